Source: an optimization exercise on an open RTL-to-GDS flow (aim: small area, a short achievable clock period and few clock cycles per item). Production flows keep margins and buffers that such runs may drop.
At most, simulation tests tie the RTL to the original design; equivalence was not proved.
Runs are listed by start time; runs that overlapped did not see each other's results, and the first one shown may already differ from the original design.
Some runs may be left out. An edit can pass the tests and still lose a function that they never use.
Function not checked in runs 3 to 9 and 13 to 15: the RTL went through the layout flow alone.
No activity file was given, so power comes from the tool's default toggle rates.

--- run.sh ---
#!/bin/bash
# synth_recipe.tcl (not shown) runs the flow's synth.tcl, then flattens the netlist and writes it again
# the make line also repeats each setting of config.mk as NAME=value (left out here)
make -C /OpenROAD-flow-scripts/flow DESIGN_CONFIG=/design/flow/config.mk WORK_HOME=/design/flow/orfs CLKGATE_MAP_FILE= SYNTH_SCRIPT=/design/flow/synth_recipe.tcl finish
--- config.mk ---
export PLATFORM = sky130hd
export DESIGN_NAME = moving_average_warmup
export DESIGN_NICKNAME = moving_average_warmup
export VERILOG_FILES = /design/flow/design.v
export SDC_FILE = /design/flow/constraint.sdc
export NUM_CORES = 4
export LEC_CHECK = 0
export CAP_MARGIN = 20
export CORE_MARGIN = 2
export CORE_UTILIZATION = 35
export SLEW_MARGIN = 20
--- constraint.sdc ---
create_clock -name core_clock -period 6.0 [get_ports {clk}]
set_input_delay 1.2000 -clock core_clock [delete_from_list [all_inputs] [get_ports {clk}]]
set_output_delay 1.2000 -clock core_clock [all_outputs]
set_load 0.01 [all_outputs]
--- design.v ---
package mavg_pkg;
  localparam int WIN_W  = 7;
  localparam int CNT_W  = 7;
  localparam int FRAC_W = 8;
  localparam int AVG_W  = 24;
  localparam logic [WIN_W-1:0] WIN_RESET = WIN_W'(3);
  typedef enum logic [1:0] {
    ST_IDLE,
    ST_DIV,
    ST_DONE
  } state_t;
endpackage
module moving_average_warmup #(
  parameter int MAX_WINDOW  = 64,
  parameter int SAMPLE_BITS = 16
) (
  input  logic                         clk,
  input  logic                         rst_n,
  input  logic                         in_valid,
  output logic                         in_stall,
  input  logic [SAMPLE_BITS-1:0]       in_sample,
  input  logic                         in_series_start,
  output logic                         out_valid,
  input  logic                         out_stall,
  output logic [mavg_pkg::AVG_W-1:0]   out_average,
  input  logic                         cfg_wr_en,
  input  logic [mavg_pkg::WIN_W-1:0]   cfg_wr_data
);
  localparam int WIN_MAX = (MAX_WINDOW < 127) ? MAX_WINDOW : 127;
  localparam int SUM_W   = SAMPLE_BITS + $clog2(WIN_MAX);
  localparam int DIV_W   = SUM_W + mavg_pkg::FRAC_W;
  localparam int BCNT_W  = $clog2(DIV_W + 1);
  localparam int PTR_W   = (MAX_WINDOW > 1) ? $clog2(MAX_WINDOW) : 1;
  localparam int AW      = PTR_W + 1;
  localparam int EXT_W   = (DIV_W > mavg_pkg::AVG_W) ? DIV_W : mavg_pkg::AVG_W;
  localparam logic [mavg_pkg::WIN_W-1:0] WIN_CAP = mavg_pkg::WIN_W'(WIN_MAX);
  localparam logic [AW-1:0]    DEPTH_A  = AW'(MAX_WINDOW);
  localparam logic [PTR_W-1:0] PTR_LAST = PTR_W'(MAX_WINDOW - 1);
  mavg_pkg::state_t state_r, state_nxt;
  logic [mavg_pkg::WIN_W-1:0] win_r;
  logic [mavg_pkg::CNT_W-1:0] cnt_r;
  logic [SUM_W-1:0]           sum_r;
  logic [PTR_W-1:0]           wp_r;
  logic [SAMPLE_BITS-1:0]     ring_mem [MAX_WINDOW];
  logic [SAMPLE_BITS-1:0]     rd_data_r;
  logic [SAMPLE_BITS-1:0]     smp_r;
  logic                       self_r;
  logic                       sub_pend_r;
  logic [DIV_W-1:0]           div_q_r;
  logic [mavg_pkg::CNT_W-1:0] rem_r;
  logic [mavg_pkg::CNT_W-1:0] dvsr_r;
  logic [BCNT_W-1:0]          bit_cnt_r;
  logic                       out_valid_r;
  logic [mavg_pkg::AVG_W-1:0] out_average_r;
  logic                       in_acc;
  logic                       out_load;
  logic [mavg_pkg::WIN_W-1:0] win_eff;
  logic [mavg_pkg::CNT_W-1:0] cnt_base;
  logic [mavg_pkg::CNT_W-1:0] cnt_new;
  logic [SUM_W-1:0]           sum_new;
  logic [mavg_pkg::WIN_W-1:0] back;
  logic [AW-1:0]              old_tmp;
  logic [AW-1:0]              old_wrap;
  logic [PTR_W-1:0]           oldest;
  logic [SAMPLE_BITS-1:0]     sub_val;
  logic [mavg_pkg::CNT_W:0]   rem_sh;
  logic                       q_bit;
  logic [mavg_pkg::CNT_W:0]   rem_diff;
  logic [EXT_W-1:0]           q_ext;
  always_comb begin
    if (win_r == '0) begin
      win_eff = mavg_pkg::WIN_W'(1);
    end else if (win_r > WIN_CAP) begin
      win_eff = WIN_CAP;
    end else begin
      win_eff = win_r;
    end
  end
  assign cnt_base = in_series_start ? '0 : cnt_r;
  assign cnt_new  = (cnt_base < win_eff) ? cnt_base + 1'b1 : win_eff;
  assign sum_new  = (in_series_start ? '0 : sum_r) + SUM_W'(in_sample);
  assign back     = win_eff - 1'b1;
  assign old_tmp  = AW'(wp_r) + DEPTH_A - AW'(back);
  assign old_wrap = (old_tmp >= DEPTH_A) ? old_tmp - DEPTH_A : old_tmp;
  assign oldest   = old_wrap[PTR_W-1:0];
  assign sub_val  = self_r ? smp_r : rd_data_r;
  assign rem_sh   = {rem_r, div_q_r[DIV_W-1]};
  assign rem_diff = rem_sh - {1'b0, dvsr_r};
  assign q_bit    = (rem_sh >= {1'b0, dvsr_r});
  assign q_ext    = EXT_W'(div_q_r);
  assign in_stall    = (state_r != mavg_pkg::ST_IDLE);
  assign in_acc      = in_valid && !in_stall;
  assign out_valid   = out_valid_r;
  assign out_average = out_average_r;
  always_comb begin
    state_nxt = state_r;
    out_load  = 1'b0;
    case (state_r)
      mavg_pkg::ST_IDLE: begin
        if (in_acc) begin
          state_nxt = mavg_pkg::ST_DIV;
        end
      end
      mavg_pkg::ST_DIV: begin
        if (bit_cnt_r == BCNT_W'(1)) begin
          state_nxt = mavg_pkg::ST_DONE;
        end
      end
      mavg_pkg::ST_DONE: begin
        if (!out_valid_r || !out_stall) begin
          out_load  = 1'b1;
          state_nxt = mavg_pkg::ST_IDLE;
        end
      end
      default: begin
        state_nxt = mavg_pkg::ST_IDLE;
      end
    endcase
  end
  always_ff @(posedge clk) begin
    if (!rst_n) begin
      state_r <= mavg_pkg::ST_IDLE;
    end else begin
      state_r <= state_nxt;
    end
  end
  always_ff @(posedge clk) begin
    if (!rst_n) begin
      win_r       <= mavg_pkg::WIN_RESET;
      cnt_r       <= '0;
      sum_r       <= '0;
      wp_r        <= '0;
      sub_pend_r  <= 1'b0;
      bit_cnt_r   <= '0;
      out_valid_r <= 1'b0;
    end else begin
      out_valid_r <= out_load || (out_valid_r && out_stall);
      if (cfg_wr_en) begin
        win_r <= cfg_wr_data;
        cnt_r <= '0;
        sum_r <= '0;
      end else if (in_acc) begin
        cnt_r <= cnt_new;
        sum_r <= sum_new;
      end else if (sub_pend_r) begin
        sum_r <= sum_r - SUM_W'(sub_val);
      end
      if (in_acc) begin
        wp_r       <= (wp_r == PTR_LAST) ? '0 : wp_r + 1'b1;
        sub_pend_r <= (cnt_new >= win_eff);
        bit_cnt_r  <= BCNT_W'(DIV_W);
      end else begin
        sub_pend_r <= 1'b0;
        if (state_r == mavg_pkg::ST_DIV) begin
          bit_cnt_r <= bit_cnt_r - 1'b1;
        end
      end
    end
  end
  always_ff @(posedge clk) begin
    if (in_acc) begin
      ring_mem[wp_r] <= in_sample;
      rd_data_r      <= ring_mem[oldest];
    end
  end
  always_ff @(posedge clk) begin
    if (in_acc) begin
      smp_r   <= in_sample;
      self_r  <= (back == '0);
      div_q_r <= {sum_new, mavg_pkg::FRAC_W'(0)};
      rem_r   <= '0;
      dvsr_r  <= cnt_new;
    end else if (state_r == mavg_pkg::ST_DIV) begin
      div_q_r <= {div_q_r[DIV_W-2:0], q_bit};
      rem_r   <= q_bit ? rem_diff[mavg_pkg::CNT_W-1:0] : rem_sh[mavg_pkg::CNT_W-1:0];
    end
    if (out_load) begin
      out_average_r <= q_ext[mavg_pkg::AVG_W-1:0];
    end
  end
endmodule
==> results.yml, run 1 <==
final_layout:
  multi_input_area_um2: 12500
  nets: 2713
  synthToLayoutAreaGrowth_pct: 14.3
  n_fill_cell: 11900
  layout-drive-gt1-share_pct: 23.3
  seq_area_um2: 34700
timing:
  period_share_pct: 91.1
  skew_ns: 0.0687
  slew_viol_final: 0
  relSlewSlack_pct: 22.9
  tightest_slew_ns: 1.16
  setup_viol: 0
  finalSetupTns_ns: 0
  final-hold-violation-count: 0
  fmax_mhz: 183
  period_needed_ns: 5.46
  rsz0062_at_grt: "false"
  worst_slack_ns: 0.537
global_routing:
  grt_pass1_wl_mm: 175
  grt.total_usage_pct: 17.3
  grt_pass1_vias: 24700
  grt_max_degree: 67
  antenna_found_initial: 11
  grt-ovfl-total: 0
synthesis:
  synth-compound-area-share_pct: 3.29
  synthSimpleGateAreaFrac_pct: 3.74
  synth_comb_area_leader: "multiplexers"
  syn-cell-area_um2: 47900
  synthTopCellsByCount: "1,110 x edfxtp_1, 320 x mux4_2, 116 x nor2_1"
  synthCells: 2452
  synth_edf_count: 1110
  ys_seq_area_share_pct: 72.4
  async_flop_share_pct: 0
  yosysMostFrequentCell: "edfxtp_1"
  synth_xor_area_share_pct: 0.931
  yosys.area.top_type: "edfxtp_1"
  ys_ff_latch: 1176
  synthAdderAreaFrac_pct: 1.81
  synth.distinct_cells: 64
  yosys_most_used_dff: "edfxtp_1"
  synthTopCellsByArea: "edfxtp_1 70%, mux4_2 15%, dfxtp_1 2.8%, ha_1 1.6%, mux2i_1 1.0%"
  yosys_warnings: 1
  yosysTopAreaCellShare_pct: 69.6
  syn-mean-instance-area_um2: 19.5
  synth.mux.area_fraction_pct: 16.2
floorplanning:
  die_x_um: 374
  fp.dieArea_um2: 140000
  num_io_pins: 55
  start_util_pct: 35.3
  dieHeight_um: 374
  rows: 135
  core_area_um2: 136000
route:
  drc: 0
  totalWireLength_mm: 121
  avgViaCountPerCell: 5.43
  drt-initial-drc-count: 2734
  ant_nets: 0
  vias: 24400
  post_drt_wl_per_cell_um: 27.0
  firstDrtPassIters: 7
power:
  powerDensity_nw_per_um2: 361
  vdd_drop_max_mv: 0.295
  leakagePower_nw: 17.7
worst_setup_path:
  r2r_cells: 12
  r2r_end: "rd_data_r[1]$_DFFE_PP_"
  path_class: "register to register"
  crit_path_start_kind: "register"
  end_kind: "register"
  worst-path-max-fanout: 54
  rr_startpoint: "win_r[0]$_SDFFE_PN1P_"
  cp.arrival_ns: 5.90
  worstPathRequired_ns: 6.44
  r2r_setup_slack_ns: 0.54
cts:
  cts_made_buffers: 113
  clk_latency_ns: 0.75
  post_cts_buffers: 0
  cts_buffer_depth: 3
  cts-resized-gates: 0
  clk_pin_slew_ns: 0.06
  clockRootBuffer: "clkbuf_16"
  cts_tree: "built"
  clock-sinks: 1176
  htreeDepth: 3
  cts.hold.buffers_added: 0
place:
  hpwl_mm: 71.9
  place_ws_ns: 0.540
  place_congestion: 0.811
  io_buffers: 54
run_status:
  status: "no timing/DRC/antenna violations"
flow_run:
  cap_violations: 0
min_path:
  whs_path_depth: 0
  hp-class: "register to register"
  min_from: "div_q_r[7]$_SDFFE_PP0P_"
  hold_end: "out_average_r[7]$_DFFE_PP_"
## cells by family after synthesis
| kind of cell | after synthesis |
|---|---|
| AOI/OAI and AO/OA | 244 |
| adders and majority gates | 67 |
| xor gates and xnor gates | 50 |
| and+or+nand+nor | 377 |
| buffers and inverters | 164 |
| DFF | 1176 |
| muxes | 374 |
## worst max-delay path, stage by stage, from the launching register on
cell	delay [ns]
dfxtp_1	0.33
or3_1	0.42
nor4_1	0.21
o21ai_0	0.29
ha_1	0.42
fa_4	1.03
buf_12	0.33
buf_12	0.33
mux4_2	0.36
mux4_2	0.51
nor2b_1	0.16
a211oi_1	0.65
a21oi_1	0.10
## worst max path at each step
stage	slack (ns)	start	to
finish	0.54	win_r[0]$_SDFFE_PN1P_	rd_data_r[1]$_DFFE_PP_
global placement	0.49	win_r[0]$_SDFFE_PN1P_	rd_data_r[4]$_DFFE_PP_
global route	0.37	win_r[0]$_SDFFE_PN1P_	rd_data_r[4]$_DFFE_PP_
CTS	0.53	win_r[0]$_SDFFE_PN1P_	rd_data_r[4]$_DFFE_PP_
floorplan	1.39	in_series_start	sub_pend_r$_SDFF_PN0_
detailed placement	0.54	win_r[0]$_SDFFE_PN1P_	rd_data_r[4]$_DFFE_PP_
## metal layers
metal / vias to the layer above / part of all wire [%] / wire (µm) / GRT usage [%]
met5: - / 0.021 / 26 / 0
met4: 4 / 2.5 / 3010 / 4.51
met3: 181 / 7.3 / 8880 / 3.04
met2: 958 / 50 / 60100 / 29.0
met1: 12900 / 41 / 49300 / 23.2
li1: 10300 / - / - / -
## flip-flops by register name, summed over array words and instances (netlist names), 5 cells and up
register and count:
bit_cnt_r 5, cnt_r 7, div_q_r 30, dvsr_r 7, out_average_r 24, rd_data_r 16, rem_r 7, ring_mem 1024
smp_r 16, sum_r 22, win_r 7, wp_r 6
## stage by stage
stage	util, %	cell area (µm²)	hold WS (ns)	total power [W]	instances
after floorplan	-	47900	0.408	0.0117	2452
after global placement	37.6	51100	0.424	0.0129	4282
after detailed placement	37.7	51100	0.426	0.0129	4282
after CTS	40.3	54700	0.444	0.0199	4492
after global routing	40.3	54700	0.453	0.0204	4493
final	40.3	54700	0.443	0.0197	4495
## power breakdown
part | switching [W] | internal (W)
registers | 0.000114 | 0.00913
clock network | 0.00310 | 0.00394
logic | 0.00188 | 0.00158
## layout make-up
cell class	count	share of cell area [%]
flip-flops and latches	1176	63.3
multi-input cells	1112	22.9
clock buffers	142	5.40
well taps	1781	4.07
repair buffers	174	2.79
clock inverters	68	1.25
inverters	40	0.274
diodes	2	0.00914
## placed cells by master (no fill, tap or decap), types with 17 or more instances in the layout
| cell type | n |
|---|---|
| xor2_1 | 20 |
| mux2i_1 | 49 |
| dfxtp_1 | 66 |
| o21ai_0 | 50 |
| nand3_1 | 27 |
| inv_1 | 38 |
| nor2b_1 | 56 |
| clkinv_1 | 32 |
| clkdlybuf4s50_1 | 38 |
| clkbuf_16 | 114 |
| ha_1 | 62 |
| clkbuf_1 | 28 |
| nor2_1 | 113 |
| a211oi_1 | 35 |
| a21o_1 | 25 |
| nor3_1 | 17 |
| edfxtp_1 | 1110 |
| xnor2_1 | 26 |
| mux4_2 | 320 |
| a21oi_1 | 63 |
| buf_4 | 106 |
| nand2_1 | 94 |
| nand2b_1 | 17 |
Testbench counts, summed over its fixed seeds: cycles 102,416, items 3,200.
==> run 2: changes to the inputs <==
==> design.v (replaced) <==
package mavg_pkg;
  localparam int WIN_W  = 7;
  localparam int CNT_W  = 7;
  localparam int FRAC_W = 8;
  localparam int AVG_W  = 24;
  localparam logic [WIN_W-1:0] WIN_RESET = WIN_W'(3);
  typedef enum logic [1:0] {
    ST_IDLE,
    ST_DIV,
    ST_DONE
  } state_t;
endpackage
module moving_average_warmup #(
  parameter int MAX_WINDOW  = 64,
  parameter int SAMPLE_BITS = 16
) (
  input  logic                         clk,
  input  logic                         rst_n,
  input  logic                         in_valid,
  output logic                         in_stall,
  input  logic [SAMPLE_BITS-1:0]       in_sample,
  input  logic                         in_series_start,
  output logic                         out_valid,
  input  logic                         out_stall,
  output logic [mavg_pkg::AVG_W-1:0]   out_average,
  input  logic                         cfg_wr_en,
  input  logic [mavg_pkg::WIN_W-1:0]   cfg_wr_data
);
  localparam int ROWS = 3;             
  localparam int NST  = 24 / ROWS;     
  logic en_r;           
  logic stall_r;        
  logic ov_r, sv_r;     
  logic [23:0] oq_r, sq_r;
  logic [5:0] em1_r;    
  logic [6:0] c_r;      
  logic       acc;
  logic       c_full;
  logic       first_n, drop_n;
  logic [5:0] cm1_n;
  logic [5:0] em1_cfg;
  assign acc     = in_valid & en_r;
  assign c_full  = (c_r == ({1'b0, em1_r} + 7'd1));
  assign first_n = in_series_start | (c_r == 7'd0);
  assign drop_n  = ~first_n & c_full;
  assign cm1_n   = in_series_start ? 6'd0 : (c_full ? em1_r : c_r[5:0]);
  assign em1_cfg = (cfg_wr_data == 7'd0) ? 6'd0 :
                   (cfg_wr_data > 7'd64) ? 6'd63 : 6'(cfg_wr_data - 7'd1);
  always_ff @(posedge clk) begin
    if (!rst_n) begin
      em1_r <= 6'd2;
      c_r   <= 7'd0;
    end else if (cfg_wr_en) begin
      em1_r <= em1_cfg;
      c_r   <= 7'd0;
    end else if (acc) begin
      c_r   <= {1'b0, cm1_n} + 7'd1;
    end
  end
  logic                   v0;
  logic [15:0]            x0;
  logic                   first0, drop0;
  logic [5:0]             cm1_0, em1_0;
  always_ff @(posedge clk) begin
    if (!rst_n) v0 <= 1'b0;
    else if (en_r) v0 <= in_valid;
  end
  always_ff @(posedge clk) begin
    if (en_r) begin
      x0     <= in_sample;
      first0 <= first_n;
      drop0  <= drop_n;
      cm1_0  <= cm1_n;
      em1_0  <= em1_r;
    end
  end
  logic [15:0] sr [64];
  logic [15:0] old;
  logic        v1, first1;
  logic [16:0] d1;
  logic [5:0]  cm1_1;
  assign old = sr[{3'd7, em1_0[2:0]}];
  always_ff @(posedge clk) begin
    if (en_r && v0) begin
      for (int k = 0; k < 64; k++) begin
        if (k == 0) begin
          sr[k] <= x0;
        end else if (k % 8 == 0) begin
          sr[k] <= (em1_0[5:3] == 3'(7 - k / 8)) ? x0 : sr[k-1];
        end else begin
          sr[k] <= sr[k-1];
        end
      end
    end
  end
  always_ff @(posedge clk) begin
    if (!rst_n) v1 <= 1'b0;
    else if (en_r) v1 <= v0;
  end
  always_ff @(posedge clk) begin
    if (en_r) begin
      d1     <= {1'b0, x0} - (drop0 ? {1'b0, old} : 17'd0);
      first1 <= first0;
      cm1_1  <= cm1_0;
    end
  end
  logic        vs;
  logic [21:0] s_r;
  logic [5:0]  cm1_s;
  always_ff @(posedge clk) begin
    if (!rst_n) vs <= 1'b0;
    else if (en_r) vs <= v1;
  end
  always_ff @(posedge clk) begin
    if (en_r) begin
      cm1_s <= cm1_1;
      if (v1) s_r <= (first1 ? 22'd0 : s_r) + {{5{d1[16]}}, d1};
    end
  end
  logic        dv   [NST+1];
  logic [5:0]  drem [NST+1];
  logic [23:0] dw   [NST+1];
  logic [5:0]  dcm1 [NST+1];
  assign dv[0]   = vs;
  assign drem[0] = s_r[21:16];
  assign dw[0]   = {s_r[15:0], 8'd0};
  assign dcm1[0] = cm1_s;
  for (genvar j = 0; j < NST; j++) begin : g_div
    logic [5:0]  rem_c [ROWS+1];
    logic [23:0] w_c   [ROWS+1];
    assign rem_c[0] = drem[j];
    assign w_c[0]   = dw[j];
    for (genvar r = 0; r < ROWS; r++) begin : g_row
      logic [6:0] t;
      logic [7:0] diff;
      assign t    = {rem_c[r], w_c[r][23]};
      assign diff = {1'b0, t} + {2'b01, ~dcm1[j]};
      assign rem_c[r+1] = diff[7] ? diff[5:0] : t[5:0];
      assign w_c[r+1]   = {w_c[r][22:0], diff[7]};
    end
    if (j < NST - 1) begin : g_reg
      logic        v_q;
      logic [5:0]  rem_q, cm1_q;
      logic [23:0] w_q;
      always_ff @(posedge clk) begin
        if (!rst_n) v_q <= 1'b0;
        else if (en_r) v_q <= dv[j];
      end
      always_ff @(posedge clk) begin
        if (en_r) begin
          rem_q <= rem_c[ROWS];
          w_q   <= w_c[ROWS];
          cm1_q <= dcm1[j];
        end
      end
      assign dv[j+1]   = v_q;
      assign drem[j+1] = rem_q;
      assign dw[j+1]   = w_q;
      assign dcm1[j+1] = cm1_q;
    end else begin : g_last
      assign dv[j+1]   = dv[j];
      assign drem[j+1] = rem_c[ROWS];
      assign dw[j+1]   = w_c[ROWS];
      assign dcm1[j+1] = dcm1[j];
    end
  end
  logic push, take, ov_n, sv_n;
  assign push = en_r & dv[NST];
  assign take = ~ov_r | ~out_stall;
  assign ov_n = take ? (sv_r | push) : 1'b1;
  assign sv_n = take ? (sv_r & push) : (sv_r | push);
  always_ff @(posedge clk) begin
    if (!rst_n) begin
      ov_r    <= 1'b0;
      sv_r    <= 1'b0;
      en_r    <= 1'b1;
      stall_r <= 1'b0;
    end else begin
      ov_r    <= ov_n;
      sv_r    <= sv_n;
      en_r    <= ~(ov_n & sv_n);
      stall_r <= ov_n & sv_n;
    end
  end
  always_ff @(posedge clk) begin
    if (take) oq_r <= sv_r ? sq_r : dw[NST];
    if (en_r && (sv_r ? take : 1'b1)) sq_r <= dw[NST];
  end
  assign in_stall    = stall_r;
  assign out_valid   = ov_r;
  assign out_average = oq_r;
endmodule
==> run 2 against run 1 <==
Compared with the run above:
- area after synthesis is 10% higher
- worst hold slack worse by 0.058 ns
- global-route usage is 6.1 points lower
- still clean
- sequential power is 32% higher
- highest routed layer is now met4
- critical path type unchanged
- power is 47% higher
- wire length is 29% lower
- largest cell class unchanged
==> results.yml, run 2 <==
synthesis:
  synthTopCellsByArea: "edfxtp_1 77%, mux2_2 4.6%, ha_1 4.2%, xnor2_1 1.5%, a21oi_1 1.1%"
  synth.distinct_cells: 67
  synthTopCellsByCount: "1,357 x edfxtp_1, 216 x mux2_2, 176 x ha_1"
  yosysTopAreaCellShare_pct: 77.1
  synthCells: 2847
  async_flop_share_pct: 0
  ys_ff_latch: 1384
  yosys_most_used_dff: "edfxtp_1"
  synth_edf_count: 1357
  syn-cell-area_um2: 52900
  ys_seq_area_share_pct: 78.1
  yosys.area.top_type: "edfxtp_1"
  syn-mean-instance-area_um2: 18.6
  yosys_warnings: 22
  yosysMostFrequentCell: "edfxtp_1"
route:
  totalWireLength_mm: 86.1
  vias: 24000
  ant_nets: 0
  post_drt_wl_per_cell_um: 16.6
  drc: 0
  drt-met1-wl_mm: 41.9
  dr_wl_met3_mm: 3.38
  firstDrtPassIters: 7
  drt-initial-drc-count: 1735
  wl_met2_mm: 38.4
  avgViaCountPerCell: 4.64
  highest_layer: "met4"
min_path:
  hp-class: "register to register"
floorplanning:
  dieHeight_um: 393
  fp.dieArea_um2: 154000
  rows: 142
  start_util_pct: 35.3
  core_area_um2: 150000
  die_x_um: 393
  num_io_pins: 55
final_layout:
  layout_common_cells: "1,357 x edfxtp_1, 216 x mux2_2, 176 x ha_1"
  seq_area_um2: 41300
  largest_reg_flops: 1024
  n_antenna_cell: 0
  nets: 3282
  layout-drive-gt1-share_pct: 16.5
  postLayoutCellArea_um2: 60900
  multi_input_area_um2: 11000
  synthToLayoutAreaGrowth_pct: 15.2
  top_register: "sr"
  finalCoreUtilization_pct: 40.6
  layout_commonest_cell: "edfxtp_1"
  n_fill_cell: 13400
worst_setup_path:
  cp_num_buf_inv: 2
  path_cells: "inv_2 > ha_1 > a21o_1 > a21o_1 > a211oi_2 > o21ai_1 > mux2_2 > ha_1 > a21o_1 > a21oi_1 > nor2_1 > o31a_1 > a211o_1 > mux2i_2 > inv_1 > ha_1 > a21o_1 > a21oi_1 > o21bai_1 > a21oi_1 > nand2b_1 > nand3b_1 > mux2_2"
  path_class: "register to register"
  worst-path-max-fanout: 8
  crit_slowest_cell: "edfxtp_1"
  critPathTopFamily: "compound AO/OA/AOI/OAI gates"
  slowest_delay_ns: 0.42
  end_kind: "register"
  cp.arrival_ns: 6.11
  worstPathRequired_ns: 6.50
  crit_path_start_kind: "register"
  path_common_cell: "a21o_1"
cts:
  cts_made_buffers: 142
  cts_buffer_depth: 3
  clk_pin_slew_ns: 0.06
  cts_tree: "built"
  clock-sinks: 1384
  clockRootBuffer: "clkbuf_16"
  htreeDepth: 4
  clk_latency_ns: 0.77
global_routing:
  antenna_found_initial: 1
  grt.total_usage_pct: 11.1
  grt_pass1_vias: 23900
  grt_pass1_wl_mm: 135
  grt-ovfl-total: 0
  grt_max_degree: 207
timing:
  rsz0062_at_grt: "false"
  relSlewSlack_pct: 27.2
  final-hold-violation-count: 0
  skew_ns: 0.0554
  fmax_mhz: 178
  period_needed_ns: 5.61
  whs_ns: 0.385
  slew_viol_final: 0
  tightest_slew_ns: 1.09
  setup_viol: 0
  period_share_pct: 93.5
place:
  hpwl_mm: 50.5
  io_buffers: 54
  place_congestion: 0.806
  placed_area_um2: 56200
flow_run:
  cap_violations: 0
power:
  vdd_drop_max_mv: 0.308
  powerDensity_nw_per_um2: 476
  leakagePower_nw: 20.7
  p_total_w: 0.0290
run_status:
  status: "no timing/DRC/antenna violations"
run 2: cell types whose count changed after synthesis, sizes merged, moves of 41 or more:
cell    previous run  this run
edfxtp          1110      1357
mux4             320        12
a21oi             67       119
xnor2             29        93
ha                63       176
inv               39       124
buf               53        12
mux2               5       218
run 2: power breakdown:
part           internal [W]  leakage [nW]  total, W  switching, W
registers            0.0119          13.2    0.0122      0.000319
logic               0.00421          5.34   0.00823       0.00402
clock network       0.00484          2.19   0.00856       0.00373
total                0.0209          20.7    0.0290       0.00807
run 2: final timing paths:
kind                                     startpoint                                 to  slack [ns]  cells past startpoint
setup / recovery  g_div[3].g_reg.cm1_q[1]$_DFFE_PP_  g_div[4].g_reg.rem_q[2]$_DFFE_PP_        0.39                     23
hold / removal                  sr[2][10]$_DFFE_PP_                sr[3][10]$_DFFE_PP_        0.39                      0
setup reg to reg  g_div[3].g_reg.cm1_q[1]$_DFFE_PP_  g_div[4].g_reg.rem_q[2]$_DFFE_PP_        0.39                     23
hold reg to reg                 sr[2][10]$_DFFE_PP_                sr[3][10]$_DFFE_PP_        0.39                      0
run 2: stage by stage:
step	setup TNS (ns)	worst slack, ns	std cells
after floorplan	-4215.91	-4.11	2847
after global placement	0	0.283	4911
after detailed placement	0	0.132	4911
after CTS	0	0.111	5168
after global routing	0	0.0283	5181
final	0	0.392	5181
run 2: kinds of logic (layout without fill, tap and decap cells):
logic type / Yosys count / after routing / share of synthesized area [%]
flip-flops: 1384 / 1384 / 78.1
adder cells (fa/ha/maj): 201 / 201 / 5.11
buffers and inverters: 178 / 496 / 1.28
XOR/XNOR: 122 / 122 / 2.02
AO/OA/AOI/OAI: 363 / 363 / 4.43
AND/OR/NAND/NOR: 327 / 327 / 3.08
multiplexers: 272 / 272 / 5.96
run 2: per-layer routing:
layer | track usage (%) | vias to the layer above
met5 | 0 | -
met4 | 4.41 | 0
met3 | 2.37 | 160
met2 | 16.7 | 394
met1 | 15.8 | 12100
li1 | - | 11400
run 2: what timing repair did:
action / 4_1_cts / 5_1_grt
hold buffers: 0 / 0
gates resized for setup: 0 / 11
endpoints found under the setup margin: 0 / 32
setup buffers: 0 / 13
run 2: final cells by class:
cell class	count	area share (%)
well taps	2016	4.14
repair buffers	115	1.78
flip-flops and latches	1384	67.8
clock buffers	169	6.04
multi-input cells	1285	18.0
clock inverters	88	1.50
inverters	124	0.764
Testbench counts for the RTL of run 2, summed over its fixed seeds: cycles 3,320, items 3,200.
==> run 3: changes to the inputs <==
--- a/design.v
+++ b/design.v
@@ -26,7 +26,7 @@
   input  logic                         cfg_wr_en,
   input  logic [mavg_pkg::WIN_W-1:0]   cfg_wr_data
 );
-  localparam int ROWS = 3;             
+  localparam int ROWS = 2;             
   localparam int NST  = 24 / ROWS;     
   logic en_r;           
   logic stall_r;        
--- a/config.mk
+++ b/config.mk
@@ -5,7 +5,9 @@
 export SDC_FILE = /design/flow/constraint.sdc
 export NUM_CORES = 4
 export LEC_CHECK = 0
+export ABC_CLOCK_PERIOD_IN_PS = 2800
 export CAP_MARGIN = 20
 export CORE_MARGIN = 2
 export CORE_UTILIZATION = 35
+export SETUP_SLACK_MARGIN = 3.0
 export SLEW_MARGIN = 20
==> run 3 against run 2 <==
Compared with the run above:
- largest cell class unchanged
- global-route usage hardly changed
- critical path type unchanged
- first-iteration DRC count is 18% higher
- worst setup slack better by 1.8 ns
==> results.yml, run 3 <==
flow_run:
  cap_violations: 0
timing:
  final-hold-violation-count: 0
  relSlewSlack_pct: 30.2
  rsz0062_at_grt: "true"
  finalSetupTns_ns: 0
  period_share_pct: 64.0
  skew_ns: 0.0370
  setup_viol: 0
  slew_viol_final: 0
  tightest_slew_ns: 1.05
  period_needed_ns: 3.84
  fmax_mhz: 260
cts:
  cts_made_buffers: 154
  htreeDepth: 4
  cts_tree: "built"
  clock-sinks: 1505
  clk_latency_ns: 0.78
  clk_pin_slew_ns: 0.06
  cts_buffer_depth: 3
  clockRootBuffer: "clkbuf_16"
floorplanning:
  core_area_um2: 160000
  start_util_pct: 35.2
  rows: 147
  fp.dieArea_um2: 165000
  num_io_pins: 55
  die_x_um: 406
  dieHeight_um: 406
synthesis:
  ys_ff_latch: 1505
  synthTopCellsByArea: "edfxtp_1 78%, ha_1 3.9%, mux2_2 3.8%, xnor2_1 1.5%, dfxtp_1 1.1%"
  yosys_warnings: 30
  yosysMostFrequentCell: "edfxtp_1"
  syn-cell-area_um2: 56500
  yosys.area.top_type: "edfxtp_1"
  syn-mean-instance-area_um2: 19.1
  synthTopCellsByCount: "1,474 x edfxtp_1, 193 x mux2_2, 177 x ha_1"
  yosysTopAreaCellShare_pct: 78.4
  ys_seq_area_share_pct: 79.5
  synth_edf_count: 1474
  async_flop_share_pct: 0
  synthCells: 2952
  yosys_most_used_dff: "edfxtp_1"
  synth.distinct_cells: 70
run_status:
  status: "no timing/DRC/antenna violations"
global_routing:
  grt.total_usage_pct: 11.2
  grt-ovfl-total: 0
  grt_pass1_vias: 26300
  grt_max_degree: 189
  grt_pass1_wl_mm: 146
  antenna_found_initial: 4
place:
  hpwl_mm: 50.4
  place_congestion: 0.778
  dp_cells: 5147
  io_buffers: 54
final_layout:
  layout_commonest_cell: "edfxtp_1"
  layout_common_cells: "1,474 x edfxtp_1, 240 x buf_4, 182 x mux2_2"
  largest_reg_flops: 1024
  synthToLayoutAreaGrowth_pct: 21.5
  nets: 3642
  top_register: "sr"
  final_cells: 5696
  n_antenna_cell: 0
  layout-drive-gt1-share_pct: 28.4
route:
  drc: 0
  avgViaCountPerCell: 4.60
  drt-initial-drc-count: 2053
  firstDrtPassIters: 6
  vias: 26200
  ant_nets: 0
  totalWireLength_mm: 94.2
  post_drt_wl_per_cell_um: 16.5
worst_setup_path:
  r2r_cells: 19
  critPathLaunch: "g_div[6].g_reg.cm1_q[1]$_DFFE_PP_"
  worst-path-max-fanout: 3
  path_class: "register to register"
  cp-endpoint: "g_div[7].g_reg.rem_q[0]$_DFFE_PP_"
  worstPathRequired_ns: 6.50
  r2r_setup_slack_ns: 2.16
  cp.arrival_ns: 4.34
  r2r_end: "g_div[7].g_reg.rem_q[0]$_DFFE_PP_"
  rr_startpoint: "g_div[6].g_reg.cm1_q[1]$_DFFE_PP_"
  end_kind: "register"
  crit_path_start_kind: "register"
power:
  powerDensity_nw_per_um2: 451
  vdd_drop_max_mv: 0.284
  leakagePower_nw: 23.8
min_path:
  hp-class: "register to register"
==> run 3: cell types whose count changed in the layout (fill, tap and decap cells not counted), moves of 17 or more <==
cell / delta
buf_4: +186
edfxtp_1: +117
nor2_1: -53
a21oi_1: -52
mux2_4: +50
ha_1: -47
buf_6: +43
ha_4: +37
mux2_2: -34
o21ai_0: -34
a21oi_2: +33
inv_2: +31
inv_1: -17
==> run 3: kinds of logic (layout without fill, tap and decap cells) <==
group	Yosys count	in the layout	share of synthesized area (%)
mux	292	292	5.79
fa+ha+maj	202	202	4.81
compound gates	344	344	4.12
flops	1505	1505	79.5
simple gates	302	302	2.70
xor+xnor	122	122	1.89
buf+inv	185	769	1.23
==> run 3: through the flow <==
| step | power [W] | cell area [µm²] | setup WS [ns] | utilization, % | hold WS, ns |
|---|---|---|---|---|---|
| 2_1_floorplan | 0.0176 | 56500 | -5.06 | - | 0.400 |
| 3_3_place_gp | 0.0186 | 59900 | 1.53 | 37.3 | 0.401 |
| 3_5_place_dp | 0.0187 | 59900 | 1.43 | 37.3 | 0.405 |
| 4_1_cts | 0.0304 | 67500 | 2.28 | 42.1 | 0.400 |
| 5_1_grt | 0.0325 | 68600 | 1.94 | 42.8 | 0.406 |
| 6_report | 0.0309 | 68600 | 2.16 | 42.8 | 0.403 |
==> run 3: critical path: stages (launching register included) <==
cell and delay (ns):
edfxtp_1 0.41, inv_2 0.10, ha_4 0.19, a21o_1 0.16
a21oi_2 0.16, nor2b_1 0.06, o21a_1 0.19, o21ai_2 0.15
nand2_2 0.14, mux2i_4 0.23, inv_2 0.07, ha_4 0.21
a21o_1 0.20, a21oi_2 0.17, o21bai_1 0.11, a21oi_2 0.18
nor2b_1 0.08, a211oi_2 0.28, buf_4 0.19, mux2_4 0.29
==> run 3: how the worst min path moves through the flow <==
| stage | start | end | cells past startpoint |
|---|---|---|---|
| 6_report | sr[53][8]$_DFFE_PP_ | sr[54][8]$_DFFE_PP_ | 0 |
| 3_5_place_dp | dw[9][3]$_DFFE_PP_ | dw[10][5]$_DFFE_PP_ | 0 |
| 3_3_place_gp | sr[10][7]$_DFFE_PP_ | sr[11][7]$_DFFE_PP_ | 0 |
| 2_1_floorplan | cm1_0[0]$_DFFE_PP_ | cm1_1[0]$_DFFE_PP_ | 0 |
| 5_1_grt | sr[13][13]$_DFFE_PP_ | sr[14][13]$_DFFE_PP_ | 0 |
| 4_1_cts | sr[35][11]$_DFFE_PP_ | sr[36][11]$_DFFE_PP_ | 0 |
==> run 3: metal layers <==
layer / up-vias / GRT usage (%) / part of all wire (%) / wire length (µm)
met4: 2 / 4.03 / 2.5 / 2400
met2: 411 / 17.7 / 47 / 44500
met5: - / 0 / 0.014 / 13
li1: 12300 / - / - / -
met1: 13300 / 15.3 / 47 / 43800
met3: 193 / 2.31 / 3.6 / 3410
==> run 3: power breakdown <==
part           internal, W  total (W)  switching [W]  leakage [nW]
Clock              0.00539    0.00942        0.00403          2.45
Combinational      0.00480    0.00822        0.00342          6.89
Sequential          0.0129     0.0133       0.000401          14.4
==> run 3: what timing repair did <==
action	4_1_cts	5_1_grt
setup buffers	182	84
hold buffers	0	0
endpoints found under the setup margin	109	214
gates cloned	2	0
pin swaps	123	90
resized for setup	257	109
==> run 3: layout make-up <==
cell class                 count  area, µm²
multi-input combinational   1262      12300
clock inverter                93       1050
timing repair buffer         349       3090
fill                       13900      91800
clock buffer                 188       4010
sequential                  1505      44900
tap                         2160       2700
inverter                     139        524
==> run 4: changes to the inputs <==
--- a/config.mk
+++ b/config.mk
@@ -9,5 +9,4 @@
 export CAP_MARGIN = 20
 export CORE_MARGIN = 2
 export CORE_UTILIZATION = 35
-export SETUP_SLACK_MARGIN = 3.0
 export SLEW_MARGIN = 20
==> run 4 against run 3 <==
Compared with the run above:
- worst hold slack got worse by 0.0027 ns
- clock skew increased by 0.0056 ns
- design area decreased by 5.3%
- sequential power about the same
- largest cell class unchanged
==> results.yml, run 4 <==
place:
  io_buffers: 54
  hpwl_mm: 50.6
  place_ws_ns: 1.42
  place_congestion: 0.770
cts:
  clk_latency_ns: 0.78
  clock-sinks: 1505
  cts_made_buffers: 152
  cts_buffer_depth: 3
  cts_tree: "built"
  post_cts_buffers: 0
  clockRootBuffer: "clkbuf_16"
  clk_pin_slew_ns: 0.06
  htreeDepth: 4
  cts-resized-gates: 0
  cts.hold.buffers_added: 0
worst_setup_path:
  end_kind: "register"
  cp_num_buf_inv: 1
  slowest_delay_ns: 0.84
  crit_slowest_cell: "edfxtp_1"
  worstPathRequired_ns: 6.51
  path_cells: "buf_4 > nor2b_1 > a21oi_1 > nor2_1 > a221o_1 > nand2_1 > ha_1 > nor3_1 > o211a_1 > o31ai_1 > o41ai_1 > o31ai_1 > a21oi_1 > xnor2_1"
  crit_path_start_kind: "register"
  cp.arrival_ns: 5.19
  worst-path-max-fanout: 26
  path_class: "register to register"
  critPathTopFamily: "compound AO/OA/AOI/OAI gates"
global_routing:
  antenna_found_initial: 6
  grt_pass1_vias: 24400
  grt.total_usage_pct: 10.7
  grt_max_degree: 178
  grt-ovfl-total: 0
  grt_pass1_wl_mm: 138
synthesis:
  yosysTopAreaCellShare_pct: 78.4
  yosys.area.top_type: "edfxtp_1"
  yosysMostFrequentCell: "edfxtp_1"
  syn-cell-area_um2: 56500
  ys_ff_latch: 1505
  syn-mean-instance-area_um2: 19.1
  synthTopCellsByArea: "edfxtp_1 78%, ha_1 3.9%, mux2_2 3.8%, xnor2_1 1.5%, dfxtp_1 1.1%"
  ys_seq_area_share_pct: 79.5
  yosys_warnings: 30
  async_flop_share_pct: 0
  synth_edf_count: 1474
  synthCells: 2952
  synthTopCellsByCount: "1,474 x edfxtp_1, 193 x mux2_2, 177 x ha_1"
  synth.distinct_cells: 70
  yosys_most_used_dff: "edfxtp_1"
timing:
  relSlewSlack_pct: 29.9
  rsz0062_at_grt: "false"
  period_needed_ns: 4.68
  period_share_pct: 78.0
  final-hold-violation-count: 0
  setup_viol: 0
  whs_ns: 0.400
  fmax_mhz: 214
  skew_ns: 0.0426
  tightest_slew_ns: 1.05
  slew_viol_final: 0
  worst_slack_ns: 1.32
final_layout:
  layout-drive-gt1-share_pct: 14.8
  layout_common_cells: "1,474 x edfxtp_1, 193 x mux2_2, 177 x ha_1"
  nets: 3377
  finalCoreUtilization_pct: 40.5
  top_register: "sr"
  n_antenna_cell: 0
  synthToLayoutAreaGrowth_pct: 15.0
  layout_commonest_cell: "edfxtp_1"
  largest_reg_flops: 1024
  n_fill_cell: 14300
route:
  firstDrtPassIters: 7
  drc: 0
  drt-met1-wl_mm: 42.1
  ant_nets: 0
  vias: 24600
  dr_wl_met3_mm: 3.49
  wl_met2_mm: 39.6
  avgViaCountPerCell: 4.53
  totalWireLength_mm: 87.4
  post_drt_wl_per_cell_um: 16.1
  drt-initial-drc-count: 1922
  highest_layer: "met4"
floorplanning:
  fp.dieArea_um2: 165000
  dieHeight_um: 406
  rows: 147
  core_area_um2: 160000
  die_x_um: 406
  start_util_pct: 35.2
  num_io_pins: 55
power:
  powerDensity_nw_per_um2: 430
  vdd_drop_max_mv: 0.302
  leakagePower_nw: 22.0
run_status:
  status: "no timing/DRC/antenna violations"
min_path:
  hp-class: "register to register"
flow_run:
  cap_violations: 0
run 4: where the power goes:
group          leakage, nW  switching [W]  internal [W]
Sequential            14.4       0.000388        0.0129
Combinational         5.15        0.00253       0.00265
Clock                 2.44        0.00398       0.00547
run 4: area by class of cell:
cell class              count  area [µm²]  area share [%]
clock buffers             184        4010            6.17
repair buffers             86         856            1.32
clock inverters            88        1030            1.59
multi-input cells        1262       10900            16.8
inverters                 139         522           0.803
well taps                2160        2700            4.16
flip-flops and latches   1505       44900            69.1
run 4: cells by family after synthesis:
kind of cell	count (synthesis)	synth area share, %
AO/OA/AOI/OAI	344	4.12
adder cells (fa/ha/maj)	202	4.81
flip-flops	1505	79.5
multiplexers	292	5.79
AND/OR/NAND/NOR	302	2.70
buffers and inverters	185	1.23
XOR/XNOR	122	1.89
run 4: path summary, 6_finish.rpt:
check | startpoint | to | slack, ns | depth (start not counted)
worst max-delay path | em1_0[1]$_DFFE_PP_ | d1[15]$_DFFE_PP_ | 1.32 | 14
worst min-delay path | sr[17][5]$_DFFE_PP_ | sr[18][5]$_DFFE_PP_ | 0.40 | 0
worst max register to register | em1_0[1]$_DFFE_PP_ | d1[15]$_DFFE_PP_ | 1.32 | 14
worst min register to register | sr[17][5]$_DFFE_PP_ | sr[18][5]$_DFFE_PP_ | 0.40 | 0
run 4: per-stage QoR:
step	area, µm²	cells	TNS [ns]	power (W)
after floorplan	56500	2952	-5190.64	0.0176
after global placement	59900	5152	0	0.0186
final	64900	5424	0	0.0279
after detailed placement	59900	5152	0	0.0187
after CTS	64900	5424	0	0.0283
after global routing	64900	5424	0	0.0294
run 4: per-layer routing:
metal	vias to the layer above	global-route usage, %
li1	11800	-
met1	12200	15.0
met2	377	16.2
met3	158	2.42
met4	0	3.73
met5	-	0
==> run 5: changes to the inputs <==
--- a/design.v
+++ b/design.v
@@ -26,41 +26,89 @@
   input  logic                         cfg_wr_en,
   input  logic [mavg_pkg::WIN_W-1:0]   cfg_wr_data
 );
-  localparam int ROWS = 2;             
-  localparam int NST  = 24 / ROWS;     
+  localparam int NST = 12;   
+  function automatic logic [24:0] add24(input logic [23:0] a, input logic [23:0] b,
+                                        input logic cin);
+    logic [23:0] gg, pp;
+    logic [24:0] cy;
+    gg = a & b;
+    pp = a | b;
+    gg[0] = gg[0] | (pp[0] & cin);
+    for (int d = 1; d < 24; d = d * 2) begin
+      for (int i = 23; i >= d; i--) begin
+        gg[i] = gg[i] | (pp[i] & gg[i-d]);
+        pp[i] = pp[i] & pp[i-d];
+      end
+    end
+    cy = {gg, cin};
+    add24 = {cy[24], a ^ (b ^ cy[23:0])};
+  endfunction
+  function automatic logic [6:0] sub8(input logic [7:0] t, input logic [7:0] k);
+    logic [7:0] nk, gg, pp;
+    nk = ~k;
+    gg = t & nk;
+    pp = t | nk;
+    for (int d = 1; d < 8; d = d * 2) begin
+      for (int i = 7; i >= d; i--) begin
+        gg[i] = gg[i] | (pp[i] & gg[i-d]);
+        pp[i] = pp[i] & pp[i-d];
+      end
+    end
+    sub8 = {gg[7], t[5:0] ^ (nk[5:0] ^ {gg[4:0], 1'b0})};
+  endfunction
+  function automatic logic [7:0] digit(input logic [5:0] rem, input logic [1:0] b,
+                                       input logic [5:0] m, input logic [7:0] k3);
+    logic [7:0] t;
+    logic [6:0] s1, s2, s3;
+    t  = {rem, b};
+    s1 = sub8(t, {2'b00, m});         
+    s2 = sub8(t, {1'b0, m, 1'b1});    
+    s3 = sub8(t, k3);                 
+    if (s3[6])      digit = {2'd3, s3[5:0]};
+    else if (s2[6]) digit = {2'd2, s2[5:0]};
+    else if (s1[6]) digit = {2'd1, s1[5:0]};
+    else            digit = {2'd0, t[5:0]};
+  endfunction
   logic en_r;           
   logic stall_r;        
   logic ov_r, sv_r;     
   logic [23:0] oq_r, sq_r;
   logic [5:0] em1_r;    
   logic [6:0] c_r;      
+  logic       full_r;   
   logic       acc;
-  logic       c_full;
   logic       first_n, drop_n;
   logic [5:0] cm1_n;
   logic [5:0] em1_cfg;
+  logic [6:0] c_inc;
   assign acc     = in_valid & en_r;
-  assign c_full  = (c_r == ({1'b0, em1_r} + 7'd1));
   assign first_n = in_series_start | (c_r == 7'd0);
-  assign drop_n  = ~first_n & c_full;
-  assign cm1_n   = in_series_start ? 6'd0 : (c_full ? em1_r : c_r[5:0]);
+  assign drop_n  = ~first_n & full_r;
+  assign cm1_n   = in_series_start ? 6'd0 : (full_r ? em1_r : c_r[5:0]);
   assign em1_cfg = (cfg_wr_data == 7'd0) ? 6'd0 :
                    (cfg_wr_data > 7'd64) ? 6'd63 : 6'(cfg_wr_data - 7'd1);
+  assign c_inc   = {1'b0, cm1_n} + 7'd1;
   always_ff @(posedge clk) begin
     if (!rst_n) begin
-      em1_r <= 6'd2;
-      c_r   <= 7'd0;
+      em1_r  <= 6'd2;
+      c_r    <= 7'd0;
+      full_r <= 1'b0;
     end else if (cfg_wr_en) begin
-      em1_r <= em1_cfg;
-      c_r   <= 7'd0;
+      em1_r  <= em1_cfg;
+      c_r    <= 7'd0;
+      full_r <= 1'b0;
     end else if (acc) begin
-      c_r   <= {1'b0, cm1_n} + 7'd1;
+      c_r    <= c_inc;
+      full_r <= (cm1_n == em1_r);
     end
   end
   logic                   v0;
   logic [15:0]            x0;
-  logic                   first0, drop0;
-  logic [5:0]             cm1_0, em1_0;
+  logic                   first0;
+  logic [7:0]             rsel0;    
+  logic [7:0]             isel0;    
+  logic [5:0]             cm1_0;
+  logic [7:0]             k3_0;
   always_ff @(posedge clk) begin
     if (!rst_n) v0 <= 1'b0;
     else if (en_r) v0 <= in_valid;
@@ -69,9 +117,12 @@
     if (en_r) begin
       x0     <= in_sample;
       first0 <= first_n;
-      drop0  <= drop_n;
+      for (int k = 0; k < 8; k++) begin
+        rsel0[k] <= drop_n && (em1_r[2:0] == 3'(k));
+        isel0[k] <= (em1_r[5:3] == 3'(7 - k));
+      end
       cm1_0  <= cm1_n;
-      em1_0  <= em1_r;
+      k3_0   <= {1'b0, cm1_n, 1'b0} + {2'b00, cm1_n} + 8'd2;
     end
   end
   logic [15:0] sr [64];
@@ -79,14 +130,18 @@
   logic        v1, first1;
   logic [16:0] d1;
   logic [5:0]  cm1_1;
-  assign old = sr[{3'd7, em1_0[2:0]}];
+  logic [7:0]  k3_1;
+  always_comb begin
+    old = '0;
+    for (int k = 0; k < 8; k++) old = old | ({16{rsel0[k]}} & sr[56 + k]);
+  end
   always_ff @(posedge clk) begin
     if (en_r && v0) begin
       for (int k = 0; k < 64; k++) begin
         if (k == 0) begin
           sr[k] <= x0;
         end else if (k % 8 == 0) begin
-          sr[k] <= (em1_0[5:3] == 3'(7 - k / 8)) ? x0 : sr[k-1];
+          sr[k] <= isel0[k / 8] ? x0 : sr[k-1];
         end else begin
           sr[k] <= sr[k-1];
         end
@@ -99,14 +154,16 @@
   end
   always_ff @(posedge clk) begin
     if (en_r) begin
-      d1     <= {1'b0, x0} - (drop0 ? {1'b0, old} : 17'd0);
+      d1     <= 17'(add24({8'd0, x0}, ~{8'd0, old}, 1'b1));
       first1 <= first0;
       cm1_1  <= cm1_0;
+      k3_1   <= k3_0;
     end
   end
   logic        vs;
   logic [21:0] s_r;
   logic [5:0]  cm1_s;
+  logic [7:0]  k3_s;
   always_ff @(posedge clk) begin
     if (!rst_n) vs <= 1'b0;
     else if (en_r) vs <= v1;
@@ -114,33 +171,31 @@
   always_ff @(posedge clk) begin
     if (en_r) begin
       cm1_s <= cm1_1;
-      if (v1) s_r <= (first1 ? 22'd0 : s_r) + {{5{d1[16]}}, d1};
+      k3_s  <= k3_1;
+      if (v1) s_r <= 22'(add24({2'd0, first1 ? 22'd0 : s_r}, {{7{d1[16]}}, d1}, 1'b0));
     end
   end
   logic        dv   [NST+1];
   logic [5:0]  drem [NST+1];
   logic [23:0] dw   [NST+1];
   logic [5:0]  dcm1 [NST+1];
+  logic [7:0]  dk3  [NST+1];
   assign dv[0]   = vs;
   assign drem[0] = s_r[21:16];
   assign dw[0]   = {s_r[15:0], 8'd0};
   assign dcm1[0] = cm1_s;
+  assign dk3[0]  = k3_s;
   for (genvar j = 0; j < NST; j++) begin : g_div
-    logic [5:0]  rem_c [ROWS+1];
-    logic [23:0] w_c   [ROWS+1];
-    assign rem_c[0] = drem[j];
-    assign w_c[0]   = dw[j];
-    for (genvar r = 0; r < ROWS; r++) begin : g_row
-      logic [6:0] t;
-      logic [7:0] diff;
-      assign t    = {rem_c[r], w_c[r][23]};
-      assign diff = {1'b0, t} + {2'b01, ~dcm1[j]};
-      assign rem_c[r+1] = diff[7] ? diff[5:0] : t[5:0];
-      assign w_c[r+1]   = {w_c[r][22:0], diff[7]};
-    end
+    logic [7:0]  res;
+    logic [5:0]  rem_c;
+    logic [23:0] w_c;
+    assign res   = digit(drem[j], dw[j][23:22], dcm1[j], dk3[j]);
+    assign rem_c = res[5:0];
+    assign w_c   = {dw[j][21:0], res[7:6]};
     if (j < NST - 1) begin : g_reg
       logic        v_q;
       logic [5:0]  rem_q, cm1_q;
+      logic [7:0]  k3_q;
       logic [23:0] w_q;
       always_ff @(posedge clk) begin
         if (!rst_n) v_q <= 1'b0;
@@ -148,20 +203,23 @@
       end
       always_ff @(posedge clk) begin
         if (en_r) begin
-          rem_q <= rem_c[ROWS];
-          w_q   <= w_c[ROWS];
+          rem_q <= rem_c;
+          w_q   <= w_c;
           cm1_q <= dcm1[j];
+          k3_q  <= dk3[j];
         end
       end
       assign dv[j+1]   = v_q;
       assign drem[j+1] = rem_q;
       assign dw[j+1]   = w_q;
       assign dcm1[j+1] = cm1_q;
+      assign dk3[j+1]  = k3_q;
     end else begin : g_last
       assign dv[j+1]   = dv[j];
-      assign drem[j+1] = rem_c[ROWS];
-      assign dw[j+1]   = w_c[ROWS];
+      assign drem[j+1] = rem_c;
+      assign dw[j+1]   = w_c;
       assign dcm1[j+1] = dcm1[j];
+      assign dk3[j+1]  = dk3[j];
     end
   end
   logic push, take, ov_n, sv_n;
--- a/config.mk
+++ b/config.mk
@@ -9,4 +9,5 @@
 export CAP_MARGIN = 20
 export CORE_MARGIN = 2
 export CORE_UTILIZATION = 35
+export SETUP_SLACK_MARGIN = 3.0
 export SLEW_MARGIN = 20
==> run 5 against run 4 <==
Compared with the run above:
- critical path depth rose by 3
- utilization rose by 1.5 points
- clock skew rose by 0.019 ns
- design area rose by 12%
- critical endpoint is now s_r[18]$_DFFE_PP_
- largest cell class unchanged
==> results.yml, run 5 <==
synthesis:
  synth-compound-area-share_pct: 5.17
  yosys_most_used_dff: "edfxtp_1"
  synthAdderAreaFrac_pct: 4.37
  synthSimpleGateAreaFrac_pct: 3.71
  yosys_warnings: 7
  yosys.area.top_type: "edfxtp_1"
  async_flop_share_pct: 0
  synthCells: 3570
  yosysTopAreaCellShare_pct: 77.3
  synthTopCellsByArea: "edfxtp_1 77%, mux2_2 2.7%, xnor2_1 2.7%, maj3_1 2.3%, o21ai_0 1.6%"
  syn-mean-instance-area_um2: 17.2
  ys_seq_area_share_pct: 78.3
  synth_edf_count: 1578
  synth.mux.area_fraction_pct: 3.16
  synth_comb_area_leader: "compound AO/OA/AOI/OAI gates"
  synthTopCellsByCount: "1,578 x edfxtp_1, 201 x o21ai_0, 196 x nand2_1"
  yosysMostFrequentCell: "edfxtp_1"
  syn-cell-area_um2: 61300
  synth.distinct_cells: 75
  synth_xor_area_share_pct: 3.21
  ys_ff_latch: 1610
route:
  firstDrtPassIters: 5
  avgViaCountPerCell: 4.70
  vias: 29800
  ant_nets: 0
  dr_wl_met3_mm: 4.12
  drc: 0
  wl_met2_mm: 47.3
  drt-met1-wl_mm: 47.7
  post_drt_wl_per_cell_um: 16.2
  highest_layer: "met4"
  totalWireLength_mm: 102
  drt-initial-drc-count: 2159
min_path:
  hp-class: "register to register"
  whs_path_depth: 0
  hold_end: "sr[51][10]$_DFFE_PP_"
  min_from: "sr[50][10]$_DFFE_PP_"
final_layout:
  synthToLayoutAreaGrowth_pct: 19.1
  n_antenna_cell: 0
  final_cells: 6335
  layout_commonest_cell: "edfxtp_1"
  nets: 4001
  layout_common_cells: "1,578 x edfxtp_1, 186 x inv_1, 178 x xnor2_1"
  layout-drive-gt1-share_pct: 23.9
  top_register: "sr"
  largest_reg_flops: 1024
  postLayoutCellArea_um2: 73000
  n_fill_cell: 15300
floorplanning:
  rows: 153
  num_io_pins: 55
  start_util_pct: 35.2
  dieHeight_um: 423
  fp.dieArea_um2: 179000
  die_x_um: 423
  core_area_um2: 174000
power:
  share_comb_of_total_power_pct: 7.4
  leakagePower_nw: 24.2
  powerDensity_nw_per_um2: 343
  vdd_drop_max_mv: 0.297
  clkPwrFrac_pct: 38.7
  intPower_w: 0.0194
  power_switching_w: 0.00563
  p_total_w: 0.0250
  swShare_pct: 22.5
  pwr-share-seq_pct: 53.9
worst_setup_path:
  cp.arrival_ns: 4.04
  crit_path_start_kind: "register"
  end_kind: "register"
  worst-path-max-fanout: 5
  rr_startpoint: "first1$_DFFE_PP_"
  slowest_delay_ns: 0.49
  critPathTopFamily: "compound AO/OA/AOI/OAI gates"
  cp_num_buf_inv: 3
  crit_slowest_cell: "edfxtp_1"
  path_common_cell: "a21oi_2"
  path_cells: "nor2b_2 > ha_2 > inv_2 > fa_2 > a21oi_2 > o221ai_2 > o21ai_2 > o211ai_1 > o41ai_2 > buf_4 > nand3_4 > a2111oi_4 > or3_4 > buf_6 > a21oi_2 > a32oi_1 > o21ai_1"
  path_class: "register to register"
  r2r_cells: 17
  r2r_setup_slack_ns: 2.46
  r2r_end: "s_r[18]$_DFFE_PP_"
  worstPathRequired_ns: 6.51
global_routing:
  grt-ovfl-total: 0
  antenna_found_initial: 2
  grt_pass1_vias: 29200
  grt_max_degree: 214
  grt.total_usage_pct: 11.1
  grt_pass1_wl_mm: 160
cts:
  clk_pin_slew_ns: 0.06
  cts_tree: "built"
  clk_latency_ns: 0.80
  cts.hold.buffers_added: 0
  cts_buffer_depth: 3
  cts_made_buffers: 160
  htreeDepth: 4
  clockRootBuffer: "clkbuf_16"
  clock-sinks: 1610
place:
  placed_area_um2: 64600
  dp_cells: 5849
  hpwl_mm: 57.0
  place_congestion: 0.838
  io_buffers: 54
timing:
  skew_ns: 0.0615
  tightest_slew_ns: 1.13
  fmax_mhz: 283
  slew_viol_final: 0
  rsz0062_at_grt: "true"
  relSlewSlack_pct: 24.8
  final-hold-violation-count: 0
  period_needed_ns: 3.54
  finalSetupTns_ns: 0
  setup_viol: 0
  period_share_pct: 58.9
run_status:
  status: "no timing/DRC/antenna violations"
flow_run:
  cap_violations: 0
==> run 5: changes by cell type after synthesis, sizes merged, moves of 34 or more <==
| cell | before | now |
|---|---|---|
| a22oi | 10 | 62 |
| nor2 | 69 | 130 |
| ha | 177 | 40 |
| o21ai | 59 | 205 |
| nand2 | 75 | 196 |
| a21o | 58 | 14 |
| nor2b | 71 | 37 |
| inv | 139 | 196 |
| clkbuf | 33 | 100 |
| xnor2 | 97 | 187 |
| edfxtp | 1474 | 1578 |
| mux2 | 234 | 146 |
| maj3 | 0 | 145 |
==> run 5: logic make-up (layout without fill, tap and decap cells) <==
kind of cell / count (synthesis) / count (layout)
flops: 1610 / 1610
compound gates: 525 / 525
mux: 174 / 174
xor+xnor: 225 / 225
fa+ha+maj: 221 / 223
buf+inv: 324 / 762
simple gates: 491 / 491
==> run 5: layer usage <==
layer,vias to the layer above,global-route usage [%]
met5,-,0
met4,0,4.72
met3,240,2.12
met2,589,17.2
met1,14900,15.2
li1,14000,-
==> run 5: timing repair <==
item,in CTS,in global routing
pin swaps,165,197
setup buffers,134,73
resized for setup,291,236
setup endpoints to repair,111,99
endpoints found under the hold margin,0,0
gates cloned,3,0
==> run 5: power by group through the flow <==
stage	registers [W]	logic [W]	clock network, W
3_5_place_dp	0.0137	0.00136	0
6_report	0.0135	0.00185	0.00968
4_1_cts	0.0135	0.00160	0.0100
5_1_grt	0.0136	0.00203	0.0105
3_3_place_gp	0.0137	0.00133	0
2_1_floorplan	0.0135	0.00114	0
==> run 5: cell type report <==
cell class	count	area [µm²]	area share (%)
multi-input combinational	1638	13600	18.6
inverter	197	739	1.01
clock buffer	189	4110	5.63
clock inverter	87	1020	1.40
timing repair buffer	289	2660	3.64
sequential	1610	48000	65.8
tap	2325	2910	3.98
==> run 5: per-stage QoR <==
stage          worst slack (ns)  hold WS (ns)  utilization (%)
6_report                   2.46         0.377             42.0
5_1_grt                    2.27         0.376             42.0
4_1_cts                    2.44         0.374             41.1
3_5_place_dp               1.65         0.405             37.1
3_3_place_gp               1.67         0.401             37.1
2_1_floorplan             -5.77         0.400                -
==> run 5: worst max path at each step <==
stage | depth (start not counted) | to | startpoint
finish | 17 | s_r[18]$_DFFE_PP_ | first1$_DFFE_PP_
global route | 15 | d1[15]$_DFFE_PP_ | rsel0[2]$_DFFE_PP_
CTS | 17 | s_r[20]$_DFFE_PP_ | first1$_DFFE_PP_
detailed placement | 16 | s_r[20]$_DFFE_PP_ | first1$_DFFE_PP_
global placement | 16 | s_r[20]$_DFFE_PP_ | first1$_DFFE_PP_
floorplan | 3 | sr[0][0]$_DFFE_PP_ | en_r$_SDFF_PN1_
==> run 6: changes to the inputs <==
--- a/design.v
+++ b/design.v
@@ -189,7 +189,7 @@
     logic [7:0]  res;
     logic [5:0]  rem_c;
     logic [23:0] w_c;
-    assign res   = digit(drem[j], dw[j][23:22], dcm1[j], dk3[j]);
+    mavg_digit u_digit (.rem(drem[j]), .b(dw[j][23:22]), .m(dcm1[j]), .k3(dk3[j]), .res(res));
     assign rem_c = res[5:0];
     assign w_c   = {dw[j][21:0], res[7:6]};
     if (j < NST - 1) begin : g_reg
@@ -248,3 +248,36 @@
   assign out_valid   = ov_r;
   assign out_average = oq_r;
 endmodule
+module mavg_digit (
+  input  logic [5:0] rem,
+  input  logic [1:0] b,
+  input  logic [5:0] m,
+  input  logic [7:0] k3,
+  output logic [7:0] res
+);
+  function automatic logic [6:0] sub8(input logic [7:0] t, input logic [7:0] k);
+    logic [7:0] nk, gg, pp;
+    nk = ~k;
+    gg = t & nk;
+    pp = t | nk;
+    for (int d = 1; d < 8; d = d * 2) begin
+      for (int i = 7; i >= d; i--) begin
+        gg[i] = gg[i] | (pp[i] & gg[i-d]);
+        pp[i] = pp[i] & pp[i-d];
+      end
+    end
+    sub8 = {gg[7], t[5:0] ^ (nk[5:0] ^ {gg[4:0], 1'b0})};
+  endfunction
+  logic [7:0] t;
+  logic [6:0] s1, s2, s3;
+  assign t  = {rem, b};
+  assign s1 = sub8(t, {2'b00, m});
+  assign s2 = sub8(t, {1'b0, m, 1'b1});
+  assign s3 = sub8(t, k3);
+  always_comb begin
+    if (s3[6])      res = {2'd3, s3[5:0]};
+    else if (s2[6]) res = {2'd2, s2[5:0]};
+    else if (s1[6]) res = {2'd1, s1[5:0]};
+    else            res = {2'd0, t[5:0]};
+  end
+endmodule
--- a/config.mk
+++ b/config.mk
@@ -5,9 +5,10 @@
 export SDC_FILE = /design/flow/constraint.sdc
 export NUM_CORES = 4
 export LEC_CHECK = 0
-export ABC_CLOCK_PERIOD_IN_PS = 2800
 export CAP_MARGIN = 20
 export CORE_MARGIN = 2
 export CORE_UTILIZATION = 35
 export SETUP_SLACK_MARGIN = 3.0
 export SLEW_MARGIN = 20
+export SYNTH_HIERARCHICAL = 1
+export SYNTH_MINIMUM_KEEP_SIZE = 0
==> run 6 against run 5 <==
Compared with the run above:
- still clean on timing, DRC and antenna
- wire length rose by 13%
- critical path depth shrank 3
- design area grew 4.9%
==> results.yml, run 6 <==
synthesis:
  yosys_warnings: 20
  synthCells: 4095
  syn-mean-instance-area_um2: 16.1
  syn-cell-area_um2: 65800
floorplanning:
  dieHeight_um: 438
  start_util_pct: 35.1
  die_x_um: 438
  rows: 159
  num_io_pins: 55
  core_area_um2: 187000
  fp.dieArea_um2: 192000
cts:
  clock-sinks: 1612
  clk_latency_ns: 0.80
  clk_pin_slew_ns: 0.06
  cts_made_buffers: 161
  htreeDepth: 4
  cts_buffer_depth: 3
  cts_tree: "built"
  clockRootBuffer: "clkbuf_16"
flow_run:
  cap_violations: 0
timing:
  relSlewSlack_pct: 33.0
  final-hold-violation-count: 0
  tightest_slew_ns: 1.01
  finalSetupTns_ns: 0
  fmax_mhz: 284
  period_needed_ns: 3.52
  skew_ns: 0.0911
  rsz0062_at_grt: "true"
  setup_viol: 0
  period_share_pct: 58.6
  slew_viol_final: 0
global_routing:
  grt_max_degree: 168
  grt-ovfl-total: 0
  grt.total_usage_pct: 11.7
  grt_pass1_vias: 32500
  antenna_found_initial: 0
  grt_pass1_wl_mm: 180
worst_setup_path:
  crit_path_start_kind: "register"
  worst-path-max-fanout: 4
  cp.arrival_ns: 4.08
  worstPathRequired_ns: 6.56
  path_class: "register to register"
  end_kind: "register"
min_path:
  hp-class: "register to register"
place:
  io_buffers: 54
  hpwl_mm: 68.9
  dp_cells: 6546
  place_congestion: 0.823
final_layout:
  synthToLayoutAreaGrowth_pct: 16.3
  n_antenna_cell: 0
  finalCoreUtilization_pct: 40.9
  largest_reg_flops: 1024
  nets: 4473
  final_cells: 6975
  layout-drive-gt1-share_pct: 18.7
  layout_common_cells: "1,580 x edfxtp_1, 207 x inv_1, 204 x nor2b_1"
  layout_commonest_cell: "edfxtp_1"
  top_register: "sr"
power:
  p_total_w: 0.0256
  leakagePower_nw: 25.4
  powerDensity_nw_per_um2: 334
  vdd_drop_max_mv: 0.287
route:
  firstDrtPassIters: 5
  post_drt_wl_per_cell_um: 16.6
  avgViaCountPerCell: 4.78
  drt-initial-drc-count: 2525
  ant_nets: 0
  vias: 33400
  totalWireLength_mm: 116
  drc: 0
run_status:
  status: "no timing/DRC/antenna violations"
## run 6: what timing repair did
| action | in CTS | in global routing |
|---|---|---|
| setup buffers | 86 | 53 |
| gates cloned | 1 | 0 |
| endpoints found under the setup margin | 76 | 66 |
| resized for setup | 140 | 133 |
| pin swaps | 81 | 83 |
| endpoints found under the hold margin | 0 | 0 |
| hold buffers | 0 | 0 |
## run 6: final cells by class
class                   count  area, µm²
multi-input cells        2123      17200
clock buffers             202       4180
well taps                2495       3120
flip-flops and latches   1612      48100
fillers                 16900     111000
repair buffers            228       2080
clock inverters            87       1040
inverters                 228        860
## run 6: metrics by stage
stage	setup WS [ns]	instance area [µm²]	hold slack (ns)
after floorplan	-5.79	66000	0.400
after CTS	2.57	75600	0.345
after detailed placement	1.68	69100	0.405
after global routing	2.34	76600	0.349
final	2.48	76600	0.357
after global placement	1.76	69100	0.401
## run 6: worst paths after layout
kind	cells past startpoint	startpoint	endpoint	slack [ns]
max	14	rsel0[2]$_DFFE_PP_	d1[16]$_DFFE_PP_	2.48
min	0	sr[53][3]$_DFFE_PP_	sr[54][3]$_DFFE_PP_	0.36
max reg2reg	14	rsel0[2]$_DFFE_PP_	d1[16]$_DFFE_PP_	2.48
min reg2reg	0	sr[53][3]$_DFFE_PP_	sr[54][3]$_DFFE_PP_	0.36
## run 6: layer usage
metal | wire (µm) | up-vias | GRT usage, %
li1 | - | 15800 | -
met4 | 2900 | 0 | 3.96
met3 | 4800 | 216 | 2.29
met1 | 55000 | 16600 | 16.4
met5 | 0 | - | 0
met2 | 52900 | 683 | 18.2
## run 6: where the power goes
part / switching [W] / internal (W)
clock: 0.00427 / 0.00553
combinational: 0.00114 / 0.00101
sequential: 0.000608 / 0.0130
total: 0.00602 / 0.0196
## run 6: worst max-delay path: stages, from the launching register on
cell      delay [ns]
edfxtp_1        0.51
a22oi_2         0.22
nand4_1         0.14
ha_2            0.23
fa_2            0.35
maj3_2          0.31
o21ai_2         0.14
maj3_2          0.19
maj3_2          0.22
a221o_1         0.16
nand2_2         0.07
maj3_2          0.33
o21bai_4        0.19
a21oi_2         0.07
a21o_1          0.15
==> run 7: changes to the inputs <==
--- a/design.v
+++ b/design.v
@@ -27,48 +27,6 @@
   input  logic [mavg_pkg::WIN_W-1:0]   cfg_wr_data
 );
   localparam int NST = 12;   
-  function automatic logic [24:0] add24(input logic [23:0] a, input logic [23:0] b,
-                                        input logic cin);
-    logic [23:0] gg, pp;
-    logic [24:0] cy;
-    gg = a & b;
-    pp = a | b;
-    gg[0] = gg[0] | (pp[0] & cin);
-    for (int d = 1; d < 24; d = d * 2) begin
-      for (int i = 23; i >= d; i--) begin
-        gg[i] = gg[i] | (pp[i] & gg[i-d]);
-        pp[i] = pp[i] & pp[i-d];
-      end
-    end
-    cy = {gg, cin};
-    add24 = {cy[24], a ^ (b ^ cy[23:0])};
-  endfunction
-  function automatic logic [6:0] sub8(input logic [7:0] t, input logic [7:0] k);
-    logic [7:0] nk, gg, pp;
-    nk = ~k;
-    gg = t & nk;
-    pp = t | nk;
-    for (int d = 1; d < 8; d = d * 2) begin
-      for (int i = 7; i >= d; i--) begin
-        gg[i] = gg[i] | (pp[i] & gg[i-d]);
-        pp[i] = pp[i] & pp[i-d];
-      end
-    end
-    sub8 = {gg[7], t[5:0] ^ (nk[5:0] ^ {gg[4:0], 1'b0})};
-  endfunction
-  function automatic logic [7:0] digit(input logic [5:0] rem, input logic [1:0] b,
-                                       input logic [5:0] m, input logic [7:0] k3);
-    logic [7:0] t;
-    logic [6:0] s1, s2, s3;
-    t  = {rem, b};
-    s1 = sub8(t, {2'b00, m});         
-    s2 = sub8(t, {1'b0, m, 1'b1});    
-    s3 = sub8(t, k3);                 
-    if (s3[6])      digit = {2'd3, s3[5:0]};
-    else if (s2[6]) digit = {2'd2, s2[5:0]};
-    else if (s1[6]) digit = {2'd1, s1[5:0]};
-    else            digit = {2'd0, t[5:0]};
-  endfunction
   logic en_r;           
   logic stall_r;        
   logic ov_r, sv_r;     
@@ -108,7 +66,6 @@
   logic [7:0]             rsel0;    
   logic [7:0]             isel0;    
   logic [5:0]             cm1_0;
-  logic [7:0]             k3_0;
   always_ff @(posedge clk) begin
     if (!rst_n) v0 <= 1'b0;
     else if (en_r) v0 <= in_valid;
@@ -122,7 +79,6 @@
         isel0[k] <= (em1_r[5:3] == 3'(7 - k));
       end
       cm1_0  <= cm1_n;
-      k3_0   <= {1'b0, cm1_n, 1'b0} + {2'b00, cm1_n} + 8'd2;
     end
   end
   logic [15:0] sr [64];
@@ -148,22 +104,26 @@
       end
     end
   end
+  logic [16:0] d_n;
+  mavg_delta u_delta (.x(x0), .o(old), .y(d_n));
   always_ff @(posedge clk) begin
     if (!rst_n) v1 <= 1'b0;
     else if (en_r) v1 <= v0;
   end
   always_ff @(posedge clk) begin
     if (en_r) begin
-      d1     <= 17'(add24({8'd0, x0}, ~{8'd0, old}, 1'b1));
+      d1     <= d_n;
       first1 <= first0;
       cm1_1  <= cm1_0;
-      k3_1   <= k3_0;
+      k3_1   <= {1'b0, cm1_0, 1'b0} + {2'b00, cm1_0} + 8'd2;
     end
   end
   logic        vs;
   logic [21:0] s_r;
   logic [5:0]  cm1_s;
   logic [7:0]  k3_s;
+  logic [21:0] s_n;
+  mavg_sum u_sum (.s(s_r), .d(d1), .first(first1), .y(s_n));
   always_ff @(posedge clk) begin
     if (!rst_n) vs <= 1'b0;
     else if (en_r) vs <= v1;
@@ -172,7 +132,7 @@
     if (en_r) begin
       cm1_s <= cm1_1;
       k3_s  <= k3_1;
-      if (v1) s_r <= 22'(add24({2'd0, first1 ? 22'd0 : s_r}, {{7{d1[16]}}, d1}, 1'b0));
+      if (v1) s_r <= s_n;
     end
   end
   logic        dv   [NST+1];
@@ -266,18 +226,70 @@
         pp[i] = pp[i] & pp[i-d];
       end
     end
-    sub8 = {gg[7], t[5:0] ^ (nk[5:0] ^ {gg[4:0], 1'b0})};
+    sub8 = {gg[7], nk[5:0] ^ {gg[4:0], 1'b0}};
   endfunction
   logic [7:0] t;
   logic [6:0] s1, s2, s3;
+  logic       q3, q2, q1;
   assign t  = {rem, b};
   assign s1 = sub8(t, {2'b00, m});
   assign s2 = sub8(t, {1'b0, m, 1'b1});
   assign s3 = sub8(t, k3);
-  always_comb begin
-    if (s3[6])      res = {2'd3, s3[5:0]};
-    else if (s2[6]) res = {2'd2, s2[5:0]};
-    else if (s1[6]) res = {2'd1, s1[5:0]};
-    else            res = {2'd0, t[5:0]};
-  end
-endmodule
+  assign q3 = s3[6];
+  assign q2 = s2[6] & ~s3[6];
+  assign q1 = s1[6] & ~s2[6];
+  assign res[7:6] = {s2[6], q3 | q1};
+  assign res[5:0] = t[5:0] ^ (({6{q3}} & s3[5:0]) | ({6{q2}} & s2[5:0]) |
+                              ({6{q1}} & s1[5:0]));
+endmodule
+module mavg_delta (
+  input  logic [15:0] x,
+  input  logic [15:0] o,
+  output logic [16:0] y
+);
+  function automatic logic [24:0] add24(input logic [23:0] a, input logic [23:0] b,
+                                        input logic cin);
+    logic [23:0] gg, pp;
+    logic [24:0] cy;
+    gg = a & b;
+    pp = a | b;
+    gg[0] = gg[0] | (pp[0] & cin);
+    for (int d = 1; d < 24; d = d * 2) begin
+      for (int i = 23; i >= d; i--) begin
+        gg[i] = gg[i] | (pp[i] & gg[i-d]);
+        pp[i] = pp[i] & pp[i-d];
+      end
+    end
+    cy = {gg, cin};
+    add24 = {cy[24], a ^ (b ^ cy[23:0])};
+  endfunction
+  logic [24:0] r;
+  assign r = add24({8'd0, x}, ~{8'd0, o}, 1'b1);
+  assign y = r[16:0];
+endmodule
+module mavg_sum (
+  input  logic [21:0] s,
+  input  logic [16:0] d,
+  input  logic        first,
+  output logic [21:0] y
+);
+  function automatic logic [24:0] add24(input logic [23:0] a, input logic [23:0] b,
+                                        input logic cin);
+    logic [23:0] gg, pp;
+    logic [24:0] cy;
+    gg = a & b;
+    pp = a | b;
+    gg[0] = gg[0] | (pp[0] & cin);
+    for (int d = 1; d < 24; d = d * 2) begin
+      for (int i = 23; i >= d; i--) begin
+        gg[i] = gg[i] | (pp[i] & gg[i-d]);
+        pp[i] = pp[i] & pp[i-d];
+      end
+    end
+    cy = {gg, cin};
+    add24 = {cy[24], a ^ (b ^ cy[23:0])};
+  endfunction
+  logic [24:0] r;
+  assign r = add24({2'd0, s}, {{7{d[16]}}, d}, 1'b0);
+  assign y = first ? {{5{d[16]}}, d} : r[21:0];
+endmodule
==> run 7 against run 6 <==
Compared with the run above:
- still clean on timing, DRC and antenna
- design area decreased by 4.6%
- wire length decreased by 5.9%
- area after synthesis decreased by 2.9%
- maximum frequency increased by 18%
- synthesized cell count decreased by 8.1%
- register-to-register slack improved by 0.54 ns
- worst setup slack improved by 0.54 ns
- via count decreased by 5.7%
- sequential power about the same
- clock power increased by 0.4%
- critical endpoint is now d1[14]$_DFFE_PP_
==> results.yml, run 7 <==
run_status:
  status: "no timing/DRC/antenna violations"
timing:
  period_share_pct: 49.5
  setup_viol: 0
  finalSetupTns_ns: 0
  fmax_mhz: 337
  whs_ns: 0.385
  period_needed_ns: 2.97
  relSlewSlack_pct: 28.4
  final-hold-violation-count: 0
  slew_viol_final: 0
  tightest_slew_ns: 1.07
  rsz0062_at_grt: "true"
  skew_ns: 0.0543
route:
  avgViaCountPerCell: 4.85
  drc: 0
  drt-initial-drc-count: 2476
  post_drt_wl_per_cell_um: 16.8
  firstDrtPassIters: 6
  ant_nets: 0
  vias: 31500
  totalWireLength_mm: 109
flow_run:
  cap_violations: 0
power:
  swShare_pct: 23.1
  intPower_w: 0.0196
  powerDensity_nw_per_um2: 349
  leakagePower_nw: 23.9
  share_comb_of_total_power_pct: 7.9
  vdd_drop_max_mv: 0.271
  pwr-share-seq_pct: 53.5
  power_switching_w: 0.00589
  clkPwrFrac_pct: 38.6
  p_total_w: 0.0255
worst_setup_path:
  critPathLaunch: "rsel0[3]$_DFFE_PP_"
  r2r_end: "d1[14]$_DFFE_PP_"
  worstPathRequired_ns: 6.50
  crit_path_start_kind: "register"
  rr_startpoint: "rsel0[3]$_DFFE_PP_"
  worst-path-max-fanout: 3
  cp.arrival_ns: 3.47
  r2r_setup_slack_ns: 3.03
  r2r_cells: 13
  path_class: "register to register"
  cp-endpoint: "d1[14]$_DFFE_PP_"
  end_kind: "register"
cts:
  clk_latency_ns: 0.80
  clk_pin_slew_ns: 0.06
  cts_tree: "built"
  cts_made_buffers: 159
  htreeDepth: 4
  clockRootBuffer: "clkbuf_16"
  cts_buffer_depth: 3
  clock-sinks: 1605
  cts.hold.buffers_added: 0
final_layout:
  layout_commonest_cell: "edfxtp_1"
  synthToLayoutAreaGrowth_pct: 14.3
  top_register: "sr"
  nets: 4031
  layout-drive-gt1-share_pct: 17.2
  layout_common_cells: "1,573 x edfxtp_1, 184 x xnor2_1, 176 x inv_1"
  n_antenna_cell: 0
  largest_reg_flops: 1024
  n_fill_cell: 16200
global_routing:
  grt-ovfl-total: 0
  grt_pass1_wl_mm: 173
  grt_max_degree: 198
  antenna_found_initial: 0
  grt.total_usage_pct: 11.5
  grt_pass1_vias: 31100
place:
  place_congestion: 0.823
  hpwl_mm: 66.3
  io_buffers: 54
min_path:
  whs_path_depth: 0
  hp-class: "register to register"
floorplanning:
  die_x_um: 431
  core_area_um2: 181000
  num_io_pins: 55
  fp.dieArea_um2: 186000
  dieHeight_um: 431
  rows: 156
  start_util_pct: 35.3
synthesis:
  yosys_warnings: 22
  syn-mean-instance-area_um2: 17.0
  synthCells: 3762
  syn-cell-area_um2: 63900
-- run 7: cell types whose count changed in the layout (fill, tap and decap cells not counted), moves of 25 or more --
cell,change
inv_1,-31
o2111ai_1,+26
a211oi_1,+36
o211ai_1,+32
nor2b_1,-118
ha_1,-29
nor2_1,-70
fa_1,-25
buf_4,-83
a221oi_2,+35
mux2i_1,-37
xor2_1,+32
a21oi_1,-25
-- run 7: layout make-up --
class	instances	area (µm²)	share of cell area, %
flip-flops and latches	1605	47900	65.5
repair buffers	127	1180	1.61
inverters	214	803	1.10
clock buffers	189	4090	5.60
multi-input cells	1877	15000	20.5
clock inverters	104	1130	1.54
well taps	2370	2970	4.06
-- run 7: layer usage --
layer	track usage (%)	wire length, µm	up-vias
li1	-	-	15000
met1	16.0	52200	15700
met2	18.0	50100	577
met3	2.23	4220	177
met4	3.92	2310	0
met5	0	0	-
-- run 7: worst min-delay path by stage --
stage	startpoint	end	slack, ns
after floorplan	cm1_1[0]$_DFFE_PP_	cm1_s[0]$_DFFE_PP_	0.40
after global placement	g_div[5].g_reg.w_q[0]$_DFFE_PP_	g_div[6].g_reg.w_q[2]$_DFFE_PP_	0.40
after detailed placement	dw[9][11]$_DFFE_PP_	dw[10][13]$_DFFE_PP_	0.40
after CTS	k3_1[3]$_DFFE_PP_	k3_s[3]$_DFFE_PP_	0.39
after global routing	k3_1[3]$_DFFE_PP_	k3_s[3]$_DFFE_PP_	0.40
final	k3_1[3]$_DFFE_PP_	k3_s[3]$_DFFE_PP_	0.38
-- run 7: critical path, stage by stage, from the launching register on --
cell and delay, ns:
edfxtp_1 0.40, buf_4 0.16, a22oi_2 0.16, nand4_1 0.13, ha_2 0.22, inv_2 0.07, fa_2 0.24, a21boi_2 0.07
o31ai_2 0.33, a21oi_2 0.15, a31oi_4 0.23, o31ai_2 0.08, maj3_2 0.32, xnor2_1 0.13
-- run 7: per-stage QoR --
stage	cell area, µm²	utilization, %	setup slack, ns	std cells
2_1_floorplan	64000	-	-5.85	3791
3_3_place_gp	67300	37.2	2.39	6153
3_5_place_dp	67300	37.2	2.37	6153
4_1_cts	72800	40.2	3.00	6474
5_1_grt	73100	40.3	2.96	6486
6_report	73100	40.3	3.03	6486
-- run 7: power by group through the flow --
stage	clock, W	combinational, W	sequential, W
floorplan	0	0.00174	0.0137
global placement	0	0.00198	0.0138
detailed placement	0	0.00201	0.0139
CTS	0.0102	0.00203	0.0136
global route	0.0106	0.00224	0.0137
finish	0.00984	0.00202	0.0136
-- run 7: timing repair --
action,in CTS,in global routing
setup buffers,28,12
pin swaps,7,22
resized for setup,11,37
setup endpoints to repair,15,78
hold endpoints to repair,0,0
==> run 8: changes to the inputs <==
--- a/config.mk
+++ b/config.mk
@@ -8,7 +8,10 @@
 export CAP_MARGIN = 20
 export CORE_MARGIN = 2
 export CORE_UTILIZATION = 35
-export SETUP_SLACK_MARGIN = 3.0
+export CTS_CLUSTER_DIAMETER = 60
+export CTS_CLUSTER_SIZE = 30
+export SETUP_SLACK_MARGIN = 3.6
 export SLEW_MARGIN = 20
 export SYNTH_HIERARCHICAL = 1
 export SYNTH_MINIMUM_KEEP_SIZE = 0
+export TNS_END_PERCENT = 5
==> run 8 against run 7 <==
Compared with the run above:
- still clean
- clock skew shrank 0.0091 ns
- final cell count fell by 0.82%
- worst setup slack improved by 0.062 ns
- first-iteration DRC count is 2.5% lower
- design area down 1.3%
- combinational power hardly changed
- critical path depth up 1
- largest power group unchanged
==> results.yml, run 8 <==
run_status:
  status: "no timing/DRC/antenna violations"
final_layout:
  largest_reg_flops: 1024
  top_register: "sr"
  layout-drive-gt1-share_pct: 17.9
  synthToLayoutAreaGrowth_pct: 12.8
  layout_common_cells: "1,573 x edfxtp_1, 183 x xnor2_1, 176 x inv_1"
  layout_commonest_cell: "edfxtp_1"
  nets: 4022
global_routing:
  antenna_found_initial: 0
  grt_max_degree: 177
  grt-ovfl-total: 0
  grt.total_usage_pct: 11.5
  grt_pass1_vias: 30300
  grt_pass1_wl_mm: 172
floorplanning:
  core_area_um2: 181000
  num_io_pins: 55
  fp.dieArea_um2: 186000
  dieHeight_um: 431
  rows: 156
  start_util_pct: 35.3
  die_x_um: 431
power:
  pwr-share-seq_pct: 58.2
  power_switching_w: 0.00577
  vdd_drop_max_mv: 0.246
  clkPwrFrac_pct: 33.0
  swShare_pct: 24.7
  leakagePower_nw: 23.4
  share_comb_of_total_power_pct: 8.7
  powerDensity_nw_per_um2: 324
  intPower_w: 0.0176
timing:
  setup_viol: 0
  final-hold-violation-count: 0
  tightest_slew_ns: 1.09
  rsz0062_at_grt: "true"
  relSlewSlack_pct: 27.2
  worst_slack_ns: 3.09
  fmax_mhz: 344
  slew_viol_final: 0
  whs_ns: 0.406
  skew_ns: 0.0452
  period_share_pct: 48.5
  period_needed_ns: 2.91
place:
  io_buffers: 54
  place_ws_ns: 2.31
  hpwl_mm: 66.9
  place_congestion: 0.825
cts:
  clk_pin_slew_ns: 0.10
  clock-sinks: 1605
  cts_tree: "built"
  cts_buffer_depth: 3
  clk_latency_ns: 0.74
  cts_made_buffers: 99
  cts.hold.buffers_added: 0
  htreeDepth: 3
  clockRootBuffer: "clkbuf_16"
synthesis:
  yosys_warnings: 22
  synthCells: 3762
  syn-mean-instance-area_um2: 17.0
  syn-cell-area_um2: 63900
worst_setup_path:
  end_kind: "register"
  path_class: "register to register"
  worstPathRequired_ns: 6.48
  cp.arrival_ns: 3.39
  worst-path-max-fanout: 3
  crit_path_start_kind: "register"
route:
  firstDrtPassIters: 5
  totalWireLength_mm: 110
  drt-initial-drc-count: 2415
  vias: 31400
  post_drt_wl_per_cell_um: 17.1
  avgViaCountPerCell: 4.88
  ant_nets: 0
  drc: 0
flow_run:
  cap_violations: 0
min_path:
  hp-class: "register to register"
## run 8: routing by layer
layer | global-route usage [%] | up-vias | routed length [µm]
met3 | 2.04 | 151 | 3710
met4 | 2.92 | 0 | 2410
li1 | - | 14900 | -
met2 | 18.4 | 464 | 51300
met5 | 0 | - | 0
met1 | 16.2 | 15800 | 52500
## run 8: power groups by stage
| stage | clock network, W | registers, W | logic (W) |
|---|---|---|---|
| after CTS | 0.00804 | 0.0136 | 0.00202 |
| after detailed placement | 0 | 0.0139 | 0.00201 |
| after global placement | 0 | 0.0139 | 0.00198 |
| after floorplan | 0 | 0.0137 | 0.00174 |
| final | 0.00772 | 0.0136 | 0.00204 |
| after global routing | 0.00841 | 0.0137 | 0.00227 |
## run 8: layout make-up
type | count | area (µm²)
antenna | 2 | 5.00
clock buffer | 106 | 2560
clock inverter | 81 | 1110
fill | 16400 | 109000
inverter | 214 | 803
multi-input combinational | 1878 | 15100
sequential | 1605 | 47900
tap | 2370 | 2970
timing repair buffer | 177 | 1660
## run 8: repair_timing
action / in CTS / in global routing
setup buffers: 37 / 48
pin swaps: 34 / 33
setup endpoints to repair: 1237 / 1088
gates resized for setup: 76 / 51
gates cloned: 2 / 1
## run 8: final timing paths
| kind | cells past startpoint | startpoint | slack (ns) | to |
|---|---|---|---|---|
| worst max-delay path | 14 | rsel0[1]$_DFFE_PP_ | 3.09 | d1[16]$_DFFE_PP_ |
| worst min-delay path | 0 | g_div[6].g_reg.w_q[11]$_DFFE_PP_ | 0.41 | dw[8][13]$_DFFE_PP_ |
| worst max register to register | 14 | rsel0[1]$_DFFE_PP_ | 3.09 | d1[16]$_DFFE_PP_ |
| worst min register to register | 0 | g_div[6].g_reg.w_q[11]$_DFFE_PP_ | 0.41 | dw[8][13]$_DFFE_PP_ |
## run 8: stage by stage
step / total power [W] / TNS, ns / utilization [%] / std cells / instance area (µm²)
2_1_floorplan: 0.0154 / -6000.80 / - / 3791 / 64000
3_3_place_gp: 0.0158 / 0 / 37.2 / 6156 / 67400
3_5_place_dp: 0.0159 / 0 / 37.2 / 6156 / 67400
4_1_cts: 0.0237 / 0 / 39.5 / 6382 / 71500
5_1_grt: 0.0244 / 0 / 39.8 / 6431 / 72100
6_report: 0.0234 / 0 / 39.8 / 6433 / 72100
## run 8: worst max-delay path: stages, from the launching register on
cell and delay [ns]:
edfxtp_1 0.44, buf_6 0.15, a22oi_2 0.18, nand4_1 0.14, ha_2 0.23, inv_2 0.06
fa_2 0.20, buf_4 0.13, nor2_4 0.03, o31ai_4 0.20, a21oi_2 0.12, a31oi_4 0.22
a31o_4 0.19, a21oi_2 0.05, maj3_2 0.29
==> run 9: changes to the inputs <==
--- a/config.mk
+++ b/config.mk
@@ -8,8 +8,6 @@
 export CAP_MARGIN = 20
 export CORE_MARGIN = 2
 export CORE_UTILIZATION = 35
-export CTS_CLUSTER_DIAMETER = 60
-export CTS_CLUSTER_SIZE = 30
 export SETUP_SLACK_MARGIN = 3.6
 export SLEW_MARGIN = 20
 export SYNTH_HIERARCHICAL = 1
==> run 9 against run 8 <==
Compared with the run above:
- worst setup slack better by 0.062 ns
- first-iteration DRC count is 5.7% higher
- synthesized cell count stayed put
- combinational power is 3% higher
- wire length is 2.0% higher
- register-to-register slack better by 0.06 ns
- flip-flop and latch count stayed put
- still clean on timing, DRC and antenna
- clock power is 31% higher
- area after synthesis stayed put
- clock-buffer cell count is 72 higher
==> results.yml, run 9 <==
route:
  drt-initial-drc-count: 2553
  vias: 32000
  drc: 0
  avgViaCountPerCell: 4.86
  highest_layer: "met4"
  firstDrtPassIters: 5
  post_drt_wl_per_cell_um: 17.0
  wl_met2_mm: 52.0
  drt-met1-wl_mm: 53.2
  totalWireLength_mm: 112
  ant_nets: 0
  dr_wl_met3_mm: 4.36
power:
  pwr-share-seq_pct: 52.8
  swShare_pct: 23.2
  leakagePower_nw: 24.5
  clkPwrFrac_pct: 39.0
  share_comb_of_total_power_pct: 8.2
  powerDensity_nw_per_um2: 348
  power_switching_w: 0.00599
  vdd_drop_max_mv: 0.304
  intPower_w: 0.0198
worst_setup_path:
  cp_num_buf_inv: 2
  worstPathRequired_ns: 6.54
  slowest_delay_ns: 0.49
  cp.arrival_ns: 3.39
  end_kind: "register"
  path_cells: "buf_6 > a22oi_2 > nand4_1 > inv_1 > fa_2 > a21boi_2 > o31ai_4 > a21oi_4 > a31oi_4 > a31o_4 > a21oi_2 > maj3_2"
  crit_slowest_cell: "edfxtp_1"
  critPathTopFamily: "compound AO/OA/AOI/OAI gates"
  path_class: "register to register"
  worst-path-max-fanout: 3
  crit_path_start_kind: "register"
global_routing:
  grt_pass1_vias: 31000
  grt_max_degree: 177
  grt.total_usage_pct: 11.7
  grt_pass1_wl_mm: 175
  antenna_found_initial: 0
  grt-ovfl-total: 0
final_layout:
  layout_commonest_cell: "edfxtp_1"
  layout_common_cells: "1,573 x edfxtp_1, 182 x xnor2_1, 176 x inv_1"
  n_antenna_cell: 0
  layout-drive-gt1-share_pct: 20.5
  nets: 4124
  top_register: "sr"
  largest_reg_flops: 1024
  synthToLayoutAreaGrowth_pct: 16.1
  final_cells: 6582
synthesis:
  syn-cell-area_um2: 63900
  syn-mean-instance-area_um2: 17.0
  synthCells: 3762
  yosys_warnings: 22
place:
  hpwl_mm: 66.9
  dp_cells: 6156
  io_buffers: 54
  place_congestion: 0.825
floorplanning:
  start_util_pct: 35.3
  fp.dieArea_um2: 186000
  rows: 156
  dieHeight_um: 431
  core_area_um2: 181000
  num_io_pins: 55
  die_x_um: 431
timing:
  setup_viol: 0
  final-hold-violation-count: 0
  fmax_mhz: 351
  finalSetupTns_ns: 0
  relSlewSlack_pct: 25.9
  tightest_slew_ns: 1.11
  period_needed_ns: 2.85
  skew_ns: 0.0500
  period_share_pct: 47.5
  whs_ns: 0.394
  slew_viol_final: 0
  rsz0062_at_grt: "true"
cts:
  cts_made_buffers: 161
  clk_pin_slew_ns: 0.06
  cts_buffer_depth: 3
  clock-sinks: 1605
  cts.hold.buffers_added: 0
  clockRootBuffer: "clkbuf_16"
  cts_tree: "built"
  clk_latency_ns: 0.80
  htreeDepth: 4
min_path:
  hp-class: "register to register"
run_status:
  status: "no timing/DRC/antenna violations"
flow_run:
  cap_violations: 0
==> run 9: worst paths after layout <==
| path | from | to | slack (ns) | depth (start not counted) |
|---|---|---|---|---|
| max | rsel0[1]$_DFFE_PP_ | d1[16]$_DFFE_PP_ | 3.15 | 12 |
| min | g_div[6].g_reg.w_q[10]$_DFFE_PP_ | dw[8][12]$_DFFE_PP_ | 0.39 | 0 |
| max reg2reg | rsel0[1]$_DFFE_PP_ | d1[16]$_DFFE_PP_ | 3.15 | 12 |
| min reg2reg | g_div[6].g_reg.w_q[10]$_DFFE_PP_ | dw[8][12]$_DFFE_PP_ | 0.39 | 0 |
==> run 9: layout make-up <==
class,count,area (µm²)
Fill cell,16200,107000
Sequential cell,1605,47900
Multi-Input combinational cell,1879,15300
Clock buffer,178,4110
Tap cell,2370,2970
Timing Repair Buffer,216,1870
Clock inverter,120,1260
Inverter,214,803
==> run 9: per-stage QoR <==
step                      setup slack [ns]  util, %  total power (W)  cell area [µm²]
after global placement                2.35     37.2           0.0158            67400
after CTS                             3.18     40.4           0.0261            73200
final                                 3.15     41.0           0.0258            74200
after detailed placement              2.31     37.2           0.0159            67400
after floorplan                      -5.85        -           0.0154            64000
after global routing                  3.02     41.0           0.0269            74200
==> run 9: worst register-to-register path, stage by stage, from the launching register on <==
cell      delay, ns
edfxtp_1       0.49
buf_6          0.17
a22oi_2        0.14
nand4_1        0.19
inv_1          0.12
fa_2           0.23
a21boi_2       0.08
o31ai_4        0.33
a21oi_4        0.11
a31oi_4        0.21
a31o_4         0.19
a21oi_2        0.05
maj3_2         0.30
==> run 9: power by group through the flow <==
stage               Combinational [W]  Clock, W  Sequential (W)
finish                        0.00211    0.0101          0.0136
global placement              0.00198         0          0.0139
detailed placement            0.00201         0          0.0139
floorplan                     0.00174         0          0.0137
CTS                           0.00202    0.0104          0.0136
global route                  0.00234    0.0108          0.0137
==> run 9: routing by layer <==
metal  up-vias  track usage, %
li1      15100               -
met1     16100            16.4
met5         -               0
met3       188            2.27
met2       579            18.3
met4         0            4.16
==> run 9: what timing repair did <==
action,in CTS,in global routing
setup buffers,35,90
pin swaps,27,47
setup endpoints to repair,1237,841
resized for setup,72,108
gates cloned,3,0
==> run 10: changes to the inputs <==
--- a/design.v
+++ b/design.v
@@ -60,10 +60,23 @@
       full_r <= (cm1_n == em1_r);
     end
   end
-  logic                   v0;
-  logic [15:0]            x0;
+  logic        v0;
+  logic [15:0] x0;
+  logic [15:0] sr [64];
+  logic [15:0] old_n;
+  logic [8:0]  osel;
+  logic        oself;
+  always_comb begin
+    oself = v0 && (em1_r == 6'd0);
+    for (int j = 0; j < 9; j++) begin
+      osel[j] = v0 ? (j == int'(em1_r[2:0]) && em1_r != 6'd0)
+                   : (j == int'(em1_r[2:0]) + 1);
+    end
+    old_n = {16{oself}} & x0;
+    for (int j = 0; j < 9; j++) old_n = old_n | ({16{osel[j]}} & sr[55 + j]);
+  end
   logic                   first0;
-  logic [7:0]             rsel0;    
+  logic [15:0]            old0;     
   logic [7:0]             isel0;    
   logic [5:0]             cm1_0;
   always_ff @(posedge clk) begin
@@ -74,23 +87,15 @@
     if (en_r) begin
       x0     <= in_sample;
       first0 <= first_n;
-      for (int k = 0; k < 8; k++) begin
-        rsel0[k] <= drop_n && (em1_r[2:0] == 3'(k));
-        isel0[k] <= (em1_r[5:3] == 3'(7 - k));
-      end
+      old0   <= drop_n ? old_n : 16'd0;
+      for (int k = 0; k < 8; k++) isel0[k] <= (em1_r[5:3] == 3'(7 - k));
       cm1_0  <= cm1_n;
     end
   end
-  logic [15:0] sr [64];
-  logic [15:0] old;
   logic        v1, first1;
   logic [16:0] d1;
   logic [5:0]  cm1_1;
   logic [7:0]  k3_1;
-  always_comb begin
-    old = '0;
-    for (int k = 0; k < 8; k++) old = old | ({16{rsel0[k]}} & sr[56 + k]);
-  end
   always_ff @(posedge clk) begin
     if (en_r && v0) begin
       for (int k = 0; k < 64; k++) begin
@@ -105,7 +110,7 @@
     end
   end
   logic [16:0] d_n;
-  mavg_delta u_delta (.x(x0), .o(old), .y(d_n));
+  mavg_delta u_delta (.x(x0), .o(old0), .y(d_n));
   always_ff @(posedge clk) begin
     if (!rst_n) v1 <= 1'b0;
     else if (en_r) v1 <= v0;
@@ -251,12 +256,14 @@
                                         input logic cin);
     logic [23:0] gg, pp;
     logic [24:0] cy;
+    logic        g0alt;
     gg = a & b;
     pp = a | b;
     gg[0] = gg[0] | (pp[0] & cin);
+    g0alt = ~((~a[0] | ~b[0]) & ~((a[0] | b[0]) & cin));
     for (int d = 1; d < 24; d = d * 2) begin
       for (int i = 23; i >= d; i--) begin
-        gg[i] = gg[i] | (pp[i] & gg[i-d]);
+        gg[i] = gg[i] | (pp[i] & ((d == 1 && i == 1) ? g0alt : gg[i-d]));
         pp[i] = pp[i] & pp[i-d];
       end
     end
@@ -277,12 +284,14 @@
                                         input logic cin);
     logic [23:0] gg, pp;
     logic [24:0] cy;
+    logic        g0alt;
     gg = a & b;
     pp = a | b;
     gg[0] = gg[0] | (pp[0] & cin);
+    g0alt = ~((~a[0] | ~b[0]) & ~((a[0] | b[0]) & cin));
     for (int d = 1; d < 24; d = d * 2) begin
       for (int i = 23; i >= d; i--) begin
-        gg[i] = gg[i] | (pp[i] & gg[i-d]);
+        gg[i] = gg[i] | (pp[i] & ((d == 1 && i == 1) ? g0alt : gg[i-d]));
         pp[i] = pp[i] & pp[i-d];
       end
     end
--- a/config.mk
+++ b/config.mk
@@ -8,6 +8,8 @@
 export CAP_MARGIN = 20
 export CORE_MARGIN = 2
 export CORE_UTILIZATION = 35
+export CTS_CLUSTER_DIAMETER = 60
+export CTS_CLUSTER_SIZE = 30
 export SETUP_SLACK_MARGIN = 3.6
 export SLEW_MARGIN = 20
 export SYNTH_HIERARCHICAL = 1
==> run 10 against run 9 <==
Compared with the run above:
- still clean
- maximum frequency rose by 2.1%
- combinational power up 4%
- final cell count grew 0.67%
- power shrank 7.7%
- wire length is 3.6% higher
- worst hold slack better by 0.016 ns
- sequential power barely moved
- largest cell class unchanged
==> results.yml, run 10 <==
route:
  totalWireLength_mm: 116
  post_drt_wl_per_cell_um: 17.5
  firstDrtPassIters: 6
  ant_nets: 0
  drt-initial-drc-count: 2793
  avgViaCountPerCell: 4.93
  vias: 32700
  drc: 0
floorplanning:
  dieHeight_um: 435
  num_io_pins: 55
  die_x_um: 435
  fp.dieArea_um2: 189000
  core_area_um2: 185000
  rows: 158
  start_util_pct: 35.2
worst_setup_path:
  r2r_end: "s_r[20]$_DFFE_PP_"
  worst-path-max-fanout: 2
  path_class: "register to register"
  worstPathRequired_ns: 6.45
  r2r_cells: 11
  crit_path_start_kind: "register"
  cp.arrival_ns: 3.24
  end_kind: "register"
  rr_startpoint: "d1[0]$_DFFE_PP_"
  r2r_setup_slack_ns: 3.21
min_path:
  min_from: "sr[43][15]$_DFFE_PP_"
  hp-class: "register to register"
  whs_path_depth: 0
  hold_end: "sr[44][15]$_DFFE_PP_"
cts:
  clockRootBuffer: "clkbuf_16"
  cts_buffer_depth: 3
  htreeDepth: 3
  cts_tree: "built"
  clk_pin_slew_ns: 0.11
  clk_latency_ns: 0.77
  clock-sinks: 1613
  cts_made_buffers: 105
final_layout:
  final_cells: 6626
  n_antenna_cell: 0
  layout-drive-gt1-share_pct: 16.9
  postLayoutCellArea_um2: 72900
  layout_common_cells: "1,581 x edfxtp_1, 187 x inv_1, 184 x xnor2_1"
  largest_reg_flops: 1024
  nets: 4103
  synthToLayoutAreaGrowth_pct: 12.0
  top_register: "sr"
  layout_commonest_cell: "edfxtp_1"
global_routing:
  grt-ovfl-total: 0
  grt_pass1_vias: 31800
  grt_pass1_wl_mm: 182
  grt.total_usage_pct: 11.9
  antenna_found_initial: 1
  grt_max_degree: 189
place:
  io_buffers: 54
  place_congestion: 0.832
  dp_cells: 6394
  hpwl_mm: 70.6
  placed_area_um2: 68600
  place_ws_ns: 2.59
power:
  powerDensity_nw_per_um2: 327
  leakagePower_nw: 23.5
  vdd_drop_max_mv: 0.229
timing:
  worst_slack_ns: 3.21
  relSlewSlack_pct: 36.3
  rsz0062_at_grt: "true"
  period_share_pct: 46.5
  fmax_mhz: 358
  period_needed_ns: 2.79
  skew_ns: 0.0535
  setup_viol: 0
  slew_viol_final: 0
  tightest_slew_ns: 0.955
  final-hold-violation-count: 0
  finalSetupTns_ns: 0
synthesis:
  synthCells: 3902
  syn-mean-instance-area_um2: 16.7
  yosys_warnings: 22
  syn-cell-area_um2: 65100
flow_run:
  cap_violations: 0
run_status:
  status: "no timing/DRC/antenna violations"
-- run 10: report_power, final --
group	total (W)	switching [W]	internal (W)
sequential	0.0137	0.000577	0.0131
combinational	0.00219	0.00118	0.00101
clock	0.00795	0.00422	0.00374
total	0.0238	0.00597	0.0178
-- run 10: timing repair --
action | CTS | global route
cloned | 3 | 1
endpoints found under the setup margin | 1169 | 1121
pin swaps | 30 | 7
hold buffers | 0 | 0
gates resized for setup | 170 | 3
setup buffers | 26 | 2
-- run 10: worst max path at each step --
stage / from / to / depth (start not counted)
after floorplan: en_r$_SDFF_PN1_ / sr[0][0]$_DFFE_PP_ / 3
after global placement: in_series_start / old0[11]$_SDFFCE_PN0P_ / 4
after detailed placement: em1_r[2]$_SDFFE_PN0P_ / old0[0]$_SDFFCE_PN0P_ / 6
after CTS: d1[0]$_DFFE_PP_ / s_r[20]$_DFFE_PP_ / 11
after global routing: s_r[0]$_DFFE_PP_ / s_r[20]$_DFFE_PP_ / 11
final: d1[0]$_DFFE_PP_ / s_r[20]$_DFFE_PP_ / 11
-- run 10: worst max-delay path, stage by stage, from the launching register on --
cell and delay, ns:
edfxtp_1 0.40, ha_2 0.21, fa_2 0.35, o21ai_2 0.09, a31oi_2 0.12, o211a_1 0.26, or3_4 0.36, a31oi_4 0.20
o221ai_2 0.13, xnor2_1 0.15, o21ai_1 0.13, o31ai_1 0.08
-- run 10: layer usage --
| metal | GRT usage (%) | up-vias | wire length, µm | share of wire [%] |
|---|---|---|---|---|
| li1 | - | 15300 | - | - |
| met1 | 16.6 | 16400 | 54000 | 46 |
| met2 | 18.9 | 702 | 54600 | 47 |
| met3 | 2.10 | 201 | 4600 | 4.0 |
| met4 | 3.57 | 0 | 2990 | 2.6 |
| met5 | 0 | - | 0 | 0 |
-- run 10: cell type report --
cell class                 instances  area (µm²)
fill                           16900      112000
clock inverter                    84        1110
clock buffer                     115        2710
timing repair buffer             120        1090
sequential                      1613       48100
timing repair inverter             1        5.00
tap                             2480        3100
inverter                         226         852
multi-input combinational       1987       15900
-- run 10: through the flow --
stage               hold WS (ns)  total power [W]  util [%]
floorplan                  0.400           0.0156         -
global placement           0.400           0.0160      37.1
detailed placement         0.405           0.0161      37.1
CTS                        0.411           0.0241      39.3
global route               0.411           0.0248      39.4
finish                     0.410           0.0238      39.4
Testbench counts for the RTL of run 10, summed over its fixed seeds: cycles 3,352, items 3,200.
==> run 11: changes to the inputs <==
--- a/design.v
+++ b/design.v
@@ -123,21 +123,44 @@
       k3_1   <= {1'b0, cm1_0, 1'b0} + {2'b00, cm1_0} + 8'd2;
     end
   end
+  logic        vb, first_b, kap_b;
+  logic [10:0] l_r;
+  logic [5:0]  dh_b;
+  logic [5:0]  cm1_b;
+  logic [7:0]  k3_b;
+  logic [11:0] l_n;
+  mavg_add11 u_add_lo (.a(first1 ? 11'd0 : l_r), .b(d1[10:0]), .cin(1'b0), .y(l_n));
+  always_ff @(posedge clk) begin
+    if (!rst_n) vb <= 1'b0;
+    else if (en_r) vb <= v1;
+  end
+  always_ff @(posedge clk) begin
+    if (en_r) begin
+      first_b <= first1;
+      kap_b   <= l_n[11];
+      dh_b    <= d1[16:11];
+      cm1_b   <= cm1_1;
+      k3_b    <= k3_1;
+      if (v1) l_r <= l_n[10:0];
+    end
+  end
   logic        vs;
-  logic [21:0] s_r;
+  logic [10:0] h_r, l_c;
   logic [5:0]  cm1_s;
   logic [7:0]  k3_s;
-  logic [21:0] s_n;
-  mavg_sum u_sum (.s(s_r), .d(d1), .first(first1), .y(s_n));
+  logic [11:0] h_n;
+  mavg_add11 u_add_hi (.a(first_b ? 11'd0 : h_r), .b({{5{dh_b[5]}}, dh_b}), .cin(kap_b),
+                       .y(h_n));
   always_ff @(posedge clk) begin
     if (!rst_n) vs <= 1'b0;
-    else if (en_r) vs <= v1;
+    else if (en_r) vs <= vb;
   end
   always_ff @(posedge clk) begin
     if (en_r) begin
-      cm1_s <= cm1_1;
-      k3_s  <= k3_1;
-      if (v1) s_r <= s_n;
+      l_c   <= l_r;
+      cm1_s <= cm1_b;
+      k3_s  <= k3_b;
+      if (vb) h_r <= h_n[10:0];
     end
   end
   logic        dv   [NST+1];
@@ -146,8 +169,8 @@
   logic [5:0]  dcm1 [NST+1];
   logic [7:0]  dk3  [NST+1];
   assign dv[0]   = vs;
-  assign drem[0] = s_r[21:16];
-  assign dw[0]   = {s_r[15:0], 8'd0};
+  assign drem[0] = h_r[10:5];
+  assign dw[0]   = {h_r[4:0], l_c, 8'd0};
   assign dcm1[0] = cm1_s;
   assign dk3[0]  = k3_s;
   for (genvar j = 0; j < NST; j++) begin : g_div
@@ -274,11 +297,11 @@
   assign r = add24({8'd0, x}, ~{8'd0, o}, 1'b1);
   assign y = r[16:0];
 endmodule
-module mavg_sum (
-  input  logic [21:0] s,
-  input  logic [16:0] d,
-  input  logic        first,
-  output logic [21:0] y
+module mavg_add11 (
+  input  logic [10:0] a,
+  input  logic [10:0] b,
+  input  logic        cin,
+  output logic [11:0] y
 );
   function automatic logic [24:0] add24(input logic [23:0] a, input logic [23:0] b,
                                         input logic cin);
@@ -299,6 +322,6 @@
     add24 = {cy[24], a ^ (b ^ cy[23:0])};
   endfunction
   logic [24:0] r;
-  assign r = add24({2'd0, s}, {{7{d[16]}}, d}, 1'b0);
-  assign y = first ? {{5{d[16]}}, d} : r[21:0];
+  assign r = add24({13'd0, a}, {13'd0, b}, cin);
+  assign y = r[11:0];
 endmodule
==> flow/run.sh (new file) <==
#!/bin/bash
# Own flow: the standard layout (standard.sh), with one change to its
# synthesis: the final technology mapping uses Yosys's default liberty ABC
# script with the delay target from ABC_CLOCK_PERIOD_IN_PS instead of the
# ORFS speed script, and full adders are not extracted first. Registers,
# flattening and renaming are those of the standard synthesis
# (synth_recipe.tcl is sourced unchanged).
set -euo pipefail
W=$PWD
cat > "$W/own_synth.tcl" <<EOS
proc extract_fa {args} { puts "own flow: extract_fa skipped" }
proc abc {args} {
  set i [lsearch -exact \$args -script]
  if {\$i >= 0} { set args [lreplace \$args \$i [expr {\$i + 1}]] }
  puts "own flow: abc \$args"
  yosys abc {*}\$args
}
source $W/synth_recipe.tcl
EOS
sed "s#SYNTH_SCRIPT=[^ ]*#SYNTH_SCRIPT=$W/own_synth.tcl#" standard.sh > own_standard.sh
grep -q "SYNTH_SCRIPT=$W/own_synth.tcl" own_standard.sh
bash own_standard.sh > "$W/own_flow.log" 2>&1
test -s out/final.def
==> standard.sh (new file) <==
#!/bin/bash
# synth_recipe.tcl (not shown) runs the flow's synth.tcl, then flattens the netlist and writes it again
# the make line also repeats each setting of config.mk as NAME=value (left out here)
make -C /OpenROAD-flow-scripts/flow DESIGN_CONFIG=/design/flow/config.mk WORK_HOME=/design/flow/orfs CLKGATE_MAP_FILE= SYNTH_SCRIPT=/design/flow/synth_recipe.tcl "${@:-finish}"
--- a/config.mk
+++ b/config.mk
@@ -5,6 +5,7 @@
 export SDC_FILE = /design/flow/constraint.sdc
 export NUM_CORES = 4
 export LEC_CHECK = 0
+export ABC_CLOCK_PERIOD_IN_PS = 1500
 export CAP_MARGIN = 20
 export CORE_MARGIN = 2
 export CORE_UTILIZATION = 35
@@ -12,6 +13,4 @@
 export CTS_CLUSTER_SIZE = 30
 export SETUP_SLACK_MARGIN = 3.6
 export SLEW_MARGIN = 20
-export SYNTH_HIERARCHICAL = 1
-export SYNTH_MINIMUM_KEEP_SIZE = 0
 export TNS_END_PERCENT = 5
removed: run.sh
==> run 11 against run 10 <==
Compared with the run above:
- maximum frequency is 8.3% lower
- non-clock buffer count is 146 higher
- synthesized cell count is 18% lower
- still clean on timing, DRC and antenna
- register-to-register slack worse by 0.25 ns
- utilization is 1.8 points higher
==> results.yml, run 11 <==
global_routing:
  grt_max_degree: 209
  grt_pass1_vias: 26800
  grt_pass1_wl_mm: 148
  antenna_found_initial: 1
  grt.total_usage_pct: 10.6
  grt-ovfl-total: 0
place:
  hpwl_mm: 54.2
  io_buffers: 54
  dp_cells: 5432
  place_congestion: 0.760
final_layout:
  final_cells: 5818
  layout_commonest_cell: "edfxtp_1"
  n_antenna_cell: 0
  layout_common_cells: "1,611 x edfxtp_1, 187 x buf_4, 142 x xnor2_1"
  synthToLayoutAreaGrowth_pct: 16.7
  top_register: "sr"
  layout-drive-gt1-share_pct: 23.1
  nets: 3536
  largest_reg_flops: 1024
worst_setup_path:
  r2r_cells: 10
  r2r_end: "g_div[0].g_reg.rem_q[1]$_DFFE_PP_"
  crit_slowest_cell: "edfxtp_1"
  cp_num_buf_inv: 0
  cp.arrival_ns: 3.52
  end_kind: "register"
  worst-path-max-fanout: 6
  critPathTopFamily: "adder cells"
  cp.depth: 10
  path_common_cell: "maj3_2"
  r2r_setup_slack_ns: 2.96
  path_cells: "nand2b_4 > maj3_2 > maj3_2 > maj3_2 > maj3_2 > a21boi_1 > o31a_1 > and3_4 > a211o_1 > xnor2_1"
  crit_path_start_kind: "register"
  worstPathRequired_ns: 6.47
  cp-endpoint: "g_div[0].g_reg.rem_q[1]$_DFFE_PP_"
  slowest_delay_ns: 0.45
  path_class: "register to register"
  critPathLaunch: "cm1_s[0]$_DFFE_PP_"
  rr_startpoint: "cm1_s[0]$_DFFE_PP_"
synthesis:
  synthAdderAreaFrac_pct: 1.64
  ys_ff_latch: 1644
  yosys.area.top_type: "edfxtp_1"
  synth_edf_count: 1611
  synth_xor_area_share_pct: 3.12
  synth_comb_area_leader: "compound AO/OA/AOI/OAI gates"
  synthTopCellsByCount: "1,611 x edfxtp_1, 142 x xnor2_1, 140 x nor2_1"
  yosysMostFrequentCell: "edfxtp_1"
  synth.mux.area_fraction_pct: 2.42
  synth-compound-area-share_pct: 5.63
  yosys_warnings: 16
  yosys_most_used_dff: "edfxtp_1"
  syn-mean-instance-area_um2: 18.8
  ys_seq_area_share_pct: 82.1
  yosysTopAreaCellShare_pct: 81.0
  syn-cell-area_um2: 59700
  synthTopCellsByArea: "edfxtp_1 81%, mux2_2 2.3%, xnor2_1 2.1%, dfxtp_1 1.1%, xor2_1 1.0%"
  synthSimpleGateAreaFrac_pct: 3.93
  async_flop_share_pct: 0
  synth.distinct_cells: 84
  synthCells: 3184
timing:
  skew_ns: 0.0354
  tightest_slew_ns: 1.12
  slew_viol_final: 0
  whs_ns: 0.401
  period_needed_ns: 3.04
  period_share_pct: 50.7
  fmax_mhz: 329
  setup_viol: 0
  final-hold-violation-count: 0
  rsz0062_at_grt: "true"
  relSlewSlack_pct: 25.4
route:
  ant_nets: 0
  avgViaCountPerCell: 4.73
  vias: 27500
  post_drt_wl_per_cell_um: 16.4
  totalWireLength_mm: 95.5
  drc: 0
  drt-initial-drc-count: 2510
  firstDrtPassIters: 8
power:
  leakagePower_nw: 23.4
  intPower_w: 0.0182
  vdd_drop_max_mv: 0.230
  powerDensity_nw_per_um2: 342
  swShare_pct: 23.7
  share_comb_of_total_power_pct: 7.8
  clkPwrFrac_pct: 34.6
  pwr-share-seq_pct: 57.6
  power_switching_w: 0.00566
  p_total_w: 0.0239
min_path:
  hp-class: "register to register"
  min_from: "dw[10][8]$_DFFE_PP_"
cts:
  cts_tree: "built"
  clk_pin_slew_ns: 0.09
  htreeDepth: 3
  cts_buffer_depth: 3
  clock-sinks: 1644
  cts_made_buffers: 106
  clockRootBuffer: "clkbuf_16"
  clk_latency_ns: 0.75
flow_run:
  cap_violations: 0
floorplanning:
  dieHeight_um: 417
  fp.dieArea_um2: 174000
  core_area_um2: 169000
  die_x_um: 417
  num_io_pins: 55
  rows: 151
  start_util_pct: 35.2
run_status:
  status: "no timing/DRC/antenna violations"
-- run 11: routing by layer --
| metal | share of wire [%] | wire length, µm | global-route usage [%] |
|---|---|---|---|
| met2 | 48 | 45500 | 17.0 |
| met4 | 2.3 | 2160 | 2.92 |
| met5 | 0 | 0 | 0 |
| met3 | 3.8 | 3640 | 1.97 |
| met1 | 46 | 44300 | 14.8 |
-- run 11: power by group through the flow --
stage / clock network (W) / logic (W) / registers, W
finish: 0.00825 / 0.00187 / 0.0137
global placement: 0 / 0.00147 / 0.0140
global route: 0.00894 / 0.00204 / 0.0138
detailed placement: 0 / 0.00150 / 0.0140
floorplan: 0 / 0.00117 / 0.0139
CTS: 0.00855 / 0.00176 / 0.0137
-- run 11: worst min path at each step --
| stage | endpoint | slack (ns) | depth (start not counted) |
|---|---|---|---|
| floorplan | cm1_b[0]$_DFFE_PP_ | 0.40 | 0 |
| global placement | g_div[1].g_reg.w_q[14]$_DFFE_PP_ | 0.40 | 0 |
| finish | dw[11][10]$_DFFE_PP_ | 0.40 | 0 |
| global route | sr[25][14]$_DFFE_PP_ | 0.42 | 0 |
| detailed placement | cm1_b[2]$_DFFE_PP_ | 0.40 | 0 |
| CTS | dw[11][10]$_DFFE_PP_ | 0.40 | 0 |
-- run 11: area by class of cell --
class                      instances  area (µm²)
clock inverter                    89        1250
fill                           14800       99700
clock buffer                     112        2740
multi-input combinational       1356       11100
inverter                         133         507
sequential                      1644       49000
timing repair buffer             266        2330
tap                             2218        2780
-- run 11: cells by family after synthesis --
logic type / Yosys count
xor gates and xnor gates: 213
AOI/OAI and AO/OA: 455
muxes: 129
buffers and inverters: 185
and+or+nand+nor: 467
DFF: 1644
adders and majority gates: 91
-- run 11: per-stage QoR --
stage	setup TNS, ns	cell area, µm²	setup slack, ns	util (%)
after detailed placement	0	63200	2.64	37.3
after floorplan	-5801.65	59700	-5.66	-
after global placement	0	63200	2.63	37.3
after CTS	0	68900	3.00	40.7
after global routing	0	69700	2.84	41.1
final	0	69700	2.96	41.1
-- run 11: timing repair --
action,in CTS,in global routing
resized for setup,190,91
hold buffers,0,0
setup buffers,131,52
endpoints found under the setup margin,1421,1286
pin swaps,193,85
cloned,1,0
Testbench counts for the RTL of run 11, summed over its fixed seeds: cycles 3,360, items 3,200.
==> run 12: changes to the inputs <==
==> run.sh (new file) <==
#!/bin/bash
# synth_recipe.tcl (not shown) runs the flow's synth.tcl, then flattens the netlist and writes it again
# the make line also repeats each setting of config.mk as NAME=value (left out here)
make -C /OpenROAD-flow-scripts/flow DESIGN_CONFIG=/design/flow/config.mk WORK_HOME=/design/flow/orfs CLKGATE_MAP_FILE= SYNTH_SCRIPT=/design/flow/synth_recipe.tcl finish
--- a/config.mk
+++ b/config.mk
@@ -5,7 +5,6 @@
 export SDC_FILE = /design/flow/constraint.sdc
 export NUM_CORES = 4
 export LEC_CHECK = 0
-export ABC_CLOCK_PERIOD_IN_PS = 1500
 export CAP_MARGIN = 20
 export CORE_MARGIN = 2
 export CORE_UTILIZATION = 35
@@ -13,4 +12,6 @@
 export CTS_CLUSTER_SIZE = 30
 export SETUP_SLACK_MARGIN = 3.6
 export SLEW_MARGIN = 20
+export SYNTH_HIERARCHICAL = 1
+export SYNTH_MINIMUM_KEEP_SIZE = 0
 export TNS_END_PERCENT = 5
removed: flow/run.sh
removed: standard.sh
==> run 12 against run 11 <==
Compared with the run above:
- die area grew 9.6%
- first-iteration DRC count up 5.8%
- worst setup slack better by 0.50 ns
- synthesized cell count is 20% higher
- design area increased by 8.1%
- clock-buffer cell count decreased by 4
- area after synthesis grew 9.7%
- global-route usage increased by 0.80 points
- utilization down 0.58 points
- critical endpoint is now d1[15]$_DFFE_PP_
- largest cell class unchanged
- largest power group unchanged
==> results.yml, run 12 <==
run_status:
  status: "no timing/DRC/antenna violations"
power:
  share_comb_of_total_power_pct: 10.0
  intPower_w: 0.0186
  power_switching_w: 0.00624
  clkPwrFrac_pct: 34.1
  pwr-share-seq_pct: 55.9
  vdd_drop_max_mv: 0.247
  leakagePower_nw: 24.8
  powerDensity_nw_per_um2: 329
  swShare_pct: 25.1
worst_setup_path:
  path_class: "register to register"
  worst-path-max-fanout: 3
  slowest_delay_ns: 0.46
  crit_path_start_kind: "register"
  r2r_setup_slack_ns: 3.46
  rr_startpoint: "x0[0]$_DFFE_PP_"
  r2r_cells: 10
  cp.arrival_ns: 3.06
  crit_slowest_cell: "edfxtp_1"
  r2r_end: "d1[15]$_DFFE_PP_"
  end_kind: "register"
  path_cells: "inv_2 > ha_4 > buf_4 > nor2b_2 > o41a_1 > maj3_2 > o2111ai_2 > nand4_2 > a21oi_2 > xnor2_1"
  cp-endpoint: "d1[15]$_DFFE_PP_"
  critPathLaunch: "x0[0]$_DFFE_PP_"
  worstPathRequired_ns: 6.52
floorplanning:
  fp.dieArea_um2: 191000
  dieHeight_um: 437
  rows: 158
  num_io_pins: 55
  core_area_um2: 186000
  start_util_pct: 35.3
  die_x_um: 437
timing:
  rsz0062_at_grt: "true"
  skew_ns: 0.0532
  period_share_pct: 42.3
  final-hold-violation-count: 0
  slew_viol_final: 0
  relSlewSlack_pct: 27.5
  setup_viol: 0
  tightest_slew_ns: 1.09
  period_needed_ns: 2.54
  fmax_mhz: 394
route:
  post_drt_wl_per_cell_um: 16.8
  firstDrtPassIters: 6
  drt-initial-drc-count: 2655
  vias: 32400
  avgViaCountPerCell: 4.82
  ant_nets: 0
  totalWireLength_mm: 113
  drc: 0
final_layout:
  layout-drive-gt1-share_pct: 21.8
  n_antenna_cell: 0
  largest_reg_flops: 1024
  layout_common_cells: "1,613 x edfxtp_1, 194 x buf_4, 192 x xnor2_1"
  synthToLayoutAreaGrowth_pct: 15.0
  nets: 4200
  finalCoreUtilization_pct: 40.6
  postLayoutCellArea_um2: 75400
  top_register: "sr"
  layout_commonest_cell: "edfxtp_1"
cts:
  clock-sinks: 1646
  clk_latency_ns: 0.76
  cts_buffer_depth: 3
  cts_tree: "built"
  cts_made_buffers: 106
  clk_pin_slew_ns: 0.10
  clockRootBuffer: "clkbuf_16"
  htreeDepth: 3
flow_run:
  cap_violations: 0
synthesis:
  syn-cell-area_um2: 65500
  synthCells: 3823
  yosys_warnings: 22
  syn-mean-instance-area_um2: 17.1
place:
  io_buffers: 54
  placed_area_um2: 69200
  hpwl_mm: 67.6
  place_congestion: 0.835
min_path:
  hp-class: "register to register"
global_routing:
  grt-ovfl-total: 0
  grt_pass1_vias: 31300
  grt_max_degree: 176
  antenna_found_initial: 0
  grt_pass1_wl_mm: 176
  grt.total_usage_pct: 11.4
==> run 12: cell count changes in the layout (fill, tap and decap cells not counted), moves of 53 or more <==
cell / delta
inv_1: +53
maj3_2: -65
nand2b_1: +95
a22oi_1: +57
nor2b_1: +66
maj3_1: +72
==> run 12: power groups by stage <==
stage               sequential [W]  combinational [W]  clock (W)
finish                      0.0139            0.00249    0.00846
global route                0.0139            0.00273    0.00916
CTS                         0.0139            0.00216    0.00878
detailed placement          0.0142            0.00210          0
global placement            0.0142            0.00207          0
floorplan                   0.0140            0.00180          0
==> run 12: worst min path at each step <==
| stage | startpoint | to | slack (ns) | cells after the start |
|---|---|---|---|---|
| floorplan | cm1_1[0]$_DFFE_PP_ | cm1_b[0]$_DFFE_PP_ | 0.40 | 0 |
| global placement | sr[52][3]$_DFFE_PP_ | sr[53][3]$_DFFE_PP_ | 0.40 | 0 |
| detailed placement | cm1_b[0]$_DFFE_PP_ | cm1_s[0]$_DFFE_PP_ | 0.40 | 0 |
| CTS | sr[37][11]$_DFFE_PP_ | sr[38][11]$_DFFE_PP_ | 0.37 | 0 |
| global route | sr[37][11]$_DFFE_PP_ | sr[38][11]$_DFFE_PP_ | 0.38 | 0 |
| finish | sr[37][11]$_DFFE_PP_ | sr[38][11]$_DFFE_PP_ | 0.38 | 0 |
==> run 12: final cells by class <==
cell class,instances,area (µm²)
fill,16700,110000
sequential,1646,49100
multi-input combinational,1898,15800
tap,2480,3100
clock buffer,108,2700
timing repair buffer,277,2400
clock inverter,92,1430
inverter,220,826
==> run 12: timing repair <==
action,CTS,global route
hold buffers,0,0
gates resized for setup,144,98
endpoints found under the setup margin,1247,811
pin swaps,27,43
setup buffers,35,152
gates cloned,4,0
==> run 12: per-layer routing <==
| layer | vias up | share of wire [%] | GRT usage (%) |
|---|---|---|---|
| met5 | - | 0 | 0 |
| met2 | 566 | 46 | 18.1 |
| met4 | 0 | 2.5 | 3.26 |
| met3 | 190 | 3.8 | 2.05 |
| li1 | 15400 | - | - |
| met1 | 16300 | 47 | 16.0 |
==> run 12: critical path: cells and delay by family, from the launching register on <==
| kind | cells | cell delay (ns) |
|---|---|---|
| AO/OA/AOI/OAI | 3 | 0.84 |
| XOR/XNOR | 1 | 0.08 |
| adder cells (fa/ha/maj) | 2 | 0.50 |
| buffers and inverters | 2 | 0.20 |
| flip-flops | 1 | 0.46 |
| AND/OR/NAND/NOR | 2 | 0.21 |
==> run 12: per-stage QoR <==
| stage | hold slack, ns | std cells | setup TNS, ns | setup slack, ns | power [W] |
|---|---|---|---|---|---|
| after floorplan | 0.400 | 3853 | -5930.12 | -5.79 | 0.0158 |
| after global placement | 0.400 | 6330 | 0 | 2.85 | 0.0162 |
| after detailed placement | 0.405 | 6330 | 0 | 2.77 | 0.0163 |
| after CTS | 0.372 | 6569 | 0 | 3.43 | 0.0249 |
| after global routing | 0.380 | 6721 | 0 | 3.28 | 0.0258 |
| final | 0.382 | 6721 | 0 | 3.46 | 0.0248 |
==> run 13: changes to the inputs <==
--- a/design.v
+++ b/design.v
@@ -77,7 +77,7 @@
   end
   logic                   first0;
   logic [15:0]            old0;     
-  logic [7:0]             isel0;    
+  logic [2:0]             blk0;     
   logic [5:0]             cm1_0;
   always_ff @(posedge clk) begin
     if (!rst_n) v0 <= 1'b0;
@@ -88,21 +88,20 @@
       x0     <= in_sample;
       first0 <= first_n;
       old0   <= drop_n ? old_n : 16'd0;
-      for (int k = 0; k < 8; k++) isel0[k] <= (em1_r[5:3] == 3'(7 - k));
+      blk0   <= em1_r[5:3];
       cm1_0  <= cm1_n;
     end
   end
   logic        v1, first1;
   logic [16:0] d1;
   logic [5:0]  cm1_1;
-  logic [7:0]  k3_1;
   always_ff @(posedge clk) begin
     if (en_r && v0) begin
       for (int k = 0; k < 64; k++) begin
         if (k == 0) begin
           sr[k] <= x0;
         end else if (k % 8 == 0) begin
-          sr[k] <= isel0[k / 8] ? x0 : sr[k-1];
+          sr[k] <= (blk0 == 3'(7 - k / 8)) ? x0 : sr[k-1];
         end else begin
           sr[k] <= sr[k-1];
         end
@@ -120,14 +119,12 @@
       d1     <= d_n;
       first1 <= first0;
       cm1_1  <= cm1_0;
-      k3_1   <= {1'b0, cm1_0, 1'b0} + {2'b00, cm1_0} + 8'd2;
     end
   end
   logic        vb, first_b, kap_b;
   logic [10:0] l_r;
   logic [5:0]  dh_b;
   logic [5:0]  cm1_b;
-  logic [7:0]  k3_b;
   logic [11:0] l_n;
   mavg_add11 u_add_lo (.a(first1 ? 11'd0 : l_r), .b(d1[10:0]), .cin(1'b0), .y(l_n));
   always_ff @(posedge clk) begin
@@ -140,7 +137,6 @@
       kap_b   <= l_n[11];
       dh_b    <= d1[16:11];
       cm1_b   <= cm1_1;
-      k3_b    <= k3_1;
       if (v1) l_r <= l_n[10:0];
     end
   end
@@ -159,7 +155,7 @@
     if (en_r) begin
       l_c   <= l_r;
       cm1_s <= cm1_b;
-      k3_s  <= k3_b;
+      k3_s  <= {1'b0, cm1_b, 1'b0} + {2'b00, cm1_b} + 8'd2;   
       if (vb) h_r <= h_n[10:0];
     end
   end
--- a/config.mk
+++ b/config.mk
@@ -7,7 +7,7 @@
 export LEC_CHECK = 0
 export CAP_MARGIN = 20
 export CORE_MARGIN = 2
-export CORE_UTILIZATION = 35
+export CORE_UTILIZATION = 55
 export CTS_CLUSTER_DIAMETER = 60
 export CTS_CLUSTER_SIZE = 30
 export SETUP_SLACK_MARGIN = 3.6
==> run 13 against run 12 <==
Compared with the run above:
- still clean
- critical path depth did not move
- global-route usage rose by 7.6 points
- combinational power fell by about 10%
- die area fell by 37%
- critical path type unchanged
- largest cell class unchanged
==> results.yml, run 13 <==
cts:
  clk_latency_ns: 0.73
  clk_pin_slew_ns: 0.10
  clockRootBuffer: "clkbuf_16"
  cts_buffer_depth: 3
  cts_tree: "built"
  cts.hold.buffers_added: 0
  clock-sinks: 1628
  cts_made_buffers: 119
  htreeDepth: 3
min_path:
  hold_end: "sr[27][4]$_DFFE_PP_"
  min_from: "sr[26][4]$_DFFE_PP_"
  hp-class: "register to register"
  whs_path_depth: 0
power:
  leakagePower_nw: 24.0
  powerDensity_nw_per_um2: 340
  vdd_drop_max_mv: 0.271
synthesis:
  syn-cell-area_um2: 65100
  yosys_warnings: 22
  syn-mean-instance-area_um2: 17.1
  synthCells: 3795
floorplanning:
  dieHeight_um: 348
  num_io_pins: 55
  core_area_um2: 118000
  start_util_pct: 55.3
  rows: 126
  die_x_um: 348
  fp.dieArea_um2: 121000
global_routing:
  grt_pass1_vias: 31900
  grt_max_degree: 198
  grt_pass1_wl_mm: 182
  grt-ovfl-total: 0
  antenna_found_initial: 2
  grt.total_usage_pct: 19.0
worst_setup_path:
  r2r_cells: 10
  path_class: "register to register"
  r2r_setup_slack_ns: 3.36
  end_kind: "register"
  r2r_end: "l_r[8]$_DFFE_PP_"
  rr_startpoint: "first1$_DFFE_PP_"
  worst-path-max-fanout: 4
  crit_path_start_kind: "register"
  cp.arrival_ns: 3.09
  worstPathRequired_ns: 6.45
place:
  hpwl_mm: 68.9
  io_buffers: 54
  dp_cells: 5361
  place_congestion: 0.838
  place_ws_ns: 2.66
timing:
  worst_slack_ns: 3.36
  fmax_mhz: 379
  period_needed_ns: 2.64
  period_share_pct: 43.9
  final-hold-violation-count: 0
  relSlewSlack_pct: 25.9
  setup_viol: 0
  whs_ns: 0.398
  rsz0062_at_grt: "true"
  slew_viol_final: 0
  finalSetupTns_ns: 0
  tightest_slew_ns: 1.11
  skew_ns: 0.0357
route:
  firstDrtPassIters: 7
  vias: 32100
  drt-met1-wl_mm: 53.2
  totalWireLength_mm: 115
  ant_nets: 0
  dr_wl_met3_mm: 4.22
  highest_layer: "met4"
  drc: 0
  post_drt_wl_per_cell_um: 20.5
  avgViaCountPerCell: 5.71
  drt-initial-drc-count: 2622
  wl_met2_mm: 54.5
final_layout:
  finalCoreUtilization_pct: 61.6
  multi_input_area_um2: 15500
  n_fill_cell: 8498
  final_cells: 5629
  synthToLayoutAreaGrowth_pct: 11.4
  layout_common_cells: "1,595 x edfxtp_1, 191 x xnor2_1, 181 x inv_1"
  seq_area_um2: 48600
  top_register: "sr"
  nets: 4039
  layout_commonest_cell: "edfxtp_1"
  n_antenna_cell: 0
  largest_reg_flops: 1024
  layout-drive-gt1-share_pct: 17.9
run_status:
  status: "no timing/DRC/antenna violations"
flow_run:
  cap_violations: 0
==> run 13: changes by cell type in the layout (fill, tap and decap cells not counted), sizes merged, moves of 13 or more <==
cell	change
o211a	-15
a22o	+36
clkinv	+16
clkbuf	+13
a22oi	-45
clkdlybuf4s15	+17
edfxtp	-18
buf	-169
==> run 13: power by group <==
group,internal (W),switching [W]
Sequential,0.0132,0.000585
Clock,0.00409,0.00450
Combinational,0.00104,0.00119
Total,0.0184,0.00628
==> run 13: metal layers <==
| metal | GRT usage [%] | up-vias |
|---|---|---|
| met4 | 6.13 | 0 |
| li1 | - | 15100 |
| met2 | 30.4 | 621 |
| met3 | 2.51 | 192 |
| met1 | 27.4 | 16300 |
| met5 | 0 | - |
==> run 13: through the flow <==
step                total power, W  area (µm²)
CTS                         0.0249       72400
global placement            0.0162       67500
floorplan                   0.0157       65200
finish                      0.0246       72500
detailed placement          0.0163       67500
global route                0.0257       72500
==> run 13: how the worst max path moves through the flow <==
stage	startpoint	cells past startpoint	to
finish	first1$_DFFE_PP_	10	l_r[8]$_DFFE_PP_
detailed placement	in_series_start	4	old0[3]$_SDFFCE_PN0P_
global placement	em1_r[1]$_SDFFE_PN1P_	8	old0[14]$_SDFFCE_PN0P_
CTS	oq_r[17]$_DFFE_PN_	1	out_average[17]
global route	first1$_DFFE_PP_	10	l_r[8]$_DFFE_PP_
floorplan	en_r$_SDFF_PN1_	2	sr[0][0]$_DFFE_PP_
==> run 13: critical path: stages (launching register included) <==
cell and delay, ns:
edfxtp_1 0.47, nor2b_1 0.15, inv_1 0.07, fa_2 0.36, fa_2 0.39, inv_2 0.06, maj3_2 0.21, a221oi_2 0.07
a211o_4 0.32, a2111oi_4 0.21, nor3_2 0.06
==> run 13: layout make-up <==
type / instances / area share (%)
Sequential cell: 1628 / 67.0
Multi-Input combinational cell: 1890 / 21.4
Clock buffer: 121 / 4.15
Tap cell: 1536 / 2.65
Clock inverter: 105 / 1.88
Timing Repair Buffer: 126 / 1.73
Inverter: 223 / 1.16
==> run 13: what timing repair did <==
item,4_1_cts,5_1_grt
gates resized for setup,122,3
pin swaps,23,4
endpoints found under the setup margin,1373,1112
gates cloned,3,0
setup buffers,34,5
==> run 14: changes to the inputs <==
--- a/config.mk
+++ b/config.mk
@@ -7,7 +7,7 @@
 export LEC_CHECK = 0
 export CAP_MARGIN = 20
 export CORE_MARGIN = 2
-export CORE_UTILIZATION = 55
+export CORE_UTILIZATION = 35
 export CTS_CLUSTER_DIAMETER = 60
 export CTS_CLUSTER_SIZE = 30
 export SETUP_SLACK_MARGIN = 3.6
==> run 14 against run 13 <==
Compared with the run above:
- design area up 2.5%
- clock skew up 0.013 ns
- final cell count up 18%
- critical path depth up 1
- sequential share of layout area down 1.6 points
- critical path type unchanged
- critical endpoint is now h_r[6]$_DFFE_PP_
==> results.yml, run 14 <==
cts:
  cts.hold.buffers_added: 0
  clk_latency_ns: 0.76
  cts_tree: "built"
  htreeDepth: 3
  cts_made_buffers: 105
  clk_pin_slew_ns: 0.09
  clockRootBuffer: "clkbuf_16"
  clock-sinks: 1628
  cts_buffer_depth: 3
place:
  io_buffers: 54
  place_congestion: 0.811
  dp_cells: 6306
  hpwl_mm: 67.0
  placed_area_um2: 68700
worst_setup_path:
  crit_slowest_cell: "edfxtp_1"
  rr_startpoint: "first_b$_DFFE_PP_"
  worst-path-max-fanout: 3
  path_cells: "nor2b_1 > inv_1 > fa_2 > fa_2 > inv_2 > maj3_2 > a221oi_2 > a211o_4 > buf_4 > buf_4 > xnor2_1"
  critPathLaunch: "first_b$_DFFE_PP_"
  slowest_delay_ns: 0.39
  worstPathRequired_ns: 6.50
  path_class: "register to register"
  crit_path_start_kind: "register"
  end_kind: "register"
  cp.arrival_ns: 3.13
synthesis:
  syn-mean-instance-area_um2: 17.1
  yosys_warnings: 22
  syn-cell-area_um2: 65100
  synthCells: 3795
global_routing:
  grt_pass1_wl_mm: 175
  grt_max_degree: 175
  grt-ovfl-total: 0
  grt.total_usage_pct: 11.4
  grt_pass1_vias: 30900
  antenna_found_initial: 1
floorplanning:
  num_io_pins: 55
  start_util_pct: 35.2
  core_area_um2: 185000
  die_x_um: 435
  dieHeight_um: 435
  rows: 158
  fp.dieArea_um2: 189000
final_layout:
  layout_common_cells: "1,595 x edfxtp_1, 191 x xnor2_1, 182 x inv_1"
  largest_reg_flops: 1024
  synthToLayoutAreaGrowth_pct: 14.1
  nets: 4108
  top_register: "sr"
  postLayoutCellArea_um2: 74200
  finalCoreUtilization_pct: 40.1
  layout-drive-gt1-share_pct: 19.9
  layout_commonest_cell: "edfxtp_1"
  final_cells: 6628
route:
  firstDrtPassIters: 9
  wl_met2_mm: 51.6
  dr_wl_met3_mm: 4.33
  ant_nets: 0
  highest_layer: "met4"
  avgViaCountPerCell: 4.83
  drt-met1-wl_mm: 51.9
  drc: 0
  post_drt_wl_per_cell_um: 16.8
  vias: 32000
  drt-initial-drc-count: 2746
  totalWireLength_mm: 111
power:
  vdd_drop_max_mv: 0.241
  powerDensity_nw_per_um2: 330
  leakagePower_nw: 24.3
timing:
  tightest_slew_ns: 0.958
  slew_viol_final: 0
  fmax_mhz: 381
  relSlewSlack_pct: 36.0
  setup_viol: 0
  rsz0062_at_grt: "true"
  skew_ns: 0.0489
  period_needed_ns: 2.62
  final-hold-violation-count: 0
  whs_ns: 0.389
  period_share_pct: 43.7
min_path:
  min_from: "g_div[6].g_reg.w_q[4]$_DFFE_PP_"
  hp-class: "register to register"
flow_run:
  cap_violations: 0
run_status:
  status: "no timing/DRC/antenna violations"
[run 14: layer usage]
metal,GRT usage [%],vias to the layer above
li1,-,15200
met1,16.1,16000
met2,18.0,582
met3,1.75,207
met4,3.99,0
met5,0,-
[run 14: layout make-up]
cell class	count	area, µm²
clock inverters	89	1470
inverters	223	841
fillers	16700	111000
diodes	1	2.50
repair buffers	208	1890
clock buffers	108	2660
well taps	2480	3100
flip-flops and latches	1628	48600
multi-input cells	1891	15700
[run 14: per-stage QoR]
step | setup WS [ns] | setup TNS (ns) | total power, W
6_report | 3.38 | 0 | 0.0245
5_1_grt | 3.29 | 0 | 0.0255
4_1_cts | 3.39 | 0 | 0.0247
3_5_place_dp | 2.63 | 0 | 0.0162
3_3_place_gp | 2.65 | 0 | 0.0162
2_1_floorplan | -5.66 | -5806.32 | 0.0157
[run 14: worst paths after layout]
check | end | slack (ns) | cells after the start
min reg2reg | dw[8][6]$_DFFE_PP_ | 0.39 | 0
max reg2reg | h_r[6]$_DFFE_PP_ | 3.38 | 11
max | h_r[6]$_DFFE_PP_ | 3.38 | 11
min | dw[8][6]$_DFFE_PP_ | 0.39 | 0
[run 14: worst max-delay path, delay by kind of cell, from the launching register on]
family	cells	cell delay, ns
compound gates	2	0.42
xor+xnor	1	0.11
fa+ha+maj	3	0.94
buf+inv	4	0.40
flops	1	0.39
simple gates	1	0.13
[run 14: repair_timing]
item                                    4_1_cts  5_1_grt
pin swaps                                    20       31
setup buffers                                31       87
endpoints found under the setup margin     1338      260
hold endpoints to repair                      0        0
gates resized for setup                     149       52
cloned                                        6        0
[run 14: power breakdown]
group          leakage, nW  switching [W]  internal, W  total, W
Clock                 1.96        0.00451      0.00385   0.00835
Combinational         6.64        0.00125      0.00114   0.00239
Sequential            15.7       0.000529       0.0132    0.0137
==> run 15: changes to the inputs <==
--- a/design.v
+++ b/design.v
@@ -173,7 +173,8 @@
     logic [7:0]  res;
     logic [5:0]  rem_c;
     logic [23:0] w_c;
-    mavg_digit u_digit (.rem(drem[j]), .b(dw[j][23:22]), .m(dcm1[j]), .k3(dk3[j]), .res(res));
+    mavg_digit #(.ZERO_B(j >= 8), .NO_REM(j == NST - 1)) u_digit (
+      .rem(drem[j]), .b(dw[j][23:22]), .m(dcm1[j]), .k3(dk3[j]), .res(res));
     assign rem_c = res[5:0];
     assign w_c   = {dw[j][21:0], res[7:6]};
     if (j < NST - 1) begin : g_reg
@@ -232,7 +233,10 @@
   assign out_valid   = ov_r;
   assign out_average = oq_r;
 endmodule
-module mavg_digit (
+module mavg_digit #(
+  parameter bit ZERO_B = 1'b0,
+  parameter bit NO_REM = 1'b0
+) (
   input  logic [5:0] rem,
   input  logic [1:0] b,
   input  logic [5:0] m,
@@ -255,7 +259,7 @@
   logic [7:0] t;
   logic [6:0] s1, s2, s3;
   logic       q3, q2, q1;
-  assign t  = {rem, b};
+  assign t  = {rem, ZERO_B ? 2'b00 : b};
   assign s1 = sub8(t, {2'b00, m});
   assign s2 = sub8(t, {1'b0, m, 1'b1});
   assign s3 = sub8(t, k3);
@@ -263,7 +267,7 @@
   assign q2 = s2[6] & ~s3[6];
   assign q1 = s1[6] & ~s2[6];
   assign res[7:6] = {s2[6], q3 | q1};
-  assign res[5:0] = t[5:0] ^ (({6{q3}} & s3[5:0]) | ({6{q2}} & s2[5:0]) |
+  assign res[5:0] = NO_REM ? 6'd0 : t[5:0] ^ (({6{q3}} & s3[5:0]) | ({6{q2}} & s2[5:0]) |
                               ({6{q1}} & s1[5:0]));
 endmodule
 module mavg_delta (
==> run 15 against run 14 <==
Compared with the run above:
- clock skew down 0.0081 ns
- flip-flop and latch count down 2
- first-iteration DRC count down 5.8%
- clock power about the same
- non-clock buffer count up 39
- still clean on timing, DRC and antenna
- highest routed layer unchanged
- worst setup slack better by 0.088 ns
- combinational power down 2%
- critical path depth down 1
==> results.yml, run 15 <==
worst_setup_path:
  worst-path-max-fanout: 4
  r2r_end: "h_r[8]$_DFFE_PP_"
  critPathLaunch: "first_b$_DFFE_PP_"
  cp.arrival_ns: 3.04
  cp-endpoint: "h_r[8]$_DFFE_PP_"
  worstPathRequired_ns: 6.51
  rr_startpoint: "first_b$_DFFE_PP_"
  path_class: "register to register"
  r2r_cells: 10
  r2r_setup_slack_ns: 3.47
  end_kind: "register"
  crit_path_start_kind: "register"
floorplanning:
  num_io_pins: 55
  core_area_um2: 181000
  dieHeight_um: 431
  die_x_um: 431
  fp.dieArea_um2: 186000
  rows: 156
  start_util_pct: 35.3
timing:
  worst_slack_ns: 3.47
  skew_ns: 0.0408
  rsz0062_at_grt: "true"
  setup_viol: 0
  final-hold-violation-count: 0
  period_share_pct: 42.2
  period_needed_ns: 2.53
  relSlewSlack_pct: 20.5
  slew_viol_final: 0
  fmax_mhz: 395
  finalSetupTns_ns: 0
  tightest_slew_ns: 1.19
cts:
  cts_tree: "built"
  clk_latency_ns: 0.75
  clock-sinks: 1626
  clockRootBuffer: "clkbuf_16"
  cts_buffer_depth: 3
  cts_made_buffers: 105
  htreeDepth: 3
  cts.hold.buffers_added: 0
  clk_pin_slew_ns: 0.10
final_layout:
  nets: 4031
  n_fill_cell: 16200
  top_register: "sr"
  layout_common_cells: "1,593 x edfxtp_1, 172 x buf_4, 169 x xnor2_1"
  layout_commonest_cell: "edfxtp_1"
  largest_reg_flops: 1024
  synthToLayoutAreaGrowth_pct: 14.4
  n_antenna_cell: 0
  layout-drive-gt1-share_pct: 21.4
global_routing:
  grt.total_usage_pct: 11.7
  grt_pass1_vias: 30000
  grt_max_degree: 221
  grt-ovfl-total: 0
  antenna_found_initial: 4
  grt_pass1_wl_mm: 173
place:
  hpwl_mm: 66.7
  place_congestion: 0.853
  place_ws_ns: 2.64
  io_buffers: 54
route:
  totalWireLength_mm: 113
  vias: 31600
  drc: 0
  avgViaCountPerCell: 4.90
  ant_nets: 0
  post_drt_wl_per_cell_um: 17.5
  firstDrtPassIters: 5
  drt-initial-drc-count: 2588
power:
  vdd_drop_max_mv: 0.242
  leakagePower_nw: 24.0
  powerDensity_nw_per_um2: 333
run_status:
  status: "no timing/DRC/antenna violations"
synthesis:
  syn-mean-instance-area_um2: 17.3
  syn-cell-area_um2: 64000
  synthCells: 3704
  yosys_warnings: 24
flow_run:
  cap_violations: 0
min_path:
  hp-class: "register to register"
[run 15: repair_timing]
| item | 4_1_cts | 5_1_grt |
|---|---|---|
| endpoints found under the hold margin | 0 | 0 |
| setup buffers | 28 | 131 |
| endpoints found under the setup margin | 1304 | 502 |
| pin swaps | 17 | 45 |
| cloned | 2 | 0 |
| resized for setup | 155 | 65 |
[run 15: routing by layer]
metal	share of wire [%]	wire, µm	vias up	track usage (%)
met2	47	52800	667	18.5
met5	0	0	-	0
met3	4.4	4920	203	2.06
met1	46	52000	15800	16.5
met4	2.7	3100	0	3.47
li1	-	-	14900	-
[run 15: per-stage QoR]
step	power [W]	instance area, µm²	cells	utilization (%)	hold slack [ns]
floorplan	0.0155	64000	3704	-	0.400
global placement	0.0160	67400	6082	37.2	0.400
detailed placement	0.0160	67400	6082	37.2	0.405
CTS	0.0245	71800	6310	39.7	0.406
global route	0.0254	73200	6441	40.4	0.413
finish	0.0244	73200	6441	40.4	0.399
[run 15: final cells by class]
cell class / count / area [µm²] / area share, %
clock buffer: 108 / 2680 / 3.66
clock inverter: 90 / 1410 / 1.93
inverter: 199 / 747 / 1.02
multi-input combinational: 1801 / 14800 / 20.2
sequential: 1626 / 48500 / 66.3
tap: 2370 / 2970 / 4.05
timing repair buffer: 247 / 2070 / 2.83
[run 15: critical path: stages, from the launching register on]
cell	delay, ns
edfxtp_1	0.41
nor2b_1	0.13
inv_1	0.06
fa_2	0.35
fa_2	0.36
inv_2	0.06
maj3_2	0.21
a221oi_2	0.07
a211o_4	0.38
a2111oi_4	0.21
nor3_2	0.08
[run 15: worst min-delay path by stage]
stage               cells past startpoint                               end  slack [ns]                              from
detailed placement                      0               dw[11][2]$_DFFE_PP_        0.40               dw[10][0]$_DFFE_PP_
global placement                        0               sr[38][0]$_DFFE_PP_        0.40               sr[37][0]$_DFFE_PP_
global route                            0               sr[15][3]$_DFFE_PP_        0.41               sr[14][3]$_DFFE_PP_
floorplan                               0                cm1_1[0]$_DFFE_PP_        0.40                cm1_0[0]$_DFFE_PP_
CTS                                     0  g_div[3].g_reg.w_q[21]$_DFFE_PP_        0.41  g_div[2].g_reg.w_q[19]$_DFFE_PP_
finish                                  0               sr[15][3]$_DFFE_PP_        0.40               sr[14][3]$_DFFE_PP_
[run 15: where the power goes]
group	internal [W]	leakage [nW]	switching, W
clock	0.00375	1.97	0.00459
combinational	0.00111	6.37	0.00124
sequential	0.0132	15.7	0.000478
==> run 16: changes to the inputs <==
--- a/design.v
+++ b/design.v
@@ -66,15 +66,15 @@
   logic [15:0] old_n;
   logic [8:0]  osel;
   logic        oself;
-  always_comb begin
-    oself = v0 && (em1_r == 6'd0);
-    for (int j = 0; j < 9; j++) begin
-      osel[j] = v0 ? (j == int'(em1_r[2:0]) && em1_r != 6'd0)
-                   : (j == int'(em1_r[2:0]) + 1);
-    end
-    old_n = {16{oself}} & x0;
-    for (int j = 0; j < 9; j++) old_n = old_n | ({16{osel[j]}} & sr[55 + j]);
+  logic [15:0] oacc [10];
+  assign oself   = v0 && (em1_r == 6'd0);
+  assign oacc[0] = {16{oself}} & x0;
+  for (genvar j = 0; j < 9; j++) begin : g_old
+    assign osel[j]   = v0 ? ({1'b0, em1_r[2:0]} == 4'(j) && em1_r != 6'd0)
+                          : ({1'b0, em1_r[2:0]} + 4'd1 == 4'(j));
+    assign oacc[j+1] = oacc[j] | ({16{osel[j]}} & sr[55 + j]);
   end
+  assign old_n = oacc[9];
   logic                   first0;
   logic [15:0]            old0;     
   logic [2:0]             blk0;     
--- a/config.mk
+++ b/config.mk
@@ -7,9 +7,9 @@
 export LEC_CHECK = 0
 export CAP_MARGIN = 20
 export CORE_MARGIN = 2
-export CORE_UTILIZATION = 35
-export CTS_CLUSTER_DIAMETER = 60
-export CTS_CLUSTER_SIZE = 30
+export CORE_UTILIZATION = 50
+export CTS_CLUSTER_DIAMETER = 50
+export CTS_CLUSTER_SIZE = 40
 export SETUP_SLACK_MARGIN = 3.6
 export SLEW_MARGIN = 20
 export SYNTH_HIERARCHICAL = 1
==> run 16 against run 15 <==
Compared with the run above:
- critical path type unchanged
- non-clock buffer count shrank 124
- maximum frequency shrank 3.0%
- worst hold slack gained 0.0055 ns
- sequential share of layout area grew 0.93 points
- clock power grew 18%
- area after synthesis shrank 0.31%
- utilization grew 16 points
- clock skew grew 0.0041 ns
- flip-flop and latch count is the same
- clock-buffer cell count grew 45
- power grew 5.6%
==> results.yml, run 16 <==
cts:
  clk_pin_slew_ns: 0.07
  cts_tree: "built"
  cts_made_buffers: 143
  cts.hold.buffers_added: 0
  clk_latency_ns: 0.78
  htreeDepth: 4
  clockRootBuffer: "clkbuf_16"
  cts_buffer_depth: 3
  clock-sinks: 1626
worst_setup_path:
  r2r_cells: 10
  rr_startpoint: "first1$_DFFE_PP_"
  slowest_delay_ns: 0.43
  worst-path-max-fanout: 4
  end_kind: "register"
  path_cells: "nor2b_1 > inv_1 > fa_2 > fa_2 > inv_1 > maj3_2 > a221oi_2 > a211o_4 > a2111oi_4 > nor3_2"
  crit_slowest_cell: "edfxtp_1"
  r2r_end: "l_r[8]$_DFFE_PP_"
  crit_path_start_kind: "register"
  cp.arrival_ns: 3.11
  cp_num_buf_inv: 2
  critPathTopFamily: "adder cells"
  r2r_setup_slack_ns: 3.39
  path_class: "register to register"
  worstPathRequired_ns: 6.50
place:
  place_congestion: 0.845
  hpwl_mm: 63.9
  io_buffers: 54
  placed_area_um2: 66300
min_path:
  min_from: "g_div[6].g_reg.w_q[4]$_DFFE_PP_"
  hold_end: "dw[8][6]$_DFFE_PP_"
  hp-class: "register to register"
  whs_path_depth: 0
power:
  p_total_w: 0.0257
  leakagePower_nw: 23.8
  vdd_drop_max_mv: 0.300
  powerDensity_nw_per_um2: 357
final_layout:
  synthToLayoutAreaGrowth_pct: 13.2
  finalCoreUtilization_pct: 56.8
  multi_input_area_um2: 14300
  layout_common_cells: "1,593 x edfxtp_1, 171 x xnor2_1, 167 x inv_1"
  postLayoutCellArea_um2: 72200
  layout_commonest_cell: "edfxtp_1"
  largest_reg_flops: 1024
  nets: 3883
  n_fill_cell: 9645
  top_register: "sr"
  layout-drive-gt1-share_pct: 19.0
  seq_area_um2: 48500
floorplanning:
  core_area_um2: 127000
  die_x_um: 361
  start_util_pct: 50.2
  dieHeight_um: 361
  rows: 131
  num_io_pins: 55
  fp.dieArea_um2: 130000
timing:
  period_share_pct: 43.6
  rsz0062_at_grt: "true"
  setup_viol: 0
  final-hold-violation-count: 0
  fmax_mhz: 383
  finalSetupTns_ns: 0
  relSlewSlack_pct: 33.5
  tightest_slew_ns: 0.997
  slew_viol_final: 0
  period_needed_ns: 2.61
  skew_ns: 0.0449
global_routing:
  grt-ovfl-total: 0
  grt_max_degree: 180
  grt_pass1_vias: 29400
  grt_pass1_wl_mm: 169
  antenna_found_initial: 6
  grt.total_usage_pct: 16.5
route:
  ant_nets: 0
  drc: 0
  firstDrtPassIters: 7
  totalWireLength_mm: 109
  post_drt_wl_per_cell_um: 19.4
  drt-initial-drc-count: 2689
  avgViaCountPerCell: 5.46
  vias: 30700
synthesis:
  syn-mean-instance-area_um2: 17.5
  synthCells: 3638
  yosys_warnings: 26
  syn-cell-area_um2: 63800
flow_run:
  cap_violations: 0
run_status:
  status: "no timing/DRC/antenna violations"
[run 16: what timing repair did]
item                        CTS  global route
pin swaps                    12            16
gates resized for setup      85            32
gates cloned                  3             1
setup endpoints to repair  1358           962
setup buffers                15            14
[run 16: worst reg2reg max path: stages, from the launching register on]
cell and delay [ns]:
edfxtp_1 0.43, nor2b_1 0.14, inv_1 0.07, fa_2 0.42, fa_2 0.36, inv_1 0.07, maj3_2 0.20, a221oi_2 0.06
a211o_4 0.33, a2111oi_4 0.22, nor3_2 0.08
[run 16: power breakdown]
| part | total [W] | internal, W | switching (W) |
|---|---|---|---|
| registers | 0.0138 | 0.0132 | 0.000523 |
| logic | 0.00214 | 0.000991 | 0.00115 |
| clock network | 0.00986 | 0.00521 | 0.00464 |
[run 16: per-stage QoR]
stage	std cells	worst slack, ns	hold slack, ns
floorplan	3638	-5.65	0.400
global placement	5316	2.75	0.400
detailed placement	5316	2.70	0.405
CTS	5599	3.35	0.404
global route	5614	3.25	0.402
finish	5615	3.39	0.404
[run 16: layer usage]
layer  routed length, µm  vias up  track usage [%]
met5                  34        -                0
met4                3320        6             6.37
met3                5770      210             3.60
met2               48000      647             24.2
met1               51700    15200             24.2
li1                    -    14600                -
[run 16: worst max-delay path by stage]
stage,start,endpoint,slack [ns],depth (start not counted)
2_1_floorplan,en_r$_SDFF_PN1_,sr[0][0]$_DFFE_PP_,-5.65,2
4_1_cts,x0[0]$_DFFE_PP_,d1[14]$_DFFE_PP_,3.35,11
5_1_grt,first_b$_DFFE_PP_,h_r[8]$_DFFE_PP_,3.25,10
3_5_place_dp,en_r$_SDFF_PN1_,sr[1][15]$_DFFE_PP_,2.70,2
6_report,first1$_DFFE_PP_,l_r[8]$_DFFE_PP_,3.39,10
3_3_place_gp,en_r$_SDFF_PN1_,sr[24][8]$_DFFE_PP_,2.75,2
[run 16: layout make-up]
type / count / share of cell area, %
inverters: 198 / 1.04
multi-input cells: 1740 / 19.8
well taps: 1662 / 2.88
diodes: 1 / 0.00347
clock inverters: 112 / 1.98
repair buffers: 123 / 1.79
flip-flops and latches: 1626 / 67.2
clock buffers: 153 / 5.23
Testbench counts for the RTL of run 16, summed over its fixed seeds: cycles 3,360, items 3,200.
==> run 17: changes to the inputs <==
--- a/config.mk
+++ b/config.mk
@@ -7,9 +7,9 @@
 export LEC_CHECK = 0
 export CAP_MARGIN = 20
 export CORE_MARGIN = 2
-export CORE_UTILIZATION = 50
-export CTS_CLUSTER_DIAMETER = 50
-export CTS_CLUSTER_SIZE = 40
+export CORE_UTILIZATION = 35
+export CTS_CLUSTER_DIAMETER = 60
+export CTS_CLUSTER_SIZE = 30
 export SETUP_SLACK_MARGIN = 3.6
 export SLEW_MARGIN = 20
 export SYNTH_HIERARCHICAL = 1
==> run 17 against run 16 <==
Compared with the run above:
- global-route usage down 4.8 points
- wire length up 3.3%
- sequential share of layout area down 0.99 points
- still clean
- worst setup slack better by 0.035 ns
- clock-buffer cell count down 45
- flip-flop and latch count unchanged
- final cell count up 14%
- first-iteration DRC count up 18%
- combinational power up 14%
- synthesized cell count unchanged
==> results.yml, run 17 <==
synthesis:
  syn-cell-area_um2: 63800
  syn-mean-instance-area_um2: 17.5
  synthCells: 3638
  yosys_warnings: 26
timing:
  tightest_slew_ns: 1.07
  skew_ns: 0.0592
  worst_slack_ns: 3.42
  setup_viol: 0
  rsz0062_at_grt: "true"
  period_needed_ns: 2.58
  slew_viol_final: 0
  final-hold-violation-count: 0
  relSlewSlack_pct: 28.8
  finalSetupTns_ns: 0
  period_share_pct: 43.0
  fmax_mhz: 388
flow_run:
  cap_violations: 0
place:
  placed_area_um2: 67200
  place_ws_ns: 2.72
  io_buffers: 54
  hpwl_mm: 66.4
  place_congestion: 0.822
  dp_cells: 6024
floorplanning:
  start_util_pct: 35.2
  dieHeight_um: 431
  num_io_pins: 55
  rows: 156
  fp.dieArea_um2: 186000
  core_area_um2: 181000
  die_x_um: 431
power:
  leakagePower_nw: 24.1
  powerDensity_nw_per_um2: 335
  vdd_drop_max_mv: 0.243
min_path:
  hold_end: "sr[42][1]$_DFFE_PP_"
  hp-class: "register to register"
  min_from: "sr[41][1]$_DFFE_PP_"
  whs_path_depth: 0
route:
  totalWireLength_mm: 112
  avgViaCountPerCell: 4.88
  vias: 31200
  drc: 0
  drt-initial-drc-count: 3179
  post_drt_wl_per_cell_um: 17.6
  ant_nets: 0
  firstDrtPassIters: 8
final_layout:
  top_register: "sr"
  layout_commonest_cell: "edfxtp_1"
  final_cells: 6395
  synthToLayoutAreaGrowth_pct: 14.8
  layout_common_cells: "1,593 x edfxtp_1, 185 x buf_4, 168 x xnor2_1"
  postLayoutCellArea_um2: 73200
  largest_reg_flops: 1024
  nets: 3982
  layout-drive-gt1-share_pct: 22.0
  n_fill_cell: 16000
cts:
  cts_buffer_depth: 3
  htreeDepth: 3
  cts_tree: "built"
  clk_latency_ns: 0.78
  clockRootBuffer: "clkbuf_16"
  clk_pin_slew_ns: 0.10
  clock-sinks: 1626
  cts.hold.buffers_added: 0
  cts_made_buffers: 106
global_routing:
  grt_max_degree: 207
  antenna_found_initial: 8
  grt_pass1_vias: 29900
  grt-ovfl-total: 0
  grt_pass1_wl_mm: 173
  grt.total_usage_pct: 11.7
worst_setup_path:
  rr_startpoint: "x0[0]$_DFFE_PP_"
  r2r_cells: 11
  path_class: "register to register"
  r2r_end: "d1[14]$_DFFE_PP_"
  crit_path_start_kind: "register"
  worst-path-max-fanout: 3
  r2r_setup_slack_ns: 3.42
  cp.arrival_ns: 3.06
  worstPathRequired_ns: 6.49
  end_kind: "register"
run_status:
  status: "no timing/DRC/antenna violations"
run 17: how the worst max path moves through the flow:
stage | start | slack [ns] | cells after the start | to
global placement | cfg_wr_en | 2.68 | 6 | full_r$_SDFFE_PP0P_
finish | x0[0]$_DFFE_PP_ | 3.42 | 11 | d1[14]$_DFFE_PP_
CTS | first1$_DFFE_PP_ | 3.45 | 10 | l_r[8]$_DFFE_PP_
floorplan | en_r$_SDFF_PN1_ | -5.65 | 2 | sr[0][0]$_DFFE_PP_
detailed placement | in_series_start | 2.72 | 4 | old0[1]$_SDFFCE_PN0P_
global route | x0[0]$_DFFE_PP_ | 3.32 | 11 | d1[14]$_DFFE_PP_
run 17: through the flow:
stage / hold slack, ns / total power [W] / utilization, %
after global routing: 0.400 / 0.0256 / 40.5
after global placement: 0.401 / 0.0161 / 37.1
final: 0.387 / 0.0246 / 40.5
after CTS: 0.390 / 0.0246 / 39.7
after floorplan: 0.400 / 0.0156 / -
after detailed placement: 0.405 / 0.0161 / 37.1
run 17: cell type report:
class / count / area (µm²) / area share, %
clock inverters: 91 / 1480 / 2.03
well taps: 2370 / 2970 / 4.05
multi-input cells: 1739 / 14600 / 20.0
diodes: 3 / 7.51 / 0.0103
repair buffers: 260 / 2240 / 3.06
inverters: 198 / 747 / 1.02
clock buffers: 108 / 2660 / 3.63
flip-flops and latches: 1626 / 48500 / 66.3
run 17: worst max-delay path, cell delays in order (launching register included):
cell	delay, ns
edfxtp_1	0.46
inv_2	0.10
ha_4	0.15
inv_2	0.04
fa_2	0.43
a21boi_4	0.18
o31ai_4	0.08
a21oi_2	0.21
a31oi_4	0.15
o31ai_2	0.21
maj3_2	0.22
xnor2_1	0.05
run 17: routing by layer:
metal,up-vias,global-route usage [%],part of all wire (%)
met5,-,0,0
met4,0,4.16,3.0
met3,191,2.04,3.8
met2,608,18.4,47
met1,15700,16.4,46
li1,14800,-,-
run 17: what timing repair did:
item                        CTS  global route
pin swaps                    20            44
resized for setup           151            81
cloned                        2             0
setup endpoints to repair  1140           474
setup buffers                35           131
run 17: power breakdown:
group | internal [W] | total (W) | switching, W | leakage [nW]
Combinational | 0.00115 | 0.00243 | 0.00128 | 6.40
Clock | 0.00395 | 0.00842 | 0.00447 | 1.98
Sequential | 0.0132 | 0.0137 | 0.000476 | 15.7
==> run 18: changes to the inputs <==
--- a/config.mk
+++ b/config.mk
@@ -10,7 +10,7 @@
 export CORE_UTILIZATION = 35
 export CTS_CLUSTER_DIAMETER = 60
 export CTS_CLUSTER_SIZE = 30
-export SETUP_SLACK_MARGIN = 3.6
+export SETUP_SLACK_MARGIN = 3.5
 export SLEW_MARGIN = 20
 export SYNTH_HIERARCHICAL = 1
 export SYNTH_MINIMUM_KEEP_SIZE = 0
==> run 18 against run 17 <==
Compared with the run above:
- design area is 1.3% lower
- critical path depth is the same
- flip-flop and latch count unchanged
- clock power hardly changed
- synthesized cell count stayed put
- via count decreased by 1.3%
- largest power group unchanged
- highest routed layer unchanged
==> results.yml, run 18 <==
route:
  firstDrtPassIters: 7
  avgViaCountPerCell: 4.89
  drc: 0
  ant_nets: 0
  totalWireLength_mm: 111
  post_drt_wl_per_cell_um: 17.6
  vias: 30800
  drt-initial-drc-count: 3026
worst_setup_path:
  worstPathRequired_ns: 6.48
  worst-path-max-fanout: 3
  r2r_end: "l_r[6]$_DFFE_PP_"
  rr_startpoint: "first1$_DFFE_PP_"
  end_kind: "register"
  cp_num_buf_inv: 4
  cp.depth: 11
  r2r_setup_slack_ns: 3.39
  cp.arrival_ns: 3.10
  slowest_delay_ns: 0.44
  path_class: "register to register"
  crit_path_start_kind: "register"
  critPathLaunch: "first1$_DFFE_PP_"
  path_cells: "nor2b_1 > inv_1 > fa_2 > fa_2 > inv_2 > maj3_2 > a221oi_2 > a211o_4 > buf_4 > buf_4 > xnor2_1"
  cp-endpoint: "l_r[6]$_DFFE_PP_"
  critPathTopFamily: "adder cells"
  r2r_cells: 11
  crit_slowest_cell: "edfxtp_1"
cts:
  clk_pin_slew_ns: 0.10
  cts_made_buffers: 106
  htreeDepth: 3
  cts_buffer_depth: 3
  clk_latency_ns: 0.78
  cts_tree: "built"
  cts.hold.buffers_added: 0
  clockRootBuffer: "clkbuf_16"
  clock-sinks: 1626
global_routing:
  grt.total_usage_pct: 11.7
  grt_pass1_vias: 29900
  grt_max_degree: 207
  antenna_found_initial: 8
  grt-ovfl-total: 0
  grt_pass1_wl_mm: 172
final_layout:
  synthToLayoutAreaGrowth_pct: 13.4
  nets: 3890
  layout_commonest_cell: "edfxtp_1"
  layout_common_cells: "1,593 x edfxtp_1, 171 x xnor2_1, 168 x inv_1"
  layout-drive-gt1-share_pct: 18.4
  largest_reg_flops: 1024
  multi_input_area_um2: 14300
  n_fill_cell: 16100
  top_register: "sr"
  finalCoreUtilization_pct: 39.9
  seq_area_um2: 48500
power:
  swShare_pct: 25.3
  leakagePower_nw: 23.5
  power_switching_w: 0.00615
  p_total_w: 0.0243
  clkPwrFrac_pct: 34.6
  share_comb_of_total_power_pct: 9.1
  vdd_drop_max_mv: 0.243
  pwr-share-seq_pct: 56.4
  intPower_w: 0.0182
  powerDensity_nw_per_um2: 337
synthesis:
  yosys_warnings: 26
  syn-mean-instance-area_um2: 17.5
  synthCells: 3638
  syn-cell-area_um2: 63800
timing:
  fmax_mhz: 383
  rsz0062_at_grt: "true"
  period_needed_ns: 2.61
  setup_viol: 0
  skew_ns: 0.0591
  tightest_slew_ns: 1.09
  slew_viol_final: 0
  final-hold-violation-count: 0
  period_share_pct: 43.5
  relSlewSlack_pct: 27.3
min_path:
  min_from: "sr[41][1]$_DFFE_PP_"
  hp-class: "register to register"
flow_run:
  cap_violations: 0
floorplanning:
  core_area_um2: 181000
  fp.dieArea_um2: 186000
  rows: 156
  die_x_um: 431
  start_util_pct: 35.2
  dieHeight_um: 431
  num_io_pins: 55
place:
  io_buffers: 54
  hpwl_mm: 66.4
  place_congestion: 0.822
run_status:
  status: "no timing/DRC/antenna violations"
==> run 18: stage by stage <==
step           hold slack [ns]  TNS (ns)  cells  worst slack [ns]  instance area [µm²]
2_1_floorplan            0.400  -5792.70   3638             -5.65                63800
3_3_place_gp             0.401         0   6024              2.68                67200
3_5_place_dp             0.405         0   6024              2.72                67200
4_1_cts                  0.390         0   6244              3.29                71700
5_1_grt                  0.400         0   6303              3.28                72300
6_report                 0.385         0   6303              3.39                72300
==> run 18: worst min-delay path by stage <==
stage                                end  slack, ns  cells past startpoint
detailed placement  dw[11][14]$_DFFE_PP_       0.40                      0
floorplan             cm1_1[0]$_DFFE_PP_       0.40                      0
global route         sr[25][5]$_DFFE_PP_       0.40                      0
CTS                  sr[42][1]$_DFFE_PP_       0.39                      0
global placement    sr[45][12]$_DFFE_PP_       0.40                      0
finish               sr[42][1]$_DFFE_PP_       0.38                      0
==> run 18: power groups by stage <==
stage                     Clock, W  Combinational (W)  Sequential [W]
after global placement           0            0.00208          0.0140
final                      0.00841            0.00221          0.0137
after floorplan                  0            0.00174          0.0139
after global routing       0.00912            0.00244          0.0138
after detailed placement         0            0.00212          0.0140
after CTS                  0.00872            0.00215          0.0137
==> run 18: area by class of cell <==
cell class | count | area share [%]
multi-input cells | 1739 | 19.8
flip-flops and latches | 1626 | 67.1
clock inverters | 91 | 2.05
well taps | 2370 | 4.10
repair buffers | 168 | 2.23
clock buffers | 108 | 3.68
diodes | 3 | 0.0104
inverters | 198 | 1.03
==> run 18: timing repair <==
item                                    CTS  global route
hold endpoints to repair                  0             0
setup buffers                            19            54
pin swaps                                14            21
cloned                                    2             1
gates resized for setup                  69            20
endpoints found under the setup margin  661           565
==> run 18: worst register-to-register path, cell delays in order, from the launching register on <==
cell	delay, ns
edfxtp_1	0.44
nor2b_1	0.13
inv_1	0.06
fa_2	0.37
fa_2	0.38
inv_2	0.05
maj3_2	0.19
a221oi_2	0.06
a211o_4	0.31
buf_4	0.14
buf_4	0.12
xnor2_1	0.11
==> run 18: layer usage <==
metal  GRT usage (%)  wire length [µm]
met5               0                 0
met4            4.26              3810
met3            2.08              4390
met2            18.2             51000
met1            16.3             51600
==> run 19: changes to the inputs <==
--- a/config.mk
+++ b/config.mk
@@ -10,7 +10,7 @@
 export CORE_UTILIZATION = 35
 export CTS_CLUSTER_DIAMETER = 60
 export CTS_CLUSTER_SIZE = 30
-export SETUP_SLACK_MARGIN = 3.5
+export SETUP_SLACK_MARGIN = 3.8
 export SLEW_MARGIN = 20
 export SYNTH_HIERARCHICAL = 1
 export SYNTH_MINIMUM_KEEP_SIZE = 0
==> run 19 against run 18 <==
Compared with the run above:
- still clean on timing, DRC and antenna
- sequential share of layout area is 1.8 points lower
- non-clock buffer count up 158
- design area is 2.8% higher
==> results.yml, run 19 <==
run_status:
  status: "no timing/DRC/antenna violations"
cts:
  cts_buffer_depth: 3
  cts_tree: "built"
  cts_made_buffers: 106
  clockRootBuffer: "clkbuf_16"
  clock-sinks: 1626
  clk_latency_ns: 0.78
  htreeDepth: 3
  clk_pin_slew_ns: 0.10
  cts.hold.buffers_added: 0
synthesis:
  synthCells: 3638
  yosys_warnings: 26
  syn-cell-area_um2: 63800
  syn-mean-instance-area_um2: 17.5
power:
  intPower_w: 0.0185
  swShare_pct: 25.5
  power_switching_w: 0.00632
  pwr-share-seq_pct: 55.2
  leakagePower_nw: 24.6
  vdd_drop_max_mv: 0.243
  clkPwrFrac_pct: 34.0
  powerDensity_nw_per_um2: 334
  p_total_w: 0.0248
  share_comb_of_total_power_pct: 10.8
final_layout:
  layout_common_cells: "1,593 x edfxtp_1, 239 x buf_4, 166 x xnor2_1"
  top_register: "sr"
  layout-drive-gt1-share_pct: 24.6
  n_fill_cell: 15900
  layout_commonest_cell: "edfxtp_1"
  largest_reg_flops: 1024
  nets: 4048
  synthToLayoutAreaGrowth_pct: 16.6
route:
  post_drt_wl_per_cell_um: 17.7
  ant_nets: 0
  totalWireLength_mm: 114
  drc: 0
  drt-initial-drc-count: 3110
  firstDrtPassIters: 6
  avgViaCountPerCell: 4.89
  vias: 31600
timing:
  final-hold-violation-count: 0
  rsz0062_at_grt: "true"
  fmax_mhz: 385
  slew_viol_final: 0
  tightest_slew_ns: 1.08
  period_needed_ns: 2.60
  whs_ns: 0.382
  worst_slack_ns: 3.40
  period_share_pct: 43.3
  finalSetupTns_ns: 0
  skew_ns: 0.0621
  relSlewSlack_pct: 28.0
  setup_viol: 0
global_routing:
  grt-ovfl-total: 0
  grt.total_usage_pct: 11.8
  grt_max_degree: 207
  antenna_found_initial: 8
  grt_pass1_wl_mm: 173
  grt_pass1_vias: 30000
worst_setup_path:
  cp.arrival_ns: 3.09
  path_class: "register to register"
  path_cells: "inv_2 > ha_4 > inv_2 > fa_2 > a21boi_4 > o31ai_4 > a21oi_2 > a31oi_4 > o31ai_2 > maj3_2 > xnor2_1"
  path_common_cell: "inv_2"
  end_kind: "register"
  worst-path-max-fanout: 3
  worstPathRequired_ns: 6.49
  slowest_delay_ns: 0.47
  crit_slowest_cell: "edfxtp_1"
  crit_path_start_kind: "register"
floorplanning:
  core_area_um2: 181000
  die_x_um: 431
  start_util_pct: 35.2
  fp.dieArea_um2: 186000
  dieHeight_um: 431
  num_io_pins: 55
  rows: 156
place:
  place_congestion: 0.822
  io_buffers: 54
  hpwl_mm: 66.4
  place_ws_ns: 2.72
flow_run:
  cap_violations: 0
min_path:
  hp-class: "register to register"
==> run 19: cell types whose count changed in the layout (fill, tap and decap cells not counted), moves of 11 or more <==
cell | previous run | this run
buf_4 | 95 | 239
dlygate4sd2_1 | 24 | 0
buf_2 | 1 | 24
nor2b_1 | 111 | 96
nor2b_4 | 8 | 23
a211oi_1 | 33 | 22
==> run 19: power by group through the flow <==
stage	combinational (W)	clock, W	sequential [W]
6_report	0.00268	0.00843	0.0137
2_1_floorplan	0.00174	0	0.0139
4_1_cts	0.00218	0.00872	0.0137
5_1_grt	0.00292	0.00913	0.0138
3_5_place_dp	0.00212	0	0.0140
3_3_place_gp	0.00208	0	0.0140
==> run 19: cell type report <==
cell class / instances / area, µm² / area share [%]
multi-input cells: 1739 / 15100 / 20.3
clock buffers: 108 / 2660 / 3.58
well taps: 2370 / 2970 / 3.99
inverters: 198 / 747 / 1.01
diodes: 3 / 7.51 / 0.0101
repair buffers: 326 / 2860 / 3.85
flip-flops and latches: 1626 / 48500 / 65.3
clock inverters: 91 / 1480 / 2.00
==> run 19: final timing paths <==
kind	startpoint	end	slack [ns]	cells after the start
max	x0[0]$_DFFE_PP_	d1[14]$_DFFE_PP_	3.40	11
min	sr[41][1]$_DFFE_PP_	sr[42][1]$_DFFE_PP_	0.38	0
max reg2reg	x0[0]$_DFFE_PP_	d1[14]$_DFFE_PP_	3.40	11
min reg2reg	sr[41][1]$_DFFE_PP_	sr[42][1]$_DFFE_PP_	0.38	0
==> run 19: stage by stage <==
stage	utilization (%)	area, µm²	instances
after detailed placement	37.1	67200	6024
after CTS	39.7	71900	6265
after floorplan	-	63800	3638
after global placement	37.1	67200	6024
after global routing	41.1	74300	6461
final	41.1	74300	6461
==> run 19: worst max-delay path, delay by kind of cell, from the launching register on <==
family	cells	cell delay [ns]
AOI/OAI and AO/OA	5	0.83
adders and majority gates	3	0.80
DFF	1	0.47
buffers and inverters	2	0.15
xor gates and xnor gates	1	0.05
==> run 19: routing by layer <==
metal  share of wire [%]  global-route usage, %
met5                   0                      0
met4                 3.3                   4.37
met3                 3.8                   2.08
met2                  47                   18.4
met1                  46                   16.4
==> run 19: what timing repair did <==
item / in CTS / in global routing
gates resized for setup: 166 / 173
cloned: 3 / 1
endpoints found under the setup margin: 1325 / 1197
setup buffers: 39 / 191
pin swaps: 23 / 108
==> run 20: changes to the inputs <==
--- a/config.mk
+++ b/config.mk
@@ -10,7 +10,7 @@
 export CORE_UTILIZATION = 35
 export CTS_CLUSTER_DIAMETER = 60
 export CTS_CLUSTER_SIZE = 30
-export SETUP_SLACK_MARGIN = 3.8
+export SETUP_SLACK_MARGIN = 4.0
 export SLEW_MARGIN = 20
 export SYNTH_HIERARCHICAL = 1
 export SYNTH_MINIMUM_KEEP_SIZE = 0
==> run 20 against run 19 <==
Compared with the run above:
- largest power group unchanged
- clock skew decreased by 0.0071 ns
- area after synthesis unchanged
- sequential power about the same
- synthesized cell count stayed put
- utilization increased by 0.13 points
- die area did not move
- maximum frequency up 0.54%
- worst setup slack improved by 0.014 ns
- global-route usage is 0.053 points higher
==> results.yml, run 20 <==
power:
  power_switching_w: 0.00633
  pwr-share-seq_pct: 55.1
  share_comb_of_total_power_pct: 11.0
  powerDensity_nw_per_um2: 333
  swShare_pct: 25.5
  intPower_w: 0.0185
  vdd_drop_max_mv: 0.242
  leakagePower_nw: 24.7
  clkPwrFrac_pct: 33.9
timing:
  fmax_mhz: 387
  relSlewSlack_pct: 28.9
  finalSetupTns_ns: 0
  setup_viol: 0
  period_needed_ns: 2.59
  tightest_slew_ns: 1.07
  period_share_pct: 43.1
  whs_ns: 0.386
  slew_viol_final: 0
  final-hold-violation-count: 0
  skew_ns: 0.0550
  rsz0062_at_grt: "true"
synthesis:
  synthCells: 3638
  yosys_warnings: 26
  syn-cell-area_um2: 63800
  syn-mean-instance-area_um2: 17.5
route:
  avgViaCountPerCell: 4.88
  drt-initial-drc-count: 3119
  totalWireLength_mm: 115
  ant_nets: 0
  firstDrtPassIters: 8
  drc: 0
  post_drt_wl_per_cell_um: 17.7
  vias: 31600
floorplanning:
  die_x_um: 431
  start_util_pct: 35.2
  core_area_um2: 181000
  num_io_pins: 55
  fp.dieArea_um2: 186000
  dieHeight_um: 431
  rows: 156
flow_run:
  cap_violations: 0
min_path:
  whs_path_depth: 0
  hp-class: "register to register"
worst_setup_path:
  path_class: "register to register"
  r2r_cells: 11
  slowest_delay_ns: 0.46
  crit_path_start_kind: "register"
  path_common_cell: "inv_2"
  cp_num_buf_inv: 2
  cp.depth: 11
  cp.arrival_ns: 3.08
  end_kind: "register"
  crit_slowest_cell: "edfxtp_1"
  path_cells: "inv_2 > ha_4 > inv_2 > fa_2 > a21boi_4 > o31ai_4 > a21oi_2 > a31oi_4 > o31ai_2 > maj3_2 > xnor2_1"
  worstPathRequired_ns: 6.49
  critPathTopFamily: "compound AO/OA/AOI/OAI gates"
  worst-path-max-fanout: 3
global_routing:
  antenna_found_initial: 7
  grt-ovfl-total: 0
  grt_max_degree: 207
  grt_pass1_vias: 30100
  grt.total_usage_pct: 11.8
  grt_pass1_wl_mm: 174
cts:
  clk_latency_ns: 0.77
  cts_made_buffers: 106
  clk_pin_slew_ns: 0.10
  clockRootBuffer: "clkbuf_16"
  clock-sinks: 1626
  cts_tree: "built"
  cts_buffer_depth: 3
  htreeDepth: 3
final_layout:
  top_register: "sr"
  synthToLayoutAreaGrowth_pct: 16.9
  largest_reg_flops: 1024
  layout-drive-gt1-share_pct: 25.2
  layout_commonest_cell: "edfxtp_1"
  layout_common_cells: "1,593 x edfxtp_1, 245 x buf_4, 167 x xnor2_1"
  final_cells: 6476
  finalCoreUtilization_pct: 41.2
  nets: 4063
  n_fill_cell: 15900
run_status:
  status: "no timing/DRC/antenna violations"
place:
  hpwl_mm: 66.4
  dp_cells: 6024
  io_buffers: 54
  place_congestion: 0.822
## run 20: repair_timing
item,CTS,global route
setup endpoints to repair,1427,1242
setup buffers,51,194
gates resized for setup,174,193
pin swaps,31,132
cloned,4,0
hold buffers,0,0
## run 20: cell type report
type | count | area [µm²] | area share [%]
tap | 2370 | 2970 | 3.98
antenna | 3 | 7.51 | 0.0101
clock buffer | 108 | 2660 | 3.57
sequential | 1626 | 48500 | 65.1
timing repair buffer | 341 | 3020 | 4.05
inverter | 198 | 747 | 1.00
multi-input combinational | 1739 | 15200 | 20.3
clock inverter | 91 | 1480 | 1.99
## run 20: worst paths after layout
| check | start | endpoint | slack, ns |
|---|---|---|---|
| hold / removal | sr[41][1]$_DFFE_PP_ | sr[42][1]$_DFFE_PP_ | 0.39 |
| setup reg to reg | x0[0]$_DFFE_PP_ | d1[14]$_DFFE_PP_ | 3.41 |
| setup / recovery | x0[0]$_DFFE_PP_ | d1[14]$_DFFE_PP_ | 3.41 |
| hold reg to reg | sr[41][1]$_DFFE_PP_ | sr[42][1]$_DFFE_PP_ | 0.39 |
## run 20: power groups by stage
| stage | Clock [W] | Sequential (W) | Combinational, W |
|---|---|---|---|
| finish | 0.00843 | 0.0137 | 0.00272 |
| global route | 0.00912 | 0.0138 | 0.00297 |
| CTS | 0.00872 | 0.0137 | 0.00220 |
| detailed placement | 0 | 0.0140 | 0.00212 |
| global placement | 0 | 0.0140 | 0.00208 |
| floorplan | 0 | 0.0139 | 0.00174 |
## run 20: per-stage QoR
| step | power, W | worst slack [ns] | instance area, µm² |
|---|---|---|---|
| after floorplan | 0.0156 | -5.65 | 63800 |
| after global placement | 0.0161 | 2.68 | 67200 |
| after detailed placement | 0.0161 | 2.72 | 67200 |
| after CTS | 0.0247 | 3.45 | 72100 |
| after global routing | 0.0259 | 3.32 | 74500 |
| final | 0.0248 | 3.41 | 74600 |
## run 20: layer usage
layer	track usage, %	vias up	routed length [µm]
li1	-	14900	-
met1	16.5	15900	52600
met2	18.4	642	53500
met3	2.05	201	4640
met4	4.55	0	4020
met5	0	-	0

-- static timing again, ports no longer ideal --
Ports are ideal in the flow. The routed layouts listed here were re-timed in OpenROAD.
Step 1 sets driving cells, clkbuf_16 on the clock port and buf_2 on the other inputs (assumed; they add their load-dependent delay and slew).
Step 2 adds t to the input delays and takes it off the output delays; t is the mean of the earliest and latest rising clock arrival at the registers after step 1. Input paths then give back, and output paths get back, about the clock's delay inside the block.
Three values: ideal ports, drivers, drivers and shift; two values: the first two.
run | t (ns) | setup slack, ns | slew at the worst register clock pin (ns) | worst slew at a driven data input, ns
run 1 | 0.790 | 0.537 / 0.537 / 0.537 | 0.07 / 0.07 | 0.15
run 2 | 0.820 | 0.392 / 0.392 / 0.392 | 0.07 / 0.07 | 0.13
run 3 | 0.828 | 2.158 / 2.158 / 2.158 | 0.07 / 0.07 | 0.16
run 4 | 0.829 | 1.320 / 1.320 / 1.320 | 0.07 / 0.07 | 0.14
run 5 | 0.844 | 2.464 / 2.464 / 2.464 | 0.06 / 0.06 | 0.05
run 6 | 0.839 | 2.484 / 2.484 / 2.484 | 0.07 / 0.07 | 0.05
run 7 | 0.847 | 3.029 / 3.029 / 2.713 | 0.07 / 0.07 | 0.06
run 8 | 0.808 | 3.091 / 3.091 / 2.734 | 0.10 / 0.10 | 0.07
run 9 | 0.855 | 3.152 / 3.152 / 2.709 | 0.07 / 0.07 | 0.08
run 10 | 0.815 | 3.210 / 3.210 / 2.541 | 0.11 / 0.11 | 0.08
run 11 | 0.797 | 2.957 / 2.957 / 2.624 | 0.10 / 0.10 | 0.09
run 12 | 0.822 | 3.460 / 3.451 / 2.896 | 0.11 / 0.11 | 0.08
run 13 | 0.784 | 3.363 / 3.363 / 2.912 | 0.10 / 0.10 | 0.07
run 14 | 0.818 | 3.378 / 3.378 / 2.756 | 0.11 / 0.11 | 0.07
run 15 | 0.809 | 3.466 / 3.441 / 2.778 | 0.11 / 0.11 | 0.16
run 16 | 0.828 | 3.387 / 3.359 / 2.818 | 0.09 / 0.09 | 0.17
run 17 | 0.816 | 3.421 / 3.421 / 2.769 | 0.11 / 0.11 | 0.26
run 18 | 0.815 | 3.387 / 3.317 / 2.608 | 0.11 / 0.11 | 0.29
run 19 | 0.816 | 3.399 / 3.399 / 2.775 | 0.11 / 0.11 | 0.30
run 20 | 0.823 | 3.413 / 3.413 / 2.794 | 0.11 / 0.11 | 0.29
After both steps every run listed still meets setup and hold. The setup slack of run 18, which loses most, moves by -0.070 ns with the drivers and by -0.779 ns with both steps.
